This design comes from an exercise in tuning for small area, a short achievable clock period and few clock cycles per item on the open sky130 flow, not from production work. At most, simulation tests tie the RTL to the original design; equivalence was not proved. Runs are listed by start time; runs that overlapped did not see each other's results, and the first one shown may already differ from the original design. Some runs may be left out. An edit can pass the tests and still lose a function that they never use. The RTL of runs 3, 4, 10 and 14 to 17 was laid out without a check of its function. Power and IR drop assume default switching activity.

==> flow/design.v <==
package brhp_pkg;
   localparam int FILE_SIZE_BITS  = 48;
   localparam int SUM_BITS        = 51;
   localparam int RANGE_NUM_BITS  = 3;
   localparam int FOUND_BITS      = 4;
   localparam int BYTE_BITS       = 8;
   localparam int RSP_DATA_BITS   = 160;
   localparam int DEFAULT_MAX_RANGE_COUNT = 8;
   localparam int DEFAULT_OFFSET_BITS     = 48;
   localparam logic [BYTE_BITS-1:0] CHAR_COMMA = 8'h2C;
   localparam logic [BYTE_BITS-1:0] CHAR_DASH  = 8'h2D;
   localparam logic [BYTE_BITS-1:0] CHAR_CR    = 8'h0D;
   localparam logic [BYTE_BITS-1:0] CHAR_LF    = 8'h0A;
   localparam logic [BYTE_BITS-1:0] CHAR_SPACE = 8'h20;
   localparam logic [BYTE_BITS-1:0] CHAR_TAB   = 8'h09;
   localparam logic [BYTE_BITS-1:0] CHAR_ZERO  = 8'h30;
   localparam logic [BYTE_BITS-1:0] CHAR_NINE  = 8'h39;
   localparam logic [7:0] PHASE_START  = 8'b0000_0001;
   localparam logic [7:0] PHASE_LEAD   = 8'b0000_0010;
   localparam logic [7:0] PHASE_FIRST  = 8'b0000_0100;
   localparam logic [7:0] PHASE_SUFFIX = 8'b0000_1000;
   localparam logic [7:0] PHASE_SECOND = 8'b0001_0000;
   localparam logic [7:0] PHASE_TRAIL  = 8'b0010_0000;
   localparam logic [7:0] PHASE_CR     = 8'b0100_0000;
   localparam logic [7:0] PHASE_DONE   = 8'b1000_0000;
   function automatic logic is_digit(input logic [BYTE_BITS-1:0] c);
      is_digit = (c >= CHAR_ZERO) && (c <= CHAR_NINE);
   endfunction
   function automatic logic is_blank(input logic [BYTE_BITS-1:0] c);
      is_blank = (c == CHAR_SPACE) || (c == CHAR_TAB);
   endfunction
endpackage
import brhp_pkg::*;
module brhp_range_calc #(
   parameter int OFFSET_BITS = brhp_pkg::DEFAULT_OFFSET_BITS
) (
   input  logic                                is_suffix,
   input  logic                                has_second,
   input  logic [OFFSET_BITS-1:0]              first_num,
   input  logic [OFFSET_BITS-1:0]              second_num,
   input  logic [brhp_pkg::FILE_SIZE_BITS-1:0] file_size,
   input  logic [brhp_pkg::SUM_BITS-1:0]       sum_cur,
   output logic                                range_ok,
   output logic [brhp_pkg::FILE_SIZE_BITS-1:0] range_start,
   output logic [brhp_pkg::FILE_SIZE_BITS-1:0] range_end,
   output logic [brhp_pkg::SUM_BITS-1:0]       sum_next
);
   localparam int CMP_BITS = (OFFSET_BITS > FILE_SIZE_BITS) ? OFFSET_BITS : FILE_SIZE_BITS;
   localparam int ADD_BITS = ((CMP_BITS > SUM_BITS) ? CMP_BITS : SUM_BITS) + 1;
   localparam logic [SUM_BITS-1:0] SUM_MAX = {SUM_BITS{1'b1}};
   logic [CMP_BITS-1:0] fs_ext;
   logic [CMP_BITS-1:0] a_ext;
   logic [CMP_BITS-1:0] b_ext;
   logic [CMP_BITS-1:0] s_val;
   logic [CMP_BITS-1:0] e_val;
   logic [CMP_BITS-1:0] len_val;
   logic [ADD_BITS-1:0] total;
   assign fs_ext = CMP_BITS'(file_size);
   assign a_ext  = CMP_BITS'(first_num);
   assign b_ext  = CMP_BITS'(second_num);
   always_comb begin
      if (is_suffix) begin
         range_ok = has_second && (b_ext <= fs_ext);
         s_val    = fs_ext - b_ext;
         e_val    = fs_ext;
      end else begin
         range_ok = (a_ext < fs_ext) && (!has_second || ((b_ext <= fs_ext) && (a_ext < b_ext)));
         s_val    = a_ext;
         e_val    = has_second ? b_ext : fs_ext;
      end
   end
   assign len_val  = e_val - s_val;
   assign total    = ADD_BITS'(sum_cur) + ADD_BITS'(len_val);
   assign sum_next = (total > ADD_BITS'(SUM_MAX)) ? SUM_MAX : SUM_BITS'(total);
   assign range_start = FILE_SIZE_BITS'(s_val);
   assign range_end   = FILE_SIZE_BITS'(e_val);
endmodule
import brhp_pkg::*;
module byte_range_header_parser_core #(
   parameter int MAX_RANGE_COUNT = brhp_pkg::DEFAULT_MAX_RANGE_COUNT,
   parameter int OFFSET_BITS     = brhp_pkg::DEFAULT_OFFSET_BITS
) (
   input  logic                                clock,
   input  logic                                reset,
   input  logic                                req_tvalid,
   output logic                                req_tready,
   input  logic [brhp_pkg::BYTE_BITS-1:0]      req_tdata,    
   input  logic                                req_tlast,    
   output logic                                rsp_tvalid,
   input  logic                                rsp_tready,
   output logic [brhp_pkg::RSP_DATA_BITS-1:0]  rsp_tdata,
   output logic                                rsp_tlast,    
   input  logic                                csr_wr_en,
   input  logic [brhp_pkg::FILE_SIZE_BITS-1:0] csr_wr_data   
);
   localparam int CNT_BITS = $clog2(MAX_RANGE_COUNT + 1);
   localparam int ACC_BITS = OFFSET_BITS + 4;
   localparam int PAD_BITS = RSP_DATA_BITS - (2 * FILE_SIZE_BITS + RANGE_NUM_BITS + SUM_BITS
                                              + FOUND_BITS + 1);
   logic [FILE_SIZE_BITS-1:0] file_size_ff;
   logic                 in_valid_ff, in_valid_in;
   logic [BYTE_BITS-1:0] in_byte_ff;
   logic                 in_last_ff;
   logic                     out_valid_ff, out_valid_in;
   logic [RSP_DATA_BITS-1:0] out_data_ff, out_data_in;
   logic                     out_last_ff;
   logic [7:0] phase_ff, phase_in;
   logic [OFFSET_BITS-1:0] first_ff, first_in;
   logic [OFFSET_BITS-1:0] second_ff, second_in;
   logic [1:0]             dseen_ff, dseen_in;
   logic [CNT_BITS-1:0]    count_ff, count_in;
   logic [SUM_BITS-1:0]    sum_ff, sum_in;
   logic                   err_ff, err_in;
   logic req_accept;
   logic advance;
   logic emit;
   logic                   c_digit, c_blank, c_term;
   logic [3:0]             dval;
   logic [OFFSET_BITS-1:0] acc_src;
   logic [ACC_BITS-1:0]    acc_wide;
   logic                   acc_ovf;
   logic [OFFSET_BITS-1:0] acc_val;
   logic [7:0] ph_mid;
   logic [OFFSET_BITS-1:0] first_mid, second_mid;
   logic [1:0]             dseen_mid;
   logic                   err_mid;
   logic                   term_fire;
   logic                      do_complete;
   logic                      range_ok;
   logic [FILE_SIZE_BITS-1:0] range_start, range_end;
   logic [SUM_BITS-1:0]       sum_next;
   logic                      got;
   logic                      end_byte;
   logic [7:0] ph_c;
   logic [OFFSET_BITS-1:0] first_c, second_c;
   logic [1:0]             dseen_c;
   logic [CNT_BITS-1:0]    count_c;
   logic [SUM_BITS-1:0]    sum_c;
   logic                   err_c;
   assign req_accept = req_tvalid && req_tready;
   assign advance    = in_valid_ff && (!out_valid_ff || rsp_tready);
   assign req_tready = !in_valid_ff || advance;
   assign in_valid_in  = req_accept ? 1'b1 : (advance ? 1'b0 : in_valid_ff);
   assign out_valid_in = advance ? emit : (rsp_tready ? 1'b0 : out_valid_ff);
   assign c_digit  = (in_byte_ff >= CHAR_ZERO) && (in_byte_ff <= CHAR_NINE);
   assign c_blank  = (in_byte_ff == CHAR_SPACE) || (in_byte_ff == CHAR_TAB);
   assign c_term   = c_blank || (in_byte_ff == CHAR_COMMA) || (in_byte_ff == CHAR_CR);
   assign dval     = in_byte_ff[3:0];
   assign acc_src  = (phase_ff == PHASE_FIRST) ? first_ff : second_ff;
   assign acc_wide = (ACC_BITS'(acc_src) << 3) + (ACC_BITS'(acc_src) << 1) + ACC_BITS'(dval);
   assign acc_ovf  = |acc_wide[ACC_BITS-1:OFFSET_BITS];
   assign acc_val  = acc_wide[OFFSET_BITS-1:0];
   always_comb begin
      ph_mid     = phase_ff;
      first_mid  = first_ff;
      second_mid = second_ff;
      dseen_mid  = dseen_ff;
      err_mid    = err_ff;
      term_fire  = 1'b0;
      if (!err_ff) begin
         case (phase_ff)
            PHASE_START, PHASE_LEAD: begin
               if (c_blank && (phase_ff == PHASE_LEAD)) begin
                  ph_mid = phase_ff;
               end else if (c_digit) begin
                  first_mid = OFFSET_BITS'(dval);
                  dseen_mid = 2'b01;
                  ph_mid    = PHASE_FIRST;
               end else if (in_byte_ff == CHAR_DASH) begin
                  second_mid = '0;
                  dseen_mid  = 2'b00;
                  ph_mid     = PHASE_SUFFIX;
               end else begin
                  err_mid = 1'b1;
               end
            end
            PHASE_FIRST: begin
               if (c_digit) begin
                  if (acc_ovf) err_mid = 1'b1;
                  else first_mid = acc_val;
               end else if (in_byte_ff == CHAR_DASH) begin
                  second_mid = '0;
                  ph_mid     = PHASE_SECOND;
               end else begin
                  err_mid = 1'b1;
               end
            end
            PHASE_SUFFIX, PHASE_SECOND: begin
               if (c_digit) begin
                  if (acc_ovf) err_mid = 1'b1;
                  else second_mid = acc_val;
                  dseen_mid = dseen_ff | 2'b10;
               end else if (c_term) begin
                  term_fire = 1'b1;
               end else begin
                  err_mid = 1'b1;
               end
            end
            PHASE_TRAIL: begin
               ph_mid = phase_ff;     
            end
            PHASE_CR: begin
               if (in_byte_ff == CHAR_LF) ph_mid = PHASE_DONE;
               else err_mid = 1'b1;
            end
            default: begin
               err_mid = 1'b1;
            end
         endcase
      end
   end
   assign do_complete = !err_mid && (term_fire || (in_last_ff &&
                        ((ph_mid == PHASE_SUFFIX) || (ph_mid == PHASE_SECOND))));
   brhp_range_calc #(
      .OFFSET_BITS (OFFSET_BITS)
   ) u_range_calc (
      .is_suffix   (ph_mid == PHASE_SUFFIX),
      .has_second  (dseen_mid[1]),
      .first_num   (first_mid),
      .second_num  (second_mid),
      .file_size   (file_size_ff),
      .sum_cur     (sum_ff),
      .range_ok    (range_ok),
      .range_start (range_start),
      .range_end   (range_end),
      .sum_next    (sum_next)
   );
   always_comb begin
      ph_c     = ph_mid;
      first_c  = first_mid;
      second_c = second_mid;
      dseen_c  = dseen_mid;
      count_c  = count_ff;
      sum_c    = sum_ff;
      err_c    = err_mid;
      got      = 1'b0;
      if (do_complete) begin
         if (range_ok) begin
            got     = 1'b1;
            count_c = count_ff + 1'b1;
            sum_c   = sum_next;
            ph_c    = PHASE_TRAIL;
         end else begin
            err_c = 1'b1;
         end
      end
      end_byte = !err_c && (((phase_ff == PHASE_TRAIL) && !err_ff) || (term_fire && got));
      if (end_byte) begin
         if (c_blank) begin
            ph_c = PHASE_TRAIL;
         end else if (in_byte_ff == CHAR_COMMA) begin
            if (count_c >= CNT_BITS'(MAX_RANGE_COUNT)) begin
               err_c = 1'b1;
            end else begin
               ph_c     = PHASE_LEAD;
               first_c  = '0;
               second_c = '0;
               dseen_c  = 2'b00;
            end
         end else if (in_byte_ff == CHAR_CR) begin
            ph_c = PHASE_CR;
         end else begin
            err_c = 1'b1;
         end
      end
      if (in_last_ff && !err_c &&
          ((ph_c == PHASE_START) || (ph_c == PHASE_LEAD) || (ph_c == PHASE_FIRST))) begin
         err_c = 1'b1;
      end
   end
   assign emit = got || in_last_ff;
   assign out_data_in = {
      {PAD_BITS{1'b0}},
      err_c,
      FOUND_BITS'(count_c),
      sum_c,
      got ? count_ff[RANGE_NUM_BITS-1:0] : {RANGE_NUM_BITS{1'b0}},
      got ? range_end : {FILE_SIZE_BITS{1'b0}},
      got ? range_start : {FILE_SIZE_BITS{1'b0}}
   };
   always_comb begin
      if (in_last_ff) begin
         phase_in  = PHASE_START;
         first_in  = '0;
         second_in = '0;
         dseen_in  = 2'b00;
         count_in  = '0;
         sum_in    = '0;
         err_in    = 1'b0;
      end else begin
         phase_in  = ph_c;
         first_in  = first_c;
         second_in = second_c;
         dseen_in  = dseen_c;
         count_in  = count_c;
         sum_in    = sum_c;
         err_in    = err_c;
      end
   end
   always_ff @(posedge clock) begin
      if (reset) begin
         file_size_ff <= '0;
         in_valid_ff  <= 1'b0;
         out_valid_ff <= 1'b0;
         phase_ff     <= PHASE_START;
         first_ff     <= '0;
         second_ff    <= '0;
         dseen_ff     <= 2'b00;
         count_ff     <= '0;
         sum_ff       <= '0;
         err_ff       <= 1'b0;
      end else begin
         if (csr_wr_en) file_size_ff <= csr_wr_data;
         in_valid_ff  <= in_valid_in;
         out_valid_ff <= out_valid_in;
         if (advance) begin
            phase_ff  <= phase_in;
            first_ff  <= first_in;
            second_ff <= second_in;
            dseen_ff  <= dseen_in;
            count_ff  <= count_in;
            sum_ff    <= sum_in;
            err_ff    <= err_in;
         end
      end
   end
   always_ff @(posedge clock) begin
      if (req_accept) begin
         in_byte_ff <= req_tdata;
         in_last_ff <= req_tlast;
      end
      if (advance) begin
         out_data_ff <= out_data_in;
         out_last_ff <= in_last_ff;
      end
   end
   assign rsp_tvalid = out_valid_ff;
   assign rsp_tdata  = out_data_ff;
   assign rsp_tlast  = out_last_ff;
endmodule
==> flow/run.sh <==
#!/bin/bash
# synth_recipe.tcl (not shown) runs the flow's synth.tcl, then flattens the netlist and writes it again
# the make line also repeats each setting of config.mk as NAME=value (left out here)
make -C /OpenROAD-flow-scripts/flow DESIGN_CONFIG=/design/flow/config.mk WORK_HOME=/design/flow/orfs CLKGATE_MAP_FILE= SYNTH_SCRIPT=/design/flow/synth_recipe.tcl finish
==> flow/config.mk <==
export PLATFORM = sky130hd
export DESIGN_NAME = byte_range_header_parser_core
export DESIGN_NICKNAME = byte_range_header_parser_core
export VERILOG_FILES = /design/flow/design.v
export SDC_FILE = /design/flow/constraint.sdc
export NUM_CORES = 4
export LEC_CHECK = 0
export CAP_MARGIN = 20
export CORE_MARGIN = 2
export CORE_UTILIZATION = 40
export SLEW_MARGIN = 20
==> flow/constraint.sdc <==
create_clock -name core_clock -period 13.0 [get_ports {clock}]
set_input_delay 2.6000 -clock core_clock [delete_from_list [all_inputs] [get_ports {clock}]]
set_output_delay 2.6000 -clock core_clock [all_outputs]
set_load 0.01 [all_outputs]
==> results of run 1 <==
cell usage after synthesis, types with 7 or more instances:
library cell | instances | share of area [%]
nand2_1 | 477 | 5.9
nor2_1 | 408 | 5.1
ha_1 | 335 | 14
o21ai_0 | 305 | 5.1
a21oi_1 | 293 | 4.9
dfxtp_1 | 211 | 14
edfxtp_1 | 165 | 16
clkbuf_1 | 134 | 1.7
a21o_1 | 132 | 3.3
xnor2_1 | 112 | 3.3
inv_1 | 102 | 1.3
nor3_1 | 99 | 1.6
a22oi_1 | 71 | 1.8
and3_1 | 64 | 1.3
mux2i_1 | 61 | 2.0
xor2_1 | 59 | 1.7
nand4_1 | 58 | 1.2
nand3_1 | 49 | 0.81
nand2b_1 | 44 | 0.91
a22o_1 | 35 | 1.0
nor2b_1 | 35 | 0.73
buf_2 | 34 | 0.57
a211oi_1 | 28 | 0.70
o21a_1 | 28 | 0.70
o21bai_1 | 26 | 0.65
and2_1 | 23 | 0.48
a31oi_1 | 22 | 0.46
o31ai_1 | 18 | 0.45
mux2_2 | 15 | 0.56
o211ai_1 | 15 | 0.37
or3_1 | 14 | 0.29
buf_1 | 11 | 0.14
nor4_1 | 10 | 0.21
or2_2 | 10 | 0.21
and4_1 | 9 | 0.26
a221oi_1 | 7 | 0.20
a41oi_1 | 7 | 0.20
buf_4 | 7 | 0.17
registers in the layout, summed over array words and instances (netlist names), 4 cells and up:
| register | flops |
|---|---|
| phase_ff | 8 |
| file_size_ff | 48 |
| rsp_tdata | 155 |
| count_ff | 4 |
| second_ff | 48 |
| in_byte_ff | 8 |
| sum_ff | 51 |
| first_ff | 48 |
stage by stage:
stage	power, W	setup WS, ps	TNS [ps]
floorplan	0.00175	76.2	0
global placement	0.00196	61.7	0
detailed placement	0.00196	-91.0	-232
CTS	0.00333	1.43	0
global route	0.00346	-19.0	-20.3
finish	0.00332	579	0
placed cells by master (no fill, tap or decap), types with 132 or more instances in the layout:
cell	instances
a21o_1	132
a21oi_1	281
buf_4	174
clkdlybuf4s50_1	217
dfxtp_1	211
edfxtp_1	165
ha_1	327
nand2_1	472
nor2_1	406
o21ai_0	295
layout make-up:
type	count	area (sq um)
Fill cell	7194	38300
Multi-Input combinational cell	3030	20100
Sequential cell	376	9180
Timing Repair Buffer	400	3610
Clock buffer	59	1280
Tap cell	969	1210
Inverter	103	392
Clock inverter	29	315
timing repair:
item | CTS | global route
cloned | 0 | 1
setup buffers | 0 | 6
setup endpoints to repair | 17 | 102
hold buffers | 0 | 0
resized for setup | 3 | 82
pin swaps | 0 | 21
endpoints found under the hold margin | 0 | 0
logic make-up after synthesis:
kind of cell             Yosys count  synth area share (%)
other                              1                0.0125
flip-flops                       376                  30.5
buffers and inverters            294                  4.00
adder cells (fa/ha/maj)          342                  14.3
XOR/XNOR                         171                  4.98
multiplexers                      78                  2.68
AND/OR/NAND/NOR                 1345                  20.5
AO/OA/AOI/OAI                   1089                  23.0
per-layer routing:
layer / GRT usage (%) / share of wire (%) / vias to the layer above
met5: 0 / 0.0077 / -
met4: 4.82 / 1.8 / 2
met3: 3.24 / 6.8 / 118
met2: 41.5 / 44 / 1001
met1: 37.8 / 47 / 13700
li1: - / - / 14000
worst paths after layout:
kind                             startpoint        endpoint  slack [ps]  cells after the start
worst max-delay path            phase_ff[6]  rsp_tdata[145]         580                     59
worst min-delay path            dseen_ff[1]     dseen_ff[1]         490                      2
worst max register to register  phase_ff[6]  rsp_tdata[145]         580                     59
worst min register to register  dseen_ff[1]     dseen_ff[1]         490                      2
power by group through the flow:
stage	sequential [W]	clock, W	combinational [W]
5_1_grt	0.00129	0.00143	0.000740
3_3_place_gp	0.00131	0	0.000648
2_1_floorplan	0.00131	0	0.000439
4_1_cts	0.00129	0.00139	0.000652
3_5_place_dp	0.00131	0	0.000648
6_report	0.00129	0.00137	0.000673
worst max-delay path, delay by kind of cell, from the launching register on:
| family | cells | cell delay (ps) |
|---|---|---|
| xor gates and xnor gates | 3 | 480 |
| DFF | 1 | 330 |
| adders and majority gates | 7 | 2410 |
| AOI/OAI and AO/OA | 29 | 6410 |
| muxes | 1 | 270 |
| buffers and inverters | 4 | 450 |
| and+or+nand+nor | 15 | 1810 |
==> flow_summary.toml, run 1 <==
[floorplan]
start_util_pct = 40.4
io-pin-count = 225
fp.dieW_um = 278
die_area_sq_um = 77500
die_h_um = 278
rows = 100
coreArea_sq_um = 74400

[timing]
whs_ps = 487
finalHoldViolCount = 0
finalCriticalPeriod_ps = 12420
finClkSkew_ps = 42.5
max_freq_mhz = 80.5
maxSlewViolCount = 0
relSlewSlack_pct = 19.6
fin_crit_sh_pct = 95.5
setup_viol_count_final = 0
worst_slew_pin_slew_ps = 1200

[detailed_routing]
routed_wl_mm = 104
wl_per_cell_um = 21.0
ant_nets = 0
route.detailed.drc = 0
drtPass1Iterations = 6
vias_per_cell = 5.79
drtIter0Drc = 2505
vias = 28800

[synth]
netlist_area_sq_um = 30100
synthFlopType = "dfxtp_1"
syn_avg_cell_area_sq_um = 8.14
syn-instance-count = 3696
synthArstFlopShare_pct = 0
yosysWarningCount = 2
seq_area_frac_synth_pct = 30.5
ys_types = 109
synth_edf_count = 165
synth_seq_cells = 376

[worst_setup_path]
cpPeakStageDelay_ps = 540
crit_top_cell = "nand2_1"
start_kind = "register"
critical_path_arrival_ps = 12790
cp_data_required_time_ps = 13360
crit_slowest_cell = "fa_1"
crit_type = "reg2reg"
cp_max_fo = 4
cp-end-kind = "register"

[finish]
final_area_sq_um = 36100
areaGrowthSynthToFinish_pct = 20.0
final_nets = 4360
postLayoutCoreUtil_pct = 48.5
antennaDiodeCount = 0
stdcell_count = 4966
drive_gt1_share_pct = 9.68

[clock_tree]
cts_max_level = 2
worstSkewPairLatency_ps = 620
clockRootBuffer = "clkbuf_16"
cts_tree = "built"
clk_path_buf_depth = 3
cts.sinks = 376
cts_buffers = 47
path_clk_slew_ps = 60

[global_route]
track_usage_pct = 26.0
grt_max_degree = 91
antenna_found_initial = 3
grt_pass1_wl_mm = 158
gr-total-overflow = 0
grt_pass1_vias = 26800

[placement]
gp_congestion = 1.00
dp.cells = 4871
io_buffers = 219
dp_hpwl_mm = 81.5
dpl_cell_area_sq_um = 34100

[power_and_ir_drop]
leakage_nw = 15.4
seq_power_share_pct = 38.7
powerDensity_nw_per_um2 = 92.1
p_int_w = 0.00234
pwr-share-clk_pct = 41.1
p_switching_w = 0.000985
power_switching_share_pct = 29.6
comb_power_share_pct = 20.2
ir_worst_vdd_mv = 0.0961

[outcome]
outcome = "timing/DRC/antenna clean"

[job]
cap_viol_max_count = 0

[worst_hold_path]
hp-class = "reg2reg"
Testbench counts, summed over its fixed seeds: cycles 49,104, bytes 48,723.
==> run 2: changes to the inputs <==
==> flow/design.v (replaced) <==
package brhp_pkg;
   localparam int FILE_SIZE_BITS  = 48;
   localparam int SUM_BITS        = 51;
   localparam int RANGE_NUM_BITS  = 3;
   localparam int FOUND_BITS      = 4;
   localparam int BYTE_BITS       = 8;
   localparam int RSP_DATA_BITS   = 160;
   localparam int DEFAULT_MAX_RANGE_COUNT = 8;
   localparam int DEFAULT_OFFSET_BITS     = 48;
   localparam logic [BYTE_BITS-1:0] CHAR_COMMA = 8'h2C;
   localparam logic [BYTE_BITS-1:0] CHAR_DASH  = 8'h2D;
   localparam logic [BYTE_BITS-1:0] CHAR_CR    = 8'h0D;
   localparam logic [BYTE_BITS-1:0] CHAR_LF    = 8'h0A;
   localparam logic [BYTE_BITS-1:0] CHAR_SPACE = 8'h20;
   localparam logic [BYTE_BITS-1:0] CHAR_TAB   = 8'h09;
   localparam logic [BYTE_BITS-1:0] CHAR_ZERO  = 8'h30;
   localparam logic [BYTE_BITS-1:0] CHAR_NINE  = 8'h39;
   localparam logic [7:0] PHASE_START  = 8'b0000_0001;
   localparam logic [7:0] PHASE_LEAD   = 8'b0000_0010;
   localparam logic [7:0] PHASE_FIRST  = 8'b0000_0100;
   localparam logic [7:0] PHASE_SUFFIX = 8'b0000_1000;
   localparam logic [7:0] PHASE_SECOND = 8'b0001_0000;
   localparam logic [7:0] PHASE_TRAIL  = 8'b0010_0000;
   localparam logic [7:0] PHASE_CR     = 8'b0100_0000;
   localparam logic [7:0] PHASE_DONE   = 8'b1000_0000;
   function automatic logic is_digit(input logic [BYTE_BITS-1:0] c);
      is_digit = (c >= CHAR_ZERO) && (c <= CHAR_NINE);
   endfunction
   function automatic logic is_blank(input logic [BYTE_BITS-1:0] c);
      is_blank = (c == CHAR_SPACE) || (c == CHAR_TAB);
   endfunction
endpackage
import brhp_pkg::*;
module brhp_range_calc (
   input  logic                                is_suffix,
   input  logic                                has_second,
   input  logic [brhp_pkg::FILE_SIZE_BITS-1:0] first_num,
   input  logic [brhp_pkg::FILE_SIZE_BITS-1:0] cur_num,
   input  logic [brhp_pkg::FILE_SIZE_BITS-1:0] file_size,
   input  logic [brhp_pkg::SUM_BITS-1:0]       sum_cur,
   output logic                                range_ok,
   output logic [brhp_pkg::FILE_SIZE_BITS-1:0] suffix_start,
   output logic [brhp_pkg::SUM_BITS-1:0]       sum_next
);
   logic [FILE_SIZE_BITS:0]   diff;       
   logic                      cur_le_fs;
   logic [FILE_SIZE_BITS-1:0] y_val, x_val;
   logic                      first_lt_y;
   assign diff         = {1'b0, file_size} - {1'b0, cur_num};
   assign cur_le_fs    = !diff[FILE_SIZE_BITS];
   assign suffix_start = diff[FILE_SIZE_BITS-1:0];
   assign y_val      = has_second ? cur_num : file_size;
   assign x_val      = is_suffix ? {FILE_SIZE_BITS{1'b0}} : first_num;
   assign first_lt_y = first_num < y_val;
   assign range_ok = is_suffix ? (has_second && cur_le_fs)
                               : (first_lt_y && (!has_second || cur_le_fs));
   assign sum_next = sum_cur + SUM_BITS'(y_val) + {{(SUM_BITS-FILE_SIZE_BITS){1'b1}}, ~x_val}
                     + SUM_BITS'(1);
endmodule
import brhp_pkg::*;
module byte_range_header_parser_core #(
   parameter int MAX_RANGE_COUNT = brhp_pkg::DEFAULT_MAX_RANGE_COUNT,
   parameter int OFFSET_BITS     = brhp_pkg::DEFAULT_OFFSET_BITS
) (
   input  logic                                clock,
   input  logic                                reset,
   input  logic                                req_tvalid,
   output logic                                req_tready,
   input  logic [brhp_pkg::BYTE_BITS-1:0]      req_tdata,    
   input  logic                                req_tlast,    
   output logic                                rsp_tvalid,
   input  logic                                rsp_tready,
   output logic [brhp_pkg::RSP_DATA_BITS-1:0]  rsp_tdata,
   output logic                                rsp_tlast,    
   input  logic                                csr_wr_en,
   input  logic [brhp_pkg::FILE_SIZE_BITS-1:0] csr_wr_data   
);
   localparam int FS       = FILE_SIZE_BITS;
   localparam int ACC_BITS = FS + 4;
   localparam int PAD_BITS = RSP_DATA_BITS - (2 * FS + RANGE_NUM_BITS + SUM_BITS + FOUND_BITS + 1);
   localparam logic [2:0] P_START  = 3'd0;
   localparam logic [2:0] P_LEAD   = 3'd1;
   localparam logic [2:0] P_FIRST  = 3'd2;
   localparam logic [2:0] P_TRAIL  = 3'd3;
   localparam logic [2:0] P_SUFFIX = 3'd4;
   localparam logic [2:0] P_SECOND = 3'd5;
   localparam logic [2:0] P_CR     = 3'd6;
   localparam logic [2:0] P_DONE   = 3'd7;
   logic [FS-1:0] fs_ff;
   logic                 h_v_ff, s_v_ff;
   logic [BYTE_BITS-1:0] h_b_ff, s_b_ff;
   logic                 h_l_ff, s_l_ff;
   logic out_valid_ff;    
   logic got_ff;          
   logic hend_ff;         
   logic flush_ff;        
   logic [2:0]          ph_ff;
   logic                err_ff;
   logic                hb_ff;       
   logic [3:0]          cnt_ff;
   logic [SUM_BITS-1:0] sum_ff;
   logic [FS-1:0]       cur_ff;      
   logic [FS-1:0]       first_ff;    
   logic accept, go, step;
   logic [2:0]          ph;
   logic                err, hb;
   logic [3:0]          cnt;
   logic [SUM_BITS-1:0] sum;
   logic                c_digit, c_dash, c_comma, c_blank, c_cr, c_lf, c_term;
   logic [3:0]          dval;
   logic                acc_live;
   logic [FS-1:0]       acc_src;
   logic [ACC_BITS-1:0] acc_wide;
   logic                acc_ovf;
   logic [2:0] ph_m, ph_c;
   logic       err_m, err_c, hb_m, hb_c;
   logic       term_fire, wr_cur, wr_first;
   logic       do_comp, is_suffix, range_ok, got, end_byte, defer, emit;
   logic [3:0] cnt_c;
   logic [SUM_BITS-1:0] sum_c, sum_next;
   logic [FS-1:0] suffix_start;
   assign req_tready = !s_v_ff;
   assign accept     = req_tvalid && !s_v_ff;
   assign go         = h_v_ff && !flush_ff && (!out_valid_ff || rsp_tready);
   assign step       = go || flush_ff;
   always_ff @(posedge clock) begin
      if (reset) begin
         h_v_ff <= 1'b0;
         s_v_ff <= 1'b0;
      end else begin
         if (go || !h_v_ff) h_v_ff <= s_v_ff || accept;
         if (go) s_v_ff <= 1'b0;
         else if (accept && h_v_ff) s_v_ff <= 1'b1;
      end
   end
   always_ff @(posedge clock) begin
      if (go || !h_v_ff) begin
         h_b_ff <= s_v_ff ? s_b_ff : req_tdata;
         h_l_ff <= s_v_ff ? s_l_ff : req_tlast;
      end
      if (!s_v_ff) begin
         s_b_ff <= req_tdata;
         s_l_ff <= req_tlast;
      end
   end
   assign ph  = hend_ff ? P_START : ph_ff;
   assign err = err_ff && !hend_ff;
   assign hb  = hb_ff && !hend_ff;
   assign cnt = hend_ff ? 4'd0 : cnt_ff;
   assign sum = hend_ff ? {SUM_BITS{1'b0}} : sum_ff;
   assign c_digit = (h_b_ff[7:4] == 4'h3) && (h_b_ff[3:0] <= 4'h9);
   assign c_dash  = h_b_ff == CHAR_DASH;
   assign c_comma = h_b_ff == CHAR_COMMA;
   assign c_blank = (h_b_ff == CHAR_SPACE) || (h_b_ff == CHAR_TAB);
   assign c_cr    = h_b_ff == CHAR_CR;
   assign c_lf    = h_b_ff == CHAR_LF;
   assign c_term  = c_blank || c_comma || c_cr;
   assign dval    = h_b_ff[3:0];
   assign acc_live = (ph == P_FIRST) || hb;
   assign acc_src  = acc_live ? cur_ff : {FS{1'b0}};
   assign acc_wide = (ACC_BITS'(acc_src) << 3) + (ACC_BITS'(acc_src) << 1) + ACC_BITS'(dval);
   assign acc_ovf  = |acc_wide[ACC_BITS-1:FS];
   always_comb begin
      ph_m      = ph;
      hb_m      = hb;
      err_m     = err;
      term_fire = 1'b0;
      wr_cur    = 1'b0;
      wr_first  = 1'b0;
      if (!err && !flush_ff) begin
         case (ph)
            P_START, P_LEAD: begin
               if (c_blank && (ph == P_LEAD)) begin
                  ph_m = ph;
               end else if (c_digit) begin
                  wr_cur = 1'b1;
                  hb_m   = 1'b0;
                  ph_m   = P_FIRST;
               end else if (c_dash) begin
                  hb_m   = 1'b0;
                  ph_m   = P_SUFFIX;
               end else begin
                  err_m = 1'b1;
               end
            end
            P_FIRST: begin
               if (c_digit) begin
                  if (acc_ovf) err_m = 1'b1;
                  wr_cur = 1'b1;
               end else if (c_dash) begin
                  wr_first = 1'b1;
                  ph_m     = P_SECOND;
               end else begin
                  err_m = 1'b1;
               end
            end
            P_SUFFIX, P_SECOND: begin
               if (c_digit) begin
                  if (acc_ovf) err_m = 1'b1;
                  wr_cur = 1'b1;
                  hb_m   = 1'b1;
               end else if (c_term) begin
                  term_fire = 1'b1;
               end else begin
                  err_m = 1'b1;
               end
            end
            P_TRAIL: begin
               ph_m = ph;     
            end
            P_CR: begin
               if (c_lf) ph_m = P_DONE;
               else err_m = 1'b1;
            end
            default: begin
               err_m = 1'b1;
            end
         endcase
      end
   end
   assign do_comp   = flush_ff || (!err_m && term_fire);
   assign is_suffix = ph_m == P_SUFFIX;
   brhp_range_calc u_range_calc (
      .is_suffix    (is_suffix),
      .has_second   (hb_m),
      .first_num    (first_ff),
      .cur_num      (cur_ff),
      .file_size    (fs_ff),
      .sum_cur      (sum_ff),
      .range_ok     (range_ok),
      .suffix_start (suffix_start),
      .sum_next     (sum_next)
   );
   assign got   = do_comp && range_ok;
   assign defer = !flush_ff && h_l_ff && !err_m && !term_fire &&
                  ((ph_m == P_SUFFIX) || (ph_m == P_SECOND));
   always_comb begin
      ph_c  = ph_m;
      hb_c  = hb_m;
      err_c = err_m;
      cnt_c = cnt;
      sum_c = sum;
      if (do_comp) begin
         if (range_ok) begin
            cnt_c = cnt + 4'd1;
            sum_c = sum_next;
            ph_c  = P_TRAIL;
         end else begin
            err_c = 1'b1;
         end
      end
      end_byte = !flush_ff && !err_c && (((ph == P_TRAIL) && !err) || (term_fire && got));
      if (end_byte) begin
         if (c_blank) begin
            ph_c = P_TRAIL;
         end else if (c_comma) begin
            if (cnt_c >= 4'(MAX_RANGE_COUNT)) begin
               err_c = 1'b1;
            end else begin
               ph_c = P_LEAD;
               hb_c = 1'b0;
            end
         end else if (c_cr) begin
            ph_c = P_CR;
         end else begin
            err_c = 1'b1;
         end
      end
      if (!flush_ff && h_l_ff && !err_c &&
          ((ph_c == P_START) || (ph_c == P_LEAD) || (ph_c == P_FIRST))) begin
         err_c = 1'b1;
      end
   end
   assign emit = flush_ff || ((got || h_l_ff) && !defer);
   always_ff @(posedge clock) begin
      if (reset) begin
         out_valid_ff <= 1'b0;
         flush_ff     <= 1'b0;
         hend_ff      <= 1'b1;
      end else begin
         if (step) out_valid_ff <= emit;
         else if (rsp_tready) out_valid_ff <= 1'b0;
         flush_ff <= go && defer;
         if (step) hend_ff <= flush_ff || (h_l_ff && !defer);
      end
   end
   always_ff @(posedge clock) begin
      if (csr_wr_en) fs_ff <= csr_wr_data;
      if (step) begin
         got_ff <= got;
         ph_ff  <= ph_c;
         err_ff <= err_c;
         hb_ff  <= hb_c;
         cnt_ff <= cnt_c;
         sum_ff <= sum_c;
         if (do_comp && (is_suffix || !hb_m)) cur_ff <= fs_ff;
         else if (wr_cur) cur_ff <= acc_wide[FS-1:0];
         if (do_comp && is_suffix) first_ff <= suffix_start;
         else if (wr_first) first_ff <= cur_ff;
      end
   end
   logic [2:0] num;
   assign num = 3'(cnt_ff - 4'd1);
   assign rsp_tvalid = out_valid_ff;
   assign rsp_tlast  = hend_ff;
   assign rsp_tdata  = {
      {PAD_BITS{1'b0}},
      err_ff,
      cnt_ff,
      sum_ff,
      got_ff ? num : 3'd0,
      got_ff ? cur_ff : {FS{1'b0}},
      got_ff ? first_ff : {FS{1'b0}}
   };
endmodule
==> flow_summary.toml, run 2 <==
[finish]
final_common_cell = "inv_1"
final_nets = 3046
largest_register_ff_count = 51
areaGrowthSynthToFinish_pct = 17.3
postLayoutCoreUtil_pct = 47.3
mostFrequentLayoutCells = "inv_1, ha_1, o21ai_0, nand2_1, clkdlybuf4s50_1"
drive_gt1_share_pct = 4.02
final_area_sq_um = 26000

[floorplan]
io-pin-count = 225
die_area_sq_um = 57300
start_util_pct = 40.4
rows = 86
fp.dieW_um = 239
die_h_um = 239
coreArea_sq_um = 54900

[clock_tree]
hold_buffers = 0
cts_max_level = 1
worstSkewPairLatency_ps = 580
cts_resized = 0
clockRootBuffer = "clkbuf_16"
postCtsSetupBuffers = 0
path_clk_slew_ps = 60
cts.sinks = 228
clk_path_buf_depth = 3
cts_tree = "built"
cts_buffers = 29

[placement]
gp_congestion = 0.931
io_buffers = 219
dpl_cell_area_sq_um = 25000
dp_hpwl_mm = 59.9

[worst_setup_path]
crit_type = "reg2reg"
cp_max_fo = 51
r2r_start = "hend_ff"
critical_path_arrival_ps = 8040
worst_r2r_path_depth = 20
reg2reg_slack_ps = 5290
cp-end-kind = "register"
rr_endpoint = "sum_ff[44]"
start_kind = "register"
cp_data_required_time_ps = 13330

[power_and_ir_drop]
powerDensity_nw_per_um2 = 96.7
finalPower_w = 0.00251
leakage_nw = 11.1
ir_worst_vdd_mv = 0.104

[detailed_routing]
wl_per_cell_um = 21.7
routed_wl_mm = 74.1
vias_per_cell = 5.62
ant_nets = 0
route.detailed.drc = 0
vias = 19200
drtIter0Drc = 1688
drtPass1Iterations = 6

[global_route]
grt_pass1_vias = 18700
grt_pass1_wl_mm = 114
track_usage_pct = 25.7
grt_max_degree = 96
gr-total-overflow = 0
antenna_found_initial = 0

[timing]
worst_slew_pin_slew_ps = 973
setup_viol_count_final = 0
maxSlewViolCount = 0
whs_ps = 478
finalHoldViolCount = 0
fin_crit_sh_pct = 59.3
rsz0062_at_grt = "no"
max_freq_mhz = 130
finalCriticalPeriod_ps = 7710
tns_ps = 0
relSlewSlack_pct = 35.2
finClkSkew_ps = 13.4

[synth]
synthFlopType = "edfxtp_1"
synth_seq_cells = 228
synth_edf_count = 214
netlist.area_leader.share_pct = 29.0
synthTopCellsByArea = "edfxtp_1, ha_1, o21ai_0, fa_1, inv_1"
synth_most_common_cell = "inv_1"
yosysTopAreaCell = "edfxtp_1"
syn_avg_cell_area_sq_um = 8.78
ys_types = 77
netlist_area_sq_um = 22100
synthArstFlopShare_pct = 0
seq_area_frac_synth_pct = 30.3
yosysWarningCount = 1
synth_common_cells = "inv_1, ha_1, o21ai_0, nand2_1, edfxtp_1"
syn-instance-count = 2522

[job]
cap_viol_max_count = 0

[worst_hold_path]
worstHoldPathCells = 1
min_to = "s_b_ff[4]"
hp-start = "s_b_ff[4]"
hp-class = "reg2reg"

[outcome]
outcome = "timing/DRC/antenna clean"
[run 2: cell count changes after synthesis, moves of 92 or more]
| cell | change |
|---|---|
| a21oi_1 | -129 |
| nor2_1 | -321 |
| inv_1 | +147 |
| ha_1 | -92 |
| dfxtp_1 | -197 |
| nand2_1 | -256 |
[run 2: final cells by class]
type	count	area, sq um
Tap cell	704	881
Inverter	250	938
Clock buffer	36	815
Sequential cell	228	6710
Antenna cell	2	5.00
Clock inverter	17	143
Timing Repair Buffer	235	2310
Fill cell	5279	28900
Multi-Input combinational cell	1946	14200
[run 2: worst max path at each step]
stage                     slack, ps         end  cells after the start      start
after floorplan                7150  sum_ff[50]                     21  h_b_ff[5]
after global routing           4660  sum_ff[44]                     20    hend_ff
after global placement         5240  sum_ff[44]                     19    hend_ff
final                          5290  sum_ff[44]                     20    hend_ff
after detailed placement       5000  sum_ff[44]                     19    hend_ff
after CTS                      5020  sum_ff[44]                     19    hend_ff
[run 2: stage by stage]
stage	cells	setup WS, ps
4_1_cts	3416	5020
3_3_place_gp	3363	5240
6_report	3418	5290
2_1_floorplan	2526	7150
5_1_grt	3416	4660
3_5_place_dp	3363	5000
[run 2: worst max-delay path, stage by stage (launching register included)]
cell and delay [ps]:
dfxtp_2 920, buf_4 530, nor2b_1 150, nor2_1 260, nand3_1 190, a21boi_4 160
buf_4 720, mux2i_1 440, fa_1 530, fa_1 480, nor2b_1 170, o31a_1 210
o2111ai_1 180, a211oi_1 560, nor3_1 150, a211oi_1 480, a41oi_1 320, o211a_1 340
o21bai_1 180, nor4_1 60, or3_1 360
[run 2: where the power goes]
part | internal, W | switching, W | leakage (nW)
Clock | 0.000467 | 0.000355 | 0.464
Combinational | 0.000332 | 0.000459 | 8.46
Sequential | 0.000844 | 0.0000535 | 2.15
[run 2: cells by family (layout without fill, tap and decap cells)]
logic type,Yosys count,after routing,synth area share (%)
other cells,1,7,0.0169
xor+xnor,129,129,5.10
simple gates,774,774,17.9
compound gates,677,677,19.1
fa+ha+maj,294,294,18.3
buf+inv,352,538,6.16
mux,67,67,3.12
flops,228,228,30.3
[run 2: layer usage]
metal  track usage [%]  wire [um]  vias to the layer above
li1                  -          -                     9344
met1              39.6      37300                     9215
met2              38.5      31200                      581
met3              2.51       4190                       76
met4              5.49       1470                        0
met5                 0          0                        -
Testbench counts for the RTL of run 2, summed over its fixed seeds: cycles 49,634, bytes 48,723.
==> run 3: changes to the inputs <==
--- a/flow/design.v
+++ b/flow/design.v
@@ -219,10 +219,10 @@
       end
    end
    assign do_comp   = flush_ff || (!err_m && term_fire);
-   assign is_suffix = ph_m == P_SUFFIX;
+   assign is_suffix = ph_ff == P_SUFFIX;
    brhp_range_calc u_range_calc (
       .is_suffix    (is_suffix),
-      .has_second   (hb_m),
+      .has_second   (hb_ff),
       .first_num    (first_ff),
       .cur_num      (cur_ff),
       .file_size    (fs_ff),
@@ -293,7 +293,7 @@
          hb_ff  <= hb_c;
          cnt_ff <= cnt_c;
          sum_ff <= sum_c;
-         if (do_comp && (is_suffix || !hb_m)) cur_ff <= fs_ff;
+         if (do_comp && (is_suffix || !hb_ff)) cur_ff <= fs_ff;
          else if (wr_cur) cur_ff <= acc_wide[FS-1:0];
          if (do_comp && is_suffix) first_ff <= suffix_start;
          else if (wr_first) first_ff <= cur_ff;
--- a/flow/config.mk
+++ b/flow/config.mk
@@ -7,5 +7,6 @@
 export LEC_CHECK = 0
 export CAP_MARGIN = 20
 export CORE_MARGIN = 2
-export CORE_UTILIZATION = 40
+export CORE_UTILIZATION = 60
+export SETUP_SLACK_MARGIN = 5
 export SLEW_MARGIN = 20
==> flow_summary.toml, run 3 <==
[synth]
synth_most_common_cell = "inv_1"
syn-instance-count = 2624
synthTopCellsByArea = "edfxtp_1, ha_1, fa_1, a21oi_1, and2_1"
synthArstFlopShare_pct = 0
seq_area_frac_synth_pct = 29.4
synthFlopType = "edfxtp_1"
netlist_area_sq_um = 22800
synth_common_cells = "inv_1, ha_1, edfxtp_1, nand2_1, a21oi_1"
synth_edf_count = 214
synth_seq_cells = 228
ys_types = 94
syn_avg_cell_area_sq_um = 8.69
yosysWarningCount = 1
yosysTopAreaCell = "edfxtp_1"
netlist.area_leader.share_pct = 28.2

[clock_tree]
cts_buffers = 28
cts_tree = "built"
worstSkewPairLatency_ps = 580
cts_max_level = 1
hold_buffers = 0
clockRootBuffer = "clkbuf_16"
cts.sinks = 228
cts_resized = 0
path_clk_slew_ps = 60
postCtsSetupBuffers = 0
clk_path_buf_depth = 3

[floorplan]
io-pin-count = 225
die_area_sq_um = 39600
rows = 71
die_h_um = 199
start_util_pct = 60.7
fp.dieW_um = 199
coreArea_sq_um = 37600

[detailed_routing]
wl_per_cell_um = 21.3
vias_per_cell = 6.27
ant_nets = 0
routed_wl_mm = 70.6
route.detailed.drc = 0
vias = 20800
drtPass1Iterations = 5
drtIter0Drc = 1773

[finish]
areaGrowthSynthToFinish_pct = 15.3
mostFrequentLayoutCells = "inv_1, ha_1, clkdlybuf4s50_1, edfxtp_1, nand2_1"
postLayoutCoreUtil_pct = 70.0
final_area_sq_um = 26300
fillers = 3001
antennaDiodeCount = 0
largest_register_ff_count = 51
final_nets = 3136
drive_gt1_share_pct = 4.46
final_common_cell = "inv_1"

[worst_setup_path]
cp_max_fo = 26
r2r_start = "ph_ff[0]"
crit_path_end = "cur_ff[43]"
cpPeakStageDelay_ps = 580
worst_r2r_path_depth = 18
path_cells = "nor2_1, a21oi_4, buf_16, nor2_1, nand2_1, fa_1, inv_1, ha_1, a211oi_1, o211a_1, o22ai_1, a221o_1, a32oi_1, o21ai_1, o21ai_2, o21ai_1, xor2_1, mux2_2"
reg2reg_slack_ps = 7560
crit_cells = 18
cp-end-kind = "register"
crit_type = "reg2reg"
cp_data_required_time_ps = 13320
start_kind = "register"
crit_family = "compound AO/OA/AOI/OAI gates"
critPathLaunch = "ph_ff[0]"
crit_slowest_cell = "fa_1"
critPathBufInv = 2
critical_path_arrival_ps = 5760
rr_endpoint = "cur_ff[43]"

[placement]
gp_congestion = 0.989
io_buffers = 219
post-place-ws_ps = 7460
dp_hpwl_mm = 56.0
dpl_cell_area_sq_um = 25300

[timing]
worst_slew_pin_slew_ps = 983
max_freq_mhz = 184
fin_crit_sh_pct = 41.8
setup_viol_count_final = 0
finClkSkew_ps = 17.0
finalHoldViolCount = 0
worst_slack_ps = 7560
tns_ps = 0
maxSlewViolCount = 0
rsz0062_at_grt = "no"
relSlewSlack_pct = 34.4
finalCriticalPeriod_ps = 5440

[global_route]
grt_max_degree = 100
use_met3_pct = 5.44
grt_util_met2_pct = 53.1
grt_pass1_wl_mm = 109
antenna_found_initial = 0
use_met1_pct = 53.0
grt_busiest_layer = "met2"
gr-total-overflow = 0
grt_pass1_vias = 19500
track_usage_pct = 35.5

[power_and_ir_drop]
leakage_nw = 11.3
powerDensity_nw_per_um2 = 90.7
ir_worst_vdd_mv = 0.117
finalPower_w = 0.00238

[job]
cap_viol_max_count = 0

[worst_hold_path]
hp-class = "reg2reg"
worstHoldPathCells = 1
hp-start = "s_b_ff[0]"

[outcome]
outcome = "timing/DRC/antenna clean"
## run 3: cell count changes in the layout (fill, tap and decap cells not counted), sizes merged, moves of 13 or more
| cell | delta |
|---|---|
| a21o | -25 |
| a21oi | +41 |
| and2 | +48 |
| nand2 | -16 |
| nand3 | -26 |
| nor2 | +50 |
| nor2b | -59 |
| nor3 | +13 |
| o21ai | -42 |
| o31ai | +13 |
| or3 | +44 |
| xor2 | -17 |
## run 3: how the worst min path moves through the flow
stage,end,slack [ps]
2_1_floorplan,s_b_ff[7],450
3_3_place_gp,s_b_ff[1],450
3_5_place_dp,s_b_ff[0],460
4_1_cts,s_b_ff[0],480
5_1_grt,s_b_ff[3],490
6_report,s_b_ff[0],480
## run 3: layout make-up
type / count / area, sq um / area share, %
Multi-Input combinational cell: 2033 / 14700 / 56.0
Sequential cell: 228 / 6710 / 25.5
Timing Repair Buffer: 232 / 2310 / 8.77
Inverter: 257 / 967 / 3.68
Clock buffer: 34 / 754 / 2.87
Tap cell: 511 / 639 / 2.43
Clock inverter: 18 / 203 / 0.771
## run 3: cells by family (layout without fill, tap and decap cells)
| group | count (synthesis) | after routing | share of synthesized area, % |
|---|---|---|---|
| AOI/OAI and AO/OA | 716 | 716 | 20.3 |
| xor gates and xnor gates | 108 | 108 | 4.15 |
| adders and majority gates | 294 | 294 | 17.8 |
| buffers and inverters | 367 | 541 | 6.34 |
| DFF | 228 | 228 | 29.4 |
| muxes | 64 | 64 | 2.87 |
| other | 1 | 5 | 0.0164 |
| and+or+nand+nor | 846 | 846 | 19.1 |
## run 3: per-stage QoR
stage	cells	hold slack, ps
2_1_floorplan	2628	446
3_3_place_gp	3260	454
3_5_place_dp	3260	462
4_1_cts	3312	476
5_1_grt	3313	493
6_report	3313	476
## run 3: where the power goes
part           internal, W  switching, W  leakage (nW)
Clock             0.000478      0.000341         0.460
Sequential        0.000835     0.0000387          2.15
Combinational     0.000287      0.000405          8.67
Total              0.00160      0.000784          11.3
## run 3: metal layers
metal / vias up / share of wire [%]
met5: - / 0
li1: 9756 / -
met2: 1018 / 43
met4: 0 / 2.6
met1: 9876 / 45
met3: 108 / 9.7
==> run 4: changes to the inputs <==
--- a/flow/config.mk
+++ b/flow/config.mk
@@ -5,8 +5,8 @@
 export SDC_FILE = /design/flow/constraint.sdc
 export NUM_CORES = 4
 export LEC_CHECK = 0
-export CAP_MARGIN = 20
+export CAP_MARGIN = 60
 export CORE_MARGIN = 2
 export CORE_UTILIZATION = 60
 export SETUP_SLACK_MARGIN = 5
-export SLEW_MARGIN = 20
+export SLEW_MARGIN = 60
==> flow_summary.toml, run 4 <==
[finish]
areaGrowthSynthToFinish_pct = 16.1
largest_register_ff_count = 51
antennaDiodeCount = 0
final_area_sq_um = 26500
postLayoutCoreUtil_pct = 70.5
mostFrequentLayoutCells = "inv_1, ha_1, clkdlybuf4s50_1, edfxtp_1, nand2_1"
final_nets = 3140
fillers = 3022
drive_gt1_share_pct = 5.28
final_common_cell = "inv_1"

[global_route]
gr-total-overflow = 0
grt_pass1_wl_mm = 109
grt_pass1_vias = 19600
grt_max_degree = 100
track_usage_pct = 35.6
antenna_found_initial = 0

[power_and_ir_drop]
pwr-share-clk_pct = 34.6
seq_power_share_pct = 36.4
powerDensity_nw_per_um2 = 90.7
finalPower_w = 0.00240
p_int_w = 0.00163
power_switching_share_pct = 32.3
ir_worst_vdd_mv = 0.144
comb_power_share_pct = 29.0
leakage_nw = 11.3
p_switching_w = 0.000776

[floorplan]
die_h_um = 199
die_area_sq_um = 39600
coreArea_sq_um = 37600
rows = 71
fp.dieW_um = 199
start_util_pct = 60.7
io-pin-count = 225

[outcome]
outcome = "timing/DRC/antenna clean"

[synth]
synth_common_cells = "inv_1, ha_1, edfxtp_1, nand2_1, a21oi_1"
synth_seq_cells = 228
synth_edf_count = 214
seq_area_frac_synth_pct = 29.4
synthArstFlopShare_pct = 0
synthFlopType = "edfxtp_1"
yosysWarningCount = 1
netlist.area_leader.share_pct = 28.2
ys_types = 94
synthTopCellsByArea = "edfxtp_1, ha_1, fa_1, a21oi_1, and2_1"
synth_most_common_cell = "inv_1"
syn_avg_cell_area_sq_um = 8.69
netlist_area_sq_um = 22800
syn-instance-count = 2624
yosysTopAreaCell = "edfxtp_1"

[detailed_routing]
ant_nets = 0
vias_per_cell = 6.25
wl_per_cell_um = 21.4
wl_met2_mm = 30.6
met1_length_mm = 31.0
routed_wl_mm = 71.0
drtIter0Drc = 1704
drtPass1Iterations = 6
dr_wl_met3_mm = 7.51
route.detailed.drc = 0
dr.max_layer_used = "met4"
vias = 20700

[placement]
dpl_cell_area_sq_um = 25400
gp_congestion = 0.989
io_buffers = 219
dp_hpwl_mm = 56.3

[timing]
max_freq_mhz = 183
maxSlewViolCount = 0
relSlewSlack_pct = 59.5
rsz0062_at_grt = "no"
fin_crit_sh_pct = 42.1
finalHoldViolCount = 0
finClkSkew_ps = 28.4
worst_slew_pin_slew_ps = 591
finalCriticalPeriod_ps = 5480
setup_viol_count_final = 0
tns_ps = 0

[worst_setup_path]
crit_type = "reg2reg"
start_kind = "register"
critical_path_arrival_ps = 5790
worst_r2r_path_depth = 19
critPathLaunch = "ph_ff[2]"
r2r_start = "ph_ff[2]"
reg2reg_slack_ps = 7520
cp_max_fo = 17
crit_path_end = "cur_ff[43]"
cp_data_required_time_ps = 13310
rr_endpoint = "cur_ff[43]"
cp-end-kind = "register"

[worst_hold_path]
hp-start = "s_b_ff[0]"
worstHoldPathCells = 1
hp-class = "reg2reg"

[clock_tree]
worstSkewPairLatency_ps = 580
path_clk_slew_ps = 70
cts_tree = "built"
postCtsSetupBuffers = 0
cts.sinks = 228
clockRootBuffer = "clkbuf_16"
hold_buffers = 0
cts_buffers = 27
clk_path_buf_depth = 3
cts_max_level = 1
cts_resized = 0

[job]
cap_viol_max_count = 0
## run 4: cell types whose count changed in the layout (fill, tap and decap cells not counted), moves of 4 or more
cell	change
mux2i_2	+12
mux2i_1	-12
buf_6	+6
buf_4	-7
clkbuf_8	+4
## run 4: worst min-delay path by stage
stage / endpoint / slack [ps]
after detailed placement: s_b_ff[0] / 460
after global placement: s_b_ff[1] / 450
after global routing: s_b_ff[1] / 490
after CTS: s_b_ff[0] / 480
after floorplan: s_b_ff[7] / 450
final: s_b_ff[0] / 470
## run 4: critical path: stages, from the launching register on
cell and delay (ps):
edfxtp_1 510, nor2_1 380, a21oi_4 150, buf_6 180
buf_4 190, nor2_1 190, nand2_1 130, fa_1 580
inv_1 60, ha_1 300, a211oi_1 310, o211a_1 230
o22ai_1 120, a221o_1 410, a32oi_1 430, o21ai_1 200
o21ai_2 290, o21ai_1 120, xor2_1 180, mux2_2 270
## run 4: cell families (layout without fill, tap and decap cells)
| family | count (synthesis) | after routing | synth area share, % |
|---|---|---|---|
| buffers and inverters | 367 | 544 | 6.34 |
| muxes | 64 | 64 | 2.87 |
| xor gates and xnor gates | 108 | 108 | 4.15 |
| and+or+nand+nor | 846 | 846 | 19.1 |
| DFF | 228 | 228 | 29.4 |
| AOI/OAI and AO/OA | 716 | 716 | 20.3 |
| other | 1 | 5 | 0.0164 |
| adders and majority gates | 294 | 294 | 17.8 |
## run 4: routing by layer
| metal | vias up | track usage [%] |
|---|---|---|
| li1 | 9771 | - |
| met3 | 112 | 6.51 |
| met2 | 1039 | 53.7 |
| met5 | - | 0 |
| met4 | 0 | 9.62 |
| met1 | 9803 | 52.3 |
## run 4: area by class of cell
cell class	count	area (sq um)	share of cell area [%]
Tap cell	511	639	2.41
Inverter	257	970	3.66
Sequential cell	228	6710	25.3
Clock buffer	32	724	2.74
Timing Repair Buffer	237	2400	9.05
Clock inverter	18	241	0.912
Multi-Input combinational cell	2033	14800	55.9
## run 4: power by group through the flow
stage | clock (W) | combinational (W) | sequential [W]
after floorplan | 0 | 0.000485 | 0.000872
after global placement | 0 | 0.000656 | 0.000886
after detailed placement | 0 | 0.000677 | 0.000887
after CTS | 0.000839 | 0.000682 | 0.000872
after global routing | 0.000861 | 0.000768 | 0.000877
final | 0.000830 | 0.000697 | 0.000874
## run 4: metrics by stage
stage	hold slack, ps	instances	setup slack, ps
floorplan	446	2628	7320
global placement	454	3260	7580
detailed placement	462	3264	7560
CTS	476	3314	7550
global route	488	3316	7260
finish	474	3316	7520
==> run 5: changes to the inputs <==
--- a/flow/design.v
+++ b/flow/design.v
@@ -31,6 +31,39 @@
    endfunction
 endpackage
 import brhp_pkg::*;
+module brhp_add #(
+   parameter int N = 8
+) (
+   input  logic [N-1:0] a,
+   input  logic [N-1:0] b,
+   input  logic         cin,
+   output logic [N-1:0] s,
+   output logic         cout
+);
+   localparam int L = $clog2(N);
+   logic [N-1:0] g [0:L];
+   logic [N-1:0] p [0:L];
+   logic [N-1:0] h;
+   assign h    = a ^ b;
+   assign g[0] = a & b;
+   assign p[0] = h;
+   for (genvar l = 0; l < L; l++) begin : g_lvl
+      for (genvar i = 0; i < N; i++) begin : g_bit
+         if (((i >> l) & 1) == 1) begin : g_op
+            localparam int J = ((i >> l) << l) - 1;
+            assign g[l+1][i] = g[l][i] | (p[l][i] & g[l][J]);
+            assign p[l+1][i] = p[l][i] & p[l][J];
+         end else begin : g_pass
+            assign g[l+1][i] = g[l][i];
+            assign p[l+1][i] = p[l][i];
+         end
+      end
+   end
+   logic [N:0] c;
+   assign c    = {g[L] | (p[L] & {N{cin}}), cin};
+   assign s    = h ^ c[N-1:0];
+   assign cout = c[N];
+endmodule
 module brhp_range_calc (
    input  logic                                is_suffix,
    input  logic                                has_second,
@@ -42,20 +75,25 @@
    output logic [brhp_pkg::FILE_SIZE_BITS-1:0] suffix_start,
    output logic [brhp_pkg::SUM_BITS-1:0]       sum_next
 );
-   logic [FILE_SIZE_BITS:0]   diff;       
-   logic                      cur_le_fs;
-   logic [FILE_SIZE_BITS-1:0] y_val, x_val;
-   logic                      first_lt_y;
-   assign diff         = {1'b0, file_size} - {1'b0, cur_num};
-   assign cur_le_fs    = !diff[FILE_SIZE_BITS];
-   assign suffix_start = diff[FILE_SIZE_BITS-1:0];
-   assign y_val      = has_second ? cur_num : file_size;
-   assign x_val      = is_suffix ? {FILE_SIZE_BITS{1'b0}} : first_num;
-   assign first_lt_y = first_num < y_val;
+   localparam int FS = FILE_SIZE_BITS;
+   logic                cur_le_fs, first_lt_y;
+   logic [FS-1:0]       y_val, x_val, lt_unused;
+   logic [SUM_BITS-1:0] cs_s, cs_c, ext_y, ext_nx;
+   logic                sum_co;
+   brhp_add #(.N(FS)) u_sub (
+      .a(file_size), .b(~cur_num), .cin(1'b1), .s(suffix_start), .cout(cur_le_fs));
+   assign y_val = has_second ? cur_num : file_size;
+   assign x_val = is_suffix ? {FS{1'b0}} : first_num;
+   brhp_add #(.N(FS)) u_lt (
+      .a(y_val), .b(~first_num), .cin(1'b0), .s(lt_unused), .cout(first_lt_y));
    assign range_ok = is_suffix ? (has_second && cur_le_fs)
                                : (first_lt_y && (!has_second || cur_le_fs));
-   assign sum_next = sum_cur + SUM_BITS'(y_val) + {{(SUM_BITS-FILE_SIZE_BITS){1'b1}}, ~x_val}
-                     + SUM_BITS'(1);
+   assign ext_y  = SUM_BITS'(y_val);
+   assign ext_nx = {{(SUM_BITS-FS){1'b1}}, ~x_val};
+   assign cs_s   = sum_cur ^ ext_y ^ ext_nx;
+   assign cs_c   = (sum_cur & ext_y) | (sum_cur & ext_nx) | (ext_y & ext_nx);
+   brhp_add #(.N(SUM_BITS)) u_sum (
+      .a(cs_s), .b({cs_c[SUM_BITS-2:0], 1'b1}), .cin(1'b0), .s(sum_next), .cout(sum_co));
 endmodule
 import brhp_pkg::*;
 module byte_range_header_parser_core #(
@@ -108,7 +146,7 @@
    logic [SUM_BITS-1:0] sum;
    logic                c_digit, c_dash, c_comma, c_blank, c_cr, c_lf, c_term;
    logic [3:0]          dval;
-   logic                acc_live;
+   logic                live_ff;     
    logic [FS-1:0]       acc_src;
    logic [ACC_BITS-1:0] acc_wide;
    logic                acc_ovf;
@@ -156,10 +194,17 @@
    assign c_lf    = h_b_ff == CHAR_LF;
    assign c_term  = c_blank || c_comma || c_cr;
    assign dval    = h_b_ff[3:0];
-   assign acc_live = (ph == P_FIRST) || hb;
-   assign acc_src  = acc_live ? cur_ff : {FS{1'b0}};
-   assign acc_wide = (ACC_BITS'(acc_src) << 3) + (ACC_BITS'(acc_src) << 1) + ACC_BITS'(dval);
-   assign acc_ovf  = |acc_wide[ACC_BITS-1:FS];
+   assign acc_src  = live_ff ? cur_ff : {FS{1'b0}};
+   logic [4:0]  acc_lo;
+   logic [FS-1:0] acc_hi;
+   logic        acc_co;
+   assign acc_lo = {1'b0, acc_src[0], 3'b000} + {1'b0, acc_src[2:0], 1'b0} + {1'b0, dval};
+   brhp_add #(.N(FS)) u_acc (
+      .a({1'b0, acc_src[FS-1:1]}), .b({3'b000, acc_src[FS-1:3]}), .cin(acc_lo[4]),
+      .s(acc_hi), .cout(acc_co));
+   assign acc_wide = {acc_hi, acc_lo[3:0]};
+   localparam logic [FS-1:0] OVF_T = FS'(64'd28147497671066);
+   assign acc_ovf  = live_ff && ((cur_ff >= OVF_T) || ((cur_ff == OVF_T - 1) && (dval >= 4'd6)));
    always_comb begin
       ph_m      = ph;
       hb_m      = hb;
@@ -277,11 +322,13 @@
          out_valid_ff <= 1'b0;
          flush_ff     <= 1'b0;
          hend_ff      <= 1'b1;
+         live_ff      <= 1'b0;
       end else begin
          if (step) out_valid_ff <= emit;
          else if (rsp_tready) out_valid_ff <= 1'b0;
          flush_ff <= go && defer;
          if (step) hend_ff <= flush_ff || (h_l_ff && !defer);
+         if (step) live_ff <= !(flush_ff || (h_l_ff && !defer)) && ((ph_c == P_FIRST) || hb_c);
       end
    end
    always_ff @(posedge clock) begin
--- a/flow/config.mk
+++ b/flow/config.mk
@@ -5,8 +5,8 @@
 export SDC_FILE = /design/flow/constraint.sdc
 export NUM_CORES = 4
 export LEC_CHECK = 0
-export CAP_MARGIN = 60
+export CAP_MARGIN = 20
 export CORE_MARGIN = 2
 export CORE_UTILIZATION = 60
 export SETUP_SLACK_MARGIN = 5
-export SLEW_MARGIN = 60
+export SLEW_MARGIN = 20
==> flow_summary.toml, run 5 <==
[detailed_routing]
vias_per_cell = 5.84
routed_wl_mm = 54.2
route.detailed.drc = 0
ant_nets = 0
wl_per_cell_um = 19.3
drtPass1Iterations = 6
drtIter0Drc = 1282
vias = 16400

[worst_setup_path]
critical_path_arrival_ps = 5930
cp_max_fo = 52
path_cells = "buf_4, mux2i_1, fa_1, inv_1, fa_1, a211oi_1, o21ai_1, a2111oi_2, o31ai_1, a31oi_2, o21ai_1, a2111oi_2, nor2_1, a21oi_1, xor2_1, o21ai_1"
critPathBufInv = 2
crit_top_cell = "o21ai_1"
cp_data_required_time_ps = 13300
crit_type = "reg2reg"
start_kind = "register"
cp-end-kind = "register"
cpPeakStageDelay_ps = 730
crit_slowest_cell = "buf_4"
crit_family = "compound AO/OA/AOI/OAI gates"

[finish]
largest_register_ff_count = 51
mostFrequentLayoutCells = "inv_1, clkdlybuf4s50_1, edfxtp_1, ha_1, nand2_1"
final_nets = 2662
drive_gt1_share_pct = 3.96
postLayoutCoreUtil_pct = 71.2
antennaDiodeCount = 0
areaGrowthSynthToFinish_pct = 17.0
stdcell_count = 2813
final_common_cell = "inv_1"

[clock_tree]
hold_buffers = 0
cts_max_level = 1
postCtsSetupBuffers = 0
cts_tree = "built"
worstSkewPairLatency_ps = 560
cts_resized = 0
cts_buffers = 27
cts.sinks = 229
path_clk_slew_ps = 60
clockRootBuffer = "clkbuf_16"
clk_path_buf_depth = 3

[placement]
gp_congestion = 0.922
dp.cells = 2764
post-place-ws_ps = 7410
dp_hpwl_mm = 40.9
io_buffers = 219

[global_route]
grt_pass1_wl_mm = 84.7
grt_pass1_vias = 16200
antenna_found_initial = 0
gr-total-overflow = 0
track_usage_pct = 31.6
grt_max_degree = 100

[synth]
synth_most_common_cell = "inv_1"
syn-instance-count = 2159
synthTopCellsByArea = "edfxtp_1, ha_1, inv_1, fa_1, and2_1"
synthArstFlopShare_pct = 0
synth_common_cells = "inv_1, edfxtp_1, ha_1, nand2_1, and2_1"
seq_area_frac_synth_pct = 34.1
synthFlopType = "edfxtp_1"
netlist.area_leader.share_pct = 32.6
netlist_area_sq_um = 19700
syn_avg_cell_area_sq_um = 9.14
yosysTopAreaCell = "edfxtp_1"
synth_edf_count = 214
ys_types = 72
yosysWarningCount = 7
synth_seq_cells = 229

[timing]
relSlewSlack_pct = 33.1
fin_crit_sh_pct = 43.3
rsz0062_at_grt = "no"
max_freq_mhz = 178
finalHoldViolCount = 0
worst_slack_ps = 7370
finalCriticalPeriod_ps = 5630
maxSlewViolCount = 0
tns_ps = 0
worst_slew_pin_slew_ps = 1000
setup_viol_count_final = 0
finClkSkew_ps = 18.1

[floorplan]
die_h_um = 185
fp.dieW_um = 185
coreArea_sq_um = 32500
io-pin-count = 225
rows = 66
start_util_pct = 60.8
die_area_sq_um = 34400

[power_and_ir_drop]
finalPower_w = 0.00209
leakage_nw = 10.4
powerDensity_nw_per_um2 = 90.4
ir_worst_vdd_mv = 0.104

[outcome]
outcome = "timing/DRC/antenna clean"

[job]
cap_viol_max_count = 0

[worst_hold_path]
hp-class = "reg2reg"
run 5: area by class of cell:
type	count	area [sq um]
clock buffers	41	758
clock inverters	8	41.3
fillers	2474	9350
inverters	324	1220
multi-input cells	1535	11500
flip-flops and latches	229	6730
well taps	442	553
repair buffers	234	2300
run 5: cells by family (layout without fill, tap and decap cells):
kind of cell    count (synthesis)  count (layout)  synth area share [%]
flops                         229             229                  34.1
simple gates                  638             638                  16.5
fa+ha+maj                     249             249                  17.9
buf+inv                       399             607                  7.97
compound gates                458             458                  14.9
mux                            62              62                  3.22
xor+xnor                      123             123                  5.46
other cells                     1               5                0.0190
run 5: worst paths after layout:
check | from | to | slack [ps] | cells past startpoint
hold / removal | s_l_ff | s_l_ff | 470 | 1
setup / recovery | hb_ff | sum_ff[48] | 7370 | 16
setup reg to reg | hb_ff | sum_ff[48] | 7370 | 16
hold reg to reg | s_l_ff | s_l_ff | 470 | 1
run 5: per-layer routing:
layer | GRT usage [%] | part of all wire [%] | routed length, um | vias up
met1 | 42.3 | 43 | 23100 | 7827
met5 | 0 | 0 | 0 | -
met2 | 53.2 | 48 | 25800 | 653
li1 | - | - | - | 7836
met4 | 10.3 | 3.3 | 1760 | 0
met3 | 3.91 | 6.6 | 3550 | 98
run 5: stage by stage:
stage	hold WS [ps]	area, sq um
5_1_grt	490	23100
4_1_cts	475	23100
3_3_place_gp	453	22300
3_5_place_dp	458	22300
2_1_floorplan	446	19800
6_report	474	23100
run 5: power breakdown:
| group | switching (W) | internal [W] |
|---|---|---|
| Clock | 0.000316 | 0.000400 |
| Combinational | 0.000275 | 0.000229 |
| Sequential | 0.0000320 | 0.000837 |
| Total | 0.000623 | 0.00147 |
Testbench counts for the RTL of run 5, summed over its fixed seeds: cycles 49,634, bytes 48,723.
==> run 6: changes to the inputs <==
--- a/flow/design.v
+++ b/flow/design.v
@@ -44,6 +44,7 @@
    logic [N-1:0] g [0:L];
    logic [N-1:0] p [0:L];
    logic [N-1:0] h;
+   logic [N:0]   c;
    assign h    = a ^ b;
    assign g[0] = a & b;
    assign p[0] = h;
@@ -59,7 +60,6 @@
          end
       end
    end
-   logic [N:0] c;
    assign c    = {g[L] | (p[L] & {N{cin}}), cin};
    assign s    = h ^ c[N-1:0];
    assign cout = c[N];
@@ -76,22 +76,18 @@
    output logic [brhp_pkg::SUM_BITS-1:0]       sum_next
 );
    localparam int FS = FILE_SIZE_BITS;
-   logic                cur_le_fs, first_lt_y;
-   logic [FS-1:0]       y_val, x_val, lt_unused;
-   logic [SUM_BITS-1:0] cs_s, cs_c, ext_y, ext_nx;
-   logic                sum_co;
+   logic                cur_le_fs, first_lt_cur, sum_co;
+   logic [FS-1:0]       lt_unused;
+   logic [SUM_BITS-1:0] ext_c, ext_nf, cs_s, cs_c;
    brhp_add #(.N(FS)) u_sub (
       .a(file_size), .b(~cur_num), .cin(1'b1), .s(suffix_start), .cout(cur_le_fs));
-   assign y_val = has_second ? cur_num : file_size;
-   assign x_val = is_suffix ? {FS{1'b0}} : first_num;
    brhp_add #(.N(FS)) u_lt (
-      .a(y_val), .b(~first_num), .cin(1'b0), .s(lt_unused), .cout(first_lt_y));
-   assign range_ok = is_suffix ? (has_second && cur_le_fs)
-                               : (first_lt_y && (!has_second || cur_le_fs));
-   assign ext_y  = SUM_BITS'(y_val);
-   assign ext_nx = {{(SUM_BITS-FS){1'b1}}, ~x_val};
-   assign cs_s   = sum_cur ^ ext_y ^ ext_nx;
-   assign cs_c   = (sum_cur & ext_y) | (sum_cur & ext_nx) | (ext_y & ext_nx);
+      .a(cur_num), .b(~first_num), .cin(1'b0), .s(lt_unused), .cout(first_lt_cur));
+   assign range_ok = cur_le_fs && (is_suffix ? has_second : first_lt_cur);
+   assign ext_c  = SUM_BITS'(cur_num);
+   assign ext_nf = {{(SUM_BITS-FS){1'b1}}, ~first_num};
+   assign cs_s   = sum_cur ^ ext_c ^ ext_nf;
+   assign cs_c   = (sum_cur & ext_c) | (sum_cur & ext_nf) | (ext_c & ext_nf);
    brhp_add #(.N(SUM_BITS)) u_sum (
       .a(cs_s), .b({cs_c[SUM_BITS-2:0], 1'b1}), .cin(1'b0), .s(sum_next), .cout(sum_co));
 endmodule
@@ -114,7 +110,6 @@
    input  logic [brhp_pkg::FILE_SIZE_BITS-1:0] csr_wr_data   
 );
    localparam int FS       = FILE_SIZE_BITS;
-   localparam int ACC_BITS = FS + 4;
    localparam int PAD_BITS = RSP_DATA_BITS - (2 * FS + RANGE_NUM_BITS + SUM_BITS + FOUND_BITS + 1);
    localparam logic [2:0] P_START  = 3'd0;
    localparam logic [2:0] P_LEAD   = 3'd1;
@@ -124,18 +119,19 @@
    localparam logic [2:0] P_SECOND = 3'd5;
    localparam logic [2:0] P_CR     = 3'd6;
    localparam logic [2:0] P_DONE   = 3'd7;
+   localparam logic [FS-1:0] OVF_T = FS'(64'd28147497671066);
    logic [FS-1:0] fs_ff;
    logic                 h_v_ff, s_v_ff;
    logic [BYTE_BITS-1:0] h_b_ff, s_b_ff;
    logic                 h_l_ff, s_l_ff;
    logic out_valid_ff;    
-   logic got_ff;          
    logic hend_ff;         
    logic flush_ff;        
    logic [2:0]          ph_ff;
    logic                err_ff;
    logic                hb_ff;       
    logic [3:0]          cnt_ff;
+   logic [2:0]          num_ff;      
    logic [SUM_BITS-1:0] sum_ff;
    logic [FS-1:0]       cur_ff;      
    logic [FS-1:0]       first_ff;    
@@ -146,14 +142,14 @@
    logic [SUM_BITS-1:0] sum;
    logic                c_digit, c_dash, c_comma, c_blank, c_cr, c_lf, c_term;
    logic [3:0]          dval;
-   logic                live_ff;     
-   logic [FS-1:0]       acc_src;
-   logic [ACC_BITS-1:0] acc_wide;
-   logic                acc_ovf;
+   logic                cont;        
+   logic [FS-1:0]       acc_hi;
+   logic [4:0]          acc_lo;
+   logic                acc_co, acc_ovf;
    logic [2:0] ph_m, ph_c;
    logic       err_m, err_c, hb_m, hb_c;
-   logic       term_fire, wr_cur, wr_first;
-   logic       do_comp, is_suffix, range_ok, got, end_byte, defer, emit;
+   logic       term_fire, wr_digit, dash_first, dash_lead;
+   logic       do_comp, is_suffix, range_ok, got, end_byte, defer, emit, hend_next, clr;
    logic [3:0] cnt_c;
    logic [SUM_BITS-1:0] sum_c, sum_next;
    logic [FS-1:0] suffix_start;
@@ -194,36 +190,33 @@
    assign c_lf    = h_b_ff == CHAR_LF;
    assign c_term  = c_blank || c_comma || c_cr;
    assign dval    = h_b_ff[3:0];
-   assign acc_src  = live_ff ? cur_ff : {FS{1'b0}};
-   logic [4:0]  acc_lo;
-   logic [FS-1:0] acc_hi;
-   logic        acc_co;
-   assign acc_lo = {1'b0, acc_src[0], 3'b000} + {1'b0, acc_src[2:0], 1'b0} + {1'b0, dval};
+   assign cont   = (ph == P_FIRST) || (((ph == P_SUFFIX) || (ph == P_SECOND)) && hb);
+   assign acc_lo = {1'b0, cur_ff[0], 3'b000} + {1'b0, cur_ff[2:0], 1'b0} + {1'b0, dval};
    brhp_add #(.N(FS)) u_acc (
-      .a({1'b0, acc_src[FS-1:1]}), .b({3'b000, acc_src[FS-1:3]}), .cin(acc_lo[4]),
+      .a({1'b0, cur_ff[FS-1:1]}), .b({3'b000, cur_ff[FS-1:3]}), .cin(acc_lo[4]),
       .s(acc_hi), .cout(acc_co));
-   assign acc_wide = {acc_hi, acc_lo[3:0]};
-   localparam logic [FS-1:0] OVF_T = FS'(64'd28147497671066);
-   assign acc_ovf  = live_ff && ((cur_ff >= OVF_T) || ((cur_ff == OVF_T - 1) && (dval >= 4'd6)));
+   assign acc_ovf = cont && ((cur_ff >= OVF_T) || ((cur_ff == OVF_T - 1) && (dval >= 4'd6)));
    always_comb begin
-      ph_m      = ph;
-      hb_m      = hb;
-      err_m     = err;
-      term_fire = 1'b0;
-      wr_cur    = 1'b0;
-      wr_first  = 1'b0;
+      ph_m       = ph;
+      hb_m       = hb;
+      err_m      = err;
+      term_fire  = 1'b0;
+      wr_digit   = 1'b0;
+      dash_first = 1'b0;
+      dash_lead  = 1'b0;
       if (!err && !flush_ff) begin
          case (ph)
             P_START, P_LEAD: begin
                if (c_blank && (ph == P_LEAD)) begin
                   ph_m = ph;
                end else if (c_digit) begin
-                  wr_cur = 1'b1;
-                  hb_m   = 1'b0;
-                  ph_m   = P_FIRST;
+                  wr_digit = 1'b1;
+                  hb_m     = 1'b0;
+                  ph_m     = P_FIRST;
                end else if (c_dash) begin
-                  hb_m   = 1'b0;
-                  ph_m   = P_SUFFIX;
+                  dash_lead = 1'b1;
+                  hb_m      = 1'b0;
+                  ph_m      = P_SUFFIX;
                end else begin
                   err_m = 1'b1;
                end
@@ -231,10 +224,10 @@
             P_FIRST: begin
                if (c_digit) begin
                   if (acc_ovf) err_m = 1'b1;
-                  wr_cur = 1'b1;
+                  wr_digit = 1'b1;
                end else if (c_dash) begin
-                  wr_first = 1'b1;
-                  ph_m     = P_SECOND;
+                  dash_first = 1'b1;
+                  ph_m       = P_SECOND;
                end else begin
                   err_m = 1'b1;
                end
@@ -242,8 +235,8 @@
             P_SUFFIX, P_SECOND: begin
                if (c_digit) begin
                   if (acc_ovf) err_m = 1'b1;
-                  wr_cur = 1'b1;
-                  hb_m   = 1'b1;
+                  wr_digit = 1'b1;
+                  hb_m     = 1'b1;
                end else if (c_term) begin
                   term_fire = 1'b1;
                end else begin
@@ -316,47 +309,39 @@
          err_c = 1'b1;
       end
    end
-   assign emit = flush_ff || ((got || h_l_ff) && !defer);
+   assign emit      = flush_ff || ((got || h_l_ff) && !defer);
+   assign hend_next = flush_ff || (h_l_ff && !defer);
+   assign clr       = hend_next && !got;
    always_ff @(posedge clock) begin
       if (reset) begin
          out_valid_ff <= 1'b0;
          flush_ff     <= 1'b0;
          hend_ff      <= 1'b1;
-         live_ff      <= 1'b0;
       end else begin
          if (step) out_valid_ff <= emit;
          else if (rsp_tready) out_valid_ff <= 1'b0;
          flush_ff <= go && defer;
-         if (step) hend_ff <= flush_ff || (h_l_ff && !defer);
-         if (step) live_ff <= !(flush_ff || (h_l_ff && !defer)) && ((ph_c == P_FIRST) || hb_c);
+         if (step) hend_ff <= hend_next;
       end
    end
    always_ff @(posedge clock) begin
       if (csr_wr_en) fs_ff <= csr_wr_data;
       if (step) begin
-         got_ff <= got;
          ph_ff  <= ph_c;
          err_ff <= err_c;
          hb_ff  <= hb_c;
          cnt_ff <= cnt_c;
+         num_ff <= got ? cnt[2:0] : 3'd0;
          sum_ff <= sum_c;
-         if (do_comp && (is_suffix || !hb_ff)) cur_ff <= fs_ff;
-         else if (wr_cur) cur_ff <= acc_wide[FS-1:0];
-         if (do_comp && is_suffix) first_ff <= suffix_start;
-         else if (wr_first) first_ff <= cur_ff;
+         if (clr) cur_ff <= {FS{1'b0}};
+         else if (dash_first || (do_comp && is_suffix)) cur_ff <= fs_ff;
+         else if (wr_digit) cur_ff <= cont ? {acc_hi, acc_lo[3:0]} : FS'(dval);
+         if (clr || dash_lead) first_ff <= {FS{1'b0}};
+         else if (dash_first) first_ff <= cur_ff;
+         else if (do_comp && is_suffix) first_ff <= suffix_start;
       end
    end
-   logic [2:0] num;
-   assign num = 3'(cnt_ff - 4'd1);
    assign rsp_tvalid = out_valid_ff;
    assign rsp_tlast  = hend_ff;
-   assign rsp_tdata  = {
-      {PAD_BITS{1'b0}},
-      err_ff,
-      cnt_ff,
-      sum_ff,
-      got_ff ? num : 3'd0,
-      got_ff ? cur_ff : {FS{1'b0}},
-      got_ff ? first_ff : {FS{1'b0}}
-   };
+   assign rsp_tdata  = {{PAD_BITS{1'b0}}, err_ff, cnt_ff, sum_ff, num_ff, cur_ff, first_ff};
 endmodule
==> flow_summary.toml, run 6 <==
[timing]
worst_slew_pin_slew_ps = 940
setup_viol_count_final = 0
whs_ps = 475
rsz0062_at_grt = "no"
fin_crit_sh_pct = 40.7
max_freq_mhz = 189
finalHoldViolCount = 0
finalCriticalPeriod_ps = 5290
finClkSkew_ps = 11.0
tns_ps = 0
relSlewSlack_pct = 37.2
worst_slack_ps = 7710
maxSlewViolCount = 0

[job]
cap_viol_max_count = 0

[clock_tree]
cts_resized = 0
cts.sinks = 230
clockRootBuffer = "clkbuf_16"
cts_max_level = 1
worstSkewPairLatency_ps = 550
cts_buffers = 27
clk_path_buf_depth = 3
cts_tree = "built"
postCtsSetupBuffers = 0
path_clk_slew_ps = 60
hold_buffers = 0

[worst_setup_path]
critPathLaunch = "cur_ff[5]"
reg2reg_slack_ps = 7710
cp-end-kind = "register"
crit_type = "reg2reg"
cp_data_required_time_ps = 13190
r2r_start = "cur_ff[5]"
start_kind = "register"
cp_max_fo = 49
worst_r2r_path_depth = 15
critical_path_arrival_ps = 5480
rr_endpoint = "first_ff[24]"
crit_path_end = "first_ff[24]"

[power_and_ir_drop]
finalPower_w = 0.00231
powerDensity_nw_per_um2 = 105
ir_worst_vdd_mv = 0.0924
leakage_nw = 9.39

[finish]
final_common_cell = "inv_1"
postLayoutCoreUtil_pct = 72.1
drive_gt1_share_pct = 4.66
areaGrowthSynthToFinish_pct = 18.5
final_nets = 2479
mostFrequentLayoutCells = "inv_1, clkdlybuf4s50_1, edfxtp_1, ha_1, a21oi_1"
largest_register_ff_count = 51
antennaDiodeCount = 0

[synth]
synth_most_common_cell = "inv_1"
synth_edf_count = 216
synth_common_cells = "inv_1, edfxtp_1, ha_1, a21oi_1, nor2_1"
netlist.area_leader.share_pct = 34.9
yosysTopAreaCell = "edfxtp_1"
ys_types = 82
yosysWarningCount = 7
seq_area_frac_synth_pct = 36.4
syn-instance-count = 1964
synthTopCellsByArea = "edfxtp_1, ha_1, fa_1, inv_1, a21oi_1"
synthArstFlopShare_pct = 0
syn_avg_cell_area_sq_um = 9.45
synthFlopType = "edfxtp_1"
netlist_area_sq_um = 18600
synth_seq_cells = 230

[floorplan]
io-pin-count = 225
rows = 64
die_area_sq_um = 32400
die_h_um = 180
coreArea_sq_um = 30500
fp.dieW_um = 180
start_util_pct = 60.9

[detailed_routing]
vias = 15900
wl_per_cell_um = 20.9
routed_wl_mm = 54.0
vias_per_cell = 6.15
route.detailed.drc = 0
drtIter0Drc = 1638
ant_nets = 0
drtPass1Iterations = 10

[worst_hold_path]
hp-class = "reg2reg"

[placement]
post-place-ws_ps = 7740
dp_hpwl_mm = 40.3
io_buffers = 219
gp_congestion = 0.964

[global_route]
antenna_found_initial = 0
grt_pass1_vias = 15600
gr-total-overflow = 0
grt_pass1_wl_mm = 85.0
grt_max_degree = 73
track_usage_pct = 33.0

[outcome]
outcome = "timing/DRC/antenna clean"
-- run 6: worst max-delay path: stages (launching register included) --
cell      delay [ps]
edfxtp_1         530
inv_1            130
ha_1             370
a21oi_1          170
o21ai_0          120
a221oi_1         390
o21ai_1          270
a21boi_0         510
o211ai_1         260
nand2_1          180
nor2_2            70
a21oi_4          110
buf_4            510
o21bai_4         240
o21a_2           410
buf_4            580
-- run 6: routing by layer --
layer | share of wire, % | global-route usage, % | up-vias
met5 | 0 | 0 | -
met4 | 3.9 | 12.5 | 0
met3 | 8.0 | 4.46 | 133
met2 | 46 | 53.0 | 751
met1 | 43 | 45.7 | 7618
li1 | - | - | 7397
-- run 6: per-stage QoR --
step	std cells	cell area, sq um
2_1_floorplan	1968	18600
3_3_place_gp	2536	21100
3_5_place_dp	2536	21100
4_1_cts	2584	22000
5_1_grt	2584	22000
6_report	2584	22000
-- run 6: power by group --
part           internal [W]  switching [W]
registers          0.000863      0.0000529
clock network      0.000463       0.000315
logic              0.000275       0.000345
total               0.00160       0.000713
-- run 6: worst min path at each step --
stage	startpoint	cells after the start	end	slack (ps)
6_report	s_b_ff[7]	1	s_b_ff[7]	470
5_1_grt	s_b_ff[1]	1	s_b_ff[1]	490
4_1_cts	s_b_ff[1]	1	s_b_ff[1]	480
3_5_place_dp	s_b_ff[1]	1	s_b_ff[1]	470
3_3_place_gp	s_l_ff	1	s_l_ff	450
2_1_floorplan	s_b_ff[0]	1	s_b_ff[0]	450
-- run 6: kinds of logic (layout without fill, tap and decap cells) --
| family | Yosys count | count (layout) | synth area share [%] |
|---|---|---|---|
| AOI/OAI and AO/OA | 500 | 500 | 17.4 |
| xor gates and xnor gates | 117 | 117 | 5.52 |
| adders and majority gates | 248 | 248 | 19.0 |
| buffers and inverters | 337 | 557 | 7.17 |
| DFF | 230 | 230 | 36.4 |
| muxes | 17 | 17 | 0.991 |
| other | 1 | 5 | 0.0202 |
| and+or+nand+nor | 514 | 514 | 13.4 |
-- run 6: final cells by class --
class | instances | area (sq um)
clock buffer | 35 | 716
clock inverter | 13 | 160
fill | 2265 | 8510
inverter | 273 | 1020
multi-input combinational | 1401 | 10500
sequential | 230 | 6770
tap | 396 | 495
timing repair buffer | 236 | 2310
Testbench counts for the RTL of run 6, summed over its fixed seeds: cycles 49,634, bytes 48,723.
==> run 7: changes to the inputs <==
==> flow/flow/run.sh (new file) <==
#!/bin/bash
# Standard layout with a deeper setup repair target; all tool output goes to logs here.
export SETUP_SLACK_MARGIN=9
bash standard.sh > standard.log 2>&1
==> flow/standard.sh (new file) <==
#!/bin/bash
# synth_recipe.tcl (not shown) runs the flow's synth.tcl, then flattens the netlist and writes it again
# the make line also repeats each setting of config.mk as NAME=value (left out here)
make -C /OpenROAD-flow-scripts/flow DESIGN_CONFIG=/design/flow/config.mk WORK_HOME=/design/flow/orfs CLKGATE_MAP_FILE= SYNTH_SCRIPT=/design/flow/synth_recipe.tcl "${@:-finish}"
--- a/flow/config.mk
+++ b/flow/config.mk
@@ -8,5 +8,4 @@
 export CAP_MARGIN = 20
 export CORE_MARGIN = 2
 export CORE_UTILIZATION = 60
-export SETUP_SLACK_MARGIN = 5
 export SLEW_MARGIN = 20
removed: flow/run.sh
==> flow_summary.toml, run 7 <==
[clock_tree]
cts_buffers = 27
cts_tree = "built"
hold_buffers = 0
cts_max_level = 1
worstSkewPairLatency_ps = 560
clockRootBuffer = "clkbuf_16"
path_clk_slew_ps = 70
clk_path_buf_depth = 3
cts.sinks = 230

[floorplan]
coreArea_sq_um = 30500
start_util_pct = 60.9
rows = 64
io-pin-count = 225
fp.dieW_um = 180
die_h_um = 180
die_area_sq_um = 32400

[timing]
finalCriticalPeriod_ps = 4260
maxSlewViolCount = 0
finClkSkew_ps = 18.4
tns_ps = 0
finalHoldViolCount = 0
worst_slack_ps = 8740
max_freq_mhz = 235
relSlewSlack_pct = 38.3
rsz0062_at_grt = "yes"
worst_slew_pin_slew_ps = 923
fin_crit_sh_pct = 32.8
setup_viol_count_final = 0

[synth]
synthFlopType = "edfxtp_1"
seq_area_frac_synth_pct = 36.4
netlist_area_sq_um = 18600
ys_types = 82
netlist.area_leader.share_pct = 34.9
syn_avg_cell_area_sq_um = 9.45
syn-instance-count = 1964
yosysTopAreaCell = "edfxtp_1"
synth_most_common_cell = "inv_1"
synthTopCellsByArea = "edfxtp_1, ha_1, fa_1, inv_1, a21oi_1"
yosysWarningCount = 7
synthArstFlopShare_pct = 0
synth_edf_count = 216
synth_seq_cells = 230
synth_common_cells = "inv_1, edfxtp_1, ha_1, a21oi_1, nor2_1"

[worst_setup_path]
crit_type = "reg2reg"
critical_path_arrival_ps = 4630
cpPeakStageDelay_ps = 590
worst_r2r_path_depth = 15
crit_slowest_cell = "fa_1"
path_cells = "fa_1, inv_1, ha_4, o21a_1, o21a_1, o221ai_2, buf_6, or3_4, a211o_4, a21boi_4, a31oi_4, nor3_4, a2111oi_4, or4_1, o311ai_1"
crit_top_cell = "o21a_1"
start_kind = "register"
rr_endpoint = "sum_ff[49]"
reg2reg_slack_ps = 8740
cp_max_fo = 4
cp_data_required_time_ps = 13370
r2r_start = "first_ff[9]"
cp-end-kind = "register"

[finish]
mostFrequentLayoutCells = "inv_1, edfxtp_1, buf_4, ha_1, nor2_1"
fillers = 2005
antennaDiodeCount = 0
largest_register_ff_count = 51
multiInputGateArea_sq_um = 11300
final_nets = 2708
final_common_cell = "inv_1"
drive_gt1_share_pct = 18.9
stdcell_count = 2812
regArea_sq_um = 6770
areaGrowthSynthToFinish_pct = 32.1

[placement]
post-place-ws_ps = 7460
dp_hpwl_mm = 39.8
io_buffers = 219
gp_congestion = 0.914
dp.cells = 2535

[power_and_ir_drop]
leakage_nw = 10.9
powerDensity_nw_per_um2 = 98.4
ir_worst_vdd_mv = 0.104

[outcome]
outcome = "timing/DRC/antenna clean"

[worst_hold_path]
hp-class = "reg2reg"
hp-start = "s_l_ff"
min_to = "s_l_ff"
worstHoldPathCells = 1

[global_route]
grt_pass1_vias = 16800
grt_max_degree = 73
grt_pass1_wl_mm = 93.4
gr-total-overflow = 0
track_usage_pct = 36.7
antenna_found_initial = 0

[detailed_routing]
vias = 17800
route.detailed.drc = 0
drtIter0Drc = 2019
routed_wl_mm = 63.4
wl_per_cell_um = 22.5
ant_nets = 0
drtPass1Iterations = 8
vias_per_cell = 6.31

[job]
cap_viol_max_count = 0
[run 7: cell counts after synthesis]
No cell type changed its count.
[run 7: logic make-up (layout without fill, tap and decap cells)]
| kind of cell | Yosys count | after routing | share of synthesized area, % |
|---|---|---|---|
| AO/OA/AOI/OAI | 500 | 505 | 17.4 |
| XOR/XNOR | 117 | 117 | 5.52 |
| adder cells (fa/ha/maj) | 248 | 248 | 19.0 |
| buffers and inverters | 337 | 779 | 7.17 |
| flip-flops | 230 | 230 | 36.4 |
| multiplexers | 17 | 17 | 0.991 |
| other | 1 | 5 | 0.0202 |
| AND/OR/NAND/NOR | 514 | 515 | 13.4 |
[run 7: cell type report]
class                   count  area share [%]
inverters                 273            4.21
clock inverters            15           0.332
flip-flops and latches    230            27.6
well taps                 396            2.02
repair buffers            458            16.8
multi-input cells        1407            46.0
repair inverters            1          0.0204
clock buffers              32            2.96
[run 7: what timing repair did]
action | 4_1_cts | 5_1_grt
setup buffers | 160 | 57
cloned | 9 | 4
setup endpoints to repair | 400 | 301
pin swaps | 43 | 62
gates resized for setup | 292 | 121
[run 7: power by group]
| group | internal [W] | switching (W) | total (W) |
|---|---|---|---|
| combinational | 0.000358 | 0.000426 | 0.000783 |
| sequential | 0.000862 | 0.0000393 | 0.000902 |
| clock | 0.000395 | 0.000332 | 0.000727 |
[run 7: layer usage]
metal	wire, um	GRT usage, %
met4	3180	15.8
met5	0	0
met2	28700	58.9
met3	6900	6.79
met1	24600	48.9
[run 7: worst max-delay path by stage]
stage,from,end,slack (ps),depth (start not counted)
floorplan,rsp_tready,first_ff[0],8360,4
global placement,cur_ff[5],first_ff[25],7680,15
detailed placement,cur_ff[5],first_ff[25],7460,15
CTS,sum_ff[7],sum_ff[49],8800,16
global route,first_ff[9],sum_ff[49],8650,15
finish,first_ff[9],sum_ff[49],8740,15
[run 7: through the flow]
stage	util [%]	hold WS [ps]	instance area, sq um	power, W
global placement	69.3	459	21200	0.00152
detailed placement	69.3	465	21200	0.00154
floorplan	-	446	18600	0.00134
global route	80.4	490	24500	0.00251
CTS	77.6	478	23700	0.00232
finish	80.4	472	24500	0.00241
[run 7: worst max-delay path: cells and delay by family (launching register included)]
kind | cells | cell delay [ps]
adder cells (fa/ha/maj) | 2 | 890
flip-flops | 1 | 480
AO/OA/AOI/OAI | 8 | 1320
buffers and inverters | 2 | 230
AND/OR/NAND/NOR | 3 | 1160
==> run 8: changes to the inputs <==
--- a/flow/design.v
+++ b/flow/design.v
@@ -64,28 +64,56 @@
    assign s    = h ^ c[N-1:0];
    assign cout = c[N];
 endmodule
+module brhp_carry #(
+   parameter int N = 8
+) (
+   input  logic [N-1:0] a,
+   input  logic [N-1:0] b,
+   input  logic         cin,
+   output logic         cout
+);
+   localparam int L = $clog2(N);
+   logic [N-1:0] g [0:L];
+   logic [N-1:0] t [0:L];
+   assign g[0] = a & b;
+   assign t[0] = a | b;
+   for (genvar l = 0; l < L; l++) begin : g_lvl
+      for (genvar i = 0; i < N; i++) begin : g_bit
+         if (((i >> l) & 1) == 1) begin : g_op
+            localparam int J = ((i >> l) << l) - 1;
+            assign g[l+1][i] = g[l][i] | (t[l][i] & g[l][J]);
+            assign t[l+1][i] = t[l][i] & t[l][J];
+         end else begin : g_pass
+            assign g[l+1][i] = g[l][i];
+            assign t[l+1][i] = t[l][i];
+         end
+      end
+   end
+   assign cout = g[L][N-1] | (t[L][N-1] & cin);
+endmodule
 module brhp_range_calc (
    input  logic                                is_suffix,
    input  logic                                has_second,
-   input  logic [brhp_pkg::FILE_SIZE_BITS-1:0] first_num,
+   input  logic [brhp_pkg::FILE_SIZE_BITS-1:0] nfirst_num,    
    input  logic [brhp_pkg::FILE_SIZE_BITS-1:0] cur_num,
    input  logic [brhp_pkg::FILE_SIZE_BITS-1:0] file_size,
    input  logic [brhp_pkg::SUM_BITS-1:0]       sum_cur,
    output logic                                range_ok,
-   output logic [brhp_pkg::FILE_SIZE_BITS-1:0] suffix_start,
+   output logic [brhp_pkg::FILE_SIZE_BITS-1:0] nsuffix_start,  
    output logic [brhp_pkg::SUM_BITS-1:0]       sum_next
 );
    localparam int FS = FILE_SIZE_BITS;
    logic                cur_le_fs, first_lt_cur, sum_co;
-   logic [FS-1:0]       lt_unused;
+   logic [FS-1:0]       diff;
    logic [SUM_BITS-1:0] ext_c, ext_nf, cs_s, cs_c;
    brhp_add #(.N(FS)) u_sub (
-      .a(file_size), .b(~cur_num), .cin(1'b1), .s(suffix_start), .cout(cur_le_fs));
-   brhp_add #(.N(FS)) u_lt (
-      .a(cur_num), .b(~first_num), .cin(1'b0), .s(lt_unused), .cout(first_lt_cur));
+      .a(file_size), .b(~cur_num), .cin(1'b1), .s(diff), .cout(cur_le_fs));
+   assign nsuffix_start = ~diff;
+   brhp_carry #(.N(FS)) u_lt (
+      .a(cur_num), .b(nfirst_num), .cin(1'b0), .cout(first_lt_cur));
    assign range_ok = cur_le_fs && (is_suffix ? has_second : first_lt_cur);
    assign ext_c  = SUM_BITS'(cur_num);
-   assign ext_nf = {{(SUM_BITS-FS){1'b1}}, ~first_num};
+   assign ext_nf = {{(SUM_BITS-FS){1'b1}}, nfirst_num};
    assign cs_s   = sum_cur ^ ext_c ^ ext_nf;
    assign cs_c   = (sum_cur & ext_c) | (sum_cur & ext_nf) | (ext_c & ext_nf);
    brhp_add #(.N(SUM_BITS)) u_sum (
@@ -134,7 +162,7 @@
    logic [2:0]          num_ff;      
    logic [SUM_BITS-1:0] sum_ff;
    logic [FS-1:0]       cur_ff;      
-   logic [FS-1:0]       first_ff;    
+   logic [FS-1:0]       nfirst_ff;   
    logic accept, go, step;
    logic [2:0]          ph;
    logic                err, hb;
@@ -152,7 +180,7 @@
    logic       do_comp, is_suffix, range_ok, got, end_byte, defer, emit, hend_next, clr;
    logic [3:0] cnt_c;
    logic [SUM_BITS-1:0] sum_c, sum_next;
-   logic [FS-1:0] suffix_start;
+   logic [FS-1:0] nsuffix_start;
    assign req_tready = !s_v_ff;
    assign accept     = req_tvalid && !s_v_ff;
    assign go         = h_v_ff && !flush_ff && (!out_valid_ff || rsp_tready);
@@ -261,12 +289,12 @@
    brhp_range_calc u_range_calc (
       .is_suffix    (is_suffix),
       .has_second   (hb_ff),
-      .first_num    (first_ff),
+      .nfirst_num   (nfirst_ff),
       .cur_num      (cur_ff),
       .file_size    (fs_ff),
       .sum_cur      (sum_ff),
       .range_ok     (range_ok),
-      .suffix_start (suffix_start),
+      .nsuffix_start(nsuffix_start),
       .sum_next     (sum_next)
    );
    assign got   = do_comp && range_ok;
@@ -336,12 +364,12 @@
          if (clr) cur_ff <= {FS{1'b0}};
          else if (dash_first || (do_comp && is_suffix)) cur_ff <= fs_ff;
          else if (wr_digit) cur_ff <= cont ? {acc_hi, acc_lo[3:0]} : FS'(dval);
-         if (clr || dash_lead) first_ff <= {FS{1'b0}};
-         else if (dash_first) first_ff <= cur_ff;
-         else if (do_comp && is_suffix) first_ff <= suffix_start;
+         if (clr || dash_lead) nfirst_ff <= {FS{1'b1}};
+         else if (dash_first) nfirst_ff <= ~cur_ff;
+         else if (do_comp && is_suffix) nfirst_ff <= nsuffix_start;
       end
    end
    assign rsp_tvalid = out_valid_ff;
    assign rsp_tlast  = hend_ff;
-   assign rsp_tdata  = {{PAD_BITS{1'b0}}, err_ff, cnt_ff, sum_ff, num_ff, cur_ff, first_ff};
+   assign rsp_tdata  = {{PAD_BITS{1'b0}}, err_ff, cnt_ff, sum_ff, num_ff, cur_ff, ~nfirst_ff};
 endmodule
==> flow/run.sh (new file) <==
#!/bin/bash
# synth_recipe.tcl (not shown) runs the flow's synth.tcl, then flattens the netlist and writes it again
# the make line also repeats each setting of config.mk as NAME=value (left out here)
make -C /OpenROAD-flow-scripts/flow DESIGN_CONFIG=/design/flow/config.mk WORK_HOME=/design/flow/orfs CLKGATE_MAP_FILE= SYNTH_SCRIPT=/design/flow/synth_recipe.tcl finish
--- a/flow/config.mk
+++ b/flow/config.mk
@@ -8,4 +8,5 @@
 export CAP_MARGIN = 20
 export CORE_MARGIN = 2
 export CORE_UTILIZATION = 60
+export SETUP_SLACK_MARGIN = 5
 export SLEW_MARGIN = 20
removed: flow/flow/run.sh
removed: flow/standard.sh
==> flow_summary.toml, run 8 <==
[outcome]
outcome = "timing/DRC/antenna clean"

[synth]
ys_types = 81
yosysWarningCount = 10
netlist_area_sq_um = 17600
seq_area_frac_synth_pct = 38.3
syn-instance-count = 1779
synthTopCellsByArea = "edfxtp_1, ha_1, fa_1, o21ai_0, xnor2_1"
synth_common_cells = "edfxtp_1, ha_1, nand2_1, inv_1, o21ai_0"
synthArstFlopShare_pct = 0
netlist.area_leader.share_pct = 36.8
synthFlopType = "edfxtp_1"
yosysTopAreaCell = "edfxtp_1"
synth_edf_count = 216
synth_seq_cells = 230
syn_avg_cell_area_sq_um = 9.92
synth_most_common_cell = "edfxtp_1"

[worst_setup_path]
cp_data_required_time_ps = 13280
cp-end-kind = "register"
start_kind = "register"
path_cells = "fa_1, fa_1, a211oi_1, o21ai_0, nand3_1, nand2_1, a21oi_1, o21ai_0, a31oi_1, o21ai_0, a21oi_1, mux2i_1, a22oi_1"
crit_slowest_cell = "a21oi_1"
cpPeakStageDelay_ps = 610
crit_type = "reg2reg"
crit_top_cell = "o21ai_0"
critical_path_arrival_ps = 5710
cp_max_fo = 9
critPathBufInv = 0
crit_family = "compound AO/OA/AOI/OAI gates"

[finish]
areaGrowthSynthToFinish_pct = 19.3
final_nets = 2244
final_common_cell = "clkdlybuf4s50_1"
mostFrequentLayoutCells = "clkdlybuf4s50_1, edfxtp_1, ha_1, nand2_1, inv_1"
largest_register_ff_count = 51
drive_gt1_share_pct = 5.79
multiInputGateArea_sq_um = 10100
fillers = 2151
antennaDiodeCount = 0
postLayoutCoreUtil_pct = 72.9
regArea_sq_um = 6770

[clock_tree]
cts_max_level = 1
cts_tree = "built"
cts_resized = 0
clockRootBuffer = "clkbuf_16"
cts_buffers = 28
cts.sinks = 230
hold_buffers = 0
clk_path_buf_depth = 3
worstSkewPairLatency_ps = 560
path_clk_slew_ps = 60
postCtsSetupBuffers = 0

[placement]
dp_hpwl_mm = 36.8
gp_congestion = 0.970
post-place-ws_ps = 7660
io_buffers = 219

[global_route]
grt_pass1_vias = 14700
antenna_found_initial = 0
gr-total-overflow = 0
grt_pass1_wl_mm = 78.1
grt_max_degree = 69
track_usage_pct = 31.9

[detailed_routing]
vias = 14900
wl_per_cell_um = 20.8
routed_wl_mm = 49.5
route.detailed.drc = 0
vias_per_cell = 6.26
drtPass1Iterations = 6
ant_nets = 0
drtIter0Drc = 1323

[floorplan]
io-pin-count = 225
start_util_pct = 61.1
die_h_um = 175
rows = 62
fp.dieW_um = 175
coreArea_sq_um = 28900
die_area_sq_um = 30800

[power_and_ir_drop]
powerDensity_nw_per_um2 = 108
leakage_nw = 8.38
ir_worst_vdd_mv = 0.119

[timing]
finClkSkew_ps = 22.8
worst_slew_pin_slew_ps = 985
worst_slack_ps = 7570
max_freq_mhz = 184
tns_ps = 0
rsz0062_at_grt = "no"
fin_crit_sh_pct = 41.7
finalCriticalPeriod_ps = 5430
finalHoldViolCount = 0
maxSlewViolCount = 0
relSlewSlack_pct = 34.3
setup_viol_count_final = 0

[job]
cap_viol_max_count = 0

[worst_hold_path]
hp-class = "reg2reg"
## run 8: worst paths after layout
path / start / end / slack, ps / cells past startpoint
min reg2reg: s_b_ff[3] / s_b_ff[3] / 470 / 1
min: s_b_ff[3] / s_b_ff[3] / 470 / 1
max: cur_ff[0] / sum_ff[50] / 7570 / 13
max reg2reg: cur_ff[0] / sum_ff[50] / 7570 / 13
## run 8: final cells by class
class	instances	share of cell area, %
multi-input cells	1351	47.8
flip-flops and latches	230	32.1
repair buffers	233	10.9
clock buffers	41	4.00
inverters	137	2.45
well taps	384	2.28
clock inverters	10	0.392
## run 8: cell families (layout without fill, tap and decap cells)
family,after synthesis,count (layout),share of synthesized area [%]
AOI/OAI and AO/OA,516,516,19.1
other,1,5,0.0213
DFF,230,230,38.3
muxes,19,19,1.16
and+or+nand+nor,480,480,13.2
adders and majority gates,206,206,17.0
buffers and inverters,202,421,4.92
xor gates and xnor gates,125,125,6.20
## run 8: where the power goes
part	leakage, nW	switching (W)	internal (W)
registers	2.17	0.0000566	0.000863
clock network	0.461	0.000315	0.000467
logic	5.75	0.000315	0.000262
## run 8: metrics by stage
stage / area, sq um / hold WS [ps] / cells / power, W
after floorplan: 17700 / 446 / 1783 / 0.00132
after global placement: 20100 / 455 / 2335 / 0.00149
after detailed placement: 20100 / 461 / 2335 / 0.00150
after CTS: 21000 / 475 / 2386 / 0.00228
after global routing: 21000 / 485 / 2386 / 0.00238
final: 21000 / 472 / 2386 / 0.00228
## run 8: layer usage
| layer | up-vias | share of wire (%) | GRT usage [%] |
|---|---|---|---|
| met5 | - | 0 | 0 |
| met3 | 103 | 8.7 | 5.76 |
| met1 | 7190 | 42 | 43.8 |
| li1 | 6982 | - | - |
| met2 | 664 | 46 | 51.6 |
| met4 | 0 | 3.3 | 10.5 |
Testbench counts for the RTL of run 8, summed over its fixed seeds: cycles 49,634, bytes 48,723.
==> run 9: changes to the inputs <==
==> flow/flow/run.sh (new file) <==
#!/bin/bash
# Standard layout with a deeper setup repair target; all tool output goes to logs here.
export SETUP_SLACK_MARGIN=9
bash standard.sh > standard.log 2>&1
==> flow/standard.sh (new file) <==
#!/bin/bash
# synth_recipe.tcl (not shown) runs the flow's synth.tcl, then flattens the netlist and writes it again
# the make line also repeats each setting of config.mk as NAME=value (left out here)
make -C /OpenROAD-flow-scripts/flow DESIGN_CONFIG=/design/flow/config.mk WORK_HOME=/design/flow/orfs CLKGATE_MAP_FILE= SYNTH_SCRIPT=/design/flow/synth_recipe.tcl "${@:-finish}"
--- a/flow/config.mk
+++ b/flow/config.mk
@@ -8,5 +8,4 @@
 export CAP_MARGIN = 20
 export CORE_MARGIN = 2
 export CORE_UTILIZATION = 60
-export SETUP_SLACK_MARGIN = 5
 export SLEW_MARGIN = 20
removed: flow/run.sh
==> flow_summary.toml, run 9 <==
[power_and_ir_drop]
seq_power_share_pct = 38.6
comb_power_share_pct = 29.6
power_switching_share_pct = 31.9
pwr-share-clk_pct = 31.8
p_switching_w = 0.000743
ir_worst_vdd_mv = 0.131
p_int_w = 0.00159
leakage_nw = 9.85
powerDensity_nw_per_um2 = 101

[worst_hold_path]
worstHoldPathCells = 1
hp-class = "reg2reg"
min_to = "s_b_ff[7]"
hp-start = "s_b_ff[7]"

[clock_tree]
cts_max_level = 1
path_clk_slew_ps = 60
cts_buffers = 26
clockRootBuffer = "clkbuf_16"
hold_buffers = 0
cts_tree = "built"
worstSkewPairLatency_ps = 550
cts.sinks = 230
clk_path_buf_depth = 3

[floorplan]
fp.dieW_um = 175
coreArea_sq_um = 28900
io-pin-count = 225
start_util_pct = 61.1
die_area_sq_um = 30800
die_h_um = 175
rows = 62

[placement]
io_buffers = 219
dp_hpwl_mm = 37.9
gp_congestion = 0.972

[worst_setup_path]
cp_data_required_time_ps = 13290
critPathLaunch = "cur_ff[2]"
cp_max_fo = 4
rr_endpoint = "cur_ff[41]"
worst_r2r_path_depth = 16
cp-end-kind = "register"
r2r_start = "cur_ff[2]"
critical_path_arrival_ps = 4510
reg2reg_slack_ps = 8790
crit_type = "reg2reg"
start_kind = "register"

[finish]
largest_register_ff_count = 51
final_common_cell = "buf_4"
mostFrequentLayoutCells = "buf_4, edfxtp_1, dlygate4sd2_1, ha_1, nand2_1"
final_nets = 2469
antennaDiodeCount = 0
areaGrowthSynthToFinish_pct = 31.2
drive_gt1_share_pct = 19.0

[detailed_routing]
vias_per_cell = 6.47
ant_nets = 0
vias = 16900
drtPass1Iterations = 10
drtIter0Drc = 2345
route.detailed.drc = 0
wl_per_cell_um = 23.3
routed_wl_mm = 60.8

[job]
cap_viol_max_count = 0

[timing]
rsz0062_at_grt = "yes"
tns_ps = 0
max_freq_mhz = 237
fin_crit_sh_pct = 32.4
finalCriticalPeriod_ps = 4210
whs_ps = 476
maxSlewViolCount = 0
worst_slew_pin_slew_ps = 963
setup_viol_count_final = 0
finClkSkew_ps = 14.9
finalHoldViolCount = 0
relSlewSlack_pct = 35.6

[global_route]
grt_pass1_wl_mm = 91.0
track_usage_pct = 38.1
antenna_found_initial = 0
gr-total-overflow = 0
grt_pass1_vias = 16600
grt_max_degree = 61

[synth]
synthTopCellsByArea = "edfxtp_1, ha_1, fa_1, o21ai_0, xnor2_1"
synth_common_cells = "edfxtp_1, ha_1, nand2_1, inv_1, o21ai_0"
syn-instance-count = 1779
synth_most_common_cell = "edfxtp_1"
ys_types = 81
syn_avg_cell_area_sq_um = 9.92
synth_edf_count = 216
synthArstFlopShare_pct = 0
yosysWarningCount = 10
yosysTopAreaCell = "edfxtp_1"
seq_area_frac_synth_pct = 38.3
synth_seq_cells = 230
netlist.area_leader.share_pct = 36.8
netlist_area_sq_um = 17600
synthFlopType = "edfxtp_1"

[outcome]
outcome = "timing/DRC/antenna clean"
==> run 9: cell counts after synthesis <==
No cell type changed its count.
==> run 9: layout make-up <==
type / count / area (sq um)
Multi-Input combinational cell: 1353 / 10600
Sequential cell: 230 / 6770
Clock inverter: 13 / 92.6
Fill cell: 1829 / 5700
Inverter: 137 / 518
Timing Repair Buffer: 457 / 3990
Timing Repair inverter: 1 / 7.51
Tap cell: 384 / 480
Clock buffer: 32 / 737
==> run 9: routing by layer <==
| layer | GRT usage, % | vias up | share of wire (%) |
|---|---|---|---|
| met1 | 49.8 | 8019 | 37 |
| met3 | 8.03 | 232 | 13 |
| met5 | 0 | - | 0 |
| met2 | 62.5 | 1196 | 46 |
| met4 | 15.0 | 0 | 4.8 |
| li1 | - | 7429 | - |
==> run 9: timing repair <==
action	CTS	global route
gates resized for setup	234	69
pin swaps	23	32
setup buffers	195	21
cloned	7	3
setup endpoints to repair	422	241
==> run 9: worst max path at each step <==
stage	to	slack, ps
floorplan	nfirst_ff[0]	8630
global placement	hend_ff	8010
CTS	cur_ff[45]	8870
finish	cur_ff[41]	8790
global route	cur_ff[45]	8750
detailed placement	sum_ff[50]	7930
==> run 9: per-stage QoR <==
stage | instances | setup WS (ps) | utilization [%] | area, sq um | power [W]
6_report | 2607 | 8790 | 80.2 | 23200 | 0.00233
5_1_grt | 2607 | 8750 | 80.2 | 23200 | 0.00242
4_1_cts | 2583 | 8870 | 78.7 | 22700 | 0.00228
3_5_place_dp | 2336 | 7930 | 70.0 | 20200 | 0.00150
3_3_place_gp | 2336 | 8010 | 70.0 | 20200 | 0.00149
2_1_floorplan | 1783 | 8630 | - | 17700 | 0.00132
==> run 9: power by group through the flow <==
stage / registers [W] / logic [W] / clock network (W)
after floorplan: 0.000918 / 0.000400 / 0
after detailed placement: 0.000935 / 0.000568 / 0
after global placement: 0.000934 / 0.000552 / 0
after global routing: 0.000902 / 0.000746 / 0.000770
after CTS: 0.000897 / 0.000641 / 0.000739
final: 0.000900 / 0.000691 / 0.000740
==> run 9: logic make-up (layout without fill, tap and decap cells) <==
| kind of cell | after synthesis | count (layout) | share of synthesized area [%] |
|---|---|---|---|
| other | 1 | 5 | 0.0213 |
| XOR/XNOR | 125 | 125 | 6.20 |
| multiplexers | 19 | 19 | 1.16 |
| AO/OA/AOI/OAI | 516 | 516 | 19.1 |
| flip-flops | 230 | 230 | 38.3 |
| buffers and inverters | 202 | 640 | 4.92 |
| AND/OR/NAND/NOR | 480 | 482 | 13.2 |
| adder cells (fa/ha/maj) | 206 | 206 | 17.0 |
==> run 9: worst max-delay path, stage by stage, from the launching register on <==
cell      delay (ps)
edfxtp_1         400
buf_4            160
buf_6            110
fa_1             510
fa_2             380
xor2_2           160
nand4_1          280
a211oi_4         380
o21ai_2          130
a21oi_4          220
o41ai_2          110
buf_4            190
o211a_4          270
nor2_4           180
a41oi_2          140
xnor2_1          140
a22o_1           200
==> run 10: changes to the inputs <==
--- a/flow/design.v
+++ b/flow/design.v
@@ -172,7 +172,7 @@
    logic [3:0]          dval;
    logic                cont;        
    logic [FS-1:0]       acc_hi;
-   logic [4:0]          acc_lo;
+   logic [3:0]          acc_lo;
    logic                acc_co, acc_ovf;
    logic [2:0] ph_m, ph_c;
    logic       err_m, err_c, hb_m, hb_c;
@@ -219,9 +219,53 @@
    assign c_term  = c_blank || c_comma || c_cr;
    assign dval    = h_b_ff[3:0];
    assign cont   = (ph == P_FIRST) || (((ph == P_SUFFIX) || (ph == P_SECOND)) && hb);
-   assign acc_lo = {1'b0, cur_ff[0], 3'b000} + {1'b0, cur_ff[2:0], 1'b0} + {1'b0, dval};
+   always_comb begin
+      case ({cur_ff[2:0], dval[3:1]})
+            6'b000_000: acc_lo = 4'd0;
+            6'b000_001: acc_lo = 4'd1;
+            6'b000_010: acc_lo = 4'd2;
+            6'b000_011: acc_lo = 4'd3;
+            6'b000_100: acc_lo = 4'd4;
+            6'b001_000: acc_lo = 4'd5;
+            6'b001_001: acc_lo = 4'd6;
+            6'b001_010: acc_lo = 4'd7;
+            6'b001_011: acc_lo = 4'd8;
+            6'b001_100: acc_lo = 4'd9;
+            6'b010_000: acc_lo = 4'd2;
+            6'b010_001: acc_lo = 4'd3;
+            6'b010_010: acc_lo = 4'd4;
+            6'b010_011: acc_lo = 4'd5;
+            6'b010_100: acc_lo = 4'd6;
+            6'b011_000: acc_lo = 4'd7;
+            6'b011_001: acc_lo = 4'd8;
+            6'b011_010: acc_lo = 4'd9;
+            6'b011_011: acc_lo = 4'd10;
+            6'b011_100: acc_lo = 4'd11;
+            6'b100_000: acc_lo = 4'd4;
+            6'b100_001: acc_lo = 4'd5;
+            6'b100_010: acc_lo = 4'd6;
+            6'b100_011: acc_lo = 4'd7;
+            6'b100_100: acc_lo = 4'd8;
+            6'b101_000: acc_lo = 4'd9;
+            6'b101_001: acc_lo = 4'd10;
+            6'b101_010: acc_lo = 4'd11;
+            6'b101_011: acc_lo = 4'd12;
+            6'b101_100: acc_lo = 4'd13;
+            6'b110_000: acc_lo = 4'd6;
+            6'b110_001: acc_lo = 4'd7;
+            6'b110_010: acc_lo = 4'd8;
+            6'b110_011: acc_lo = 4'd9;
+            6'b110_100: acc_lo = 4'd10;
+            6'b111_000: acc_lo = 4'd11;
+            6'b111_001: acc_lo = 4'd12;
+            6'b111_010: acc_lo = 4'd13;
+            6'b111_011: acc_lo = 4'd14;
+            6'b111_100: acc_lo = 4'd15;
+            default: acc_lo = 4'd0;
+      endcase
+   end
    brhp_add #(.N(FS)) u_acc (
-      .a({1'b0, cur_ff[FS-1:1]}), .b({3'b000, cur_ff[FS-1:3]}), .cin(acc_lo[4]),
+      .a({1'b0, cur_ff[FS-1:1]}), .b({3'b000, cur_ff[FS-1:3]}), .cin(acc_lo[3]),
       .s(acc_hi), .cout(acc_co));
    assign acc_ovf = cont && ((cur_ff >= OVF_T) || ((cur_ff == OVF_T - 1) && (dval >= 4'd6)));
    always_comb begin
@@ -363,7 +407,7 @@
          sum_ff <= sum_c;
          if (clr) cur_ff <= {FS{1'b0}};
          else if (dash_first || (do_comp && is_suffix)) cur_ff <= fs_ff;
-         else if (wr_digit) cur_ff <= cont ? {acc_hi, acc_lo[3:0]} : FS'(dval);
+         else if (wr_digit) cur_ff <= cont ? {acc_hi, acc_lo[2:0], dval[0]} : FS'(dval);
          if (clr || dash_lead) nfirst_ff <= {FS{1'b1}};
          else if (dash_first) nfirst_ff <= ~cur_ff;
          else if (do_comp && is_suffix) nfirst_ff <= nsuffix_start;
==> flow_summary.toml, run 10 <==
[outcome]
outcome = "timing/DRC/antenna clean"

[global_route]
grt_pass1_vias = 16600
gr-total-overflow = 0
track_usage_pct = 38.1
grt_max_degree = 70
grt_pass1_wl_mm = 91.9
antenna_found_initial = 0

[detailed_routing]
route.detailed.drc = 0
routed_wl_mm = 62.2
wl_met2_mm = 28.9
met1_length_mm = 23.6
drtPass1Iterations = 6
ant_nets = 0
wl_per_cell_um = 23.6
drtIter0Drc = 1876
vias = 17100
dr_wl_met3_mm = 6.15
dr.max_layer_used = "met4"
vias_per_cell = 6.48

[worst_setup_path]
critPathBufInv = 2
path_cells = "buf_4, dlygate4sd2_1"
crit_family = "buffers and inverters"
reg2reg_slack_ps = 9020
start_kind = "register"
worst_r2r_path_depth = 15
rr_endpoint = "sum_ff[44]"
cp_max_fo = 2
crit_type = "reg2out"
crit_slowest_cell = "edfxtp_1"
cp_data_required_time_ps = 10400
r2r_start = "nfirst_ff[1]"
cp-end-kind = "primary output"
cpPeakStageDelay_ps = 410
critical_path_arrival_ps = 1400

[placement]
dp.cells = 2397
io_buffers = 219
gp_congestion = 0.962
dp_hpwl_mm = 38.7

[worst_hold_path]
min_to = "s_b_ff[2]"
hp-start = "s_b_ff[2]"
hp-class = "reg2reg"
worstHoldPathCells = 1

[timing]
worst_slew_pin_slew_ps = 1080
finClkSkew_ps = 14.2
max_freq_mhz = 250
relSlewSlack_pct = 28.2
tns_ps = 0
setup_viol_count_final = 0
finalCriticalPeriod_ps = 4000
rsz0062_at_grt = "yes"
maxSlewViolCount = 0
fin_crit_sh_pct = 30.8
finalHoldViolCount = 0

[finish]
final_common_cell = "edfxtp_1"
drive_gt1_share_pct = 17.9
multiInputGateArea_sq_um = 10700
mostFrequentLayoutCells = "edfxtp_1, buf_4, nand2_1, dlygate4sd2_1, o21ai_0"
stdcell_count = 2638
areaGrowthSynthToFinish_pct = 30.4
final_nets = 2486
regArea_sq_um = 6770
fillers = 2007
largest_register_ff_count = 51

[synth]
synthArstFlopShare_pct = 0
synth_common_cells = "edfxtp_1, nand2_1, o21ai_0, inv_1, ha_1"
seq_area_frac_synth_pct = 37.9
netlist_area_sq_um = 17900
synthTopCellsByArea = "edfxtp_1, ha_1, fa_1, o21ai_0, xnor2_1"
syn_avg_cell_area_sq_um = 9.73
yosysWarningCount = 10
synth_most_common_cell = "edfxtp_1"
netlist.area_leader.share_pct = 36.3
syn-instance-count = 1835
yosysTopAreaCell = "edfxtp_1"
synth_edf_count = 216
synthFlopType = "edfxtp_1"
synth_seq_cells = 230
ys_types = 80

[floorplan]
io-pin-count = 225
die_h_um = 176
coreArea_sq_um = 29500
start_util_pct = 60.6
fp.dieW_um = 176
die_area_sq_um = 31100
rows = 63

[clock_tree]
clk_path_buf_depth = 3
cts.sinks = 230
cts_max_level = 1
path_clk_slew_ps = 60
cts_tree = "built"
clockRootBuffer = "clkbuf_16"
worstSkewPairLatency_ps = 560
cts_buffers = 27

[power_and_ir_drop]
p_int_w = 0.00164
leakage_nw = 9.73
comb_power_share_pct = 29.3
power_switching_share_pct = 31.7
powerDensity_nw_per_um2 = 103
ir_worst_vdd_mv = 0.118
pwr-share-clk_pct = 32.9
p_switching_w = 0.000759
seq_power_share_pct = 37.8

[job]
cap_viol_max_count = 0
-- run 10: cell types whose count changed after synthesis, moves of 8 or more --
cell	previous run	this run
a21o_1	56	44
a22o_1	11	1
and3_1	10	18
buf_4	15	7
inv_1	137	146
nand2_1	142	156
nand2_2	10	0
nand2b_1	17	25
nand3_1	76	36
nor3_1	15	30
o21ai_0	129	150
or3b_2	1	41
-- run 10: worst max path at each step --
stage | startpoint | end | slack, ps | depth (start not counted)
6_report | cur_ff[21] | rsp_tdata[69] | 9000 | 2
5_1_grt | nfirst_ff[33] | cur_ff[5] | 8900 | 15
4_1_cts | nfirst_ff[1] | sum_ff[42] | 8930 | 15
3_5_place_dp | cur_ff[17] | nfirst_ff[26] | 7730 | 14
3_3_place_gp | cur_ff[17] | nfirst_ff[18] | 7770 | 14
2_1_floorplan | rsp_tready | cnt_ff[0] | 8650 | 3
-- run 10: layout make-up --
type,count,area share (%)
clock buffer,34,3.42
inverter,146,2.38
antenna,2,0.0215
timing repair inverter,1,0.0322
clock inverter,15,0.494
multi-input combinational,1404,46.0
sequential,230,29.1
timing repair buffer,416,16.4
tap,390,2.10
-- run 10: power by group through the flow --
stage / clock network (W) / logic (W) / registers [W]
finish: 0.000787 / 0.000702 / 0.000905
floorplan: 0 / 0.000405 / 0.000921
CTS: 0.000789 / 0.000646 / 0.000903
global route: 0.000815 / 0.000758 / 0.000907
global placement: 0 / 0.000560 / 0.000938
detailed placement: 0 / 0.000575 / 0.000939
-- run 10: logic make-up after synthesis --
group                    synth area share (%)
other                                  0.0210
flip-flops                               37.9
AND/OR/NAND/NOR                          15.2
XOR/XNOR                                 5.79
adder cells (fa/ha/maj)                  16.2
buffers and inverters                    4.63
multiplexers                            0.680
AO/OA/AOI/OAI                            19.5
-- run 10: layer usage --
layer / track usage [%] / up-vias
li1: - / 7585
met1: 48.4 / 8139
met2: 63.4 / 1115
met3: 6.22 / 254
met4: 18.8 / 0
met5: 0 / -
-- run 10: through the flow --
stage	worst slack (ps)	power (W)	hold WS [ps]	cell area [sq um]	utilization [%]
2_1_floorplan	8650	0.00133	446	18000	-
3_3_place_gp	7770	0.00150	455	20500	69.6
3_5_place_dp	7730	0.00151	463	20500	69.6
4_1_cts	8930	0.00234	478	22700	77.0
5_1_grt	8900	0.00248	501	23300	79.0
6_report	9000	0.00239	474	23300	79.0
-- run 10: repair_timing --
action | 4_1_cts | 5_1_grt
setup endpoints to repair | 427 | 264
hold buffers | 0 | 0
pin swaps | 7 | 22
resized for setup | 214 | 56
cloned | 8 | 6
setup buffers | 154 | 22
==> run 11: changes to the inputs <==
--- a/flow/design.v
+++ b/flow/design.v
@@ -155,6 +155,7 @@
    logic out_valid_ff;    
    logic hend_ff;         
    logic flush_ff;        
+   logic fix_ff;          
    logic [2:0]          ph_ff;
    logic                err_ff;
    logic                hb_ff;       
@@ -178,13 +179,14 @@
    logic       err_m, err_c, hb_m, hb_c;
    logic       term_fire, wr_digit, dash_first, dash_lead;
    logic       do_comp, is_suffix, range_ok, got, end_byte, defer, emit, hend_next, clr;
+   logic       fin, rej_fin;
    logic [3:0] cnt_c;
    logic [SUM_BITS-1:0] sum_c, sum_next;
    logic [FS-1:0] nsuffix_start;
    assign req_tready = !s_v_ff;
    assign accept     = req_tvalid && !s_v_ff;
-   assign go         = h_v_ff && !flush_ff && (!out_valid_ff || rsp_tready);
-   assign step       = go || flush_ff;
+   assign go         = h_v_ff && !flush_ff && !fix_ff && (!out_valid_ff || rsp_tready);
+   assign step       = go || flush_ff || fix_ff;
    always_ff @(posedge clock) begin
       if (reset) begin
          h_v_ff <= 1'b0;
@@ -276,7 +278,7 @@
       wr_digit   = 1'b0;
       dash_first = 1'b0;
       dash_lead  = 1'b0;
-      if (!err && !flush_ff) begin
+      if (!err && !flush_ff && !fix_ff) begin
          case (ph)
             P_START, P_LEAD: begin
                if (c_blank && (ph == P_LEAD)) begin
@@ -342,7 +344,7 @@
       .sum_next     (sum_next)
    );
    assign got   = do_comp && range_ok;
-   assign defer = !flush_ff && h_l_ff && !err_m && !term_fire &&
+   assign defer = !flush_ff && !fix_ff && h_l_ff && !err_m && !term_fire &&
                   ((ph_m == P_SUFFIX) || (ph_m == P_SECOND));
    always_comb begin
       ph_c  = ph_m;
@@ -359,7 +361,7 @@
             err_c = 1'b1;
          end
       end
-      end_byte = !flush_ff && !err_c && (((ph == P_TRAIL) && !err) || (term_fire && got));
+      end_byte = !flush_ff && !fix_ff && !err_c && (((ph == P_TRAIL) && !err) || (term_fire && got));
       if (end_byte) begin
          if (c_blank) begin
             ph_c = P_TRAIL;
@@ -376,23 +378,27 @@
             err_c = 1'b1;
          end
       end
-      if (!flush_ff && h_l_ff && !err_c &&
+      if (!flush_ff && !fix_ff && h_l_ff && !err_c &&
           ((ph_c == P_START) || (ph_c == P_LEAD) || (ph_c == P_FIRST))) begin
          err_c = 1'b1;
       end
    end
-   assign emit      = flush_ff || ((got || h_l_ff) && !defer);
-   assign hend_next = flush_ff || (h_l_ff && !defer);
-   assign clr       = hend_next && !got;
+   assign fin       = !fix_ff && (flush_ff || (h_l_ff && !defer));
+   assign rej_fin   = fin && do_comp && !range_ok;
+   assign emit      = fix_ff || (!rej_fin && (flush_ff || ((got || h_l_ff) && !defer)));
+   assign hend_next = fix_ff || (fin && !rej_fin);
+   assign clr       = fix_ff || (fin && !do_comp);
    always_ff @(posedge clock) begin
       if (reset) begin
          out_valid_ff <= 1'b0;
          flush_ff     <= 1'b0;
+         fix_ff       <= 1'b0;
          hend_ff      <= 1'b1;
       end else begin
          if (step) out_valid_ff <= emit;
          else if (rsp_tready) out_valid_ff <= 1'b0;
          flush_ff <= go && defer;
+         fix_ff   <= step && rej_fin;
          if (step) hend_ff <= hend_next;
       end
    end
==> flow_summary.toml, run 11 <==
[outcome]
outcome = "timing/DRC/antenna clean"

[floorplan]
die_h_um = 177
fp.dieW_um = 177
rows = 63
start_util_pct = 60.7
io-pin-count = 225
die_area_sq_um = 31200
coreArea_sq_um = 29500

[synth]
synthFlopType = "edfxtp_1"
synth_common_cells = "edfxtp_1, nand2_1, o21ai_0, ha_1, inv_1"
syn_avg_cell_area_sq_um = 9.59
ys_types = 84
yosysWarningCount = 10
yosysTopAreaCell = "edfxtp_1"
synth_most_common_cell = "edfxtp_1"
synthTopCellsByArea = "edfxtp_1, ha_1, fa_1, o21ai_0, nand2_1"
synthArstFlopShare_pct = 0
synth_seq_cells = 231
seq_area_frac_synth_pct = 37.9
netlist.area_leader.share_pct = 36.3
syn-instance-count = 1865
netlist_area_sq_um = 17900
synth_edf_count = 216

[worst_setup_path]
reg2reg_slack_ps = 9080
cp_max_fo = 3
start_kind = "register"
worst_r2r_path_depth = 13
r2r_start = "cur_ff[25]"
cp_data_required_time_ps = 10400
crit_type = "reg2out"
rr_endpoint = "cur_ff[0]"
critical_path_arrival_ps = 1450
cp-end-kind = "primary output"

[worst_hold_path]
hp-start = "s_b_ff[3]"
hp-class = "reg2reg"
worstHoldPathCells = 1
min_to = "s_b_ff[3]"

[detailed_routing]
ant_nets = 0
drtIter0Drc = 2504
wl_per_cell_um = 24.0
routed_wl_mm = 64.4
vias_per_cell = 6.59
drtPass1Iterations = 6
route.detailed.drc = 0
vias = 17700

[global_route]
track_usage_pct = 39.5
grt_pass1_vias = 16700
grt_pass1_wl_mm = 95.2
grt_max_degree = 66
antenna_found_initial = 3
gr-total-overflow = 0

[power_and_ir_drop]
ir_worst_vdd_mv = 0.116
seq_power_share_pct = 34.8
comb_power_share_pct = 33.1
pwr-share-clk_pct = 32.1
power_switching_share_pct = 33.1
p_switching_w = 0.000890
leakage_nw = 9.79
powerDensity_nw_per_um2 = 115
p_int_w = 0.00180
finalPower_w = 0.00269

[timing]
setup_viol_count_final = 0
whs_ps = 472
relSlewSlack_pct = 19.4
finalCriticalPeriod_ps = 4050
maxSlewViolCount = 0
worst_slew_pin_slew_ps = 1210
max_freq_mhz = 247
finalHoldViolCount = 0
worst_slack_ps = 8950
rsz0062_at_grt = "yes"
fin_crit_sh_pct = 31.2
tns_ps = 0
finClkSkew_ps = 21.7

[placement]
io_buffers = 219
dpl_cell_area_sq_um = 20500
gp_congestion = 0.924
dp_hpwl_mm = 39.1
post-place-ws_ps = 7840

[finish]
final_area_sq_um = 23300
final_common_cell = "edfxtp_1"
largest_register_ff_count = 51
fillers = 2008
areaGrowthSynthToFinish_pct = 30.4
drive_gt1_share_pct = 16.3
final_nets = 2531
mostFrequentLayoutCells = "edfxtp_1, buf_4, nand2_1, o21ai_0, dlygate4sd2_1"

[clock_tree]
worstSkewPairLatency_ps = 570
cts_buffers = 28
clockRootBuffer = "clkbuf_16"
path_clk_slew_ps = 60
cts_max_level = 1
cts.sinks = 231
cts_tree = "built"
clk_path_buf_depth = 3

[job]
cap_viol_max_count = 0
run 11: final cells by class:
| class | count | area, sq um | area share [%] |
|---|---|---|---|
| tap | 390 | 488 | 2.09 |
| clock inverter | 17 | 213 | 0.912 |
| sequential | 231 | 6790 | 29.1 |
| inverter | 141 | 533 | 2.29 |
| timing repair buffer | 429 | 3680 | 15.8 |
| antenna | 2 | 5.00 | 0.0215 |
| multi-input combinational | 1440 | 10800 | 46.4 |
| clock buffer | 35 | 790 | 3.39 |
run 11: worst max-delay path, stage by stage, from the launching register on:
cell           delay (ps)
edfxtp_1              430
buf_4                 180
dlygate4sd2_1         280
run 11: cells by family (layout without fill, tap and decap cells):
family                   after synthesis  count (layout)  share of synthesized area (%)
AO/OA/AOI/OAI                        554             554                           20.2
XOR/XNOR                             107             107                           5.24
adder cells (fa/ha/maj)              203             203                           16.4
buffers and inverters                205             622                           4.57
flip-flops                           231             231                           37.9
multiplexers                          15              15                          0.923
other                                  1               7                         0.0210
AND/OR/NAND/NOR                      549             556                           14.7
run 11: how the worst max path moves through the flow:
stage,to,slack (ps),startpoint
after floorplan,cnt_ff[0],8640,rsp_tready
after global placement,nfirst_ff[37],7860,cur_ff[26]
after detailed placement,sum_ff[50],7840,cur_ff[1]
after CTS,sum_ff[50],8830,cur_ff[27]
after global routing,nfirst_ff[44],8930,h_b_ff[1]
final,rsp_tdata[75],8950,cur_ff[27]
run 11: timing repair:
item | CTS | global route
cloned | 5 | 3
pin swaps | 3 | 11
gates resized for setup | 215 | 65
setup buffers | 173 | 24
setup endpoints to repair | 444 | 233
hold buffers | 0 | 0
run 11: power groups by stage:
stage / sequential [W] / clock (W) / combinational (W)
4_1_cts: 0.000933 / 0.000860 / 0.000826
2_1_floorplan: 0.000952 / 0 / 0.000520
3_3_place_gp: 0.000978 / 0 / 0.000721
6_report: 0.000935 / 0.000863 / 0.000890
3_5_place_dp: 0.000978 / 0 / 0.000742
5_1_grt: 0.000938 / 0.000885 / 0.000965
run 11: metal layers:
metal  part of all wire, %  track usage (%)  wire length, um  up-vias
li1                      -                -                -     7733
met1                    39             54.2            24900     8502
met2                    46             64.0            29400     1257
met3                    12             6.55             7700      187
met4                   3.7             13.2             2390        2
met5                 0.020                0               13        -
run 11: metrics by stage:
step / util [%] / instances
after floorplan: - / 1869
after global placement: 69.4 / 2426
after detailed placement: 69.4 / 2426
after CTS: 77.4 / 2656
after global routing: 79.1 / 2683
final: 79.1 / 2685
Testbench counts for the RTL of run 11, summed over its fixed seeds: cycles 49,634, bytes 48,723.
==> run 12: changes to the inputs <==
--- a/flow/design.v
+++ b/flow/design.v
@@ -150,7 +150,8 @@
    localparam logic [FS-1:0] OVF_T = FS'(64'd28147497671066);
    logic [FS-1:0] fs_ff;
    logic                 h_v_ff, s_v_ff;
-   logic [BYTE_BITS-1:0] h_b_ff, s_b_ff;
+   logic [4:0]           h_b_ff, s_b_ff;    
+   logic [4:0]           in_enc;
    logic                 h_l_ff, s_l_ff;
    logic out_valid_ff;    
    logic hend_ff;         
@@ -183,6 +184,21 @@
    logic [3:0] cnt_c;
    logic [SUM_BITS-1:0] sum_c, sum_next;
    logic [FS-1:0] nsuffix_start;
+   localparam logic [2:0] K_OTHER = 3'd0;
+   localparam logic [2:0] K_DASH  = 3'd1;
+   localparam logic [2:0] K_COMMA = 3'd2;
+   localparam logic [2:0] K_BLANK = 3'd3;
+   localparam logic [2:0] K_CR    = 3'd4;
+   localparam logic [2:0] K_LF    = 3'd5;
+   always_comb begin
+      if ((req_tdata >= CHAR_ZERO) && (req_tdata <= CHAR_NINE)) in_enc = {1'b1, req_tdata[3:0]};
+      else if (req_tdata == CHAR_DASH)                          in_enc = {2'b00, K_DASH};
+      else if (req_tdata == CHAR_COMMA)                         in_enc = {2'b00, K_COMMA};
+      else if ((req_tdata == CHAR_SPACE) || (req_tdata == CHAR_TAB)) in_enc = {2'b00, K_BLANK};
+      else if (req_tdata == CHAR_CR)                            in_enc = {2'b00, K_CR};
+      else if (req_tdata == CHAR_LF)                            in_enc = {2'b00, K_LF};
+      else                                                      in_enc = {2'b00, K_OTHER};
+   end
    assign req_tready = !s_v_ff;
    assign accept     = req_tvalid && !s_v_ff;
    assign go         = h_v_ff && !flush_ff && !fix_ff && (!out_valid_ff || rsp_tready);
@@ -199,11 +215,11 @@
    end
    always_ff @(posedge clock) begin
       if (go || !h_v_ff) begin
-         h_b_ff <= s_v_ff ? s_b_ff : req_tdata;
+         h_b_ff <= s_v_ff ? s_b_ff : in_enc;
          h_l_ff <= s_v_ff ? s_l_ff : req_tlast;
       end
       if (!s_v_ff) begin
-         s_b_ff <= req_tdata;
+         s_b_ff <= in_enc;
          s_l_ff <= req_tlast;
       end
    end
@@ -212,12 +228,12 @@
    assign hb  = hb_ff && !hend_ff;
    assign cnt = hend_ff ? 4'd0 : cnt_ff;
    assign sum = hend_ff ? {SUM_BITS{1'b0}} : sum_ff;
-   assign c_digit = (h_b_ff[7:4] == 4'h3) && (h_b_ff[3:0] <= 4'h9);
-   assign c_dash  = h_b_ff == CHAR_DASH;
-   assign c_comma = h_b_ff == CHAR_COMMA;
-   assign c_blank = (h_b_ff == CHAR_SPACE) || (h_b_ff == CHAR_TAB);
-   assign c_cr    = h_b_ff == CHAR_CR;
-   assign c_lf    = h_b_ff == CHAR_LF;
+   assign c_digit = h_b_ff[4];
+   assign c_dash  = h_b_ff == {2'b00, K_DASH};
+   assign c_comma = h_b_ff == {2'b00, K_COMMA};
+   assign c_blank = h_b_ff == {2'b00, K_BLANK};
+   assign c_cr    = h_b_ff == {2'b00, K_CR};
+   assign c_lf    = h_b_ff == {2'b00, K_LF};
    assign c_term  = c_blank || c_comma || c_cr;
    assign dval    = h_b_ff[3:0];
    assign cont   = (ph == P_FIRST) || (((ph == P_SUFFIX) || (ph == P_SECOND)) && hb);
==> flow/flow/run.sh (replaced) <==
#!/bin/bash
# The standard layout (standard.sh: ORFS synth to finish at the design's clock
# and constraints), with two changes to how the layout is made:
#  - timing repair keeps working until 9 ns of setup slack (a 4 ns target) instead
#    of stopping at 0;
#  - the port buffers that the flow puts on every input and output are the plain
#    buf_1 cell rather than the resizer's default pick (a 10 um2 delay buffer);
#    the resizer may still size them up.
# Every tool's output goes to standard.log in this folder (ORFS's own per-step
# logs stay under orfs/logs).
export SETUP_SLACK_MARGIN=9
export BUFFER_PORTS_ARGS="-buffer_cell sky130_fd_sc_hd__buf_1"
bash standard.sh > standard.log 2>&1
--- a/flow/config.mk
+++ b/flow/config.mk
@@ -7,5 +7,5 @@
 export LEC_CHECK = 0
 export CAP_MARGIN = 20
 export CORE_MARGIN = 2
-export CORE_UTILIZATION = 60
+export CORE_UTILIZATION = 50
 export SLEW_MARGIN = 20
==> flow_summary.toml, run 12 <==
[floorplan]
start_util_pct = 50.6
fp.dieW_um = 191
die_h_um = 191
rows = 68
io-pin-count = 225
die_area_sq_um = 36300
coreArea_sq_um = 34400

[clock_tree]
worstSkewPairLatency_ps = 560
hold_buffers = 0
clk_path_buf_depth = 3
path_clk_slew_ps = 60
cts_max_level = 1
clockRootBuffer = "clkbuf_16"
cts.sinks = 225
cts_tree = "built"
cts_buffers = 27

[placement]
dp_hpwl_mm = 39.1
dp.cells = 2439
post-place-ws_ps = 7910
gp_congestion = 0.904
io_buffers = 219

[timing]
relSlewSlack_pct = 34.4
tns_ps = 0
maxSlewViolCount = 0
fin_crit_sh_pct = 31.4
worst_slew_pin_slew_ps = 979
rsz0062_at_grt = "yes"
max_freq_mhz = 245
worst_slack_ps = 8920
finalCriticalPeriod_ps = 4080
whs_ps = 460
finalHoldViolCount = 0
finClkSkew_ps = 10.9
setup_viol_count_final = 0

[global_route]
gr-total-overflow = 0
antenna_found_initial = 0
grt_max_degree = 73
grt_pass1_wl_mm = 86.2
track_usage_pct = 30.6
grt_pass1_vias = 15100

[synth]
ys_types = 81
synth_most_common_cell = "edfxtp_1"
synth_seq_cells = 225
synthFlopType = "edfxtp_1"
seq_area_frac_synth_pct = 38.2
syn_avg_cell_area_sq_um = 9.63
yosysTopAreaCell = "edfxtp_1"
netlist.area_leader.share_pct = 36.8
yosysWarningCount = 10
synthTopCellsByArea = "edfxtp_1, ha_1, fa_1, nand2_1, o21ai_0"
netlist_area_sq_um = 17400
syn-instance-count = 1807
synthArstFlopShare_pct = 0
synth_edf_count = 213
synth_common_cells = "edfxtp_1, nand2_1, ha_1, inv_1, nor2_1"

[job]
cap_viol_max_count = 0

[detailed_routing]
wl_per_cell_um = 21.6
drtIter0Drc = 1356
vias = 15900
vias_per_cell = 5.99
routed_wl_mm = 57.4
drtPass1Iterations = 5
ant_nets = 0
route.detailed.drc = 0

[power_and_ir_drop]
powerDensity_nw_per_um2 = 128
ir_worst_vdd_mv = 0.115
finalPower_w = 0.00274
leakage_nw = 8.69

[finish]
final_nets = 2437
largest_register_ff_count = 51
drive_gt1_share_pct = 15.3
final_common_cell = "edfxtp_1"
areaGrowthSynthToFinish_pct = 23.4
mostFrequentLayoutCells = "edfxtp_1, buf_1, nand2_1, buf_4, ha_1"
stdcell_count = 2654

[worst_setup_path]
start_kind = "register"
crit_slowest_cell = "edfxtp_1"
cp_data_required_time_ps = 10400
cp-end-kind = "primary output"
critical_path_arrival_ps = 1480
cpPeakStageDelay_ps = 510
path_cells = "buf_4, buf_6, buf_6"
critPathLaunch = "cur_ff[25]"
crit_family = "flip-flops"
cp_max_fo = 4
crit_top_cell = "buf_6"
critPathBufInv = 3
r2r_start = "cur_ff[0]"
crit_type = "reg2out"

[outcome]
outcome = "timing/DRC/antenna clean"

[worst_hold_path]
hp-start = "s_b_ff[2]"
hp-class = "reg2reg"
run 12: layer usage:
metal / vias to the layer above / wire, um / GRT usage [%]
met5: - / 0 / 0
met4: 0 / 1740 / 9.93
met3: 115 / 4360 / 3.68
met2: 689 / 26000 / 48.6
met1: 7667 / 25300 / 43.7
li1: 7417 / - / -
run 12: path summary, 6_finish.rpt:
check	end	slack, ps	cells after the start
worst max-delay path	rsp_tdata[73]	8920	3
worst max register to register	sum_ff[50]	8960	16
worst min-delay path	s_b_ff[2]	460	2
worst min register to register	s_b_ff[2]	460	2
run 12: area by class of cell:
type,instances,area [sq um]
flip-flops and latches,225,6640
fillers,3003,12900
multi-input cells,1390,10500
repair inverters,1,7.51
clock inverters,13,168
inverters,138,526
well taps,455,569
diodes,1,2.50
repair buffers,394,2320
clock buffers,37,743
run 12: cells by family (layout without fill, tap and decap cells):
| group | after synthesis | in the layout | synth area share, % |
|---|---|---|---|
| AOI/OAI and AO/OA | 540 | 541 | 20.6 |
| xor gates and xnor gates | 117 | 117 | 5.89 |
| adders and majority gates | 200 | 200 | 16.7 |
| buffers and inverters | 198 | 583 | 4.52 |
| DFF | 225 | 225 | 38.2 |
| muxes | 2 | 2 | 0.122 |
| other | 1 | 6 | 0.0216 |
| and+or+nand+nor | 524 | 525 | 14.0 |
run 12: tightest hold or removal path, cell delays in order, from the launching register on:
cell and delay, ps:
dfxtp_1 290, inv_1 40, a21oi_1 70
run 12: where the power goes:
part           switching, W  total (W)  internal, W
clock network      0.000319   0.000796     0.000478
registers         0.0000753   0.000949     0.000873
logic              0.000569   0.000996     0.000427
run 12: timing repair:
action	in CTS	in global routing
pin swaps	31	24
gates resized for setup	62	77
setup buffers	118	41
hold endpoints to repair	0	0
cloned	4	1
setup endpoints to repair	237	168
run 12: through the flow:
stage / util (%) / instance area, sq um
CTS: 60.6 / 20800
floorplan: - / 17500
global placement: 54.4 / 18700
detailed placement: 54.5 / 18700
finish: 62.5 / 21500
global route: 62.5 / 21500
Testbench counts for the RTL of run 12, summed over its fixed seeds: cycles 49,634, bytes 48,723.
==> run 13: changes to the inputs <==
--- a/flow/flow/run.sh
+++ b/flow/flow/run.sh
@@ -8,6 +8,6 @@
 #    the resizer may still size them up.
 # Every tool's output goes to standard.log in this folder (ORFS's own per-step
 # logs stay under orfs/logs).
-export SETUP_SLACK_MARGIN=9
+export SETUP_SLACK_MARGIN=9.4
 export BUFFER_PORTS_ARGS="-buffer_cell sky130_fd_sc_hd__buf_1"
 bash standard.sh > standard.log 2>&1
==> flow_summary.toml, run 13 <==
[clock_tree]
path_clk_slew_ps = 70
clockRootBuffer = "clkbuf_16"
worstSkewPairLatency_ps = 570
cts_tree = "built"
cts.sinks = 225
cts_buffers = 28
clk_path_buf_depth = 3
hold_buffers = 0
cts_max_level = 1

[synth]
synth_edf_count = 213
seq_area_frac_synth_pct = 38.2
synth_fa_ha_area_share_pct = 16.7
muxShareOfSynthArea_pct = 0.122
synth_comb_area_leader = "compound AO/OA/AOI/OAI gates"
synthTopCellsByArea = "edfxtp_1, ha_1, fa_1, nand2_1, o21ai_0"
netlist_area_sq_um = 17400
synth_common_cells = "edfxtp_1, nand2_1, ha_1, inv_1, nor2_1"
synthFlopType = "edfxtp_1"
synthArstFlopShare_pct = 0
syn_avg_cell_area_sq_um = 9.63
yosysWarningCount = 10
ys_types = 81
netlist.area_leader.share_pct = 36.8
synth_seq_cells = 225
synth_compound_area_share_pct = 20.6
synth-xor-area-share_pct = 5.89
syn-instance-count = 1807
yosysTopAreaCell = "edfxtp_1"
synthSimpleGateAreaFrac_pct = 14.0
synth_most_common_cell = "edfxtp_1"

[worst_setup_path]
crit_slowest_cell = "edfxtp_1"
cp_max_fo = 3
r2r_start = "cur_ff[1]"
rr_endpoint = "nfirst_ff[38]"
path_cells = "buf_6, buf_6, buf_6"
reg2reg_slack_ps = 9030
crit_top_cell = "buf_6"
crit_path_end = "rsp_tdata[83]"
worst_r2r_path_depth = 19
crit_type = "reg2out"
critical_path_arrival_ps = 1440
cp_data_required_time_ps = 10400
start_kind = "register"
critPathLaunch = "cur_ff[35]"
cp-end-kind = "primary output"
cpPeakStageDelay_ps = 490

[finish]
final_common_cell = "buf_4"
regArea_sq_um = 6650
multiInputGateArea_sq_um = 11700
areaGrowthSynthToFinish_pct = 51.1
final_nets = 2714
antennaDiodeCount = 0
drive_gt1_share_pct = 37.4
largest_register_ff_count = 51
mostFrequentLayoutCells = "buf_4, edfxtp_1, buf_6, nand2_1, ha_1"
fillers = 2297

[global_route]
grt_pass1_vias = 17000
grt_max_degree = 73
track_usage_pct = 35.7
grt_pass1_wl_mm = 98.8
gr-total-overflow = 0
antenna_found_initial = 1

[detailed_routing]
drtPass1Iterations = 6
route.detailed.drc = 0
routed_wl_mm = 71.0
wl_per_cell_um = 24.2
vias = 18200
vias_per_cell = 6.19
drtIter0Drc = 2126
ant_nets = 0

[power_and_ir_drop]
pwr-share-clk_pct = 26.5
seq_power_share_pct = 29.6
leakage_nw = 11.1
p_switching_w = 0.00115
power_switching_share_pct = 36.1
powerDensity_nw_per_um2 = 121
comb_power_share_pct = 43.9
ir_worst_vdd_mv = 0.107
finalPower_w = 0.00317
p_int_w = 0.00203

[floorplan]
fp.dieW_um = 191
die_area_sq_um = 36300
coreArea_sq_um = 34400
rows = 68
start_util_pct = 50.6
io-pin-count = 225
die_h_um = 191

[placement]
io_buffers = 219
gp_congestion = 0.902
dp_hpwl_mm = 38.6
post-place-ws_ps = 8080

[timing]
finalHoldViolCount = 0
worst_slew_pin_slew_ps = 1180
max_freq_mhz = 248
maxSlewViolCount = 0
finClkSkew_ps = 25.1
fin_crit_sh_pct = 31.1
setup_viol_count_final = 0
rsz0062_at_grt = "yes"
worst_slack_ps = 8960
relSlewSlack_pct = 20.8
finalCriticalPeriod_ps = 4040
tns_ps = 0

[outcome]
outcome = "timing/DRC/antenna clean"

[worst_hold_path]
hp-class = "reg2reg"

[job]
cap_viol_max_count = 0
==> run 13: metrics by stage <==
stage,instance area (sq um),cells,hold slack [ps],util (%)
final,26300,2931,457,76.5
after global routing,26300,2931,492,76.5
after CTS,24300,2842,464,70.8
after detailed placement,18800,2439,455,54.7
after global placement,18800,2438,447,54.7
after floorplan,17500,1811,430,-
==> run 13: worst min path at each step <==
stage	cells after the start	startpoint	end	slack (ps)
floorplan	2	s_b_ff[0]	s_b_ff[0]	430
global placement	2	s_b_ff[0]	s_b_ff[0]	450
detailed placement	2	s_b_ff[2]	s_b_ff[2]	450
CTS	2	s_b_ff[2]	s_b_ff[2]	460
global route	2	s_b_ff[0]	s_b_ff[0]	490
finish	2	s_b_ff[2]	s_b_ff[2]	460
==> run 13: final cells by class <==
cell class                 instances  share of cell area [%]
multi-input combinational       1392                    44.3
sequential                       225                    25.3
timing repair buffer             667                    22.4
clock buffer                      38                    3.08
tap                              455                    2.17
inverter                         138                    2.09
clock inverter                    14                   0.623
timing repair inverter             2                  0.0571
==> run 13: cells by family (layout without fill, tap and decap cells) <==
kind of cell,count (synthesis),count (layout)
other,1,5
XOR/XNOR,117,117
AO/OA/AOI/OAI,540,544
adder cells (fa/ha/maj),200,200
AND/OR/NAND/NOR,524,524
buffers and inverters,198,859
multiplexers,2,2
flip-flops,225,225
==> run 13: power by group through the flow <==
stage / clock network, W / registers [W] / logic, W
3_5_place_dp: 0 / 0.000981 / 0.000843
4_1_cts: 0.000843 / 0.000935 / 0.00119
2_1_floorplan: 0 / 0.000951 / 0.000636
5_1_grt: 0.000870 / 0.000943 / 0.00149
3_3_place_gp: 0 / 0.000981 / 0.000833
6_report: 0.000841 / 0.000939 / 0.00139
==> run 13: routing by layer <==
metal  vias to the layer above  global-route usage [%]  routed length, um  share of wire, %
met5                         -                       0                  0                 0
met4                         0                    13.5               3550               5.0
met3                       274                    5.78               7500                11
met2                      1133                    56.0              31500                44
met1                      8731                    49.6              28400                40
li1                       8017                       -                  -                 -
==> run 13: critical path: cells and delay by family (launching register included) <==
family	cells	cell delay [ps]
buffers and inverters	3	380
DFF	1	490
==> run 13: repair_timing <==
item / 4_1_cts / 5_1_grt
pin swaps: 95 / 98
gates resized for setup: 423 / 294
setup buffers: 329 / 75
cloned: 22 / 14
setup endpoints to repair: 450 / 438
==> run 14: changes to the inputs <==
--- a/flow/design.v
+++ b/flow/design.v
@@ -183,7 +183,7 @@
    logic       fin, rej_fin;
    logic [3:0] cnt_c;
    logic [SUM_BITS-1:0] sum_c, sum_next;
-   logic [FS-1:0] nsuffix_start;
+   logic [FS-1:0] nsuffix_start, cur_nx, nfirst_nx;
    localparam logic [2:0] K_OTHER = 3'd0;
    localparam logic [2:0] K_DASH  = 3'd1;
    localparam logic [2:0] K_COMMA = 3'd2;
@@ -427,14 +427,23 @@
          cnt_ff <= cnt_c;
          num_ff <= got ? cnt[2:0] : 3'd0;
          sum_ff <= sum_c;
-         if (clr) cur_ff <= {FS{1'b0}};
-         else if (dash_first || (do_comp && is_suffix)) cur_ff <= fs_ff;
-         else if (wr_digit) cur_ff <= cont ? {acc_hi, acc_lo[2:0], dval[0]} : FS'(dval);
-         if (clr || dash_lead) nfirst_ff <= {FS{1'b1}};
-         else if (dash_first) nfirst_ff <= ~cur_ff;
-         else if (do_comp && is_suffix) nfirst_ff <= nsuffix_start;
       end
+      cur_ff    <= cur_nx;
+      nfirst_ff <= nfirst_nx;
    end
+   logic          cur_fs, cur_dig, cur_hold, nf_ones, nf_cur, nf_sfx, nf_hold;
+   logic [FS-1:0] dig_val;
+   assign dig_val  = cont ? {acc_hi, acc_lo[2:0], dval[0]} : FS'(dval);
+   assign cur_fs   = step && !clr && (dash_first || (do_comp && is_suffix));
+   assign cur_dig  = step && !clr && !(dash_first || (do_comp && is_suffix)) && wr_digit;
+   assign cur_hold = !step || (!clr && !(dash_first || (do_comp && is_suffix)) && !wr_digit);
+   assign cur_nx   = ({FS{cur_fs}} & fs_ff) | ({FS{cur_dig}} & dig_val) | ({FS{cur_hold}} & cur_ff);
+   assign nf_ones   = step && (clr || dash_lead);
+   assign nf_cur    = step && !(clr || dash_lead) && dash_first;
+   assign nf_sfx    = step && !(clr || dash_lead) && !dash_first && do_comp && is_suffix;
+   assign nf_hold   = !(nf_ones || nf_cur || nf_sfx);
+   assign nfirst_nx = {FS{nf_ones}} | ({FS{nf_cur}} & ~cur_ff) | ({FS{nf_sfx}} & nsuffix_start)
+                      | ({FS{nf_hold}} & nfirst_ff);
    assign rsp_tvalid = out_valid_ff;
    assign rsp_tlast  = hend_ff;
    assign rsp_tdata  = {{PAD_BITS{1'b0}}, err_ff, cnt_ff, sum_ff, num_ff, cur_ff, ~nfirst_ff};
--- a/flow/flow/run.sh
+++ b/flow/flow/run.sh
@@ -8,6 +8,6 @@
 #    the resizer may still size them up.
 # Every tool's output goes to standard.log in this folder (ORFS's own per-step
 # logs stay under orfs/logs).
-export SETUP_SLACK_MARGIN=9.4
+export SETUP_SLACK_MARGIN=9
 export BUFFER_PORTS_ARGS="-buffer_cell sky130_fd_sc_hd__buf_1"
 bash standard.sh > standard.log 2>&1
==> flow_summary.toml, run 14 <==
[outcome]
outcome = "timing/DRC/antenna clean"

[worst_setup_path]
cp-end-kind = "register"
reg2reg_slack_ps = 9080
cp_data_required_time_ps = 13420
critical_path_arrival_ps = 4400
critPathLaunch = "rsp_tready"
crit_type = "in2reg"
start_kind = "primary input"
cp_max_fo = 11
r2r_start = "sum_ff[1]"

[finish]
antennaDiodeCount = 0
mostFrequentLayoutCells = "buf_1, inv_1, ha_1, edfxtp_1, nand2_1"
final_common_cell = "buf_1"
final_area_sq_um = 20100
postLayoutCoreUtil_pct = 58.5
final_nets = 2359
drive_gt1_share_pct = 12.1
areaGrowthSynthToFinish_pct = 16.4
largest_register_ff_count = 51

[timing]
rsz0062_at_grt = "yes"
relSlewSlack_pct = 32.4
maxSlewViolCount = 0
finalCriticalPeriod_ps = 3980
tns_ps = 0
max_freq_mhz = 251
finClkSkew_ps = 13.6
worst_slew_pin_slew_ps = 1000
setup_viol_count_final = 0
finalHoldViolCount = 0
fin_crit_sh_pct = 30.6

[clock_tree]
cts.sinks = 225
hold_buffers = 0
cts_max_level = 1
clk_path_buf_depth = 3
worstSkewPairLatency_ps = 570
clockRootBuffer = "clkbuf_16"
cts_tree = "built"
path_clk_slew_ps = 60
cts_buffers = 29

[synth]
synthFlopType = "edfxtp_1"
netlist_area_sq_um = 17200
netlist.area_leader.share_pct = 20.4
synthTopCellsByArea = "edfxtp_1, dfxtp_1, ha_1, fa_1, o21ai_0"
yosysTopAreaCell = "edfxtp_1"
ys_types = 101
syn_avg_cell_area_sq_um = 9.23
synth_common_cells = "inv_1, ha_1, o21ai_0, edfxtp_1, nand2_1"
synthArstFlopShare_pct = 0
synth_most_common_cell = "inv_1"
seq_area_frac_synth_pct = 32.9
synth_edf_count = 117
yosysWarningCount = 10
syn-instance-count = 1869
synth_seq_cells = 225

[detailed_routing]
drtIter0Drc = 1148
drtPass1Iterations = 5
ant_nets = 0
routed_wl_mm = 55.0
route.detailed.drc = 0
vias = 15700
wl_per_cell_um = 21.4
vias_per_cell = 6.09

[power_and_ir_drop]
pwr-share-clk_pct = 37.4
p_int_w = 0.00149
comb_power_share_pct = 24.7
seq_power_share_pct = 37.9
p_switching_w = 0.000730
powerDensity_nw_per_um2 = 111
ir_worst_vdd_mv = 0.100
power_switching_share_pct = 32.8
leakage_nw = 8.05

[global_route]
track_usage_pct = 29.7
grt_max_degree = 69
gr-total-overflow = 0
grt_pass1_vias = 15100
grt_pass1_wl_mm = 84.6
antenna_found_initial = 0

[floorplan]
die_h_um = 190
start_util_pct = 50.3
coreArea_sq_um = 34300
io-pin-count = 225
fp.dieW_um = 190
die_area_sq_um = 36000
rows = 68

[placement]
dpl_cell_area_sq_um = 18400
io_buffers = 219
gp_congestion = 0.875
dp_hpwl_mm = 38.0

[worst_hold_path]
hp-class = "reg2reg"
hp-start = "s_b_ff[2]"

[job]
cap_viol_max_count = 0
run 14: cell types whose count changed after synthesis, sizes merged, moves of 14 or more:
| cell | change |
|---|---|
| nor2 | -19 |
| edfxtp | -96 |
| dfxtp | +96 |
| o21ai | +35 |
| a22oi | +46 |
| o211ai | +17 |
| nand2 | -63 |
| a22o | -14 |
| o2111ai | +19 |
| a21o | -21 |
run 14: logic make-up (layout without fill, tap and decap cells):
logic type / after synthesis / count (layout) / synth area share [%]
xor gates and xnor gates: 117 / 117 / 5.94
muxes: 5 / 5 / 0.305
and+or+nand+nor: 460 / 461 / 13.3
other: 1 / 5 / 0.0217
AOI/OAI and AO/OA: 633 / 636 / 24.9
DFF: 225 / 225 / 32.9
adders and majority gates: 203 / 203 / 17.1
buffers and inverters: 225 / 468 / 5.61
run 14: power by group through the flow:
stage	clock (W)	combinational [W]	sequential [W]
final	0.000831	0.000550	0.000843
after global routing	0.000871	0.000610	0.000848
after CTS	0.000845	0.000515	0.000844
after detailed placement	0	0.000489	0.000859
after global placement	0	0.000482	0.000859
after floorplan	0	0.000375	0.000842
run 14: cell type report:
type                    count  area, sq um
fillers                  3134        14200
multi-input cells        1427        10900
flip-flops and latches    225         5740
repair buffers            265         1260
clock buffers              32          801
well taps                 455          569
inverters                 149          563
clock inverters            21          184
repair inverters            1         5.00
run 14: final timing paths:
path / cells after the start / endpoint
max reg2reg: 14 / sum_ff[49]
min: 2 / s_b_ff[2]
min reg2reg: 2 / s_b_ff[2]
max: 8 / nfirst_ff[36]
run 14: repair_timing:
item	CTS	global route
endpoints found under the setup margin	229	146
pin swaps	10	11
resized for setup	61	46
gates cloned	4	3
setup buffers	16	18
run 14: through the flow:
step	std cells	worst slack, ps	hold WS [ps]	power, W
after floorplan	1873	8050	430	0.00122
after detailed placement	2481	7390	447	0.00135
after global routing	2575	8900	479	0.00233
after global placement	2481	7470	445	0.00134
after CTS	2554	8940	457	0.00220
final	2575	9020	458	0.00222
run 14: layer usage:
metal	GRT usage, %	vias up	wire length (um)
met2	50.2	515	26300
met1	40.4	7648	24100
met3	3.63	76	3180
met5	0	-	0
li1	-	7437	-
met4	7.60	0	1370
run 14: critical path: stages:
cell and delay, ps:
buf_1 70, nand2b_4 130, and2_4 160, nor2_4 160, clkinvlp_4 220, a31oi_4 420, o21a_2 460, o2111ai_1 170
==> run 15: changes to the inputs <==
--- a/flow/flow/run.sh
+++ b/flow/flow/run.sh
@@ -8,6 +8,6 @@
 #    the resizer may still size them up.
 # Every tool's output goes to standard.log in this folder (ORFS's own per-step
 # logs stay under orfs/logs).
-export SETUP_SLACK_MARGIN=9
+export SETUP_SLACK_MARGIN=8.8
 export BUFFER_PORTS_ARGS="-buffer_cell sky130_fd_sc_hd__buf_1"
 bash standard.sh > standard.log 2>&1
==> flow_summary.toml, run 15 <==
[finish]
largest_register_ff_count = 51
stdcell_count = 2557
postLayoutCoreUtil_pct = 57.6
final_common_cell = "buf_1"
final_area_sq_um = 19700
mostFrequentLayoutCells = "buf_1, inv_1, ha_1, edfxtp_1, nand2_1"
final_nets = 2341
areaGrowthSynthToFinish_pct = 14.5
antennaDiodeCount = 0
drive_gt1_share_pct = 9.18

[synth]
syn-instance-count = 1869
netlist_area_sq_um = 17200
synth_edf_count = 117
seq_area_frac_synth_pct = 32.9
netlist.area_leader.share_pct = 20.4
synth_common_cells = "inv_1, ha_1, o21ai_0, edfxtp_1, nand2_1"
yosysTopAreaCell = "edfxtp_1"
synthArstFlopShare_pct = 0
synth_most_common_cell = "inv_1"
synthFlopType = "edfxtp_1"
synthTopCellsByArea = "edfxtp_1, dfxtp_1, ha_1, fa_1, o21ai_0"
yosysWarningCount = 10
ys_types = 101
syn_avg_cell_area_sq_um = 9.23
synth_seq_cells = 225

[floorplan]
die_h_um = 190
io-pin-count = 225
start_util_pct = 50.3
rows = 68
fp.dieW_um = 190
die_area_sq_um = 36000
coreArea_sq_um = 34300

[placement]
post-place-ws_ps = 7390
dpl_cell_area_sq_um = 18400
gp_congestion = 0.875
dp.cells = 2481
dp_hpwl_mm = 38.0
io_buffers = 219

[worst_hold_path]
hp-class = "reg2reg"

[timing]
tns_ps = 0
worst_slack_ps = 8840
fin_crit_sh_pct = 32.0
finalHoldViolCount = 0
max_freq_mhz = 241
finalCriticalPeriod_ps = 4160
setup_viol_count_final = 0
rsz0062_at_grt = "yes"
worst_slew_pin_slew_ps = 1000
maxSlewViolCount = 0
finClkSkew_ps = 16.2
relSlewSlack_pct = 32.3

[worst_setup_path]
crit_type = "in2reg"
start_kind = "primary input"
cp-end-kind = "register"
critical_path_arrival_ps = 4630
cp_data_required_time_ps = 13470
cp_max_fo = 22

[clock_tree]
cts_max_level = 1
path_clk_slew_ps = 60
clockRootBuffer = "clkbuf_16"
clk_path_buf_depth = 3
hold_buffers = 0
cts_buffers = 29
cts_tree = "built"
worstSkewPairLatency_ps = 580
cts.sinks = 225

[global_route]
antenna_found_initial = 0
grt_max_degree = 69
track_usage_pct = 29.2
grt_pass1_vias = 14900
grt_pass1_wl_mm = 83.6
gr-total-overflow = 0

[detailed_routing]
drtPass1Iterations = 6
routed_wl_mm = 53.9
vias = 15500
ant_nets = 0
vias_per_cell = 6.05
drtIter0Drc = 1148
route.detailed.drc = 0
wl_per_cell_um = 21.1

[power_and_ir_drop]
ir_worst_vdd_mv = 0.100
leakage_nw = 7.93
powerDensity_nw_per_um2 = 111

[outcome]
outcome = "timing/DRC/antenna clean"

[job]
cap_viol_max_count = 0
==> run 15: worst max-delay path, cell delays in order <==
cell,delay [ps]
buf_1,70
nand2b_4,140
and2_4,160
nor2_4,190
clkinvlp_4,200
a31oi_2,470
o21a_4,460
o221ai_2,160
a21o_1,170
==> run 15: final timing paths <==
path                    from            end  slack (ps)  cells after the start
hold reg to reg    s_b_ff[2]      s_b_ff[2]         460                      2
setup reg to reg   sum_ff[1]     sum_ff[49]        8920                     13
setup / recovery  rsp_tready  nfirst_ff[43]        8840                      9
hold / removal     s_b_ff[2]      s_b_ff[2]         460                      2
==> run 15: metrics by stage <==
step	hold slack, ps	total power (W)
after floorplan	430	0.00122
after global placement	445	0.00134
after detailed placement	447	0.00135
after CTS	457	0.00219
after global routing	479	0.00231
final	459	0.00220
==> run 15: power breakdown <==
group / internal, W / switching, W
sequential: 0.000791 / 0.0000536
combinational: 0.000217 / 0.000307
clock: 0.000472 / 0.000360
total: 0.00148 / 0.000721
==> run 15: cell families after synthesis <==
logic type	synth area share (%)
AO/OA/AOI/OAI	24.9
AND/OR/NAND/NOR	13.3
flip-flops	32.9
buffers and inverters	5.61
adder cells (fa/ha/maj)	17.1
XOR/XNOR	5.94
multiplexers	0.305
other	0.0217
==> run 15: per-layer routing <==
layer | vias to the layer above | global-route usage [%] | part of all wire (%)
li1 | 7409 | - | -
met1 | 7480 | 39.5 | 44
met2 | 508 | 49.4 | 47
met3 | 77 | 3.62 | 5.6
met4 | 0 | 8.05 | 2.6
met5 | - | 0 | 0
==> run 15: timing repair <==
action | in CTS | in global routing
gates cloned | 3 | 1
setup buffers | 8 | 11
pin swaps | 4 | 8
endpoints found under the setup margin | 152 | 105
resized for setup | 21 | 31
==> run 15: final cells by class <==
cell class	count	area, sq um
multi-input combinational	1426	10800
timing repair inverter	1	5.00
clock buffer	32	801
clock inverter	21	184
inverter	149	563
fill	3162	14500
sequential	225	5700
timing repair buffer	248	1080
tap	455	569
==> run 16: changes to the inputs <==
--- a/flow/flow/run.sh
+++ b/flow/flow/run.sh
@@ -8,6 +8,6 @@
 #    the resizer may still size them up.
 # Every tool's output goes to standard.log in this folder (ORFS's own per-step
 # logs stay under orfs/logs).
-export SETUP_SLACK_MARGIN=8.8
+export SETUP_SLACK_MARGIN=9
 export BUFFER_PORTS_ARGS="-buffer_cell sky130_fd_sc_hd__buf_1"
 bash standard.sh > standard.log 2>&1
--- a/flow/config.mk
+++ b/flow/config.mk
@@ -9,3 +9,4 @@
 export CORE_MARGIN = 2
 export CORE_UTILIZATION = 50
 export SLEW_MARGIN = 20
+export TNS_END_PERCENT = 0
==> flow_summary.toml, run 16 <==
[worst_setup_path]
critPathLaunch = "rsp_tready"
path_cells = "buf_1, nand2b_4, and2_4, nor2_4, clkinvlp_4, a31oi_4, o21a_4, buf_6, o221ai_2, a21o_1"
crit_cells = 10
crit_path_end = "nfirst_ff[43]"
crit_family = "compound AO/OA/AOI/OAI gates"
r2r_start = "nfirst_ff[15]"
reg2reg_slack_ps = 9030
cp_data_required_time_ps = 13460
start_kind = "primary input"
cp-end-kind = "register"
rr_endpoint = "sum_ff[38]"
cp_max_fo = 21
crit_slowest_cell = "a31oi_4"
worst_r2r_path_depth = 13
cpPeakStageDelay_ps = 330
critical_path_arrival_ps = 4590
crit_type = "in2reg"
critPathBufInv = 3

[detailed_routing]
route.detailed.drc = 0
routed_wl_mm = 54.1
vias = 15400
wl_per_cell_um = 21.2
vias_per_cell = 6.05
dr.max_layer_used = "met5"
drtIter0Drc = 1090
ant_nets = 0
dr_wl_met3_mm = 3.03
met1_length_mm = 23.8
drtPass1Iterations = 7
wl_met2_mm = 26.0

[power_and_ir_drop]
leakage_nw = 7.92
powerDensity_nw_per_um2 = 111
ir_worst_vdd_mv = 0.106

[clock_tree]
path_clk_slew_ps = 60
cts_buffers = 28
clockRootBuffer = "clkbuf_16"
clk_path_buf_depth = 3
cts_max_level = 1
cts_tree = "built"
worstSkewPairLatency_ps = 570
cts.sinks = 225
hold_buffers = 0

[synth]
yosysTopAreaCell = "edfxtp_1"
synthTopCellsByArea = "edfxtp_1, dfxtp_1, ha_1, fa_1, o21ai_0"
netlist_area_sq_um = 17200
seq_area_frac_synth_pct = 32.9
syn_avg_cell_area_sq_um = 9.23
synthArstFlopShare_pct = 0
synthFlopType = "edfxtp_1"
synth_edf_count = 117
synth_most_common_cell = "inv_1"
netlist.area_leader.share_pct = 20.4
yosysWarningCount = 10
synth_common_cells = "inv_1, ha_1, o21ai_0, edfxtp_1, nand2_1"
syn-instance-count = 1869
synth_seq_cells = 225
ys_types = 101

[placement]
gp_congestion = 0.913
io_buffers = 219
dp.cells = 2482
dpl_cell_area_sq_um = 18400
dp_hpwl_mm = 38.5

[job]
cap_viol_max_count = 0

[finish]
antennaDiodeCount = 0
fillers = 3199
multiInputGateArea_sq_um = 10800
stdcell_count = 2551
drive_gt1_share_pct = 8.87
final_area_sq_um = 19700
mostFrequentLayoutCells = "buf_1, inv_1, ha_1, o21ai_0, edfxtp_1"
largest_register_ff_count = 51
postLayoutCoreUtil_pct = 57.5
regArea_sq_um = 5700
final_common_cell = "buf_1"
final_nets = 2335
areaGrowthSynthToFinish_pct = 14.3

[timing]
max_freq_mhz = 242
tns_ps = 0
worst_slew_pin_slew_ps = 978
finalCriticalPeriod_ps = 4130
finClkSkew_ps = 21.5
maxSlewViolCount = 0
setup_viol_count_final = 0
relSlewSlack_pct = 34.1
fin_crit_sh_pct = 31.8
rsz0062_at_grt = "yes"
finalHoldViolCount = 0

[worst_hold_path]
hp-class = "reg2reg"
worstHoldPathCells = 2

[floorplan]
die_h_um = 190
fp.dieW_um = 190
start_util_pct = 50.3
rows = 68
coreArea_sq_um = 34300
io-pin-count = 225
die_area_sq_um = 36000

[global_route]
grt_max_degree = 69
grt_pass1_vias = 15100
gr-total-overflow = 0
track_usage_pct = 29.3
grt_pass1_wl_mm = 84.0
antenna_found_initial = 1

[outcome]
outcome = "timing/DRC/antenna clean"
-- run 16: cell counts after synthesis --
Identical to the previous run, type by type.
-- run 16: cell families after synthesis --
logic type,Yosys count,synth area share (%)
buf+inv,225,5.61
xor+xnor,117,5.94
simple gates,460,13.3
other cells,1,0.0217
compound gates,633,24.9
fa+ha+maj,203,17.1
flops,225,32.9
mux,5,0.305
-- run 16: cell type report --
cell class              count  share of cell area (%)
clock buffers              34                    3.99
clock inverters            18                   0.888
inverters                 149                    2.86
multi-input cells        1427                    55.0
flip-flops and latches    225                    28.9
well taps                 455                    2.89
repair buffers            243                    5.50
-- run 16: power breakdown --
group	internal (W)	switching (W)	leakage (nW)
sequential	0.000791	0.0000542	2.04
clock	0.000489	0.000329	0.468
combinational	0.000217	0.000302	5.41
total	0.00150	0.000685	7.92
-- run 16: worst reg2reg max path, delay by kind of cell, from the launching register on --
kind                       cells  cell delay (ps)
AOI/OAI and AO/OA              8             1480
and+or+nand+nor                2              620
xor gates and xnor gates       1              150
DFF                            1              580
adders and majority gates      2              910
-- run 16: layer usage --
metal	vias to the layer above	global-route usage (%)
li1	7373	-
met1	7476	38.8
met4	2	8.29
met5	-	0
met3	90	3.52
met2	494	50.6
-- run 16: stage by stage --
step | setup WS (ps) | hold slack, ps | power (W)
floorplan | 8050 | 430 | 0.00122
global placement | 7500 | 444 | 0.00134
detailed placement | 7410 | 466 | 0.00135
CTS | 8690 | 480 | 0.00218
global route | 8820 | 512 | 0.00229
finish | 8870 | 471 | 0.00218
-- run 16: timing repair --
item,in CTS,in global routing
gates cloned,2,3
hold endpoints to repair,0,0
setup buffers,6,6
pin swaps,4,8
setup endpoints to repair,188,197
gates resized for setup,13,50
-- run 16: how the worst min path moves through the flow --
stage | from | end | slack, ps
after floorplan | s_b_ff[2] | s_b_ff[2] | 430
after global placement | s_b_ff[2] | s_b_ff[2] | 440
after detailed placement | s_b_ff[4] | s_b_ff[4] | 470
after CTS | s_b_ff[2] | s_b_ff[2] | 480
after global routing | s_l_ff | s_l_ff | 510
final | s_b_ff[2] | s_b_ff[2] | 470
==> run 17: changes to the inputs <==
--- a/flow/flow/run.sh
+++ b/flow/flow/run.sh
@@ -8,6 +8,6 @@
 #    the resizer may still size them up.
 # Every tool's output goes to standard.log in this folder (ORFS's own per-step
 # logs stay under orfs/logs).
-export SETUP_SLACK_MARGIN=9
+export SETUP_SLACK_MARGIN=9.2
 export BUFFER_PORTS_ARGS="-buffer_cell sky130_fd_sc_hd__buf_1"
 bash standard.sh > standard.log 2>&1
--- a/flow/config.mk
+++ b/flow/config.mk
@@ -9,4 +9,3 @@
 export CORE_MARGIN = 2
 export CORE_UTILIZATION = 50
 export SLEW_MARGIN = 20
-export TNS_END_PERCENT = 0
==> flow_summary.toml, run 17 <==
[worst_setup_path]
critical_path_arrival_ps = 1310
start_kind = "register"
crit_type = "reg2out"
cp_max_fo = 3
cp-end-kind = "primary output"
cp_data_required_time_ps = 10400

[synth]
netlist_area_sq_um = 17200
synthFlopType = "edfxtp_1"
synth_seq_cells = 225
muxShareOfSynthArea_pct = 0.305
synthTopCellsByArea = "edfxtp_1, dfxtp_1, ha_1, fa_1, o21ai_0"
seq_area_frac_synth_pct = 32.9
ys_types = 101
netlist.area_leader.share_pct = 20.4
syn_avg_cell_area_sq_um = 9.23
synth_most_common_cell = "inv_1"
synthArstFlopShare_pct = 0
synth_common_cells = "inv_1, ha_1, o21ai_0, edfxtp_1, nand2_1"
synth_edf_count = 117
synth_compound_area_share_pct = 24.9
yosysWarningCount = 10
synth_fa_ha_area_share_pct = 17.1
syn-instance-count = 1869
synth-xor-area-share_pct = 5.94
synthSimpleGateAreaFrac_pct = 13.3
yosysTopAreaCell = "edfxtp_1"
synth_comb_area_leader = "compound AO/OA/AOI/OAI gates"

[floorplan]
die_area_sq_um = 36000
io-pin-count = 225
start_util_pct = 50.3
fp.dieW_um = 190
coreArea_sq_um = 34300
rows = 68
die_h_um = 190

[detailed_routing]
vias = 16600
wl_per_cell_um = 21.7
routed_wl_mm = 58.8
ant_nets = 0
route.detailed.drc = 0
vias_per_cell = 6.11
drtPass1Iterations = 9
drtIter0Drc = 1131

[clock_tree]
hold_buffers = 0
cts.sinks = 225
worstSkewPairLatency_ps = 580
cts_buffers = 29
clockRootBuffer = "clkbuf_16"
cts_max_level = 1
cts_tree = "built"
path_clk_slew_ps = 60
clk_path_buf_depth = 3

[timing]
tns_ps = 0
finClkSkew_ps = 16.1
worst_slew_pin_slew_ps = 1010
maxSlewViolCount = 0
relSlewSlack_pct = 32.1
rsz0062_at_grt = "yes"
max_freq_mhz = 256
finalHoldViolCount = 0
setup_viol_count_final = 0
fin_crit_sh_pct = 30.1
finalCriticalPeriod_ps = 3910

[finish]
postLayoutCoreUtil_pct = 64.1
antennaDiodeCount = 0
final_nets = 2497
stdcell_count = 2713
drive_gt1_share_pct = 25.1
final_common_cell = "buf_1"
mostFrequentLayoutCells = "buf_1, buf_4, ha_1, inv_1, edfxtp_1"
largest_register_ff_count = 51
areaGrowthSynthToFinish_pct = 27.5

[job]
cap_viol_max_count = 0

[power_and_ir_drop]
pwr-share-clk_pct = 36.3
comb_power_share_pct = 28.0
power_switching_share_pct = 33.3
p_int_w = 0.00153
ir_worst_vdd_mv = 0.0998
powerDensity_nw_per_um2 = 105
p_switching_w = 0.000765
leakage_nw = 9.10
seq_power_share_pct = 35.8

[global_route]
track_usage_pct = 31.2
grt_pass1_wl_mm = 88.1
grt_max_degree = 69
grt_pass1_vias = 15600
gr-total-overflow = 0
antenna_found_initial = 1

[placement]
io_buffers = 219
dp_hpwl_mm = 38.0
gp_congestion = 0.875
dp.cells = 2481

[worst_hold_path]
hp-class = "reg2reg"

[outcome]
outcome = "timing/DRC/antenna clean"
-- run 17: cell count changes in the layout (fill, tap and decap cells not counted), sizes merged, moves of 2 or more --
| cell | delta |
|---|---|
| bufbuf | +2 |
| o21a | +4 |
| inv | +6 |
| bufinv | -2 |
| clkbuf | +29 |
| buf | +122 |
-- run 17: what timing repair did --
action,4_1_cts,5_1_grt
setup buffers,80,83
pin swaps,21,32
gates cloned,11,5
resized for setup,238,163
setup endpoints to repair,317,224
-- run 17: critical path: stages (launching register included) --
cell and delay (ps):
edfxtp_1 450, buf_4 180, buf_6 110
-- run 17: power by group through the flow --
stage               registers [W]  logic (W)  clock network [W]
global placement         0.000859   0.000482                  0
finish                   0.000823   0.000643           0.000834
CTS                      0.000826   0.000565           0.000845
detailed placement       0.000859   0.000489                  0
global route             0.000827   0.000706           0.000872
floorplan                0.000842   0.000375                  0
-- run 17: logic make-up after synthesis --
family,after synthesis
adders and majority gates,203
and+or+nand+nor,460
other,1
buffers and inverters,225
muxes,5
xor gates and xnor gates,117
AOI/OAI and AO/OA,633
DFF,225
-- run 17: final cells by class --
| type | instances | area (sq um) |
|---|---|---|
| inverter | 149 | 563 |
| clock inverter | 21 | 184 |
| multi-input combinational | 1432 | 11300 |
| clock buffer | 32 | 801 |
| timing repair inverter | 1 | 7.51 |
| tap | 455 | 569 |
| timing repair buffer | 398 | 2580 |
| fill | 2955 | 12300 |
| sequential | 225 | 5970 |
-- run 17: worst paths after layout --
check	start	endpoint	slack [ps]	depth (start not counted)
worst max-delay path	sum_ff[2]	rsp_tdata[101]	9090	2
worst min-delay path	s_b_ff[2]	s_b_ff[2]	460	2
worst min register to register	s_b_ff[2]	s_b_ff[2]	460	2
worst max register to register	sum_ff[2]	sum_ff[50]	9150	16
-- run 17: metal layers --
layer | routed length [um] | vias to the layer above | track usage, % | part of all wire (%)
li1 | - | 7749 | - | -
met1 | 24600 | 8053 | 40.7 | 42
met2 | 28100 | 641 | 52.9 | 48
met3 | 3990 | 132 | 4.65 | 6.8
met4 | 2120 | 2 | 10.6 | 3.6
met5 | 13 | - | 0 | 0.022
-- run 17: stage by stage --
step	area [sq um]	total power [W]	hold WS (ps)	setup slack (ps)
floorplan	17400	0.00122	430	8050
CTS	20800	0.00224	457	9110
finish	22000	0.00230	459	9090
detailed placement	18400	0.00135	447	7390
global route	22000	0.00240	479	8980
global placement	18400	0.00134	445	7470
==> run 18: changes to the inputs <==
--- a/flow/design.v
+++ b/flow/design.v
@@ -184,6 +184,7 @@
    logic [3:0] cnt_c;
    logic [SUM_BITS-1:0] sum_c, sum_next;
    logic [FS-1:0] nsuffix_start, cur_nx, nfirst_nx;
+   logic [SUM_BITS-1:0] sum_nx;
    localparam logic [2:0] K_OTHER = 3'd0;
    localparam logic [2:0] K_DASH  = 3'd1;
    localparam logic [2:0] K_COMMA = 3'd2;
@@ -426,11 +427,15 @@
          hb_ff  <= hb_c;
          cnt_ff <= cnt_c;
          num_ff <= got ? cnt[2:0] : 3'd0;
-         sum_ff <= sum_c;
       end
       cur_ff    <= cur_nx;
       nfirst_ff <= nfirst_nx;
+      sum_ff    <= sum_nx;
    end
+   logic sum_add, sum_hold;
+   assign sum_add  = step && got;
+   assign sum_hold = !(step && (got || hend_ff));
+   assign sum_nx   = ({SUM_BITS{sum_add}} & sum_next) | ({SUM_BITS{sum_hold}} & sum_ff);
    logic          cur_fs, cur_dig, cur_hold, nf_ones, nf_cur, nf_sfx, nf_hold;
    logic [FS-1:0] dig_val;
    assign dig_val  = cont ? {acc_hi, acc_lo[2:0], dval[0]} : FS'(dval);
--- a/flow/flow/run.sh
+++ b/flow/flow/run.sh
@@ -8,6 +8,6 @@
 #    the resizer may still size them up.
 # Every tool's output goes to standard.log in this folder (ORFS's own per-step
 # logs stay under orfs/logs).
-export SETUP_SLACK_MARGIN=9.2
+export SETUP_SLACK_MARGIN=9
 export BUFFER_PORTS_ARGS="-buffer_cell sky130_fd_sc_hd__buf_1"
 bash standard.sh > standard.log 2>&1
==> flow_summary.toml, run 18 <==
[finish]
final_nets = 2384
multiInputGateArea_sq_um = 10900
final_common_cell = "buf_1"
drive_gt1_share_pct = 10.0
postLayoutCoreUtil_pct = 59.9
largest_register_ff_count = 51
areaGrowthSynthToFinish_pct = 18.0
mostFrequentLayoutCells = "buf_1, o21ai_0, ha_1, nand2_1"
regArea_sq_um = 5230
fillers = 2997

[worst_setup_path]
cp_max_fo = 10
path_cells = "buf_1"
critical_path_arrival_ps = 1370
crit_path_end = "rsp_tdata[95]"
crit_cells = 1
crit_type = "reg2out"
r2r_start = "cur_ff[2]"
crit_slowest_cell = "dfxtp_1"
crit_family = "flip-flops"
start_kind = "register"
critPathBufInv = 1
critPathLaunch = "cur_ff[47]"
worst_r2r_path_depth = 14
cp-end-kind = "primary output"
reg2reg_slack_ps = 9040
cpPeakStageDelay_ps = 620
cp_data_required_time_ps = 10400
rr_endpoint = "sum_ff[50]"

[synth]
netlist_area_sq_um = 16500
ys_types = 84
syn_avg_cell_area_sq_um = 8.80
yosysWarningCount = 10
syn-instance-count = 1875
seq_area_frac_synth_pct = 31.3
netlist.area_leader.share_pct = 19.3
synthFlopType = "dfxtp_1"
synth_edf_count = 66
synth_common_cells = "dfxtp_1, o21ai_0, a21oi_1, ha_1, nand2_1"
synthArstFlopShare_pct = 0
synth_seq_cells = 225
synthTopCellsByArea = "dfxtp_1, edfxtp_1, ha_1, fa_1, o21ai_0"
yosysTopAreaCell = "dfxtp_1"

[clock_tree]
worstSkewPairLatency_ps = 560
cts.sinks = 225
hold_buffers = 0
path_clk_slew_ps = 60
cts_tree = "built"
cts_buffers = 28
clk_path_buf_depth = 3
clockRootBuffer = "clkbuf_16"
cts_max_level = 1

[detailed_routing]
routed_wl_mm = 54.4
route.detailed.drc = 0
drtIter0Drc = 1345
vias_per_cell = 5.99
ant_nets = 0
vias = 15500
wl_per_cell_um = 21.0
drtPass1Iterations = 5

[power_and_ir_drop]
finalPower_w = 0.00249
ir_worst_vdd_mv = 0.105
powerDensity_nw_per_um2 = 128
leakage_nw = 7.99

[floorplan]
start_util_pct = 50.7
coreArea_sq_um = 32500
die_h_um = 186
die_area_sq_um = 34500
rows = 66
fp.dieW_um = 186
io-pin-count = 225

[timing]
worst_slew_pin_slew_ps = 1370
maxSlewViolCount = 0
whs_ps = 452
finalHoldViolCount = 0
rsz0062_at_grt = "yes"
finClkSkew_ps = 12.1
fin_crit_sh_pct = 30.6
tns_ps = 0
max_freq_mhz = 252
setup_viol_count_final = 0
relSlewSlack_pct = 8.65
finalCriticalPeriod_ps = 3970

[global_route]
grt_max_degree = 49
grt_pass1_wl_mm = 81.5
track_usage_pct = 30.4
grt_pass1_vias = 14700
gr-total-overflow = 0
antenna_found_initial = 0

[job]
cap_viol_max_count = 0

[placement]
dp_hpwl_mm = 37.0
gp_congestion = 0.935
io_buffers = 219

[worst_hold_path]
worstHoldPathCells = 2
hp-class = "reg2reg"

[outcome]
outcome = "timing/DRC/antenna clean"
-- run 18: cell types whose count changed after synthesis, sizes merged, moves of 11 or more --
cell,previous run,this run
a31o,15,4
a211oi,26,12
buf,40,21
edfxtp,117,66
clkbuf,36,48
o2111ai,20,8
dfxtp,108,159
a22oi,82,51
nor2,109,126
nand3,66,29
a21oi,106,145
nand2,111,143
-- run 18: worst min-delay path by stage --
stage	from	endpoint	slack [ps]
after global placement	s_b_ff[2]	s_b_ff[2]	440
after floorplan	s_b_ff[2]	s_b_ff[2]	430
after detailed placement	s_b_ff[2]	s_b_ff[2]	450
final	s_b_ff[2]	s_b_ff[2]	450
after global routing	s_b_ff[3]	s_b_ff[3]	500
after CTS	s_b_ff[2]	s_b_ff[2]	460
-- run 18: cell families (layout without fill, tap and decap cells) --
kind of cell    count (synthesis)  count (layout)  synth area share [%]
buf+inv                       210             470                  5.11
flops                         225             225                  31.3
simple gates                  475             480                  14.1
other cells                     1               6                0.0227
xor+xnor                      117             117                  6.21
compound gates                642             643                  25.3
fa+ha+maj                     203             203                  17.8
mux                             2               2                 0.129
-- run 18: through the flow --
stage	cells	worst slack (ps)	cell area, sq um
2_1_floorplan	1879	9000	16600
3_3_place_gp	2480	7540	17700
3_5_place_dp	2480	7440	17700
4_1_cts	2559	8770	19000
5_1_grt	2587	8860	19500
6_report	2588	9030	19500
-- run 18: worst min-delay path: cells and delay by family (launching register included) --
kind	cells	cell delay, ps
compound gates	1	60
flops	1	290
buf+inv	1	40
-- run 18: layer usage --
metal	GRT usage, %	routed length (um)
met1	41.6	24000
met2	49.1	24800
met3	4.52	3720
met4	10.5	1890
met5	0	0
-- run 18: final cells by class --
type | count | share of cell area (%)
Multi-Input combinational cell | 1450 | 55.9
Sequential cell | 225 | 26.9
Timing Repair Buffer | 276 | 6.79
Clock buffer | 45 | 4.62
Tap cell | 442 | 2.84
Inverter | 141 | 2.74
Clock inverter | 7 | 0.186
Timing Repair inverter | 1 | 0.0257
Antenna cell | 1 | 0.0128
-- run 18: timing repair --
item                       4_1_cts  5_1_grt
pin swaps                       16       13
setup buffers                   22       26
setup endpoints to repair      168      133
resized for setup               46       62
gates cloned                     5        2
-- run 18: power by group --
part / total (W) / internal [W] / switching, W
Sequential: 0.000793 / 0.000753 / 0.0000397
Clock: 0.000791 / 0.000471 / 0.000320
Combinational: 0.000904 / 0.000411 / 0.000492
Testbench counts for the RTL of run 18, summed over its fixed seeds: cycles 49,634, bytes 48,723.
==> run 19: changes to the inputs <==
--- a/flow/config.mk
+++ b/flow/config.mk
@@ -8,4 +8,5 @@
 export CAP_MARGIN = 20
 export CORE_MARGIN = 2
 export CORE_UTILIZATION = 50
+export CTS_BUF_LIST = sky130_fd_sc_hd__clkbuf_4 sky130_fd_sc_hd__clkbuf_8
 export SLEW_MARGIN = 20
==> flow_summary.toml, run 19 <==
[outcome]
outcome = "timing/DRC/antenna clean"

[worst_hold_path]
worstHoldPathCells = 2
hp-class = "reg2reg"
hp-start = "s_b_ff[2]"
min_to = "s_b_ff[2]"

[worst_setup_path]
reg2reg_slack_ps = 8860
cp_data_required_time_ps = 13450
critical_path_arrival_ps = 4590
cp-end-kind = "register"
crit_type = "reg2reg"
cpPeakStageDelay_ps = 500
worst_r2r_path_depth = 15
rr_endpoint = "sum_ff[39]"
start_kind = "register"
critPathBufInv = 2
crit_top_cell = "buf_6"
cp_max_fo = 6
crit_family = "compound AO/OA/AOI/OAI gates"
r2r_start = "cur_ff[2]"
crit_slowest_cell = "fa_1"
path_cells = "fa_1, ha_1, nor2b_4, o31a_1, o41ai_4, nand3b_1, buf_6, buf_6, a311o_1, a221o_1, a21oi_2, o21bai_2, a21o_1, xnor2_1, o21ai_1"

[finish]
final_nets = 2404
stdcell_count = 2619
drive_gt1_share_pct = 12.3
areaGrowthSynthToFinish_pct = 18.6
regArea_sq_um = 5240
fillers = 2993
final_common_cell = "buf_1"
multiInputGateArea_sq_um = 11000
antennaDiodeCount = 0
mostFrequentLayoutCells = "buf_1, o21ai_0, ha_1, nand2_1, inv_1"
largest_register_ff_count = 51

[power_and_ir_drop]
powerDensity_nw_per_um2 = 131
ir_worst_vdd_mv = 0.0915
seq_power_share_pct = 30.9
leakage_nw = 8.08
pwr-share-clk_pct = 30.9
p_switching_w = 0.000891
finalPower_w = 0.00257
p_int_w = 0.00168
comb_power_share_pct = 38.3
power_switching_share_pct = 34.6

[detailed_routing]
ant_nets = 0
drtIter0Drc = 1299
vias_per_cell = 5.98
routed_wl_mm = 55.0
drtPass1Iterations = 6
vias = 15700
wl_per_cell_um = 21.0
route.detailed.drc = 0

[timing]
worst_slack_ps = 8860
finalCriticalPeriod_ps = 4140
finClkSkew_ps = 19.1
fin_crit_sh_pct = 31.8
relSlewSlack_pct = 18.7
maxSlewViolCount = 0
setup_viol_count_final = 0
tns_ps = 0
finalHoldViolCount = 0
rsz0062_at_grt = "yes"
max_freq_mhz = 242
whs_ps = 452
worst_slew_pin_slew_ps = 1220

[clock_tree]
path_clk_slew_ps = 60
clockRootBuffer = "clkbuf_8"
cts_max_level = 2
cts.sinks = 225
worstSkewPairLatency_ps = 590
clk_path_buf_depth = 3
cts_buffers = 44
cts_tree = "built"

[global_route]
grt_pass1_vias = 14800
antenna_found_initial = 0
grt_max_degree = 49
grt_pass1_wl_mm = 82.0
track_usage_pct = 30.5
gr-total-overflow = 0

[floorplan]
die_area_sq_um = 34500
fp.dieW_um = 186
die_h_um = 186
coreArea_sq_um = 32500
start_util_pct = 50.7
rows = 66
io-pin-count = 225

[placement]
post-place-ws_ps = 7440
gp_congestion = 0.935
dp.cells = 2480
dp_hpwl_mm = 37.0
io_buffers = 219

[job]
cap_viol_max_count = 0

[synth]
netlist.area_leader.share_pct = 19.3
synthArstFlopShare_pct = 0
synth_edf_count = 66
netlist_area_sq_um = 16500
syn_avg_cell_area_sq_um = 8.80
synthFlopType = "dfxtp_1"
synthTopCellsByArea = "dfxtp_1, edfxtp_1, ha_1, fa_1, o21ai_0"
synth_seq_cells = 225
yosysTopAreaCell = "dfxtp_1"
syn-instance-count = 1875
ys_types = 84
seq_area_frac_synth_pct = 31.3
synth_common_cells = "dfxtp_1, o21ai_0, a21oi_1, ha_1, nand2_1"
yosysWarningCount = 10
run 19: logic make-up (layout without fill, tap and decap cells):
family	count (synthesis)	in the layout	synth area share (%)
AO/OA/AOI/OAI	642	643	25.3
AND/OR/NAND/NOR	475	481	14.1
flip-flops	225	225	31.3
buffers and inverters	210	501	5.11
adder cells (fa/ha/maj)	203	203	17.8
XOR/XNOR	117	117	6.21
multiplexers	2	2	0.129
other	1	5	0.0227
run 19: how the worst max path moves through the flow:
| stage | startpoint | end | depth (start not counted) |
|---|---|---|---|
| after floorplan | rsp_tready | nfirst_ff[10] | 9 |
| after global placement | rsp_tready | nfirst_ff[5] | 9 |
| after detailed placement | rsp_tready | nfirst_ff[2] | 9 |
| after CTS | nfirst_ff[33] | sum_ff[50] | 13 |
| after global routing | cur_ff[2] | sum_ff[39] | 15 |
| final | cur_ff[2] | sum_ff[39] | 15 |
run 19: final cells by class:
type / count / area share (%)
Multi-Input combinational cell: 1451 / 55.9
Sequential cell: 225 / 26.8
Timing Repair Buffer: 279 / 6.77
Clock buffer: 77 / 4.74
Tap cell: 442 / 2.83
Inverter: 141 / 2.72
Clock inverter: 3 / 0.205
Timing Repair inverter: 1 / 0.0256
run 19: routing by layer:
metal / global-route usage (%) / vias up / share of wire (%) / routed length (um)
li1: - / 7451 / - / -
met1: 41.8 / 7476 / 45 / 24500
met2: 49.7 / 605 / 45 / 25000
met3: 4.25 / 122 / 6.8 / 3720
met4: 10.1 / 0 / 3.2 / 1790
met5: 0 / - / 0 / 0
run 19: what timing repair did:
action	4_1_cts	5_1_grt
setup endpoints to repair	181	162
hold buffers	0	0
gates resized for setup	57	66
endpoints found under the hold margin	0	0
setup buffers	20	31
pin swaps	10	23
gates cloned	5	3
run 19: power by group through the flow:
stage	sequential [W]	clock, W	combinational [W]
2_1_floorplan	0.000791	0	0.000599
3_3_place_gp	0.000811	0	0.000760
3_5_place_dp	0.000811	0	0.000764
4_1_cts	0.000795	0.000802	0.000824
5_1_grt	0.000797	0.000829	0.00107
6_report	0.000794	0.000793	0.000984
run 19: metrics by stage:
step | utilization, % | cell area (sq um)
2_1_floorplan | - | 16600
5_1_grt | 60.2 | 19600
4_1_cts | 58.6 | 19100
3_3_place_gp | 54.4 | 17700
6_report | 60.2 | 19600
3_5_place_dp | 54.4 | 17700
run 19: tightest hold or removal path: cells and delay by family, from the launching register on:
family          cells  cell delay (ps)
compound gates      1               60
buf+inv             1               40
flops               1              290
==> run 20: changes to the inputs <==
--- a/flow/design.v
+++ b/flow/design.v
@@ -96,19 +96,18 @@
    input  logic                                has_second,
    input  logic [brhp_pkg::FILE_SIZE_BITS-1:0] nfirst_num,    
    input  logic [brhp_pkg::FILE_SIZE_BITS-1:0] cur_num,
-   input  logic [brhp_pkg::FILE_SIZE_BITS-1:0] file_size,
+   input  logic [brhp_pkg::FILE_SIZE_BITS-1:0] nfile_size,    
    input  logic [brhp_pkg::SUM_BITS-1:0]       sum_cur,
    output logic                                range_ok,
    output logic [brhp_pkg::FILE_SIZE_BITS-1:0] nsuffix_start,  
    output logic [brhp_pkg::SUM_BITS-1:0]       sum_next
 );
    localparam int FS = FILE_SIZE_BITS;
-   logic                cur_le_fs, first_lt_cur, sum_co;
-   logic [FS-1:0]       diff;
+   logic                cur_gt_fs, cur_le_fs, first_lt_cur, sum_co;
    logic [SUM_BITS-1:0] ext_c, ext_nf, cs_s, cs_c;
    brhp_add #(.N(FS)) u_sub (
-      .a(file_size), .b(~cur_num), .cin(1'b1), .s(diff), .cout(cur_le_fs));
-   assign nsuffix_start = ~diff;
+      .a(nfile_size), .b(cur_num), .cin(1'b0), .s(nsuffix_start), .cout(cur_gt_fs));
+   assign cur_le_fs = !cur_gt_fs;
    brhp_carry #(.N(FS)) u_lt (
       .a(cur_num), .b(nfirst_num), .cin(1'b0), .cout(first_lt_cur));
    assign range_ok = cur_le_fs && (is_suffix ? has_second : first_lt_cur);
@@ -148,7 +147,7 @@
    localparam logic [2:0] P_CR     = 3'd6;
    localparam logic [2:0] P_DONE   = 3'd7;
    localparam logic [FS-1:0] OVF_T = FS'(64'd28147497671066);
-   logic [FS-1:0] fs_ff;
+   logic [FS-1:0] nfs_ff;    
    logic                 h_v_ff, s_v_ff;
    logic [4:0]           h_b_ff, s_b_ff;    
    logic [4:0]           in_enc;
@@ -169,7 +168,6 @@
    logic [2:0]          ph;
    logic                err, hb;
    logic [3:0]          cnt;
-   logic [SUM_BITS-1:0] sum;
    logic                c_digit, c_dash, c_comma, c_blank, c_cr, c_lf, c_term;
    logic [3:0]          dval;
    logic                cont;        
@@ -182,7 +180,7 @@
    logic       do_comp, is_suffix, range_ok, got, end_byte, defer, emit, hend_next, clr;
    logic       fin, rej_fin;
    logic [3:0] cnt_c;
-   logic [SUM_BITS-1:0] sum_c, sum_next;
+   logic [SUM_BITS-1:0] sum_next;
    logic [FS-1:0] nsuffix_start, cur_nx, nfirst_nx;
    logic [SUM_BITS-1:0] sum_nx;
    localparam logic [2:0] K_OTHER = 3'd0;
@@ -228,7 +226,6 @@
    assign err = err_ff && !hend_ff;
    assign hb  = hb_ff && !hend_ff;
    assign cnt = hend_ff ? 4'd0 : cnt_ff;
-   assign sum = hend_ff ? {SUM_BITS{1'b0}} : sum_ff;
    assign c_digit = h_b_ff[4];
    assign c_dash  = h_b_ff == {2'b00, K_DASH};
    assign c_comma = h_b_ff == {2'b00, K_COMMA};
@@ -354,7 +351,7 @@
       .has_second   (hb_ff),
       .nfirst_num   (nfirst_ff),
       .cur_num      (cur_ff),
-      .file_size    (fs_ff),
+      .nfile_size   (nfs_ff),
       .sum_cur      (sum_ff),
       .range_ok     (range_ok),
       .nsuffix_start(nsuffix_start),
@@ -368,11 +365,9 @@
       hb_c  = hb_m;
       err_c = err_m;
       cnt_c = cnt;
-      sum_c = sum;
       if (do_comp) begin
          if (range_ok) begin
             cnt_c = cnt + 4'd1;
-            sum_c = sum_next;
             ph_c  = P_TRAIL;
          end else begin
             err_c = 1'b1;
@@ -420,7 +415,7 @@
       end
    end
    always_ff @(posedge clock) begin
-      if (csr_wr_en) fs_ff <= csr_wr_data;
+      if (csr_wr_en) nfs_ff <= ~csr_wr_data;
       if (step) begin
          ph_ff  <= ph_c;
          err_ff <= err_c;
@@ -442,7 +437,7 @@
    assign cur_fs   = step && !clr && (dash_first || (do_comp && is_suffix));
    assign cur_dig  = step && !clr && !(dash_first || (do_comp && is_suffix)) && wr_digit;
    assign cur_hold = !step || (!clr && !(dash_first || (do_comp && is_suffix)) && !wr_digit);
-   assign cur_nx   = ({FS{cur_fs}} & fs_ff) | ({FS{cur_dig}} & dig_val) | ({FS{cur_hold}} & cur_ff);
+   assign cur_nx   = ({FS{cur_fs}} & ~nfs_ff) | ({FS{cur_dig}} & dig_val) | ({FS{cur_hold}} & cur_ff);
    assign nf_ones   = step && (clr || dash_lead);
    assign nf_cur    = step && !(clr || dash_lead) && dash_first;
    assign nf_sfx    = step && !(clr || dash_lead) && !dash_first && do_comp && is_suffix;
--- a/flow/config.mk
+++ b/flow/config.mk
@@ -8,5 +8,4 @@
 export CAP_MARGIN = 20
 export CORE_MARGIN = 2
 export CORE_UTILIZATION = 50
-export CTS_BUF_LIST = sky130_fd_sc_hd__clkbuf_4 sky130_fd_sc_hd__clkbuf_8
 export SLEW_MARGIN = 20
==> flow_summary.toml, run 20 <==
[synth]
yosysWarningCount = 10
ys_types = 81
syn-instance-count = 1881
synth_common_cells = "nand2_1, dfxtp_1, inv_1, ha_1, a21oi_1"
synth_most_common_cell = "nand2_1"
netlist.area_leader.share_pct = 19.4
synth_seq_cells = 225
netlist_area_sq_um = 16400
synth_edf_count = 66
syn_avg_cell_area_sq_um = 8.73
seq_area_frac_synth_pct = 31.4
synthArstFlopShare_pct = 0
synthTopCellsByArea = "dfxtp_1, edfxtp_1, ha_1, fa_1, nand2_1"
synthFlopType = "dfxtp_1"
yosysTopAreaCell = "dfxtp_1"

[floorplan]
start_util_pct = 50.6
io-pin-count = 225
die_h_um = 185
rows = 66
coreArea_sq_um = 32500
fp.dieW_um = 185
die_area_sq_um = 34300

[finish]
fillers = 3005
mostFrequentLayoutCells = "buf_1, nand2_1, inv_1, ha_1, a21oi_1"
areaGrowthSynthToFinish_pct = 17.7
postLayoutCoreUtil_pct = 59.6
final_common_cell = "buf_1"
final_nets = 2369
antennaDiodeCount = 0
drive_gt1_share_pct = 9.92
largest_register_ff_count = 51

[clock_tree]
cts_buffers = 28
clockRootBuffer = "clkbuf_16"
cts_tree = "built"
worstSkewPairLatency_ps = 560
clk_path_buf_depth = 3
cts.sinks = 225
path_clk_slew_ps = 70
cts_max_level = 1

[detailed_routing]
wl_per_cell_um = 19.8
ant_nets = 0
vias_per_cell = 5.94
drtIter0Drc = 1138
route.detailed.drc = 0
routed_wl_mm = 50.8
vias = 15300
drtPass1Iterations = 5

[timing]
max_freq_mhz = 253
setup_viol_count_final = 0
fin_crit_sh_pct = 30.4
finalCriticalPeriod_ps = 3960
tns_ps = 0
rsz0062_at_grt = "yes"
finClkSkew_ps = 16.2
relSlewSlack_pct = 39.4
finalHoldViolCount = 0
worst_slew_pin_slew_ps = 900
maxSlewViolCount = 0

[placement]
dp_hpwl_mm = 35.3
gp_congestion = 0.881
io_buffers = 219

[worst_setup_path]
cpPeakStageDelay_ps = 590
start_kind = "register"
crit_top_cell = "or4b_4"
cp-end-kind = "register"
critical_path_arrival_ps = 4450
cp_data_required_time_ps = 13490
path_cells = "or4b_4, o32a_1, nor2_2, o41ai_4, a2111o_1, a31oi_4, nor2_4, or4b_4, or2_4, buf_12, or4_1, nand3_1"
cp_max_fo = 4
crit_type = "reg2reg"
critPathBufInv = 1
rr_endpoint = "cur_ff[46]"
crit_slowest_cell = "or4b_4"
crit_family = "simple AND/OR/NAND/NOR gates"
reg2reg_slack_ps = 9040
worst_r2r_path_depth = 12
r2r_start = "h_b_ff[3]"

[global_route]
grt_max_degree = 63
grt_pass1_vias = 14400
track_usage_pct = 28.7
gr-total-overflow = 0
grt_pass1_wl_mm = 78.0
antenna_found_initial = 0

[power_and_ir_drop]
leakage_nw = 8.45
ir_worst_vdd_mv = 0.0898
powerDensity_nw_per_um2 = 113

[job]
cap_viol_max_count = 0

[worst_hold_path]
hp-start = "s_b_ff[3]"
min_to = "s_b_ff[3]"
worstHoldPathCells = 2
hp-class = "reg2reg"

[outcome]
outcome = "timing/DRC/antenna clean"
==> run 20: cell types whose count changed in the layout (fill, tap and decap cells not counted), sizes merged, moves of 10 or more <==
cell / previous run / this run
buf: 278 / 257
or3: 7 / 18
a211oi: 12 / 22
clkbuf: 78 / 40
o21ai: 164 / 118
o221ai: 8 / 38
o31ai: 11 / 22
a22oi: 51 / 11
nand2: 144 / 195
nand4: 24 / 9
o211ai: 38 / 27
==> run 20: how the worst max path moves through the flow <==
stage	startpoint	endpoint	slack, ps	cells past startpoint
floorplan	rsp_tready	cur_ff[46]	8720	9
global placement	rsp_tready	cur_ff[40]	7660	8
detailed placement	rsp_tready	cur_ff[40]	7590	8
CTS	rsp_tready	cur_ff[46]	9000	9
global route	h_b_ff[3]	cur_ff[11]	8960	12
finish	h_b_ff[3]	cur_ff[46]	9040	12
==> run 20: tightest hold or removal path, stage by stage, from the launching register on <==
cell and delay (ps):
dfxtp_1 310, nand2_1 50, nand2_1 70
==> run 20: timing repair <==
item                       4_1_cts  5_1_grt
pin swaps                        5       24
setup buffers                    9       17
setup endpoints to repair      202      104
gates cloned                     2        2
gates resized for setup        103       49
hold buffers                     0        0
==> run 20: per-stage QoR <==
step	area (sq um)	total power, W	instances	setup slack (ps)	hold slack (ps)
after floorplan	16500	0.00119	1885	8720	412
after global placement	17700	0.00134	2486	7660	431
after detailed placement	17700	0.00134	2486	7590	448
after CTS	19000	0.00217	2549	9000	464
after global routing	19300	0.00229	2568	8960	483
final	19300	0.00218	2568	9040	456
==> run 20: cell type report <==
cell class | instances | area (sq um) | share of cell area [%]
Clock buffer | 38 | 830 | 4.29
Timing Repair Buffer | 260 | 1240 | 6.40
Tap cell | 442 | 553 | 2.86
Sequential cell | 225 | 5260 | 27.2
Inverter | 149 | 577 | 2.98
Multi-Input combinational cell | 1440 | 10800 | 55.7
Clock inverter | 14 | 113 | 0.582
==> run 20: where the power goes <==
group          internal [W]  switching [W]  leakage, nW  total (W)
Combinational      0.000266       0.000337         6.02   0.000603
Clock              0.000467       0.000327        0.468   0.000794
Sequential         0.000749      0.0000362         1.96   0.000785
Total               0.00148       0.000701         8.45    0.00218
==> run 20: logic make-up after synthesis <==
group,count (synthesis),share of synthesized area [%]
fa+ha+maj,204,18.3
xor+xnor,110,5.86
mux,9,0.564
other cells,1,0.0228
flops,225,31.4
compound gates,579,23.3
buf+inv,222,5.29
simple gates,531,15.2
==> run 20: metal layers <==
metal  GRT usage (%)  wire [um]  vias up
met5               0          0        -
met4            8.73       1560        0
met3            2.67       2750       96
met2            46.9      23300      502
met1            40.1      23200     7357
li1                -          -     7308
Testbench counts for the RTL of run 20, summed over its fixed seeds: cycles 49,634, bytes 48,723.
==> run 21: changes to the inputs <==
--- a/flow/config.mk
+++ b/flow/config.mk
@@ -7,5 +7,5 @@
 export LEC_CHECK = 0
 export CAP_MARGIN = 20
 export CORE_MARGIN = 2
-export CORE_UTILIZATION = 50
+export CORE_UTILIZATION = 60
 export SLEW_MARGIN = 20
==> flow_summary.toml, run 21 <==
[global_route]
grt_max_degree = 82
track_usage_pct = 33.5
grt_pass1_wl_mm = 77.2
antenna_found_initial = 0
gr-total-overflow = 0
grt_pass1_vias = 14600

[floorplan]
rows = 60
start_util_pct = 61.0
fp.dieW_um = 169
die_area_sq_um = 28700
die_h_um = 169
io-pin-count = 225
coreArea_sq_um = 27000

[synth]
syn-instance-count = 1881
muxShareOfSynthArea_pct = 0.564
synthTopCellsByArea = "dfxtp_1, edfxtp_1, ha_1, fa_1, nand2_1"
synthFlopType = "dfxtp_1"
synth_fa_ha_area_share_pct = 18.3
yosysWarningCount = 10
synthArstFlopShare_pct = 0
synth-xor-area-share_pct = 5.86
netlist_area_sq_um = 16400
synth_comb_area_leader = "compound AO/OA/AOI/OAI gates"
synth_compound_area_share_pct = 23.3
ys_types = 81
yosysTopAreaCell = "dfxtp_1"
syn_avg_cell_area_sq_um = 8.73
synthSimpleGateAreaFrac_pct = 15.2
synth_seq_cells = 225
netlist.area_leader.share_pct = 19.4
synth_common_cells = "nand2_1, dfxtp_1, inv_1, ha_1, a21oi_1"
synth_most_common_cell = "nand2_1"
seq_area_frac_synth_pct = 31.4
synth_edf_count = 66

[worst_setup_path]
cp_max_fo = 21
critPathBufInv = 1
cp-end-kind = "register"
path_cells = "or4b_4, o32a_1, nor2_2, o41ai_4, a2111o_1, a31oi_4, nor2_4, or4b_4, or2_4, buf_12, or4_1, nand3_1"
crit_top_cell = "or4b_4"
cp_data_required_time_ps = 13480
start_kind = "register"
crit_type = "reg2reg"
crit_family = "simple AND/OR/NAND/NOR gates"
critical_path_arrival_ps = 4520
cpPeakStageDelay_ps = 590
crit_slowest_cell = "or4b_4"

[timing]
tns_ps = 0
relSlewSlack_pct = 34.7
worst_slew_pin_slew_ps = 974
max_freq_mhz = 247
maxSlewViolCount = 0
finalHoldViolCount = 0
whs_ps = 456
finClkSkew_ps = 16.1
finalCriticalPeriod_ps = 4040
fin_crit_sh_pct = 31.1
setup_viol_count_final = 0
rsz0062_at_grt = "yes"

[detailed_routing]
drtIter0Drc = 1255
ant_nets = 0
route.detailed.drc = 0
routed_wl_mm = 49.1
vias_per_cell = 6.24
wl_per_cell_um = 19.8
vias = 15400
drtPass1Iterations = 6

[placement]
gp_congestion = 0.872
dp_hpwl_mm = 34.1
io_buffers = 219
dpl_cell_area_sq_um = 17600

[finish]
areaGrowthSynthToFinish_pct = 17.4
final_area_sq_um = 19300
postLayoutCoreUtil_pct = 71.6
final_nets = 2374
final_common_cell = "buf_1"
fillers = 2191
drive_gt1_share_pct = 10.2
antennaDiodeCount = 0
mostFrequentLayoutCells = "buf_1, nand2_1, inv_1, ha_1, a21oi_1"
largest_register_ff_count = 51

[clock_tree]
cts_max_level = 1
worstSkewPairLatency_ps = 550
clk_path_buf_depth = 3
path_clk_slew_ps = 60
cts_tree = "built"
clockRootBuffer = "clkbuf_16"
cts_buffers = 28
cts.sinks = 225

[outcome]
outcome = "timing/DRC/antenna clean"

[power_and_ir_drop]
ir_worst_vdd_mv = 0.0848
leakage_nw = 8.50
powerDensity_nw_per_um2 = 117
finalPower_w = 0.00225

[worst_hold_path]
hp-class = "reg2reg"

[job]
cap_viol_max_count = 0
==> run 21: cell counts after synthesis <==
No cell type changed its count.
==> run 21: worst register-to-register path, delay by kind of cell (launching register included) <==
| family | cells | cell delay (ps) |
|---|---|---|
| and+or+nand+nor | 7 | 2180 |
| AOI/OAI and AO/OA | 4 | 1200 |
| buffers and inverters | 1 | 170 |
| DFF | 1 | 430 |
==> run 21: per-layer routing <==
| metal | vias to the layer above | part of all wire, % | GRT usage [%] |
|---|---|---|---|
| li1 | 7329 | - | - |
| met1 | 7315 | 43 | 46.6 |
| met2 | 682 | 47 | 54.9 |
| met3 | 97 | 7.3 | 3.82 |
| met4 | 0 | 2.7 | 10.4 |
| met5 | - | 0 | 0 |
==> run 21: stage by stage <==
| stage | std cells | setup WS, ps |
|---|---|---|
| floorplan | 1885 | 8720 |
| global placement | 2385 | 7830 |
| detailed placement | 2385 | 7740 |
| CTS | 2452 | 8990 |
| global route | 2472 | 8870 |
| finish | 2472 | 8960 |
==> run 21: what timing repair did <==
| item | in CTS | in global routing |
|---|---|---|
| gates cloned | 2 | 1 |
| hold buffers | 0 | 0 |
| setup buffers | 13 | 18 |
| resized for setup | 95 | 52 |
| pin swaps | 7 | 15 |
| endpoints found under the setup margin | 185 | 144 |
==> run 21: cells by family after synthesis <==
logic type / count (synthesis)
AOI/OAI and AO/OA: 579
and+or+nand+nor: 531
DFF: 225
buffers and inverters: 222
adders and majority gates: 204
xor gates and xnor gates: 110
muxes: 9
other: 1
==> run 21: layout make-up <==
type | instances | area, sq um | share of cell area [%]
clock buffers | 29 | 726 | 3.76
clock inverters | 23 | 254 | 1.32
inverters | 149 | 577 | 2.99
multi-input cells | 1439 | 10800 | 55.8
flip-flops and latches | 225 | 5260 | 27.2
well taps | 341 | 427 | 2.21
repair buffers | 266 | 1290 | 6.71
==> run 21: worst paths after layout <==
kind         startpoint         end  slack, ps  cells after the start
min reg2reg   s_b_ff[3]   s_b_ff[3]        460                      2
max           h_b_ff[3]  cur_ff[46]       8960                     12
min           s_b_ff[3]   s_b_ff[3]        460                      2
max reg2reg   h_b_ff[3]  cur_ff[46]       8960                     12
==> run 21: where the power goes <==
part	switching (W)	total [W]	internal [W]
logic	0.000349	0.000628	0.000279
registers	0.0000365	0.000786	0.000749
clock network	0.000331	0.000836	0.000505
==> run 22: changes to the inputs <==
--- a/flow/design.v
+++ b/flow/design.v
@@ -434,10 +434,15 @@
    logic          cur_fs, cur_dig, cur_hold, nf_ones, nf_cur, nf_sfx, nf_hold;
    logic [FS-1:0] dig_val;
    assign dig_val  = cont ? {acc_hi, acc_lo[2:0], dval[0]} : FS'(dval);
-   assign cur_fs   = step && !clr && (dash_first || (do_comp && is_suffix));
+   logic cur_open, cur_csr;
+   assign cur_open = (ph_ff == P_SECOND) && !hb_ff && !hend_ff && !err_ff;
+   assign cur_fs   = step && !clr && ((dash_first && !csr_wr_en) || (do_comp && is_suffix));
+   assign cur_csr  = csr_wr_en && ((step && !clr && dash_first) || (!step && cur_open));
    assign cur_dig  = step && !clr && !(dash_first || (do_comp && is_suffix)) && wr_digit;
-   assign cur_hold = !step || (!clr && !(dash_first || (do_comp && is_suffix)) && !wr_digit);
-   assign cur_nx   = ({FS{cur_fs}} & ~nfs_ff) | ({FS{cur_dig}} & dig_val) | ({FS{cur_hold}} & cur_ff);
+   assign cur_hold = !cur_csr &&
+                     (!step || (!clr && !(dash_first || (do_comp && is_suffix)) && !wr_digit));
+   assign cur_nx   = ({FS{cur_fs}} & ~nfs_ff) | ({FS{cur_csr}} & csr_wr_data) |
+                     ({FS{cur_dig}} & dig_val) | ({FS{cur_hold}} & cur_ff);
    assign nf_ones   = step && (clr || dash_lead);
    assign nf_cur    = step && !(clr || dash_lead) && dash_first;
    assign nf_sfx    = step && !(clr || dash_lead) && !dash_first && do_comp && is_suffix;
--- a/flow/config.mk
+++ b/flow/config.mk
@@ -7,5 +7,5 @@
 export LEC_CHECK = 0
 export CAP_MARGIN = 20
 export CORE_MARGIN = 2
-export CORE_UTILIZATION = 60
+export CORE_UTILIZATION = 50
 export SLEW_MARGIN = 20
==> flow_summary.toml, run 22 <==
[synth]
synthTopCellsByArea = "dfxtp_1, edfxtp_1, ha_1, fa_1, o21ai_0"
synthArstFlopShare_pct = 0
netlist.area_leader.share_pct = 19.1
netlist_area_sq_um = 16600
yosysWarningCount = 10
synth_seq_cells = 225
yosysTopAreaCell = "dfxtp_1"
synth_edf_count = 66
ys_types = 84
syn-instance-count = 1893
synth_common_cells = "nand2_1, dfxtp_1, inv_1, nor2_1, ha_1"
seq_area_frac_synth_pct = 31.0
synth_most_common_cell = "nand2_1"
synthFlopType = "dfxtp_1"
syn_avg_cell_area_sq_um = 8.79

[power_and_ir_drop]
pwr-share-clk_pct = 31.1
powerDensity_nw_per_um2 = 125
p_int_w = 0.00169
power_switching_share_pct = 34.7
ir_worst_vdd_mv = 0.121
seq_power_share_pct = 31.1
p_switching_w = 0.000898
leakage_nw = 9.35
comb_power_share_pct = 37.9

[finish]
largest_register_ff_count = 51
areaGrowthSynthToFinish_pct = 24.3
postLayoutCoreUtil_pct = 63.4
fillers = 2874
drive_gt1_share_pct = 15.1
mostFrequentLayoutCells = "buf_1, nand2_1, inv_1, nor2_1, ha_1"
final_common_cell = "buf_1"
final_nets = 2430

[clock_tree]
cts_max_level = 1
path_clk_slew_ps = 60
clk_path_buf_depth = 3
clockRootBuffer = "clkbuf_16"
cts_tree = "built"
cts_buffers = 27
worstSkewPairLatency_ps = 570
cts.sinks = 225
hold_buffers = 0

[global_route]
antenna_found_initial = 2
grt_pass1_wl_mm = 85.8
gr-total-overflow = 0
grt_pass1_vias = 15000
grt_max_degree = 52
track_usage_pct = 31.1

[timing]
rsz0062_at_grt = "yes"
tns_ps = 0
relSlewSlack_pct = 38.6
finalHoldViolCount = 0
fin_crit_sh_pct = 33.1
maxSlewViolCount = 0
max_freq_mhz = 232
finalCriticalPeriod_ps = 4310
worst_slew_pin_slew_ps = 918
setup_viol_count_final = 0
finClkSkew_ps = 29.9

[detailed_routing]
ant_nets = 0
vias = 15900
wl_per_cell_um = 21.6
routed_wl_mm = 56.7
drtPass1Iterations = 5
dr.max_layer_used = "met5"
wl_met2_mm = 25.5
dr_wl_met3_mm = 3.98
drtIter0Drc = 1493
route.detailed.drc = 0
met1_length_mm = 25.6
vias_per_cell = 6.04

[worst_setup_path]
crit_top_cell = "buf_12"
path_cells = "buf_6, nand2b_4, and2_4, nor2_4, or3_4, buf_12, a21boi_4, or3b_4, o32ai_4, buf_12, buf_8, buf_12, a221oi_2, o31ai_1"
crit_slowest_cell = "or3_4"
crit_type = "in2reg"
cpPeakStageDelay_ps = 350
start_kind = "primary input"
cp_max_fo = 6
cp_data_required_time_ps = 13430
critical_path_arrival_ps = 4740
cp-end-kind = "register"
critPathBufInv = 5
crit_family = "simple AND/OR/NAND/NOR gates"

[placement]
dp_hpwl_mm = 36.8
gp_congestion = 0.914
io_buffers = 219

[floorplan]
fp.dieW_um = 186
die_area_sq_um = 34700
io-pin-count = 225
rows = 66
start_util_pct = 51.0
die_h_um = 186
coreArea_sq_um = 32600

[job]
cap_viol_max_count = 0

[outcome]
outcome = "timing/DRC/antenna clean"

[worst_hold_path]
hp-class = "reg2reg"
-- run 22: worst paths after layout --
path	start	end	slack, ps	depth (start not counted)
min reg2reg	s_b_ff[0]	s_b_ff[0]	470	1
max	rsp_tready	cur_ff[28]	8690	14
max reg2reg	h_b_ff[1]	cur_ff[28]	9020	11
min	s_b_ff[0]	s_b_ff[0]	470	1
-- run 22: per-stage QoR --
stage / instance area [sq um] / hold WS (ps) / setup slack, ps / power, W / std cells
2_1_floorplan: 17200 / 412 / 8460 / 0.00141 / 1897
3_3_place_gp: 18200 / 449 / 7280 / 0.00161 / 2499
3_5_place_dp: 18300 / 457 / 7160 / 0.00162 / 2500
4_1_cts: 20200 / 473 / 8690 / 0.00252 / 2608
5_1_grt: 20700 / 500 / 8630 / 0.00272 / 2627
6_report: 20700 / 471 / 8690 / 0.00259 / 2628
-- run 22: cell type report --
class | count | area (sq um) | share of cell area, %
well taps | 442 | 553 | 2.67
clock inverters | 13 | 168 | 0.811
repair buffers | 311 | 2080 | 10.1
multi-input cells | 1450 | 11300 | 54.6
clock buffers | 36 | 751 | 3.63
flip-flops and latches | 225 | 5270 | 25.5
repair inverters | 1 | 7.51 | 0.0363
diodes | 1 | 2.50 | 0.0121
inverters | 149 | 567 | 2.74
-- run 22: layer usage --
metal  global-route usage, %  vias to the layer above
met5                       0                        -
met4                    8.52                        2
met3                    4.78                      105
met2                    49.4                      588
met1                    44.0                     7697
li1                        -                     7478
-- run 22: cells by family after synthesis --
family | share of synthesized area (%)
AOI/OAI and AO/OA | 24.3
xor gates and xnor gates | 6.48
adders and majority gates | 18.1
buffers and inverters | 5.32
DFF | 31.0
muxes | 0.541
other | 0.0225
and+or+nand+nor | 14.2
-- run 22: timing repair --
item                       CTS  global route
resized for setup          118            50
pin swaps                   18            27
setup endpoints to repair  195           143
setup buffers               46            13
hold endpoints to repair     0             0
cloned                      13             6
-- run 22: worst reg2reg max path, stage by stage (launching register included) --
cell and delay [ps]:
edfxtp_1 550, a21o_1 220, a211o_1 290, a311o_1 370
a311o_1 360, a311oi_1 410, o2111ai_1 200, a21oi_2 270
a21oi_2 220, nor3_4 370, nand2_4 270, o31ai_1 360
-- run 22: power by group through the flow --
stage | sequential [W] | clock, W | combinational, W
global route | 0.000809 | 0.000841 | 0.00107
CTS | 0.000804 | 0.000814 | 0.000901
floorplan | 0.000803 | 0 | 0.000604
finish | 0.000804 | 0.000805 | 0.000980
detailed placement | 0.000823 | 0 | 0.000793
global placement | 0.000823 | 0 | 0.000788
Testbench counts for the RTL of run 22, summed over its fixed seeds: cycles 49,634, bytes 48,723.
==> run 23: changes to the inputs <==
--- a/flow/design.v
+++ b/flow/design.v
@@ -437,7 +437,7 @@
    logic cur_open, cur_csr;
    assign cur_open = (ph_ff == P_SECOND) && !hb_ff && !hend_ff && !err_ff;
    assign cur_fs   = step && !clr && ((dash_first && !csr_wr_en) || (do_comp && is_suffix));
-   assign cur_csr  = csr_wr_en && ((step && !clr && dash_first) || (!step && cur_open));
+   assign cur_csr  = csr_wr_en && ((h_v_ff && dash_first) || (cur_open && !(h_v_ff && c_digit)));
    assign cur_dig  = step && !clr && !(dash_first || (do_comp && is_suffix)) && wr_digit;
    assign cur_hold = !cur_csr &&
                      (!step || (!clr && !(dash_first || (do_comp && is_suffix)) && !wr_digit));
==> flow_summary.toml, run 23 <==
[outcome]
outcome = "timing/DRC/antenna clean"

[synth]
syn-instance-count = 1875
synth_common_cells = "dfxtp_1, inv_1, nand2_1, ha_1, nor2_1"
synthFlopType = "dfxtp_1"
netlist_area_sq_um = 16900
seq_area_frac_synth_pct = 30.6
syn_avg_cell_area_sq_um = 9.01
synthArstFlopShare_pct = 0
yosysTopAreaCell = "dfxtp_1"
synth_most_common_cell = "dfxtp_1"
synthTopCellsByArea = "dfxtp_1, edfxtp_1, ha_1, fa_1, xnor2_1"
synth_seq_cells = 225
ys_types = 94
synth_edf_count = 66
yosysWarningCount = 10
netlist.area_leader.share_pct = 18.9

[finish]
final_nets = 2356
mostFrequentLayoutCells = "buf_1, inv_1, nand2_1, ha_1, nor2_1"
final_common_cell = "buf_1"
postLayoutCoreUtil_pct = 59.2
areaGrowthSynthToFinish_pct = 16.9
drive_gt1_share_pct = 10.1
fillers = 3043
largest_register_ff_count = 51
antennaDiodeCount = 0

[worst_setup_path]
crit_type = "in2reg"
critical_path_arrival_ps = 4430
cp_max_fo = 18
worst_r2r_path_depth = 11
cp_data_required_time_ps = 13440
cp-end-kind = "register"
rr_endpoint = "cur_ff[1]"
start_kind = "primary input"
r2r_start = "h_b_ff[1]"
reg2reg_slack_ps = 9120

[timing]
relSlewSlack_pct = 39.5
tns_ps = 0
maxSlewViolCount = 0
whs_ps = 460
setup_viol_count_final = 0
max_freq_mhz = 250
rsz0062_at_grt = "yes"
worst_slew_pin_slew_ps = 899
fin_crit_sh_pct = 30.7
finClkSkew_ps = 11.3
finalCriticalPeriod_ps = 3990
finalHoldViolCount = 0

[clock_tree]
cts_tree = "built"
cts.sinks = 225
hold_buffers = 0
path_clk_slew_ps = 60
worstSkewPairLatency_ps = 560
cts_buffers = 29
cts_max_level = 1
clk_path_buf_depth = 3
clockRootBuffer = "clkbuf_16"

[worst_hold_path]
worstHoldPathCells = 2
min_to = "s_b_ff[2]"
hp-start = "s_b_ff[2]"
hp-class = "reg2reg"

[detailed_routing]
drtPass1Iterations = 5
routed_wl_mm = 53.9
wl_per_cell_um = 21.0
route.detailed.drc = 0
vias_per_cell = 6.09
drtIter0Drc = 1013
ant_nets = 0
vias = 15600

[power_and_ir_drop]
ir_worst_vdd_mv = 0.0935
comb_power_share_pct = 27.1
leakage_nw = 8.65
power_switching_share_pct = 34.3
powerDensity_nw_per_um2 = 124
p_switching_w = 0.000839
pwr-share-clk_pct = 34.3
seq_power_share_pct = 38.6
p_int_w = 0.00161
finalPower_w = 0.00245

[floorplan]
die_h_um = 188
start_util_pct = 50.6
io-pin-count = 225
die_area_sq_um = 35300
fp.dieW_um = 188
rows = 67
coreArea_sq_um = 33400

[placement]
io_buffers = 219
gp_congestion = 0.912
dp_hpwl_mm = 38.2

[global_route]
antenna_found_initial = 0
grt_pass1_vias = 15000
gr-total-overflow = 0
track_usage_pct = 30.1
grt_max_degree = 32
grt_pass1_wl_mm = 84.3

[job]
cap_viol_max_count = 0
==> run 23: cells by family after synthesis <==
family | count (synthesis) | share of synthesized area, %
flops | 225 | 30.6
other cells | 1 | 0.0222
xor+xnor | 118 | 6.12
simple gates | 450 | 13.0
compound gates | 648 | 26.6
mux | 3 | 0.193
buf+inv | 226 | 5.74
fa+ha+maj | 204 | 17.8
==> run 23: area by class of cell <==
type | instances | area, sq um | area share, %
inverters | 152 | 576 | 2.92
flip-flops and latches | 225 | 5230 | 26.5
clock buffers | 34 | 764 | 3.87
well taps | 448 | 561 | 2.84
multi-input cells | 1431 | 11200 | 56.5
repair buffers | 252 | 1240 | 6.30
clock inverters | 19 | 210 | 1.06
==> run 23: what timing repair did <==
| item | CTS | global route |
|---|---|---|
| pin swaps | 4 | 2 |
| gates cloned | 6 | 1 |
| setup endpoints to repair | 194 | 112 |
| resized for setup | 73 | 28 |
| setup buffers | 10 | 6 |
==> run 23: worst max path at each step <==
stage,startpoint,to,cells past startpoint
2_1_floorplan,rsp_tready,cur_ff[41],11
5_1_grt,rsp_tready,cur_ff[43],11
6_report,csr_wr_en,cur_ff[17],10
4_1_cts,cur_ff[43],rsp_tdata[91],1
3_5_place_dp,csr_wr_en,cur_ff[47],10
3_3_place_gp,csr_wr_en,cur_ff[47],10
==> run 23: critical path, cell delays in order <==
cell and delay (ps):
clkbuf_2 220, buf_12 200, inv_1 130, a21oi_4 180
buf_12 190, nor4_2 70, o2bb2ai_4 160, buf_12 140
buf_12 150, a221o_1 370
==> run 23: per-layer routing <==
| metal | global-route usage (%) | share of wire, % | vias to the layer above |
|---|---|---|---|
| met4 | 8.33 | 2.4 | 0 |
| li1 | - | - | 7406 |
| met5 | 0 | 0 | - |
| met2 | 50.2 | 47 | 554 |
| met1 | 41.0 | 44 | 7552 |
| met3 | 3.87 | 6.5 | 80 |
==> run 23: through the flow <==
step,worst slack [ps],instance area [sq um],instances
2_1_floorplan,8820,17100,1879
3_3_place_gp,7120,18200,2485
3_5_place_dp,7040,18200,2485
4_1_cts,9000,19600,2554
5_1_grt,8900,19700,2561
6_report,9010,19700,2561
==> run 23: power by group through the flow <==
stage	Clock [W]	Combinational [W]	Sequential, W
after floorplan	0	0.000482	0.000905
after global placement	0	0.000620	0.000956
after detailed placement	0	0.000630	0.000957
after CTS	0.000850	0.000659	0.000941
after global routing	0.000881	0.000745	0.000958
final	0.000840	0.000665	0.000944
Testbench counts for the RTL of run 23, summed over its fixed seeds: cycles 49,634, bytes 48,723.
==> run 24: changes to the inputs <==
--- a/flow/design.v
+++ b/flow/design.v
@@ -156,6 +156,7 @@
    logic hend_ff;         
    logic flush_ff;        
    logic fix_ff;          
+   logic reload_ff;       
    logic [2:0]          ph_ff;
    logic                err_ff;
    logic                hb_ff;       
@@ -200,7 +201,7 @@
    end
    assign req_tready = !s_v_ff;
    assign accept     = req_tvalid && !s_v_ff;
-   assign go         = h_v_ff && !flush_ff && !fix_ff && (!out_valid_ff || rsp_tready);
+   assign go         = h_v_ff && !flush_ff && !fix_ff && !reload_ff && (!out_valid_ff || rsp_tready);
    assign step       = go || flush_ff || fix_ff;
    always_ff @(posedge clock) begin
       if (reset) begin
@@ -405,12 +406,14 @@
          out_valid_ff <= 1'b0;
          flush_ff     <= 1'b0;
          fix_ff       <= 1'b0;
+         reload_ff    <= 1'b0;
          hend_ff      <= 1'b1;
       end else begin
          if (step) out_valid_ff <= emit;
          else if (rsp_tready) out_valid_ff <= 1'b0;
          flush_ff <= go && defer;
          fix_ff   <= step && rej_fin;
+         reload_ff <= csr_wr_en && ((go && dash_first) || (cur_open && !go));
          if (step) hend_ff <= hend_next;
       end
    end
@@ -434,15 +437,13 @@
    logic          cur_fs, cur_dig, cur_hold, nf_ones, nf_cur, nf_sfx, nf_hold;
    logic [FS-1:0] dig_val;
    assign dig_val  = cont ? {acc_hi, acc_lo[2:0], dval[0]} : FS'(dval);
-   logic cur_open, cur_csr;
+   logic cur_open;
    assign cur_open = (ph_ff == P_SECOND) && !hb_ff && !hend_ff && !err_ff;
-   assign cur_fs   = step && !clr && ((dash_first && !csr_wr_en) || (do_comp && is_suffix));
-   assign cur_csr  = csr_wr_en && ((h_v_ff && dash_first) || (cur_open && !(h_v_ff && c_digit)));
+   assign cur_fs   = reload_ff || (step && !clr && (dash_first || (do_comp && is_suffix)));
    assign cur_dig  = step && !clr && !(dash_first || (do_comp && is_suffix)) && wr_digit;
-   assign cur_hold = !cur_csr &&
+   assign cur_hold = !reload_ff &&
                      (!step || (!clr && !(dash_first || (do_comp && is_suffix)) && !wr_digit));
-   assign cur_nx   = ({FS{cur_fs}} & ~nfs_ff) | ({FS{cur_csr}} & csr_wr_data) |
-                     ({FS{cur_dig}} & dig_val) | ({FS{cur_hold}} & cur_ff);
+   assign cur_nx   = ({FS{cur_fs}} & ~nfs_ff) | ({FS{cur_dig}} & dig_val) | ({FS{cur_hold}} & cur_ff);
    assign nf_ones   = step && (clr || dash_lead);
    assign nf_cur    = step && !(clr || dash_lead) && dash_first;
    assign nf_sfx    = step && !(clr || dash_lead) && !dash_first && do_comp && is_suffix;
==> flow_summary.toml, run 24 <==
[outcome]
outcome = "timing/DRC/antenna clean"

[worst_setup_path]
start_kind = "register"
critical_path_arrival_ps = 4430
path_cells = "a222oi_1, nand2_1, a211oi_1, o21ai_0, a31oi_1, o31ai_1, and4_4, nand4_1, mux2i_2, or4b_2, o311ai_1"
crit_slowest_cell = "or4b_2"
cp_data_required_time_ps = 13350
cpPeakStageDelay_ps = 620
crit_type = "reg2reg"
cp-end-kind = "register"
cp_max_fo = 6

[finish]
final_nets = 2334
antennaDiodeCount = 0
final_common_cell = "buf_1"
final_area_sq_um = 19400
areaGrowthSynthToFinish_pct = 18.5
stdcell_count = 2532
mostFrequentLayoutCells = "buf_1, nand2_1, inv_1, ha_1, o21ai_0"
largest_register_ff_count = 51
drive_gt1_share_pct = 10.7
fillers = 2865

[timing]
max_freq_mhz = 245
fin_crit_sh_pct = 31.4
relSlewSlack_pct = 20.0
rsz0062_at_grt = "yes"
worst_slew_pin_slew_ps = 1200
finalHoldViolCount = 0
finClkSkew_ps = 16.5
maxSlewViolCount = 0
tns_ps = 0
finalCriticalPeriod_ps = 4080
setup_viol_count_final = 0

[worst_hold_path]
hp-class = "reg2reg"

[synth]
ys_types = 92
synth_seq_cells = 226
synth_edf_count = 66
synthFlopType = "dfxtp_1"
yosysWarningCount = 10
netlist.area_leader.share_pct = 19.5
synth_common_cells = "nand2_1, dfxtp_1, inv_1, ha_1, o21ai_0"
syn-instance-count = 1820
netlist_area_sq_um = 16400
synthArstFlopShare_pct = 0
synthTopCellsByArea = "dfxtp_1, edfxtp_1, ha_1, fa_1, nand2_1"
seq_area_frac_synth_pct = 31.6
syn_avg_cell_area_sq_um = 9.01
synth_most_common_cell = "nand2_1"
yosysTopAreaCell = "dfxtp_1"

[global_route]
grt_pass1_wl_mm = 75.8
gr-total-overflow = 0
grt_max_degree = 50
track_usage_pct = 28.0
antenna_found_initial = 0
grt_pass1_vias = 13900

[floorplan]
rows = 66
die_area_sq_um = 34300
io-pin-count = 225
start_util_pct = 50.5
coreArea_sq_um = 32500
fp.dieW_um = 185
die_h_um = 185

[clock_tree]
cts_max_level = 1
cts.sinks = 226
cts_tree = "built"
cts_buffers = 28
path_clk_slew_ps = 60
worstSkewPairLatency_ps = 560
clk_path_buf_depth = 3
clockRootBuffer = "clkbuf_16"

[placement]
dp.cells = 2431
gp_congestion = 0.887
dpl_cell_area_sq_um = 17700
dp_hpwl_mm = 35.0
io_buffers = 219

[power_and_ir_drop]
finalPower_w = 0.00220
powerDensity_nw_per_um2 = 113
ir_worst_vdd_mv = 0.0953
leakage_nw = 8.55

[detailed_routing]
route.detailed.drc = 0
ant_nets = 0
drtIter0Drc = 1010
routed_wl_mm = 50.3
drtPass1Iterations = 5
wl_per_cell_um = 19.9
vias_per_cell = 5.88
vias = 14900

[job]
cap_viol_max_count = 0
run 24: cell families after synthesis:
logic type,Yosys count,synth area share [%]
xor gates and xnor gates,118,6.30
buffers and inverters,219,5.38
other,1,0.0229
DFF,226,31.6
muxes,4,0.259
AOI/OAI and AO/OA,592,24.6
and+or+nand+nor,456,13.5
adders and majority gates,204,18.3
run 24: worst paths after layout:
check	startpoint	endpoint	slack, ps	cells after the start
worst max-delay path	nfirst_ff[17]	err_ff	8920	11
worst min-delay path	s_b_ff[2]	s_b_ff[2]	450	2
worst max register to register	nfirst_ff[17]	err_ff	8920	11
worst min register to register	s_b_ff[2]	s_b_ff[2]	450	2
run 24: metrics by stage:
stage / hold slack (ps) / setup WS, ps / util, %
5_1_grt: 482 / 8860 / 59.9
4_1_cts: 454 / 8890 / 58.0
2_1_floorplan: 430 / 8620 / -
3_5_place_dp: 445 / 7660 / 54.5
3_3_place_gp: 438 / 7720 / 54.5
6_report: 453 / 8920 / 59.9
run 24: layout make-up:
type,instances,area (sq um),share of cell area (%)
clock buffer,43,818,4.21
clock inverter,8,37.5,0.193
inverter,151,576,2.96
multi-input combinational,1379,10600,54.8
sequential,226,5250,27.0
tap,442,553,2.85
timing repair buffer,282,1550,7.96
timing repair inverter,1,5.00,0.0258
run 24: repair_timing:
action,CTS,global route
hold buffers,0,0
gates resized for setup,69,56
hold endpoints to repair,0,0
setup buffers,13,29
pin swaps,5,16
cloned,1,7
setup endpoints to repair,200,116
run 24: power by group:
| group | leakage [nW] | internal (W) | total, W | switching [W] |
|---|---|---|---|---|
| logic | 6.15 | 0.000230 | 0.000526 | 0.000296 |
| clock network | 0.425 | 0.000429 | 0.000740 | 0.000311 |
| registers | 1.98 | 0.000800 | 0.000933 | 0.000133 |
| total | 8.55 | 0.00146 | 0.00220 | 0.000741 |
run 24: per-layer routing:
layer  vias to the layer above  global-route usage, %  share of wire (%)
met5                         -                      0                  0
met4                         0                   6.67                2.4
met3                        80                   3.74                6.1
met2                       515                   44.8                 45
met1                      7083                   40.0                 47
li1                       7214                      -                  -
run 24: worst max-delay path: cells and delay by family, from the launching register on:
family | cells | cell delay [ps]
mux | 1 | 110
flops | 1 | 410
simple gates | 4 | 1210
compound gates | 6 | 2150
Testbench counts for the RTL of run 24, summed over its fixed seeds: cycles 49,634, bytes 48,723.
==> run 25: changes to the inputs <==
--- a/flow/flow/run.sh
+++ b/flow/flow/run.sh
@@ -5,9 +5,12 @@
 #    of stopping at 0;
 #  - the port buffers that the flow puts on every input and output are the plain
 #    buf_1 cell rather than the resizer's default pick (a 10 um2 delay buffer);
-#    the resizer may still size them up.
+#    the resizer may still size them up;
+#  - the resizer may size a cell to any drive strength, not only to cells with
+#    the same footprint (MATCH_CELL_FOOTPRINT=0, given on the make command line
+#    as the platform sets it).
 # Every tool's output goes to standard.log in this folder (ORFS's own per-step
 # logs stay under orfs/logs).
 export SETUP_SLACK_MARGIN=9
 export BUFFER_PORTS_ARGS="-buffer_cell sky130_fd_sc_hd__buf_1"
-bash standard.sh > standard.log 2>&1
+bash standard.sh MATCH_CELL_FOOTPRINT=0 finish > standard.log 2>&1
==> flow_summary.toml, run 25 <==
[outcome]
outcome = "timing/DRC/antenna clean"

[detailed_routing]
ant_nets = 0
vias = 15300
drtIter0Drc = 1433
wl_per_cell_um = 20.7
vias_per_cell = 6.00
route.detailed.drc = 0
routed_wl_mm = 52.7
drtPass1Iterations = 7

[worst_setup_path]
cpPeakStageDelay_ps = 280
crit_top_cell = "buf_6"
crit_type = "in2reg"
critical_path_arrival_ps = 4550
cp_max_fo = 8
rr_endpoint = "hb_ff"
start_kind = "primary input"
critPathBufInv = 5
reg2reg_slack_ps = 9040
path_cells = "buf_1, nand2b_4, and4b_2, nor3_4, buf_6, clkinvlp_4, nand4_1, buf_6, clkbuf_16, o22ai_1, a211o_1"
crit_slowest_cell = "nor3_4"
worst_r2r_path_depth = 14
cp_data_required_time_ps = 13440
r2r_start = "nfs_ff[0]"
cp-end-kind = "register"
crit_family = "simple AND/OR/NAND/NOR gates"

[synth]
synthTopCellsByArea = "dfxtp_1, edfxtp_1, ha_1, fa_1, nand2_1"
syn_avg_cell_area_sq_um = 9.01
ys_types = 92
synth_most_common_cell = "nand2_1"
synth_seq_cells = 226
netlist_area_sq_um = 16400
synthFlopType = "dfxtp_1"
synth_common_cells = "nand2_1, dfxtp_1, inv_1, ha_1, o21ai_0"
seq_area_frac_synth_pct = 31.6
syn-instance-count = 1820
synthArstFlopShare_pct = 0
synth_edf_count = 66
netlist.area_leader.share_pct = 19.5
yosysTopAreaCell = "dfxtp_1"
yosysWarningCount = 10

[floorplan]
die_h_um = 185
io-pin-count = 225
start_util_pct = 50.5
fp.dieW_um = 185
die_area_sq_um = 34300
coreArea_sq_um = 32500
rows = 66

[power_and_ir_drop]
leakage_nw = 8.70
powerDensity_nw_per_um2 = 118
pwr-share-clk_pct = 36.8
p_int_w = 0.00157
seq_power_share_pct = 39.7
p_switching_w = 0.000774
ir_worst_vdd_mv = 0.0909
power_switching_share_pct = 33.0
comb_power_share_pct = 23.5

[timing]
finalCriticalPeriod_ps = 4110
fin_crit_sh_pct = 31.7
finalHoldViolCount = 0
maxSlewViolCount = 0
relSlewSlack_pct = 15.5
tns_ps = 0
worst_slew_pin_slew_ps = 1260
rsz0062_at_grt = "yes"
finClkSkew_ps = 16.1
setup_viol_count_final = 0
max_freq_mhz = 243

[worst_hold_path]
hp-class = "reg2reg"
worstHoldPathCells = 2
hp-start = "s_b_ff[2]"
min_to = "s_b_ff[2]"

[global_route]
gr-total-overflow = 0
grt_pass1_vias = 14200
track_usage_pct = 28.1
grt_max_degree = 50
antenna_found_initial = 0
grt_pass1_wl_mm = 75.9

[clock_tree]
hold_buffers = 0
clk_path_buf_depth = 3
cts_buffers = 28
cts_tree = "built"
cts_max_level = 1
worstSkewPairLatency_ps = 560
path_clk_slew_ps = 60
clockRootBuffer = "clkbuf_16"
cts.sinks = 226

[job]
cap_viol_max_count = 0

[finish]
drive_gt1_share_pct = 12.8
antennaDiodeCount = 0
largest_register_ff_count = 51
final_nets = 2352
final_common_cell = "buf_1"
mostFrequentLayoutCells = "buf_1, nand2_1, inv_1, ha_1, dfxtp_1"
fillers = 2851
multiInputGateArea_sq_um = 10900
regArea_sq_um = 5250
final_area_sq_um = 19900
areaGrowthSynthToFinish_pct = 21.3

[placement]
io_buffers = 219
dpl_cell_area_sq_um = 17600
dp_hpwl_mm = 35.1
gp_congestion = 0.898
[run 25: cell counts after synthesis]
No cell type changed its count.
[run 25: power by group through the flow]
stage	clock, W	sequential (W)	combinational (W)
2_1_floorplan	0	0.000885	0.000380
3_3_place_gp	0	0.000943	0.000486
3_5_place_dp	0	0.000943	0.000497
4_1_cts	0.000876	0.000928	0.000511
5_1_grt	0.000901	0.000940	0.000616
6_report	0.000864	0.000931	0.000550
[run 25: cell type report]
class                   instances  area share (%)
multi-input cells            1384            54.7
flip-flops and latches        226            26.4
repair buffers                295            8.14
clock buffers                  36            3.83
inverters                     151            2.89
well taps                     442            2.78
clock inverters                16            1.25
repair inverters                1          0.0252
[run 25: worst min-delay path, stage by stage (launching register included)]
cell     delay, ps
dfxtp_1        290
inv_1           40
a21oi_1         60
[run 25: cells by family (layout without fill, tap and decap cells)]
| logic type | count (synthesis) | after routing | share of synthesized area [%] |
|---|---|---|---|
| AO/OA/AOI/OAI | 592 | 594 | 24.6 |
| AND/OR/NAND/NOR | 456 | 459 | 13.5 |
| flip-flops | 226 | 226 | 31.6 |
| buffers and inverters | 219 | 499 | 5.38 |
| adder cells (fa/ha/maj) | 204 | 204 | 18.3 |
| XOR/XNOR | 118 | 118 | 6.30 |
| multiplexers | 4 | 4 | 0.259 |
| other | 1 | 5 | 0.0229 |
[run 25: what timing repair did]
action,CTS,global route
setup buffers,21,35
cloned,1,12
setup endpoints to repair,201,136
gates resized for setup,77,102
pin swaps,13,32
[run 25: worst max path at each step]
stage,depth (start not counted),from,slack [ps],end
finish,11,rsp_tready,8890,nfirst_ff[18]
global route,12,rsp_tready,8850,cur_ff[8]
CTS,10,rsp_tready,8910,nfirst_ff[23]
detailed placement,9,rsp_tready,7260,nfirst_ff[39]
global placement,9,rsp_tready,7400,nfirst_ff[39]
floorplan,9,rsp_tready,8420,nfirst_ff[39]
[run 25: through the flow]
step           total power (W)  util [%]  hold WS [ps]  instances  setup WS (ps)
2_1_floorplan          0.00126         -           430       1824           8420
3_3_place_gp           0.00143      54.4           439       2430           7400
3_5_place_dp           0.00144      54.4           446       2430           7260
4_1_cts                0.00232      58.6           455       2504           8910
5_1_grt                0.00246      61.3           485       2551           8850
6_report               0.00235      61.3           452       2551           8890
[run 25: metal layers]
layer	routed length (um)	GRT usage, %
met5	0	0
met4	1470	8.06
met3	3740	3.01
met2	23600	44.6
met1	24000	40.6
==> run 26: changes to the inputs <==
==> flow/design.v: back to that of run 23 <==
==> flow_summary.toml, run 26 <==
[finish]
largest_register_ff_count = 51
final_common_cell = "buf_1"
final_nets = 2341
mostFrequentLayoutCells = "buf_1, inv_1, nand2_1, ha_1, nor2_1"
postLayoutCoreUtil_pct = 57.9
areaGrowthSynthToFinish_pct = 14.3
antennaDiodeCount = 0
drive_gt1_share_pct = 8.39

[detailed_routing]
wl_per_cell_um = 20.3
route.detailed.drc = 0
drtPass1Iterations = 5
routed_wl_mm = 51.7
vias = 15300
ant_nets = 0
drtIter0Drc = 1278
vias_per_cell = 6.01

[worst_setup_path]
cpPeakStageDelay_ps = 280
crit_type = "in2reg"
cp_max_fo = 24
crit_top_cell = "a21oi_4"
crit_slowest_cell = "a21oi_4"
worst_r2r_path_depth = 11
start_kind = "primary input"
cp-end-kind = "register"
cp_data_required_time_ps = 13410
path_cells = "buf_1, nand2b_4, a21oi_4, inv_8, nand3_2, a21oi_4, nor4_4, o2bb2ai_4, buf_12, a221oi_1, o21ai_1"
critical_path_arrival_ps = 4410

[timing]
setup_viol_count_final = 0
fin_crit_sh_pct = 30.7
relSlewSlack_pct = 51.0
finalHoldViolCount = 0
max_freq_mhz = 250
finalCriticalPeriod_ps = 4000
rsz0062_at_grt = "yes"
finClkSkew_ps = 16.6
maxSlewViolCount = 0
tns_ps = 0
worst_slew_pin_slew_ps = 736

[global_route]
grt_max_degree = 50
track_usage_pct = 28.6
gr-total-overflow = 0
antenna_found_initial = 0
grt_pass1_wl_mm = 80.8
grt_pass1_vias = 14300

[placement]
gp_congestion = 0.912
dp_hpwl_mm = 39.1
io_buffers = 219

[clock_tree]
worstSkewPairLatency_ps = 550
cts.sinks = 225
hold_buffers = 0
path_clk_slew_ps = 60
cts_tree = "built"
cts_max_level = 1
cts_buffers = 28
clk_path_buf_depth = 3
clockRootBuffer = "clkbuf_16"

[synth]
synth_seq_cells = 225
synth_common_cells = "dfxtp_1, inv_1, nand2_1, ha_1, nor2_1"
netlist_area_sq_um = 16900
netlist.area_leader.share_pct = 18.9
synthTopCellsByArea = "dfxtp_1, edfxtp_1, ha_1, fa_1, xnor2_1"
synthArstFlopShare_pct = 0
yosysTopAreaCell = "dfxtp_1"
synth_edf_count = 66
synthFlopType = "dfxtp_1"
ys_types = 94
syn-instance-count = 1875
synth_most_common_cell = "dfxtp_1"
syn_avg_cell_area_sq_um = 9.01
yosysWarningCount = 10
seq_area_frac_synth_pct = 30.6

[power_and_ir_drop]
ir_worst_vdd_mv = 0.105
powerDensity_nw_per_um2 = 123
leakage_nw = 8.45

[floorplan]
io-pin-count = 225
die_h_um = 188
start_util_pct = 50.6
coreArea_sq_um = 33400
die_area_sq_um = 35300
rows = 67
fp.dieW_um = 188

[outcome]
outcome = "timing/DRC/antenna clean"

[job]
cap_viol_max_count = 0

[worst_hold_path]
hp-class = "reg2reg"
worstHoldPathCells = 2
==> run 26: cell count changes in the layout (fill, tap and decap cells not counted), sizes merged, moves of 8 or more <==
cell / before / now
nand3: 25 / 33
a211o: 26 / 34
o221ai: 35 / 3
nor2b: 25 / 14
o21ai: 133 / 148
a221o: 22 / 41
buf: 289 / 237
nor2: 89 / 115
nand2: 183 / 146
o22ai: 39 / 53
a221oi: 4 / 24
nor3: 24 / 34
o21a: 9 / 18
==> run 26: through the flow <==
step | hold slack (ps) | worst slack, ps | std cells | power [W] | area (sq um)
floorplan | 430 | 8770 | 1879 | 0.00139 | 17000
detailed placement | 469 | 7880 | 2486 | 0.00160 | 18100
CTS | 478 | 9000 | 2543 | 0.00238 | 19200
finish | 477 | 9000 | 2545 | 0.00238 | 19300
global route | 500 | 8870 | 2545 | 0.00250 | 19300
global placement | 446 | 7960 | 2486 | 0.00158 | 18100
==> run 26: what timing repair did <==
| item | CTS | global route |
|---|---|---|
| resized for setup | 59 | 22 |
| gates cloned | 0 | 1 |
| setup buffers | 6 | 1 |
| pin swaps | 1 | 1 |
| endpoints found under the setup margin | 196 | 116 |
==> run 26: worst paths after layout <==
kind	start	end	slack (ps)
worst min-delay path	s_b_ff[2]	s_b_ff[2]	480
worst max-delay path	rsp_tready	cur_ff[46]	9000
worst min register to register	s_b_ff[2]	s_b_ff[2]	480
worst max register to register	h_b_ff[3]	nfirst_ff[34]	9080
==> run 26: cell type report <==
type | count | area [sq um]
clock buffers | 42 | 867
clock inverters | 9 | 46.3
well taps | 448 | 561
multi-input cells | 1428 | 11000
repair buffers | 241 | 1050
flip-flops and latches | 225 | 5230
fillers | 3125 | 14100
inverters | 152 | 578
==> run 26: cells by family (layout without fill, tap and decap cells) <==
logic type               after synthesis  in the layout  synth area share (%)
other                                  1              5                0.0222
XOR/XNOR                             118            118                  6.12
AO/OA/AOI/OAI                        648            648                  26.6
flip-flops                           225            225                  30.6
AND/OR/NAND/NOR                      450            450                  13.0
adder cells (fa/ha/maj)              204            204                  17.8
buffers and inverters                226            444                  5.74
multiplexers                           3              3                 0.193
==> run 26: critical path: cells and delay by family <==
kind | cells | cell delay, ps
AO/OA/AOI/OAI | 5 | 960
AND/OR/NAND/NOR | 3 | 370
buffers and inverters | 3 | 440
==> run 26: power breakdown <==
part	switching [W]	internal (W)
Clock	0.000315	0.000458
Sequential	0.000163	0.000805
Combinational	0.000358	0.000281
==> run 26: metal layers <==
metal	track usage, %	vias up	routed length [um]
met4	7.12	0	1200
met2	39.5	611	20200
met5	0	-	0
met1	46.6	7269	26200
met3	3.26	56	4100
li1	-	7371	-
Testbench counts for the RTL of run 26, summed over its fixed seeds: cycles 49,634, bytes 48,723.
==> run 27: changes to the inputs <==
--- a/flow/flow/run.sh
+++ b/flow/flow/run.sh
@@ -1,6 +1,6 @@
 #!/bin/bash
 # The standard layout (standard.sh: ORFS synth to finish at the design's clock
-# and constraints), with two changes to how the layout is made:
+# and constraints), with these changes to how the layout is made:
 #  - timing repair keeps working until 9 ns of setup slack (a 4 ns target) instead
 #    of stopping at 0;
 #  - the port buffers that the flow puts on every input and output are the plain
==> flow_summary.toml, run 27 <==
[floorplan]
coreArea_sq_um = 33400
rows = 67
die_area_sq_um = 35300
io-pin-count = 225
start_util_pct = 50.6
die_h_um = 188
fp.dieW_um = 188

[synth]
ys_types = 94
synth_comb_area_leader = "compound AO/OA/AOI/OAI gates"
netlist_area_sq_um = 16900
synthArstFlopShare_pct = 0
synth_edf_count = 66
netlist.area_leader.share_pct = 18.9
synthTopCellsByArea = "dfxtp_1, edfxtp_1, ha_1, fa_1, xnor2_1"
synth_common_cells = "dfxtp_1, inv_1, nand2_1, ha_1, nor2_1"
synth_seq_cells = 225
synth_most_common_cell = "dfxtp_1"
synthFlopType = "dfxtp_1"
synth-xor-area-share_pct = 6.12
synth_compound_area_share_pct = 26.6
yosysTopAreaCell = "dfxtp_1"
yosysWarningCount = 10
synthSimpleGateAreaFrac_pct = 13.0
synth_fa_ha_area_share_pct = 17.8
seq_area_frac_synth_pct = 30.6
muxShareOfSynthArea_pct = 0.193
syn_avg_cell_area_sq_um = 9.01
syn-instance-count = 1875

[timing]
relSlewSlack_pct = 51.0
max_freq_mhz = 250
finalHoldViolCount = 0
worst_slew_pin_slew_ps = 736
finalCriticalPeriod_ps = 4000
rsz0062_at_grt = "yes"
maxSlewViolCount = 0
setup_viol_count_final = 0
worst_slack_ps = 9000
finClkSkew_ps = 16.6
tns_ps = 0
fin_crit_sh_pct = 30.7

[detailed_routing]
routed_wl_mm = 51.7
ant_nets = 0
vias = 15300
drtIter0Drc = 1278
drtPass1Iterations = 5
wl_per_cell_um = 20.3
route.detailed.drc = 0
vias_per_cell = 6.01

[placement]
gp_congestion = 0.912
io_buffers = 219
dp_hpwl_mm = 39.1
post-place-ws_ps = 7880
dp.cells = 2486

[global_route]
grt_busiest_layer = "met1"
use_met1_pct = 46.6
use_met3_pct = 3.26
grt_max_degree = 50
gr-total-overflow = 0
grt_pass1_vias = 14300
grt_util_met2_pct = 39.5
grt_pass1_wl_mm = 80.8
track_usage_pct = 28.6
antenna_found_initial = 0

[finish]
largest_register_ff_count = 51
final_nets = 2341
antennaDiodeCount = 0
drive_gt1_share_pct = 8.39
areaGrowthSynthToFinish_pct = 14.3
postLayoutCoreUtil_pct = 57.9
final_common_cell = "buf_1"
stdcell_count = 2545
mostFrequentLayoutCells = "buf_1, inv_1, nand2_1, ha_1, nor2_1"

[clock_tree]
clk_path_buf_depth = 3
path_clk_slew_ps = 60
cts_max_level = 1
clockRootBuffer = "clkbuf_16"
hold_buffers = 0
cts.sinks = 225
worstSkewPairLatency_ps = 550
cts_tree = "built"
cts_buffers = 28

[worst_setup_path]
critical_path_arrival_ps = 4410
cp-end-kind = "register"
crit_top_cell = "a21oi_4"
critPathBufInv = 3
cp_data_required_time_ps = 13410
cpPeakStageDelay_ps = 280
start_kind = "primary input"
path_cells = "buf_1, nand2b_4, a21oi_4, inv_8, nand3_2, a21oi_4, nor4_4, o2bb2ai_4, buf_12, a221oi_1, o21ai_1"
r2r_start = "h_b_ff[3]"
cp_max_fo = 24
crit_type = "in2reg"
crit_slowest_cell = "a21oi_4"
crit_family = "compound AO/OA/AOI/OAI gates"
critPathLaunch = "rsp_tready"

[worst_hold_path]
hp-class = "reg2reg"
hp-start = "s_b_ff[2]"

[power_and_ir_drop]
powerDensity_nw_per_um2 = 123
finalPower_w = 0.00238
leakage_nw = 8.45
ir_worst_vdd_mv = 0.105

[job]
cap_viol_max_count = 0

[outcome]
outcome = "timing/DRC/antenna clean"
-- run 27: cell counts in the layout (fill, tap and decap cells not counted) --
Identical to the previous run, type by type.
-- run 27: power by group --
group          internal (W)  switching (W)
clock              0.000458       0.000315
combinational      0.000281       0.000358
sequential         0.000805       0.000163
-- run 27: cell families after synthesis --
logic type      Yosys count
compound gates          648
simple gates            450
buf+inv                 226
flops                   225
fa+ha+maj               204
xor+xnor                118
mux                       3
other cells               1
-- run 27: timing repair --
item,in CTS,in global routing
cloned,0,1
pin swaps,1,1
setup buffers,6,1
resized for setup,59,22
setup endpoints to repair,196,116
-- run 27: worst reg2reg max path, stage by stage, from the launching register on --
cell and delay [ps]:
edfxtp_1 620, a21oi_1 220, o211ai_1 140, a311oi_1 450, o31ai_1 160, a311o_1 380, a311oi_2 460, o211ai_2 220
nand2_2 280, a21o_2 420, o21ai_0 170, a211o_1 280
-- run 27: cell type report --
type                    count  area (sq um)
inverters                 152           578
fillers                  3125         14100
multi-input cells        1428         11000
well taps                 448           561
flip-flops and latches    225          5230
clock buffers              42           867
clock inverters             9          46.3
repair buffers            241          1050
-- run 27: through the flow --
step / hold WS, ps / cell area (sq um)
after floorplan: 430 / 17000
after global placement: 446 / 18100
after detailed placement: 469 / 18100
after CTS: 478 / 19200
after global routing: 500 / 19300
final: 477 / 19300
-- run 27: routing by layer --
| metal | wire, um | part of all wire [%] | vias to the layer above |
|---|---|---|---|
| li1 | - | - | 7371 |
| met1 | 26200 | 51 | 7269 |
| met2 | 20200 | 39 | 611 |
| met3 | 4100 | 7.9 | 56 |
| met4 | 1200 | 2.3 | 0 |
| met5 | 0 | 0 | - |
-- run 27: worst paths after layout --
check                           slack (ps)  cells past startpoint             to
worst max-delay path                  9000                     11     cur_ff[46]
worst min-delay path                   480                      2      s_b_ff[2]
worst max register to register        9080                     11  nfirst_ff[34]
worst min register to register         480                      2      s_b_ff[2]
==> run 28: changes to the inputs <==
==> flow/flow/run.sh (replaced) <==
#!/bin/bash
# The standard layout (standard.sh: ORFS synth to finish at the design's clock
# and constraints), with these changes to how the layout is made:
#  - timing repair keeps working until 9.2 ns of setup slack (a 3.8 ns target) instead
#    of stopping at 0;
#  - the port buffers that the flow puts on every input and output are the plain
#    buf_1 cell rather than the resizer's default pick (a 10 um2 delay buffer);
#    the resizer may still size them up;
#  - the resizer may size a cell to any drive strength, not only to cells with
#    the same footprint (MATCH_CELL_FOOTPRINT=0, given on the make command line
#    as the platform sets it).
# Every tool's output goes to standard.log in this folder (ORFS's own per-step
# logs stay under orfs/logs).
export SETUP_SLACK_MARGIN=9.2
export BUFFER_PORTS_ARGS="-buffer_cell sky130_fd_sc_hd__buf_1"
bash standard.sh MATCH_CELL_FOOTPRINT=0 finish > standard.log 2>&1
==> flow_summary.toml, run 28 <==
[finish]
final_nets = 2434
antennaDiodeCount = 0
drive_gt1_share_pct = 16.5
fillers = 2977
final_common_cell = "buf_1"
regArea_sq_um = 5410
stdcell_count = 2640
largest_register_ff_count = 51
areaGrowthSynthToFinish_pct = 21.6
mostFrequentLayoutCells = "buf_1, inv_1, nand2_1, ha_1, nor2_1"
multiInputGateArea_sq_um = 11200

[worst_setup_path]
cp_data_required_time_ps = 10400
start_kind = "register"
crit_family = "flip-flops"
cp_max_fo = 10
r2r_start = "nfirst_ff[2]"
cpPeakStageDelay_ps = 440
crit_type = "reg2out"
critical_path_arrival_ps = 1170
critPathLaunch = "cur_ff[10]"
path_cells = "buf_1"
reg2reg_slack_ps = 9270
cp-end-kind = "primary output"
crit_slowest_cell = "dfxtp_4"
critPathBufInv = 1

[timing]
fin_crit_sh_pct = 29.0
tns_ps = 0
finalHoldViolCount = 0
maxSlewViolCount = 0
finClkSkew_ps = 10.3
setup_viol_count_final = 0
max_freq_mhz = 265
finalCriticalPeriod_ps = 3770
relSlewSlack_pct = 36.8
worst_slew_pin_slew_ps = 938
rsz0062_at_grt = "yes"

[global_route]
grt_pass1_wl_mm = 82.1
grt_max_degree = 50
antenna_found_initial = 0
grt_pass1_vias = 14800
gr-total-overflow = 0
track_usage_pct = 29.0

[synth]
synth_comb_area_leader = "compound AO/OA/AOI/OAI gates"
synth_compound_area_share_pct = 26.6
netlist_area_sq_um = 16900
muxShareOfSynthArea_pct = 0.193
netlist.area_leader.share_pct = 18.9
seq_area_frac_synth_pct = 30.6
synth_fa_ha_area_share_pct = 17.8
syn-instance-count = 1875
syn_avg_cell_area_sq_um = 9.01
synth_edf_count = 66
synth_most_common_cell = "dfxtp_1"
yosysTopAreaCell = "dfxtp_1"
synthArstFlopShare_pct = 0
synthFlopType = "dfxtp_1"
synth-xor-area-share_pct = 6.12
synth_common_cells = "dfxtp_1, inv_1, nand2_1, ha_1, nor2_1"
yosysWarningCount = 10
ys_types = 94
synthSimpleGateAreaFrac_pct = 13.0
synth_seq_cells = 225
synthTopCellsByArea = "dfxtp_1, edfxtp_1, ha_1, fa_1, xnor2_1"

[floorplan]
coreArea_sq_um = 33400
die_area_sq_um = 35300
start_util_pct = 50.6
io-pin-count = 225
die_h_um = 188
rows = 67
fp.dieW_um = 188

[clock_tree]
cts_tree = "built"
cts_max_level = 1
hold_buffers = 0
clockRootBuffer = "clkbuf_16"
cts_buffers = 29
clk_path_buf_depth = 3
cts.sinks = 225
worstSkewPairLatency_ps = 550
path_clk_slew_ps = 60

[placement]
io_buffers = 219
dp.cells = 2484
gp_congestion = 0.911
dp_hpwl_mm = 36.7

[power_and_ir_drop]
leakage_nw = 9.09
ir_worst_vdd_mv = 0.112
powerDensity_nw_per_um2 = 118

[worst_hold_path]
hp-class = "reg2reg"
hp-start = "s_b_ff[2]"

[detailed_routing]
vias = 15700
drtPass1Iterations = 5
ant_nets = 0
wl_per_cell_um = 19.9
routed_wl_mm = 52.4
route.detailed.drc = 0
vias_per_cell = 5.95
drtIter0Drc = 1107

[job]
cap_viol_max_count = 0

[outcome]
outcome = "timing/DRC/antenna clean"
run 28: worst paths after layout:
check             cells past startpoint             to
setup / recovery                      1  rsp_tdata[58]
hold / removal                        2      s_b_ff[2]
setup reg to reg                     13     sum_ff[42]
hold reg to reg                       2      s_b_ff[2]
run 28: worst min-delay path, stage by stage (launching register included):
cell and delay (ps):
dfxtp_1 300, inv_1 40, a21oi_1 70
run 28: per-layer routing:
metal	GRT usage, %	vias to the layer above	part of all wire (%)
met5	0	-	0
li1	-	7567	-
met1	40.8	7525	46
met2	45.6	541	45
met3	4.34	83	6.6
met4	9.78	0	3.2
run 28: power breakdown:
part	switching, W	internal (W)	total, W
Clock	0.000331	0.000482	0.000813
Sequential	0.000129	0.000810	0.000939
Combinational	0.000379	0.000301	0.000680
Total	0.000839	0.00159	0.00243
run 28: cell type report:
| type | count | share of cell area (%) |
|---|---|---|
| clock buffers | 39 | 4.01 |
| clock inverters | 15 | 0.628 |
| inverters | 152 | 2.80 |
| multi-input cells | 1429 | 54.5 |
| flip-flops and latches | 225 | 26.4 |
| well taps | 448 | 2.73 |
| repair buffers | 332 | 8.95 |
run 28: kinds of logic after synthesis:
kind of cell               count (synthesis)
and+or+nand+nor                          450
adders and majority gates                204
other                                      1
AOI/OAI and AO/OA                        648
buffers and inverters                    226
muxes                                      3
xor gates and xnor gates                 118
DFF                                      225
run 28: timing repair:
item / 4_1_cts / 5_1_grt
pin swaps: 6 / 19
setup endpoints to repair: 236 / 192
gates cloned: 5 / 0
gates resized for setup: 180 / 66
setup buffers: 23 / 74
run 28: stage by stage:
step / utilization [%] / setup WS, ps / cell area, sq um / total power (W) / hold slack, ps
final: 61.5 / 9230 / 20500 / 0.00243 / 467
after floorplan: - / 8770 / 17000 / 0.00139 / 430
after CTS: 59.2 / 9200 / 19800 / 0.00242 / 467
after detailed placement: 54.2 / 7430 / 18100 / 0.00158 / 454
after global routing: 61.5 / 9160 / 20500 / 0.00257 / 494
after global placement: 54.2 / 7510 / 18100 / 0.00157 / 448

-- afterwards: timing with drivers on the ports --
No port has a modelled driver above. Below, the same layouts with a new extraction and two added sets of constraints.
Step 1 sets driving cells, clkbuf_16 on the clock port and buf_2 on the other inputs (assumed; they add their load-dependent delay and slew).
Step 2, shift: input delay + t, output delay - t, t = (earliest + latest rising clock arrival at the registers) / 2. This alone moves slack from input paths to output paths.
Slacks: ideal ports / drivers / drivers and shift; pairs: ideal ports / drivers.
run	t, ns	slack for setup (ns)	latest minus earliest clock arrival (ns)	worst data-port slew with drivers (ns)
run 1	0.669	0.579 / 0.579 / 0.579	0.043 / 0.043	0.05
run 2	0.635	5.288 / 5.288 / 5.288	0.013 / 0.014	0.05
run 3	0.621	7.563 / 7.563 / 7.563	0.017 / 0.017	0.09
run 4	0.608	7.521 / 7.521 / 7.521	0.028 / 0.028	0.08
run 5	0.611	7.371 / 7.371 / 7.371	0.018 / 0.018	0.04
run 6	0.603	7.708 / 7.708 / 7.705	0.011 / 0.011	0.04
run 7	0.604	8.741 / 8.741 / 8.616	0.019 / 0.018	0.04
run 8	0.595	7.574 / 7.574 / 7.574	0.023 / 0.022	0.04
run 9	0.595	8.787 / 8.787 / 8.550	0.015 / 0.015	0.05
run 10	0.602	9.001 / 8.949 / 8.647	0.014 / 0.014	0.05
run 11	0.616	8.949 / 8.894 / 8.502	0.022 / 0.022	0.06
run 12	0.611	8.918 / 8.860 / 8.509	0.011 / 0.011	0.04
run 13	0.613	8.963 / 8.906 / 8.791	0.025 / 0.025	0.04
run 14	0.620	9.022 / 8.986 / 8.435	0.014 / 0.014	0.04
run 15	0.624	8.842 / 8.863 / 8.250	0.016 / 0.016	0.04
run 16	0.614	8.871 / 8.891 / 8.291	0.021 / 0.022	0.04
run 17	0.624	9.092 / 9.038 / 8.609	0.016 / 0.016	0.04
run 18	0.605	9.027 / 8.973 / 8.636	0.012 / 0.013	0.04
run 19	0.627	8.864 / 8.864 / 8.521	0.019 / 0.019	0.04
run 20	0.598	9.042 / 9.004 / 8.507	0.016 / 0.016	0.04
run 21	0.596	8.956 / 8.956 / 8.400	0.016 / 0.016	0.05
run 22	0.606	8.694 / 8.705 / 8.099	0.030 / 0.030	0.10
run 23	0.607	9.007 / 8.998 / 8.429	0.011 / 0.011	0.07
run 24	0.599	8.918 / 8.918 / 8.372	0.016 / 0.016	0.04
run 25	0.603	8.885 / 8.917 / 8.314	0.016 / 0.016	0.04
run 26	0.602	9.005 / 8.976 / 8.435	0.017 / 0.016	0.04
run 27	0.602	9.005 / 8.976 / 8.435	0.017 / 0.016	0.04
run 28	0.600	9.230 / 9.179 / 8.692	0.010 / 0.010	0.06
After both steps setup and hold are still met in every run listed. The setup slack of run 22, which loses most, moves by +0.011 ns with the drivers and by -0.595 ns with both steps.
